This is an optimization exercise on Yosys and OpenROAD, whose aim is small area, a short achievable clock period and few clock cycles, not a production implementation.
At most, simulation tests tie the RTL to the original design; equivalence was not proved.
Runs are listed by start time; runs that overlapped did not see each other's results, and the first one shown may already differ from the original design.
Some runs may be left out. An edit can pass the tests and still lose a function that they never use.
For run 2, only the layout was checked, not whether the RTL still works.
Power figures rest on the tool's default switching activity, not on a simulated workload.

==> flow/design.v <==
module alu_seq #(
  parameter int WIDTH = 64
) (
  input  logic             i_clk,
  input  logic             i_rst,
  input  logic             i_start,
  input  logic [WIDTH-1:0] i_a,
  input  logic [WIDTH-1:0] i_b,
  input  logic             i_cin,
  input  logic [3:0]       i_s,
  output logic [WIDTH-1:0] o_o,
  output logic [WIDTH-1:0] o_hi,
  output logic             o_cout,
  output logic             o_oflow,
  output logic             o_ntive,
  output logic             o_zero,
  output logic             o_busy,
  output logic             o_done
);
  localparam int SW = $clog2(WIDTH);
  localparam int M  = WIDTH - 1;
  localparam logic [SW-1:0] LAST = SW'(WIDTH - 1);
  typedef enum logic {IDLE, MUL} state_t;
  state_t           r_state;
  logic [SW-1:0]    r_cnt;
  logic [WIDTH-1:0] r_pa;
  logic [WIDTH-1:0] r_ph;
  logic [WIDTH-1:0] r_pl;
  logic [WIDTH-1:0] r_o;
  logic [WIDTH-1:0] r_hi;
  logic             r_cout;
  logic             r_oflow;
  logic             r_ntive;
  logic             r_zero;
  logic             r_busy;
  logic             r_done;
  logic [WIDTH:0]   w_add;
  logic [WIDTH:0]   w_sub;
  logic [SW-1:0]    w_sh;
  logic [WIDTH-1:0] w_res;
  logic             w_c;
  logic             w_v;
  logic [WIDTH:0]   w_sum;
  logic [WIDTH-1:0] w_nh;
  logic [WIDTH-1:0] w_nl;
  assign w_sh  = i_b[SW-1:0];
  assign w_add = {1'b0, i_a} + {1'b0, i_b}
               + {{WIDTH{1'b0}}, i_cin};
  assign w_sub = {1'b0, i_a} - {1'b0, i_b};
  assign w_sum = {1'b0, r_ph}
               + (r_pl[0] ? {1'b0, r_pa} : '0);
  assign w_nh  = w_sum[WIDTH:1];
  assign w_nl  = {w_sum[0], r_pl[WIDTH-1:1]};
  always_comb begin
    w_res = '0;
    w_c   = 1'b0;
    w_v   = 1'b0;
    case (i_s)
      4'd0: begin
        w_res = w_add[M:0];
        w_c   = w_add[WIDTH];
        w_v   = (i_a[M] == i_b[M]) && (w_add[M] != i_a[M]);
      end
      4'd1: begin
        w_res = w_sub[M:0];
        w_c   = ~w_sub[WIDTH];
        w_v   = (i_a[M] != i_b[M]) && (w_sub[M] != i_a[M]);
      end
      4'd2:  w_res = i_a & i_b;
      4'd3:  w_res = i_a | i_b;
      4'd4:  w_res = i_a ^ i_b;
      4'd5:  w_res = ~i_a;
      4'd6:  w_res = i_a << w_sh;
      4'd7:  w_res = i_a >> w_sh;
      4'd8:  w_res = $signed(i_a) >>> w_sh;
      4'd10: w_res = i_b;
      4'd11: w_res = {{M{1'b0}}, $signed(i_a) < $signed(i_b)};
      default: w_res = '0;
    endcase
  end
  always_ff @(posedge i_clk or posedge i_rst) begin
    if (i_rst) begin
      r_state <= IDLE;
      r_cnt   <= '0;
      r_pa    <= '0;
      r_ph    <= '0;
      r_pl    <= '0;
      r_o     <= '0;
      r_hi    <= '0;
      r_cout  <= 1'b0;
      r_oflow <= 1'b0;
      r_ntive <= 1'b0;
      r_zero  <= 1'b0;
      r_busy  <= 1'b0;
      r_done  <= 1'b0;
    end else begin
      r_done <= 1'b0;
      case (r_state)
        IDLE: begin
          if (i_start) begin
            if (i_s == 4'd9) begin
              r_state <= MUL;
              r_busy  <= 1'b1;
              r_cnt   <= '0;
              r_pa    <= i_a;
              r_ph    <= '0;
              r_pl    <= i_b;
            end else begin
              r_o     <= w_res;
              r_hi    <= '0;
              r_cout  <= w_c;
              r_oflow <= w_v;
              r_ntive <= w_res[M];
              r_zero  <= (w_res == '0);
              r_done  <= 1'b1;
            end
          end
        end
        MUL: begin
          r_ph  <= w_nh;
          r_pl  <= w_nl;
          r_cnt <= r_cnt + 1'b1;
          if (r_cnt == LAST) begin
            r_state <= IDLE;
            r_busy  <= 1'b0;
            r_o     <= w_nl;
            r_hi    <= w_nh;
            r_cout  <= 1'b0;
            r_oflow <= 1'b0;
            r_ntive <= w_nh[M];
            r_zero  <= ({w_nh, w_nl} == '0);
            r_done  <= 1'b1;
          end
        end
        default: r_state <= IDLE;
      endcase
    end
  end
  assign o_o     = r_o;
  assign o_hi    = r_hi;
  assign o_cout  = r_cout;
  assign o_oflow = r_oflow;
  assign o_ntive = r_ntive;
  assign o_zero  = r_zero;
  assign o_busy  = r_busy;
  assign o_done  = r_done;
endmodule
==> flow/run.sh <==
#!/bin/bash
# synth_recipe.tcl (not shown) runs the flow's synth.tcl, then flattens the netlist and writes it again
# the make line also repeats each setting of config.mk as NAME=value (left out here)
make -C /OpenROAD-flow-scripts/flow DESIGN_CONFIG=/design/flow/config.mk WORK_HOME=/design/flow/orfs CLKGATE_MAP_FILE= SYNTH_SCRIPT=/design/flow/synth_recipe.tcl finish
==> flow/config.mk <==
export PLATFORM = sky130hd
export DESIGN_NAME = alu_seq
export DESIGN_NICKNAME = alu_seq
export VERILOG_FILES = /design/flow/design.v
export SDC_FILE = /design/flow/constraint.sdc
export NUM_CORES = 4
export LEC_CHECK = 0
export CAP_MARGIN = 20
export CORE_MARGIN = 2
export CORE_UTILIZATION = 40
export PLACE_DENSITY = 0.6
export SLEW_MARGIN = 20
==> flow/constraint.sdc <==
create_clock -name core_clock -period 7.0 [get_ports {i_clk}]
set_input_delay 1.4000 -clock core_clock [delete_from_list [all_inputs] [get_ports {i_clk}]]
set_output_delay 1.4000 -clock core_clock [all_outputs]
set_load 0.01 [all_outputs]
==> results of run 1 <==
[synthesized netlist by cell type (all sizes together) (16+ instances only)]
cell type and n:
mux4 122, nor4 76, a31oi 54, and3 29
mux2 77, nand2b 36, o221ai 35, xnor2 56
dfrtp 333, a22oi 34, a21boi 16, a2111oi 22
o21a 29, nor3 110, o31ai 42, xor2 27
ha 267, a221oi 52, o22a 16, a221o 24
a21oi 476, nor2 504, nand3 126, nor2b 46
and2 102, or3 20, a22o 20, inv 223
o21ai 463, a211oi 50, o2111ai 26, a211o 21
o211ai 65, buf 130, mux2i 127, o22ai 74
nand4 71, or2 24, a21o 57, clkbuf 299
or4 21, o21bai 39, nand2 771
[final timing paths]
check                          from       end  slack [ns]  depth (start not counted)
max in group asynchronous     i_rst  r_pa[16]        4.34                          3
hold reg to reg            r_hi[18]  r_hi[18]        0.47                          2
setup / recovery            r_pa[0]    r_zero        0.43                         19
setup reg to reg            r_pa[0]    r_zero        0.43                         19
min in group asynchronous     i_rst   r_state        1.21                          2
hold / removal             r_hi[18]  r_hi[18]        0.47                          2
[area by class of cell]
type                            count  area share [%]
Multi-Input combinational cell   4463            61.9
Clock buffer                       54            2.38
Sequential cell                   333            17.2
Antenna cell                       12          0.0619
Tap cell                         1368            3.53
Inverter                          226            1.76
Clock inverter                     23           0.632
Timing Repair Buffer              690            12.5
[per-stage QoR]
stage / setup slack, ns / cells
6_report: 0.430 / 7169
5_1_grt: 0.447 / 7157
4_1_cts: 0.636 / 7157
3_5_place_dp: 0.117 / 7080
3_3_place_gp: 0.100 / 7080
2_1_floorplan: 0.315 / 5451
[layout by cell type, fill, tap and decap left out, drive strengths merged, types with 76 or more instances in the layout]
master / count
nand2: 771
nor2: 504
a21oi: 476
o21ai: 463
buf: 429
dfrtp: 333
ha: 267
clkdlybuf4s50: 261
inv: 223
mux2i: 127
nand3: 126
mux4: 122
nor3: 110
and2: 102
mux2: 77
nor4: 76
[cells by family (layout without fill, tap and decap cells)]
family                     Yosys count  count (layout)  synth area share (%)
adders and majority gates          271             271                  8.36
buffers and inverters              655             993                  6.64
DFF                                333             333                  20.4
other                                0              12                     0
AOI/OAI and AO/OA                 1777            1777                  28.0
xor gates and xnor gates            83              83                  1.78
muxes                              326             326                  12.1
and+or+nand+nor                   2006            2006                  22.7
[registers in the layout (all words and copies together) (netlist names)]
register and cells:
r_busy 1, r_cnt 6, r_cout 1, r_done 1, r_hi 64, r_ntive 1, r_o 64, r_oflow 1
r_pa 64, r_ph 64, r_pl 64, r_state 1, r_zero 1
[where the power goes]
| part | switching, mW | internal [mW] |
|---|---|---|
| sequential | 0.709 | 2.69 |
| combinational | 4.28 | 2.54 |
| clock | 0.999 | 1.37 |
| total | 5.99 | 6.60 |
[worst register-to-register path, delay by kind of cell (launching register included)]
kind,cells,cell delay (ns)
simple gates,15,4.11
fa+ha+maj,2,1.35
flops,1,0.65
buf+inv,2,0.38
[metal layers]
layer  GRT usage [%]  share of wire, %  up-vias
met1            57.0                36    23800
met4            40.3                11       16
met2            70.3                41     3737
met5           0.139             0.041        -
met3            17.4                13      993
li1                -                 -    20800
==> summary.md, run 1 <==
| Metric | Value |
|---|---|
| Number of global-route vias before repair | `46400` |
| Hold buffers post-CTS | `0` |
| Fin. Hold Viols | `0` |
| Postcts setup bufs | `0` |
| Die Wd | `324 um` |
| Via density per instance | `~6.9` |
| Largest buffer count on any clock path | `3` |
| Seq. cell area | `0.00834 mm^2` |
| HP Class | `flop to flop` |
| Layout fillers | `10400` |
| Relative slew slack | `18.8%` |
| Wire length per cell | `~36 um` |
| WP data arrival | `7.17 ns` |
| DR vias | `roughly 49000` |
| Layout Utilization | `47.7%` |
| Power per cell area | `about 260 mW/mm^2` |
| WS Path Type | `flop to flop` |
| CP startpoint kind | `flop` |
| Sequential-to-total area share from yosys stat | `between 20 and 25%` |
| Gr ovfl total | `0` |
| Asr flop ratio synth | `100%` |
| Primary FF master, synth | `dfrtp_1` |
| Slowest Stage Delay on Critical Path | `0.85 ns` |
| Setup_tns | `0 ns` |
| Overall routed net length | `260000 um` |
| Cts repair resizes | `0` |
| CTS Buf Count | `42` |
| Peak VDD IR | `0.282 mV` |
| Htree depth | `2` |
| Ys Warns | `1` |
| Total GRT Usage | `a little under 50%` |
| Synth unique cells | `between 90 and 100` |
| Tightest Pin Transition | `1.22 ns` |
| Hold_ws | `between 0.4 and 0.5 ns` |
| Fin area | `0.0485 mm^2` |
| Dpl hpwl | `208000 um` |
| Post-Syn Instances | `5451` |
| #FFs+latches synth | `333` |
| Die area | `0.105 mm^2` |
| Area post-placement | `0.0470 mm^2` |
| First-pass GRT wire length | `between 300000 and 400000 um` |
| Clk_skew | `0.0431 ns` |
| # IOs | `270` |
| Buf/Inv on CP | `2` |
| Reg clk slew, reported paths | `0.06 ns` |
| Clk sinks | `between 300 and 400` |
| DR pass1 iterations | `8` |
| Initial Utilization | `approximately two fifths` |
| GPL Wtd Cong | `1.15` |
| Clock latency on the worst-skew pair | `0.68 ns` |
| Required @ worst endpoint | `7.60 ns` |
| RSZ-0062 raised after global routing | `false` |
| Highest Clock Rate | `152 MHz` |
| Crit. End Element | `flop` |
| Synth area leader | `dfrtp_1` |
| Num rows | `117` |
| Slowest stage cell, crit path | `fa_1` |
| Outcome | `timing/DRC/antenna clean` |
| Starting DRT DRC Count | `8006` |
| Avg Cell Area, Syn | `7.51 um^2` |
| Post-synth EDFFs | `0` |
| DR DRC count | `0` |
| Critical Path, Cell by Cell | `and2_1 > ha_1 > fa_1 > nor4_1 > and4_1 > nand3_1 > nor4_1 > buf_4 > nand2_1 > buf_4 > nor3_1 > nor4bb_1 > nand4b_1 > nor4_1 > nand4b_1 > nor4_1 > nand4b_1 > nand4b_1 > nand2_1` |
| Number of nets with antenna violations after routing | `0` |
| Max-Cap Viols | `0` |
| Core footprint | `0.102 mm^2` |
| Power after layout | `12.6 mW` |
| Period utilisation layout | `between 90% and 100%` |
| Critical Path Fanout Max | `3` |
| Port Buffer Count | `between 200 and 300` |
| Area of the multi-input gates | `between 0.03 and 0.04 mm^2` |
| Synth Cell Area | `0.0409 mm^2` |
| Max Transition Viols Final | `0` |
| CTS tree | `built` |
| Share of layout cells above drive strength 1 | `about an eighth` |
| Die Y-Extent | `approximately 320 um` |
| Initial antenna violation count | `22` |
| Synth top area share | `20.4%` |
| Synth top area cells | `dfrtp_1 (20%), ha_1 (8.2%), nand2_1 (7.1%)` |
| Nets | `6163` |
| Synthesis-to-finish area growth | `18.5%` |
| Top delay family on crit path | `simple AND/OR/NAND/NOR gates` |
| Tmin final | `6.57 ns` |
| Final setup fails | `0` |
| Largest net degree at the start of global routing | `192` |
| Leakage Power | `20.8 nW` |
| Root Buffer | `clkbuf_16` |
Testbench counts, summed over its fixed seeds: cycles 42,720.
==> inputs of run 2 (changes only) <==
==> flow/design.v (replaced) <==
module alu_seq #(
  parameter int WIDTH = 64
) (
  input  logic             i_clk,
  input  logic             i_rst,
  input  logic             i_start,
  input  logic [WIDTH-1:0] i_a,
  input  logic [WIDTH-1:0] i_b,
  input  logic             i_cin,
  input  logic [3:0]       i_s,
  output logic [WIDTH-1:0] o_o,
  output logic [WIDTH-1:0] o_hi,
  output logic             o_cout,
  output logic             o_oflow,
  output logic             o_ntive,
  output logic             o_zero,
  output logic             o_busy,
  output logic             o_done
);
  localparam int K  = 16;                 
  localparam int NC = WIDTH / K;          
  localparam int CW = $clog2(NC);
  localparam int AW = WIDTH + K;          
  localparam int M  = WIDTH - 1;
  logic             r_busy, r_done, r_mul;
  logic [CW-1:0]    r_cnt;
  logic [WIDTH-1:0] r_a;                  
  logic [WIDTH-1:0] r_ph;                 
  logic [WIDTH-1:0] r_pl;                 
  logic             r_bp;                 
  logic             r_cout, r_oflow;
  logic             w_last;
  logic [K:0]    w_bx;
  logic [K/2-1:0] one, two, bn;
  assign w_bx = {r_pl[K-1:0], r_bp};
  always_comb
    for (int i = 0; i < K/2; i++) begin
      bn[i]  = w_bx[2*i+2] & ~(w_bx[2*i+1] & w_bx[2*i]);
      one[i] = w_bx[2*i+1] ^ w_bx[2*i];
      two[i] = (w_bx[2*i+2] & ~w_bx[2*i+1] & ~w_bx[2*i]) |
               (~w_bx[2*i+2] & w_bx[2*i+1] & w_bx[2*i]);
    end
  logic [WIDTH:0] bp0, bp1, bp2, bp3, bp4, bp5, bp6, bp7;
  function automatic logic [WIDTH:0] bsel(input logic [WIDTH-1:0] a,
                                          input logic o, input logic t,
                                          input logic n);
    logic [WIDTH+1:0] x;
    x = {1'b0, a, 1'b0} ^ {(WIDTH+2){n}};
    bsel = (x[WIDTH+1:1] & {(WIDTH+1){o}}) | (x[WIDTH:0] & {(WIDTH+1){t}});
  endfunction
  assign bp0 = bsel(r_a, one[0], two[0], bn[0]);
  assign bp1 = bsel(r_a, one[1], two[1], bn[1]);
  assign bp2 = bsel(r_a, one[2], two[2], bn[2]);
  assign bp3 = bsel(r_a, one[3], two[3], bn[3]);
  assign bp4 = bsel(r_a, one[4], two[4], bn[4]);
  assign bp5 = bsel(r_a, one[5], two[5], bn[5]);
  assign bp6 = bsel(r_a, one[6], two[6], bn[6]);
  assign bp7 = bsel(r_a, one[7], two[7], bn[7]);
  logic [WIDTH-1:0] cr;
  assign cr = r_a & {WIDTH{w_last & r_pl[K-1]}};
  logic [AW-1:0] t_s, t_c;
  logic t0, t1, t2, t3, t4, t5, t6, t7, t8, t9, t10, t11, t12, t13, t14, t15, t16, t17, t18, t19, t20, t21, t22, t23, t24, t25, t26, t27, t28, t29, t30, t31, t32, t33, t34, t35, t36, t37, t38, t39, t40, t41, t42, t43, t44, t45, t46, t47, t48, t49, t50, t51, t52, t53, t54, t55, t56, t57, t58, t59, t60, t61, t62, t63, t64, t65, t66, t67, t68, t69, t70, t71, t72, t73, t74, t75, t76, t77, t78, t79, t80, t81, t82, t83, t84, t85, t86, t87, t88, t89, t90, t91, t92, t93, t94, t95, t96, t97, t98, t99, t100, t101, t102, t103, t104, t105, t106, t107, t108, t109, t110, t111, t112, t113, t114, t115, t116, t117, t118, t119, t120, t121, t122, t123, t124, t125, t126, t127, t128, t129, t130, t131, t132, t133, t134, t135, t136, t137, t138, t139, t140, t141, t142, t143, t144, t145, t146, t147, t148, t149, t150, t151, t152, t153, t154, t155, t156, t157, t158, t159, t160, t161, t162, t163, t164, t165, t166, t167, t168, t169, t170, t171, t172, t173, t174, t175, t176, t177, t178, t179, t180, t181, t182, t183, t184, t185, t186, t187, t188, t189, t190, t191, t192, t193, t194, t195, t196, t197, t198, t199, t200, t201, t202, t203, t204, t205, t206, t207, t208, t209, t210, t211, t212, t213, t214, t215, t216, t217, t218, t219, t220, t221, t222, t223, t224, t225, t226, t227, t228, t229, t230, t231, t232, t233, t234, t235, t236, t237, t238, t239, t240, t241, t242, t243, t244, t245, t246, t247, t248, t249, t250, t251, t252, t253, t254, t255, t256, t257, t258, t259, t260, t261, t262, t263, t264, t265, t266, t267, t268, t269, t270, t271, t272, t273, t274, t275, t276, t277, t278, t279, t280, t281, t282, t283, t284, t285, t286, t287, t288, t289, t290, t291, t292, t293, t294, t295, t296, t297, t298, t299, t300, t301, t302, t303, t304, t305, t306, t307, t308, t309, t310, t311, t312, t313, t314, t315, t316, t317, t318, t319, t320, t321, t322, t323, t324, t325, t326, t327, t328, t329, t330, t331, t332, t333, t334, t335, t336, t337, t338, t339, t340, t341, t342, t343, t344, t345, t346, t347, t348, t349, t350, t351, t352, t353, t354, t355, t356, t357, t358, t359, t360, t361, t362, t363, t364, t365, t366, t367, t368, t369, t370, t371, t372, t373, t374, t375, t376, t377, t378, t379, t380, t381, t382, t383, t384, t385, t386, t387, t388, t389, t390, t391, t392, t393, t394, t395, t396, t397, t398, t399, t400, t401, t402, t403, t404, t405, t406, t407, t408, t409, t410, t411, t412, t413, t414, t415, t416, t417, t418, t419, t420, t421, t422, t423, t424, t425, t426, t427, t428, t429, t430, t431, t432, t433, t434, t435, t436, t437, t438, t439, t440, t441, t442, t443, t444, t445, t446, t447, t448, t449, t450, t451, t452, t453, t454, t455, t456, t457, t458, t459, t460, t461, t462, t463, t464, t465, t466, t467, t468, t469, t470, t471, t472, t473, t474, t475, t476, t477, t478, t479, t480, t481, t482, t483, t484, t485, t486, t487, t488, t489, t490, t491, t492, t493, t494, t495, t496, t497, t498, t499, t500, t501, t502, t503, t504, t505, t506, t507, t508, t509, t510, t511, t512, t513, t514, t515, t516, t517, t518, t519, t520, t521, t522, t523, t524, t525, t526, t527, t528, t529, t530, t531, t532, t533, t534, t535, t536, t537, t538, t539, t540, t541, t542, t543, t544, t545, t546, t547, t548, t549, t550, t551, t552, t553, t554, t555, t556, t557, t558, t559, t560, t561, t562, t563, t564, t565, t566, t567, t568, t569, t570, t571, t572, t573, t574, t575, t576, t577, t578, t579, t580, t581, t582, t583, t584, t585, t586, t587, t588, t589, t590, t591, t592, t593, t594, t595, t596, t597, t598, t599, t600, t601, t602, t603, t604, t605, t606, t607, t608, t609, t610, t611, t612, t613, t614, t615, t616, t617, t618, t619, t620, t621, t622, t623, t624, t625, t626, t627, t628, t629, t630, t631, t632, t633, t634, t635, t636, t637, t638, t639, t640, t641, t642, t643, t644, t645, t646, t647, t648, t649, t650, t651, t652, t653, t654, t655, t656, t657, t658, t659, t660, t661, t662, t663, t664, t665, t666, t667, t668, t669, t670, t671, t672, t673, t674, t675, t676, t677, t678, t679, t680, t681, t682, t683, t684, t685, t686, t687, t688, t689, t690, t691, t692, t693, t694, t695, t696, t697, t698, t699, t700, t701, t702, t703, t704, t705, t706, t707, t708, t709, t710, t711, t712, t713, t714, t715, t716, t717, t718, t719, t720, t721, t722, t723, t724, t725, t726, t727, t728, t729, t730, t731, t732, t733, t734, t735, t736, t737, t738, t739, t740, t741, t742, t743, t744, t745, t746, t747, t748, t749, t750, t751, t752, t753, t754, t755, t756, t757, t758, t759, t760, t761, t762, t763, t764, t765, t766, t767, t768, t769, t770, t771, t772, t773, t774, t775, t776, t777, t778, t779, t780, t781, t782, t783, t784, t785, t786, t787, t788, t789, t790, t791, t792, t793, t794, t795, t796, t797, t798, t799, t800, t801, t802, t803, t804, t805, t806, t807, t808, t809, t810, t811, t812, t813, t814, t815, t816, t817, t818, t819, t820, t821, t822, t823, t824, t825, t826, t827, t828, t829, t830, t831, t832, t833, t834, t835, t836, t837, t838, t839, t840, t841, t842, t843, t844, t845, t846, t847, t848, t849, t850, t851, t852, t853, t854, t855, t856, t857, t858, t859, t860, t861, t862, t863, t864, t865, t866, t867, t868, t869, t870, t871, t872, t873, t874, t875, t876, t877, t878, t879, t880, t881, t882, t883, t884, t885, t886, t887, t888, t889, t890, t891, t892, t893, t894, t895, t896, t897, t898, t899, t900, t901, t902, t903, t904, t905, t906, t907, t908, t909, t910, t911, t912, t913, t914, t915, t916, t917, t918, t919, t920, t921, t922, t923, t924, t925, t926, t927, t928, t929, t930, t931, t932, t933, t934, t935, t936, t937, t938, t939, t940, t941, t942, t943, t944, t945, t946, t947, t948, t949, t950, t951, t952, t953, t954, t955, t956, t957, t958, t959, t960, t961, t962, t963, t964, t965, t966, t967, t968, t969, t970, t971, t972, t973, t974, t975, t976, t977, t978, t979, t980, t981, t982, t983, t984, t985, t986, t987, t988, t989, t990, t991, t992, t993, t994, t995, t996, t997, t998, t999, t1000, t1001, t1002, t1003, t1004, t1005, t1006, t1007, t1008, t1009, t1010, t1011, t1012, t1013, t1014, t1015, t1016, t1017, t1018, t1019, t1020, t1021, t1022, t1023, t1024, t1025, t1026, t1027, t1028, t1029, t1030, t1031, t1032, t1033, t1034, t1035, t1036, t1037, t1038, t1039, t1040, t1041, t1042, t1043, t1044, t1045, t1046, t1047, t1048, t1049, t1050, t1051, t1052, t1053, t1054, t1055, t1056, t1057, t1058, t1059, t1060, t1061, t1062, t1063, t1064, t1065, t1066, t1067, t1068, t1069, t1070, t1071, t1072, t1073;
  assign t0 = r_ph[14] ^ bn[7];
  assign t1 = r_ph[14] & bn[7];
  assign t2 = r_ph[15] ^ bp0[15];
  assign t3 = r_ph[15] & bp0[15];
  assign t4 = r_ph[16] ^ cr[0] ^ bp0[16];
  assign t5 = (r_ph[16] & cr[0]) | (r_ph[16] & bp0[16]) | (cr[0] & bp0[16]);
  assign t6 = r_ph[17] ^ cr[1] ^ bp0[17];
  assign t7 = (r_ph[17] & cr[1]) | (r_ph[17] & bp0[17]) | (cr[1] & bp0[17]);
  assign t8 = r_ph[18] ^ cr[2] ^ bp0[18];
  assign t9 = (r_ph[18] & cr[2]) | (r_ph[18] & bp0[18]) | (cr[2] & bp0[18]);
  assign t10 = r_ph[19] ^ cr[3] ^ bp0[19];
  assign t11 = (r_ph[19] & cr[3]) | (r_ph[19] & bp0[19]) | (cr[3] & bp0[19]);
  assign t12 = r_ph[20] ^ cr[4] ^ bp0[20];
  assign t13 = (r_ph[20] & cr[4]) | (r_ph[20] & bp0[20]) | (cr[4] & bp0[20]);
  assign t14 = r_ph[21] ^ cr[5] ^ bp0[21];
  assign t15 = (r_ph[21] & cr[5]) | (r_ph[21] & bp0[21]) | (cr[5] & bp0[21]);
  assign t16 = r_ph[22] ^ cr[6] ^ bp0[22];
  assign t17 = (r_ph[22] & cr[6]) | (r_ph[22] & bp0[22]) | (cr[6] & bp0[22]);
  assign t18 = r_ph[23] ^ cr[7] ^ bp0[23];
  assign t19 = (r_ph[23] & cr[7]) | (r_ph[23] & bp0[23]) | (cr[7] & bp0[23]);
  assign t20 = r_ph[24] ^ cr[8] ^ bp0[24];
  assign t21 = (r_ph[24] & cr[8]) | (r_ph[24] & bp0[24]) | (cr[8] & bp0[24]);
  assign t22 = r_ph[25] ^ cr[9] ^ bp0[25];
  assign t23 = (r_ph[25] & cr[9]) | (r_ph[25] & bp0[25]) | (cr[9] & bp0[25]);
  assign t24 = r_ph[26] ^ cr[10] ^ bp0[26];
  assign t25 = (r_ph[26] & cr[10]) | (r_ph[26] & bp0[26]) | (cr[10] & bp0[26]);
  assign t26 = r_ph[27] ^ cr[11] ^ bp0[27];
  assign t27 = (r_ph[27] & cr[11]) | (r_ph[27] & bp0[27]) | (cr[11] & bp0[27]);
  assign t28 = r_ph[28] ^ cr[12] ^ bp0[28];
  assign t29 = (r_ph[28] & cr[12]) | (r_ph[28] & bp0[28]) | (cr[12] & bp0[28]);
  assign t30 = r_ph[29] ^ cr[13] ^ bp0[29];
  assign t31 = (r_ph[29] & cr[13]) | (r_ph[29] & bp0[29]) | (cr[13] & bp0[29]);
  assign t32 = r_ph[30] ^ cr[14] ^ bp0[30];
  assign t33 = (r_ph[30] & cr[14]) | (r_ph[30] & bp0[30]) | (cr[14] & bp0[30]);
  assign t34 = r_ph[31] ^ cr[15] ^ bp0[31];
  assign t35 = (r_ph[31] & cr[15]) | (r_ph[31] & bp0[31]) | (cr[15] & bp0[31]);
  assign t36 = r_ph[32] ^ cr[16] ^ bp0[32];
  assign t37 = (r_ph[32] & cr[16]) | (r_ph[32] & bp0[32]) | (cr[16] & bp0[32]);
  assign t38 = r_ph[33] ^ cr[17] ^ bp0[33];
  assign t39 = (r_ph[33] & cr[17]) | (r_ph[33] & bp0[33]) | (cr[17] & bp0[33]);
  assign t40 = r_ph[34] ^ cr[18] ^ bp0[34];
  assign t41 = (r_ph[34] & cr[18]) | (r_ph[34] & bp0[34]) | (cr[18] & bp0[34]);
  assign t42 = r_ph[35] ^ cr[19] ^ bp0[35];
  assign t43 = (r_ph[35] & cr[19]) | (r_ph[35] & bp0[35]) | (cr[19] & bp0[35]);
  assign t44 = r_ph[36] ^ cr[20] ^ bp0[36];
  assign t45 = (r_ph[36] & cr[20]) | (r_ph[36] & bp0[36]) | (cr[20] & bp0[36]);
  assign t46 = r_ph[37] ^ cr[21] ^ bp0[37];
  assign t47 = (r_ph[37] & cr[21]) | (r_ph[37] & bp0[37]) | (cr[21] & bp0[37]);
  assign t48 = r_ph[38] ^ cr[22] ^ bp0[38];
  assign t49 = (r_ph[38] & cr[22]) | (r_ph[38] & bp0[38]) | (cr[22] & bp0[38]);
  assign t50 = r_ph[39] ^ cr[23] ^ bp0[39];
  assign t51 = (r_ph[39] & cr[23]) | (r_ph[39] & bp0[39]) | (cr[23] & bp0[39]);
  assign t52 = r_ph[40] ^ cr[24] ^ bp0[40];
  assign t53 = (r_ph[40] & cr[24]) | (r_ph[40] & bp0[40]) | (cr[24] & bp0[40]);
  assign t54 = r_ph[41] ^ cr[25] ^ bp0[41];
  assign t55 = (r_ph[41] & cr[25]) | (r_ph[41] & bp0[41]) | (cr[25] & bp0[41]);
  assign t56 = r_ph[42] ^ cr[26] ^ bp0[42];
  assign t57 = (r_ph[42] & cr[26]) | (r_ph[42] & bp0[42]) | (cr[26] & bp0[42]);
  assign t58 = r_ph[43] ^ cr[27] ^ bp0[43];
  assign t59 = (r_ph[43] & cr[27]) | (r_ph[43] & bp0[43]) | (cr[27] & bp0[43]);
  assign t60 = r_ph[44] ^ cr[28] ^ bp0[44];
  assign t61 = (r_ph[44] & cr[28]) | (r_ph[44] & bp0[44]) | (cr[28] & bp0[44]);
  assign t62 = r_ph[45] ^ cr[29] ^ bp0[45];
  assign t63 = (r_ph[45] & cr[29]) | (r_ph[45] & bp0[45]) | (cr[29] & bp0[45]);
  assign t64 = r_ph[46] ^ cr[30] ^ bp0[46];
  assign t65 = (r_ph[46] & cr[30]) | (r_ph[46] & bp0[46]) | (cr[30] & bp0[46]);
  assign t66 = r_ph[47] ^ cr[31] ^ bp0[47];
  assign t67 = (r_ph[47] & cr[31]) | (r_ph[47] & bp0[47]) | (cr[31] & bp0[47]);
  assign t68 = r_ph[48] ^ cr[32] ^ bp0[48];
  assign t69 = (r_ph[48] & cr[32]) | (r_ph[48] & bp0[48]) | (cr[32] & bp0[48]);
  assign t70 = r_ph[49] ^ cr[33] ^ bp0[49];
  assign t71 = (r_ph[49] & cr[33]) | (r_ph[49] & bp0[49]) | (cr[33] & bp0[49]);
  assign t72 = r_ph[50] ^ cr[34] ^ bp0[50];
  assign t73 = (r_ph[50] & cr[34]) | (r_ph[50] & bp0[50]) | (cr[34] & bp0[50]);
  assign t74 = r_ph[51] ^ cr[35] ^ bp0[51];
  assign t75 = (r_ph[51] & cr[35]) | (r_ph[51] & bp0[51]) | (cr[35] & bp0[51]);
  assign t76 = r_ph[52] ^ cr[36] ^ bp0[52];
  assign t77 = (r_ph[52] & cr[36]) | (r_ph[52] & bp0[52]) | (cr[36] & bp0[52]);
  assign t78 = r_ph[53] ^ cr[37] ^ bp0[53];
  assign t79 = (r_ph[53] & cr[37]) | (r_ph[53] & bp0[53]) | (cr[37] & bp0[53]);
  assign t80 = r_ph[54] ^ cr[38] ^ bp0[54];
  assign t81 = (r_ph[54] & cr[38]) | (r_ph[54] & bp0[54]) | (cr[38] & bp0[54]);
  assign t82 = r_ph[55] ^ cr[39] ^ bp0[55];
  assign t83 = (r_ph[55] & cr[39]) | (r_ph[55] & bp0[55]) | (cr[39] & bp0[55]);
  assign t84 = r_ph[56] ^ cr[40] ^ bp0[56];
  assign t85 = (r_ph[56] & cr[40]) | (r_ph[56] & bp0[56]) | (cr[40] & bp0[56]);
  assign t86 = r_ph[57] ^ cr[41] ^ bp0[57];
  assign t87 = (r_ph[57] & cr[41]) | (r_ph[57] & bp0[57]) | (cr[41] & bp0[57]);
  assign t88 = r_ph[58] ^ cr[42] ^ bp0[58];
  assign t89 = (r_ph[58] & cr[42]) | (r_ph[58] & bp0[58]) | (cr[42] & bp0[58]);
  assign t90 = r_ph[59] ^ cr[43] ^ bp0[59];
  assign t91 = (r_ph[59] & cr[43]) | (r_ph[59] & bp0[59]) | (cr[43] & bp0[59]);
  assign t92 = r_ph[60] ^ cr[44] ^ bp0[60];
  assign t93 = (r_ph[60] & cr[44]) | (r_ph[60] & bp0[60]) | (cr[44] & bp0[60]);
  assign t94 = r_ph[61] ^ cr[45] ^ bp0[61];
  assign t95 = (r_ph[61] & cr[45]) | (r_ph[61] & bp0[61]) | (cr[45] & bp0[61]);
  assign t96 = r_ph[62] ^ cr[46] ^ bp0[62];
  assign t97 = (r_ph[62] & cr[46]) | (r_ph[62] & bp0[62]) | (cr[46] & bp0[62]);
  assign t98 = ~r_ph[63] ^ 1'b1 ^ cr[47];
  assign t99 = (~r_ph[63] & 1'b1) | (~r_ph[63] & cr[47]) | (1'b1 & cr[47]);
  assign t100 = bp0[63] ^ bp1[61];
  assign t101 = bp0[63] & bp1[61];
  assign t102 = 1'b1 ^ cr[48] ^ bp0[64];
  assign t103 = (1'b1 & cr[48]) | (1'b1 & bp0[64]) | (cr[48] & bp0[64]);
  assign t104 = bp1[62] ^ bp2[60];
  assign t105 = bp1[62] & bp2[60];
  assign t106 = ~bn[0] ^ cr[49] ^ bp1[63];
  assign t107 = (~bn[0] & cr[49]) | (~bn[0] & bp1[63]) | (cr[49] & bp1[63]);
  assign t108 = 1'b1 ^ cr[50];
  assign t109 = 1'b1 & cr[50];
  assign t110 = r_ph[8] ^ bn[4];
  assign t111 = r_ph[8] & bn[4];
  assign t112 = r_ph[9] ^ bp0[9];
  assign t113 = r_ph[9] & bp0[9];
  assign t114 = r_ph[10] ^ bn[5] ^ bp0[10];
  assign t115 = (r_ph[10] & bn[5]) | (r_ph[10] & bp0[10]) | (bn[5] & bp0[10]);
  assign t116 = bp1[8] ^ bp2[6];
  assign t117 = bp1[8] & bp2[6];
  assign t118 = r_ph[11] ^ bp0[11] ^ bp1[9];
  assign t119 = (r_ph[11] & bp0[11]) | (r_ph[11] & bp1[9]) | (bp0[11] & bp1[9]);
  assign t120 = bp2[7] ^ bp3[5];
  assign t121 = bp2[7] & bp3[5];
  assign t122 = r_ph[12] ^ bn[6] ^ bp0[12];
  assign t123 = (r_ph[12] & bn[6]) | (r_ph[12] & bp0[12]) | (bn[6] & bp0[12]);
  assign t124 = bp1[10] ^ bp2[8] ^ bp3[6];
  assign t125 = (bp1[10] & bp2[8]) | (bp1[10] & bp3[6]) | (bp2[8] & bp3[6]);
  assign t126 = bp4[4] ^ bp5[2];
  assign t127 = bp4[4] & bp5[2];
  assign t128 = r_ph[13] ^ bp0[13] ^ bp1[11];
  assign t129 = (r_ph[13] & bp0[13]) | (r_ph[13] & bp1[11]) | (bp0[13] & bp1[11]);
  assign t130 = bp2[9] ^ bp3[7] ^ bp4[5];
  assign t131 = (bp2[9] & bp3[7]) | (bp2[9] & bp4[5]) | (bp3[7] & bp4[5]);
  assign t132 = bp5[3] ^ bp6[1];
  assign t133 = bp5[3] & bp6[1];
  assign t134 = bp0[14] ^ bp1[12] ^ bp2[10];
  assign t135 = (bp0[14] & bp1[12]) | (bp0[14] & bp2[10]) | (bp1[12] & bp2[10]);
  assign t136 = bp3[8] ^ bp4[6] ^ bp5[4];
  assign t137 = (bp3[8] & bp4[6]) | (bp3[8] & bp5[4]) | (bp4[6] & bp5[4]);
  assign t138 = bp6[2] ^ bp7[0] ^ t0;
  assign t139 = (bp6[2] & bp7[0]) | (bp6[2] & t0) | (bp7[0] & t0);
  assign t140 = bp1[13] ^ bp2[11] ^ bp3[9];
  assign t141 = (bp1[13] & bp2[11]) | (bp1[13] & bp3[9]) | (bp2[11] & bp3[9]);
  assign t142 = bp4[7] ^ bp5[5] ^ bp6[3];
  assign t143 = (bp4[7] & bp5[5]) | (bp4[7] & bp6[3]) | (bp5[5] & bp6[3]);
  assign t144 = bp7[1] ^ t1 ^ t2;
  assign t145 = (bp7[1] & t1) | (bp7[1] & t2) | (t1 & t2);
  assign t146 = bp1[14] ^ bp2[12] ^ bp3[10];
  assign t147 = (bp1[14] & bp2[12]) | (bp1[14] & bp3[10]) | (bp2[12] & bp3[10]);
  assign t148 = bp4[8] ^ bp5[6] ^ bp6[4];
  assign t149 = (bp4[8] & bp5[6]) | (bp4[8] & bp6[4]) | (bp5[6] & bp6[4]);
  assign t150 = bp7[2] ^ t3 ^ t4;
  assign t151 = (bp7[2] & t3) | (bp7[2] & t4) | (t3 & t4);
  assign t152 = bp1[15] ^ bp2[13] ^ bp3[11];
  assign t153 = (bp1[15] & bp2[13]) | (bp1[15] & bp3[11]) | (bp2[13] & bp3[11]);
  assign t154 = bp4[9] ^ bp5[7] ^ bp6[5];
  assign t155 = (bp4[9] & bp5[7]) | (bp4[9] & bp6[5]) | (bp5[7] & bp6[5]);
  assign t156 = bp7[3] ^ t6 ^ t5;
  assign t157 = (bp7[3] & t6) | (bp7[3] & t5) | (t6 & t5);
  assign t158 = bp1[16] ^ bp2[14] ^ bp3[12];
  assign t159 = (bp1[16] & bp2[14]) | (bp1[16] & bp3[12]) | (bp2[14] & bp3[12]);
  assign t160 = bp4[10] ^ bp5[8] ^ bp6[6];
  assign t161 = (bp4[10] & bp5[8]) | (bp4[10] & bp6[6]) | (bp5[8] & bp6[6]);
  assign t162 = bp7[4] ^ t8 ^ t7;
  assign t163 = (bp7[4] & t8) | (bp7[4] & t7) | (t8 & t7);
  assign t164 = bp1[17] ^ bp2[15] ^ bp3[13];
  assign t165 = (bp1[17] & bp2[15]) | (bp1[17] & bp3[13]) | (bp2[15] & bp3[13]);
  assign t166 = bp4[11] ^ bp5[9] ^ bp6[7];
  assign t167 = (bp4[11] & bp5[9]) | (bp4[11] & bp6[7]) | (bp5[9] & bp6[7]);
  assign t168 = bp7[5] ^ t10 ^ t9;
  assign t169 = (bp7[5] & t10) | (bp7[5] & t9) | (t10 & t9);
  assign t170 = bp1[18] ^ bp2[16] ^ bp3[14];
  assign t171 = (bp1[18] & bp2[16]) | (bp1[18] & bp3[14]) | (bp2[16] & bp3[14]);
  assign t172 = bp4[12] ^ bp5[10] ^ bp6[8];
  assign t173 = (bp4[12] & bp5[10]) | (bp4[12] & bp6[8]) | (bp5[10] & bp6[8]);
  assign t174 = bp7[6] ^ t12 ^ t11;
  assign t175 = (bp7[6] & t12) | (bp7[6] & t11) | (t12 & t11);
  assign t176 = bp1[19] ^ bp2[17] ^ bp3[15];
  assign t177 = (bp1[19] & bp2[17]) | (bp1[19] & bp3[15]) | (bp2[17] & bp3[15]);
  assign t178 = bp4[13] ^ bp5[11] ^ bp6[9];
  assign t179 = (bp4[13] & bp5[11]) | (bp4[13] & bp6[9]) | (bp5[11] & bp6[9]);
  assign t180 = bp7[7] ^ t14 ^ t13;
  assign t181 = (bp7[7] & t14) | (bp7[7] & t13) | (t14 & t13);
  assign t182 = bp1[20] ^ bp2[18] ^ bp3[16];
  assign t183 = (bp1[20] & bp2[18]) | (bp1[20] & bp3[16]) | (bp2[18] & bp3[16]);
  assign t184 = bp4[14] ^ bp5[12] ^ bp6[10];
  assign t185 = (bp4[14] & bp5[12]) | (bp4[14] & bp6[10]) | (bp5[12] & bp6[10]);
  assign t186 = bp7[8] ^ t16 ^ t15;
  assign t187 = (bp7[8] & t16) | (bp7[8] & t15) | (t16 & t15);
  assign t188 = bp1[21] ^ bp2[19] ^ bp3[17];
  assign t189 = (bp1[21] & bp2[19]) | (bp1[21] & bp3[17]) | (bp2[19] & bp3[17]);
  assign t190 = bp4[15] ^ bp5[13] ^ bp6[11];
  assign t191 = (bp4[15] & bp5[13]) | (bp4[15] & bp6[11]) | (bp5[13] & bp6[11]);
  assign t192 = bp7[9] ^ t18 ^ t17;
  assign t193 = (bp7[9] & t18) | (bp7[9] & t17) | (t18 & t17);
  assign t194 = bp1[22] ^ bp2[20] ^ bp3[18];
  assign t195 = (bp1[22] & bp2[20]) | (bp1[22] & bp3[18]) | (bp2[20] & bp3[18]);
  assign t196 = bp4[16] ^ bp5[14] ^ bp6[12];
  assign t197 = (bp4[16] & bp5[14]) | (bp4[16] & bp6[12]) | (bp5[14] & bp6[12]);
  assign t198 = bp7[10] ^ t20 ^ t19;
  assign t199 = (bp7[10] & t20) | (bp7[10] & t19) | (t20 & t19);
  assign t200 = bp1[23] ^ bp2[21] ^ bp3[19];
  assign t201 = (bp1[23] & bp2[21]) | (bp1[23] & bp3[19]) | (bp2[21] & bp3[19]);
  assign t202 = bp4[17] ^ bp5[15] ^ bp6[13];
  assign t203 = (bp4[17] & bp5[15]) | (bp4[17] & bp6[13]) | (bp5[15] & bp6[13]);
  assign t204 = bp7[11] ^ t22 ^ t21;
  assign t205 = (bp7[11] & t22) | (bp7[11] & t21) | (t22 & t21);
  assign t206 = bp1[24] ^ bp2[22] ^ bp3[20];
  assign t207 = (bp1[24] & bp2[22]) | (bp1[24] & bp3[20]) | (bp2[22] & bp3[20]);
  assign t208 = bp4[18] ^ bp5[16] ^ bp6[14];
  assign t209 = (bp4[18] & bp5[16]) | (bp4[18] & bp6[14]) | (bp5[16] & bp6[14]);
  assign t210 = bp7[12] ^ t24 ^ t23;
  assign t211 = (bp7[12] & t24) | (bp7[12] & t23) | (t24 & t23);
  assign t212 = bp1[25] ^ bp2[23] ^ bp3[21];
  assign t213 = (bp1[25] & bp2[23]) | (bp1[25] & bp3[21]) | (bp2[23] & bp3[21]);
  assign t214 = bp4[19] ^ bp5[17] ^ bp6[15];
  assign t215 = (bp4[19] & bp5[17]) | (bp4[19] & bp6[15]) | (bp5[17] & bp6[15]);
  assign t216 = bp7[13] ^ t26 ^ t25;
  assign t217 = (bp7[13] & t26) | (bp7[13] & t25) | (t26 & t25);
  assign t218 = bp1[26] ^ bp2[24] ^ bp3[22];
  assign t219 = (bp1[26] & bp2[24]) | (bp1[26] & bp3[22]) | (bp2[24] & bp3[22]);
  assign t220 = bp4[20] ^ bp5[18] ^ bp6[16];
  assign t221 = (bp4[20] & bp5[18]) | (bp4[20] & bp6[16]) | (bp5[18] & bp6[16]);
  assign t222 = bp7[14] ^ t28 ^ t27;
  assign t223 = (bp7[14] & t28) | (bp7[14] & t27) | (t28 & t27);
  assign t224 = bp1[27] ^ bp2[25] ^ bp3[23];
  assign t225 = (bp1[27] & bp2[25]) | (bp1[27] & bp3[23]) | (bp2[25] & bp3[23]);
  assign t226 = bp4[21] ^ bp5[19] ^ bp6[17];
  assign t227 = (bp4[21] & bp5[19]) | (bp4[21] & bp6[17]) | (bp5[19] & bp6[17]);
  assign t228 = bp7[15] ^ t30 ^ t29;
  assign t229 = (bp7[15] & t30) | (bp7[15] & t29) | (t30 & t29);
  assign t230 = bp1[28] ^ bp2[26] ^ bp3[24];
  assign t231 = (bp1[28] & bp2[26]) | (bp1[28] & bp3[24]) | (bp2[26] & bp3[24]);
  assign t232 = bp4[22] ^ bp5[20] ^ bp6[18];
  assign t233 = (bp4[22] & bp5[20]) | (bp4[22] & bp6[18]) | (bp5[20] & bp6[18]);
  assign t234 = bp7[16] ^ t32 ^ t31;
  assign t235 = (bp7[16] & t32) | (bp7[16] & t31) | (t32 & t31);
  assign t236 = bp1[29] ^ bp2[27] ^ bp3[25];
  assign t237 = (bp1[29] & bp2[27]) | (bp1[29] & bp3[25]) | (bp2[27] & bp3[25]);
  assign t238 = bp4[23] ^ bp5[21] ^ bp6[19];
  assign t239 = (bp4[23] & bp5[21]) | (bp4[23] & bp6[19]) | (bp5[21] & bp6[19]);
  assign t240 = bp7[17] ^ t34 ^ t33;
  assign t241 = (bp7[17] & t34) | (bp7[17] & t33) | (t34 & t33);
  assign t242 = bp1[30] ^ bp2[28] ^ bp3[26];
  assign t243 = (bp1[30] & bp2[28]) | (bp1[30] & bp3[26]) | (bp2[28] & bp3[26]);
  assign t244 = bp4[24] ^ bp5[22] ^ bp6[20];
  assign t245 = (bp4[24] & bp5[22]) | (bp4[24] & bp6[20]) | (bp5[22] & bp6[20]);
  assign t246 = bp7[18] ^ t36 ^ t35;
  assign t247 = (bp7[18] & t36) | (bp7[18] & t35) | (t36 & t35);
  assign t248 = bp1[31] ^ bp2[29] ^ bp3[27];
  assign t249 = (bp1[31] & bp2[29]) | (bp1[31] & bp3[27]) | (bp2[29] & bp3[27]);
  assign t250 = bp4[25] ^ bp5[23] ^ bp6[21];
  assign t251 = (bp4[25] & bp5[23]) | (bp4[25] & bp6[21]) | (bp5[23] & bp6[21]);
  assign t252 = bp7[19] ^ t38 ^ t37;
  assign t253 = (bp7[19] & t38) | (bp7[19] & t37) | (t38 & t37);
  assign t254 = bp1[32] ^ bp2[30] ^ bp3[28];
  assign t255 = (bp1[32] & bp2[30]) | (bp1[32] & bp3[28]) | (bp2[30] & bp3[28]);
  assign t256 = bp4[26] ^ bp5[24] ^ bp6[22];
  assign t257 = (bp4[26] & bp5[24]) | (bp4[26] & bp6[22]) | (bp5[24] & bp6[22]);
  assign t258 = bp7[20] ^ t40 ^ t39;
  assign t259 = (bp7[20] & t40) | (bp7[20] & t39) | (t40 & t39);
  assign t260 = bp1[33] ^ bp2[31] ^ bp3[29];
  assign t261 = (bp1[33] & bp2[31]) | (bp1[33] & bp3[29]) | (bp2[31] & bp3[29]);
  assign t262 = bp4[27] ^ bp5[25] ^ bp6[23];
  assign t263 = (bp4[27] & bp5[25]) | (bp4[27] & bp6[23]) | (bp5[25] & bp6[23]);
  assign t264 = bp7[21] ^ t42 ^ t41;
  assign t265 = (bp7[21] & t42) | (bp7[21] & t41) | (t42 & t41);
  assign t266 = bp1[34] ^ bp2[32] ^ bp3[30];
  assign t267 = (bp1[34] & bp2[32]) | (bp1[34] & bp3[30]) | (bp2[32] & bp3[30]);
  assign t268 = bp4[28] ^ bp5[26] ^ bp6[24];
  assign t269 = (bp4[28] & bp5[26]) | (bp4[28] & bp6[24]) | (bp5[26] & bp6[24]);
  assign t270 = bp7[22] ^ t44 ^ t43;
  assign t271 = (bp7[22] & t44) | (bp7[22] & t43) | (t44 & t43);
  assign t272 = bp1[35] ^ bp2[33] ^ bp3[31];
  assign t273 = (bp1[35] & bp2[33]) | (bp1[35] & bp3[31]) | (bp2[33] & bp3[31]);
  assign t274 = bp4[29] ^ bp5[27] ^ bp6[25];
  assign t275 = (bp4[29] & bp5[27]) | (bp4[29] & bp6[25]) | (bp5[27] & bp6[25]);
  assign t276 = bp7[23] ^ t46 ^ t45;
  assign t277 = (bp7[23] & t46) | (bp7[23] & t45) | (t46 & t45);
  assign t278 = bp1[36] ^ bp2[34] ^ bp3[32];
  assign t279 = (bp1[36] & bp2[34]) | (bp1[36] & bp3[32]) | (bp2[34] & bp3[32]);
  assign t280 = bp4[30] ^ bp5[28] ^ bp6[26];
  assign t281 = (bp4[30] & bp5[28]) | (bp4[30] & bp6[26]) | (bp5[28] & bp6[26]);
  assign t282 = bp7[24] ^ t48 ^ t47;
  assign t283 = (bp7[24] & t48) | (bp7[24] & t47) | (t48 & t47);
  assign t284 = bp1[37] ^ bp2[35] ^ bp3[33];
  assign t285 = (bp1[37] & bp2[35]) | (bp1[37] & bp3[33]) | (bp2[35] & bp3[33]);
  assign t286 = bp4[31] ^ bp5[29] ^ bp6[27];
  assign t287 = (bp4[31] & bp5[29]) | (bp4[31] & bp6[27]) | (bp5[29] & bp6[27]);
  assign t288 = bp7[25] ^ t50 ^ t49;
  assign t289 = (bp7[25] & t50) | (bp7[25] & t49) | (t50 & t49);
  assign t290 = bp1[38] ^ bp2[36] ^ bp3[34];
  assign t291 = (bp1[38] & bp2[36]) | (bp1[38] & bp3[34]) | (bp2[36] & bp3[34]);
  assign t292 = bp4[32] ^ bp5[30] ^ bp6[28];
  assign t293 = (bp4[32] & bp5[30]) | (bp4[32] & bp6[28]) | (bp5[30] & bp6[28]);
  assign t294 = bp7[26] ^ t52 ^ t51;
  assign t295 = (bp7[26] & t52) | (bp7[26] & t51) | (t52 & t51);
  assign t296 = bp1[39] ^ bp2[37] ^ bp3[35];
  assign t297 = (bp1[39] & bp2[37]) | (bp1[39] & bp3[35]) | (bp2[37] & bp3[35]);
  assign t298 = bp4[33] ^ bp5[31] ^ bp6[29];
  assign t299 = (bp4[33] & bp5[31]) | (bp4[33] & bp6[29]) | (bp5[31] & bp6[29]);
  assign t300 = bp7[27] ^ t54 ^ t53;
  assign t301 = (bp7[27] & t54) | (bp7[27] & t53) | (t54 & t53);
  assign t302 = bp1[40] ^ bp2[38] ^ bp3[36];
  assign t303 = (bp1[40] & bp2[38]) | (bp1[40] & bp3[36]) | (bp2[38] & bp3[36]);
  assign t304 = bp4[34] ^ bp5[32] ^ bp6[30];
  assign t305 = (bp4[34] & bp5[32]) | (bp4[34] & bp6[30]) | (bp5[32] & bp6[30]);
  assign t306 = bp7[28] ^ t56 ^ t55;
  assign t307 = (bp7[28] & t56) | (bp7[28] & t55) | (t56 & t55);
  assign t308 = bp1[41] ^ bp2[39] ^ bp3[37];
  assign t309 = (bp1[41] & bp2[39]) | (bp1[41] & bp3[37]) | (bp2[39] & bp3[37]);
  assign t310 = bp4[35] ^ bp5[33] ^ bp6[31];
  assign t311 = (bp4[35] & bp5[33]) | (bp4[35] & bp6[31]) | (bp5[33] & bp6[31]);
  assign t312 = bp7[29] ^ t58 ^ t57;
  assign t313 = (bp7[29] & t58) | (bp7[29] & t57) | (t58 & t57);
  assign t314 = bp1[42] ^ bp2[40] ^ bp3[38];
  assign t315 = (bp1[42] & bp2[40]) | (bp1[42] & bp3[38]) | (bp2[40] & bp3[38]);
  assign t316 = bp4[36] ^ bp5[34] ^ bp6[32];
  assign t317 = (bp4[36] & bp5[34]) | (bp4[36] & bp6[32]) | (bp5[34] & bp6[32]);
  assign t318 = bp7[30] ^ t60 ^ t59;
  assign t319 = (bp7[30] & t60) | (bp7[30] & t59) | (t60 & t59);
  assign t320 = bp1[43] ^ bp2[41] ^ bp3[39];
  assign t321 = (bp1[43] & bp2[41]) | (bp1[43] & bp3[39]) | (bp2[41] & bp3[39]);
  assign t322 = bp4[37] ^ bp5[35] ^ bp6[33];
  assign t323 = (bp4[37] & bp5[35]) | (bp4[37] & bp6[33]) | (bp5[35] & bp6[33]);
  assign t324 = bp7[31] ^ t62 ^ t61;
  assign t325 = (bp7[31] & t62) | (bp7[31] & t61) | (t62 & t61);
  assign t326 = bp1[44] ^ bp2[42] ^ bp3[40];
  assign t327 = (bp1[44] & bp2[42]) | (bp1[44] & bp3[40]) | (bp2[42] & bp3[40]);
  assign t328 = bp4[38] ^ bp5[36] ^ bp6[34];
  assign t329 = (bp4[38] & bp5[36]) | (bp4[38] & bp6[34]) | (bp5[36] & bp6[34]);
  assign t330 = bp7[32] ^ t64 ^ t63;
  assign t331 = (bp7[32] & t64) | (bp7[32] & t63) | (t64 & t63);
  assign t332 = bp1[45] ^ bp2[43] ^ bp3[41];
  assign t333 = (bp1[45] & bp2[43]) | (bp1[45] & bp3[41]) | (bp2[43] & bp3[41]);
  assign t334 = bp4[39] ^ bp5[37] ^ bp6[35];
  assign t335 = (bp4[39] & bp5[37]) | (bp4[39] & bp6[35]) | (bp5[37] & bp6[35]);
  assign t336 = bp7[33] ^ t66 ^ t65;
  assign t337 = (bp7[33] & t66) | (bp7[33] & t65) | (t66 & t65);
  assign t338 = bp1[46] ^ bp2[44] ^ bp3[42];
  assign t339 = (bp1[46] & bp2[44]) | (bp1[46] & bp3[42]) | (bp2[44] & bp3[42]);
  assign t340 = bp4[40] ^ bp5[38] ^ bp6[36];
  assign t341 = (bp4[40] & bp5[38]) | (bp4[40] & bp6[36]) | (bp5[38] & bp6[36]);
  assign t342 = bp7[34] ^ t68 ^ t67;
  assign t343 = (bp7[34] & t68) | (bp7[34] & t67) | (t68 & t67);
  assign t344 = bp1[47] ^ bp2[45] ^ bp3[43];
  assign t345 = (bp1[47] & bp2[45]) | (bp1[47] & bp3[43]) | (bp2[45] & bp3[43]);
  assign t346 = bp4[41] ^ bp5[39] ^ bp6[37];
  assign t347 = (bp4[41] & bp5[39]) | (bp4[41] & bp6[37]) | (bp5[39] & bp6[37]);
  assign t348 = bp7[35] ^ t70 ^ t69;
  assign t349 = (bp7[35] & t70) | (bp7[35] & t69) | (t70 & t69);
  assign t350 = bp1[48] ^ bp2[46] ^ bp3[44];
  assign t351 = (bp1[48] & bp2[46]) | (bp1[48] & bp3[44]) | (bp2[46] & bp3[44]);
  assign t352 = bp4[42] ^ bp5[40] ^ bp6[38];
  assign t353 = (bp4[42] & bp5[40]) | (bp4[42] & bp6[38]) | (bp5[40] & bp6[38]);
  assign t354 = bp7[36] ^ t72 ^ t71;
  assign t355 = (bp7[36] & t72) | (bp7[36] & t71) | (t72 & t71);
  assign t356 = bp1[49] ^ bp2[47] ^ bp3[45];
  assign t357 = (bp1[49] & bp2[47]) | (bp1[49] & bp3[45]) | (bp2[47] & bp3[45]);
  assign t358 = bp4[43] ^ bp5[41] ^ bp6[39];
  assign t359 = (bp4[43] & bp5[41]) | (bp4[43] & bp6[39]) | (bp5[41] & bp6[39]);
  assign t360 = bp7[37] ^ t74 ^ t73;
  assign t361 = (bp7[37] & t74) | (bp7[37] & t73) | (t74 & t73);
  assign t362 = bp1[50] ^ bp2[48] ^ bp3[46];
  assign t363 = (bp1[50] & bp2[48]) | (bp1[50] & bp3[46]) | (bp2[48] & bp3[46]);
  assign t364 = bp4[44] ^ bp5[42] ^ bp6[40];
  assign t365 = (bp4[44] & bp5[42]) | (bp4[44] & bp6[40]) | (bp5[42] & bp6[40]);
  assign t366 = bp7[38] ^ t76 ^ t75;
  assign t367 = (bp7[38] & t76) | (bp7[38] & t75) | (t76 & t75);
  assign t368 = bp1[51] ^ bp2[49] ^ bp3[47];
  assign t369 = (bp1[51] & bp2[49]) | (bp1[51] & bp3[47]) | (bp2[49] & bp3[47]);
  assign t370 = bp4[45] ^ bp5[43] ^ bp6[41];
  assign t371 = (bp4[45] & bp5[43]) | (bp4[45] & bp6[41]) | (bp5[43] & bp6[41]);
  assign t372 = bp7[39] ^ t78 ^ t77;
  assign t373 = (bp7[39] & t78) | (bp7[39] & t77) | (t78 & t77);
  assign t374 = bp1[52] ^ bp2[50] ^ bp3[48];
  assign t375 = (bp1[52] & bp2[50]) | (bp1[52] & bp3[48]) | (bp2[50] & bp3[48]);
  assign t376 = bp4[46] ^ bp5[44] ^ bp6[42];
  assign t377 = (bp4[46] & bp5[44]) | (bp4[46] & bp6[42]) | (bp5[44] & bp6[42]);
  assign t378 = bp7[40] ^ t80 ^ t79;
  assign t379 = (bp7[40] & t80) | (bp7[40] & t79) | (t80 & t79);
  assign t380 = bp1[53] ^ bp2[51] ^ bp3[49];
  assign t381 = (bp1[53] & bp2[51]) | (bp1[53] & bp3[49]) | (bp2[51] & bp3[49]);
  assign t382 = bp4[47] ^ bp5[45] ^ bp6[43];
  assign t383 = (bp4[47] & bp5[45]) | (bp4[47] & bp6[43]) | (bp5[45] & bp6[43]);
  assign t384 = bp7[41] ^ t82 ^ t81;
  assign t385 = (bp7[41] & t82) | (bp7[41] & t81) | (t82 & t81);
  assign t386 = bp1[54] ^ bp2[52] ^ bp3[50];
  assign t387 = (bp1[54] & bp2[52]) | (bp1[54] & bp3[50]) | (bp2[52] & bp3[50]);
  assign t388 = bp4[48] ^ bp5[46] ^ bp6[44];
  assign t389 = (bp4[48] & bp5[46]) | (bp4[48] & bp6[44]) | (bp5[46] & bp6[44]);
  assign t390 = bp7[42] ^ t84 ^ t83;
  assign t391 = (bp7[42] & t84) | (bp7[42] & t83) | (t84 & t83);
  assign t392 = bp1[55] ^ bp2[53] ^ bp3[51];
  assign t393 = (bp1[55] & bp2[53]) | (bp1[55] & bp3[51]) | (bp2[53] & bp3[51]);
  assign t394 = bp4[49] ^ bp5[47] ^ bp6[45];
  assign t395 = (bp4[49] & bp5[47]) | (bp4[49] & bp6[45]) | (bp5[47] & bp6[45]);
  assign t396 = bp7[43] ^ t86 ^ t85;
  assign t397 = (bp7[43] & t86) | (bp7[43] & t85) | (t86 & t85);
  assign t398 = bp1[56] ^ bp2[54] ^ bp3[52];
  assign t399 = (bp1[56] & bp2[54]) | (bp1[56] & bp3[52]) | (bp2[54] & bp3[52]);
  assign t400 = bp4[50] ^ bp5[48] ^ bp6[46];
  assign t401 = (bp4[50] & bp5[48]) | (bp4[50] & bp6[46]) | (bp5[48] & bp6[46]);
  assign t402 = bp7[44] ^ t88 ^ t87;
  assign t403 = (bp7[44] & t88) | (bp7[44] & t87) | (t88 & t87);
  assign t404 = bp1[57] ^ bp2[55] ^ bp3[53];
  assign t405 = (bp1[57] & bp2[55]) | (bp1[57] & bp3[53]) | (bp2[55] & bp3[53]);
  assign t406 = bp4[51] ^ bp5[49] ^ bp6[47];
  assign t407 = (bp4[51] & bp5[49]) | (bp4[51] & bp6[47]) | (bp5[49] & bp6[47]);
  assign t408 = bp7[45] ^ t90 ^ t89;
  assign t409 = (bp7[45] & t90) | (bp7[45] & t89) | (t90 & t89);
  assign t410 = bp1[58] ^ bp2[56] ^ bp3[54];
  assign t411 = (bp1[58] & bp2[56]) | (bp1[58] & bp3[54]) | (bp2[56] & bp3[54]);
  assign t412 = bp4[52] ^ bp5[50] ^ bp6[48];
  assign t413 = (bp4[52] & bp5[50]) | (bp4[52] & bp6[48]) | (bp5[50] & bp6[48]);
  assign t414 = bp7[46] ^ t92 ^ t91;
  assign t415 = (bp7[46] & t92) | (bp7[46] & t91) | (t92 & t91);
  assign t416 = bp1[59] ^ bp2[57] ^ bp3[55];
  assign t417 = (bp1[59] & bp2[57]) | (bp1[59] & bp3[55]) | (bp2[57] & bp3[55]);
  assign t418 = bp4[53] ^ bp5[51] ^ bp6[49];
  assign t419 = (bp4[53] & bp5[51]) | (bp4[53] & bp6[49]) | (bp5[51] & bp6[49]);
  assign t420 = bp7[47] ^ t94 ^ t93;
  assign t421 = (bp7[47] & t94) | (bp7[47] & t93) | (t94 & t93);
  assign t422 = bp1[60] ^ bp2[58] ^ bp3[56];
  assign t423 = (bp1[60] & bp2[58]) | (bp1[60] & bp3[56]) | (bp2[58] & bp3[56]);
  assign t424 = bp4[54] ^ bp5[52] ^ bp6[50];
  assign t425 = (bp4[54] & bp5[52]) | (bp4[54] & bp6[50]) | (bp5[52] & bp6[50]);
  assign t426 = bp7[48] ^ t96 ^ t95;
  assign t427 = (bp7[48] & t96) | (bp7[48] & t95) | (t96 & t95);
  assign t428 = bp2[59] ^ bp3[57] ^ bp4[55];
  assign t429 = (bp2[59] & bp3[57]) | (bp2[59] & bp4[55]) | (bp3[57] & bp4[55]);
  assign t430 = bp5[53] ^ bp6[51] ^ bp7[49];
  assign t431 = (bp5[53] & bp6[51]) | (bp5[53] & bp7[49]) | (bp6[51] & bp7[49]);
  assign t432 = t98 ^ t100 ^ t97;
  assign t433 = (t98 & t100) | (t98 & t97) | (t100 & t97);
  assign t434 = bp3[58] ^ bp4[56] ^ bp5[54];
  assign t435 = (bp3[58] & bp4[56]) | (bp3[58] & bp5[54]) | (bp4[56] & bp5[54]);
  assign t436 = bp6[52] ^ bp7[50] ^ t104;
  assign t437 = (bp6[52] & bp7[50]) | (bp6[52] & t104) | (bp7[50] & t104);
  assign t438 = t99 ^ t101 ^ t102;
  assign t439 = (t99 & t101) | (t99 & t102) | (t101 & t102);
  assign t440 = bp2[61] ^ bp3[59] ^ bp4[57];
  assign t441 = (bp2[61] & bp3[59]) | (bp2[61] & bp4[57]) | (bp3[59] & bp4[57]);
  assign t442 = bp5[55] ^ bp6[53] ^ bp7[51];
  assign t443 = (bp5[55] & bp6[53]) | (bp5[55] & bp7[51]) | (bp6[53] & bp7[51]);
  assign t444 = t105 ^ t106 ^ t103;
  assign t445 = (t105 & t106) | (t105 & t103) | (t106 & t103);
  assign t446 = bp1[64] ^ bp2[62] ^ bp3[60];
  assign t447 = (bp1[64] & bp2[62]) | (bp1[64] & bp3[60]) | (bp2[62] & bp3[60]);
  assign t448 = bp4[58] ^ bp5[56] ^ bp6[54];
  assign t449 = (bp4[58] & bp5[56]) | (bp4[58] & bp6[54]) | (bp5[56] & bp6[54]);
  assign t450 = bp7[52] ^ t108 ^ t107;
  assign t451 = (bp7[52] & t108) | (bp7[52] & t107) | (t108 & t107);
  assign t452 = ~bn[1] ^ cr[51] ^ bp2[63];
  assign t453 = (~bn[1] & cr[51]) | (~bn[1] & bp2[63]) | (cr[51] & bp2[63]);
  assign t454 = bp3[61] ^ bp4[59] ^ bp5[57];
  assign t455 = (bp3[61] & bp4[59]) | (bp3[61] & bp5[57]) | (bp4[59] & bp5[57]);
  assign t456 = bp6[55] ^ bp7[53] ^ t109;
  assign t457 = (bp6[55] & bp7[53]) | (bp6[55] & t109) | (bp7[53] & t109);
  assign t458 = 1'b1 ^ cr[52] ^ bp2[64];
  assign t459 = (1'b1 & cr[52]) | (1'b1 & bp2[64]) | (cr[52] & bp2[64]);
  assign t460 = bp3[62] ^ bp4[60] ^ bp5[58];
  assign t461 = (bp3[62] & bp4[60]) | (bp3[62] & bp5[58]) | (bp4[60] & bp5[58]);
  assign t462 = bp6[56] ^ bp7[54];
  assign t463 = bp6[56] & bp7[54];
  assign t464 = ~bn[2] ^ cr[53] ^ bp3[63];
  assign t465 = (~bn[2] & cr[53]) | (~bn[2] & bp3[63]) | (cr[53] & bp3[63]);
  assign t466 = bp4[61] ^ bp5[59] ^ bp6[57];
  assign t467 = (bp4[61] & bp5[59]) | (bp4[61] & bp6[57]) | (bp5[59] & bp6[57]);
  assign t468 = 1'b1 ^ cr[54] ^ bp3[64];
  assign t469 = (1'b1 & cr[54]) | (1'b1 & bp3[64]) | (cr[54] & bp3[64]);
  assign t470 = bp4[62] ^ bp5[60];
  assign t471 = bp4[62] & bp5[60];
  assign t472 = ~bn[3] ^ cr[55] ^ bp4[63];
  assign t473 = (~bn[3] & cr[55]) | (~bn[3] & bp4[63]) | (cr[55] & bp4[63]);
  assign t474 = 1'b1 ^ cr[56];
  assign t475 = 1'b1 & cr[56];
  assign t476 = r_ph[4] ^ bn[2];
  assign t477 = r_ph[4] & bn[2];
  assign t478 = r_ph[5] ^ bp0[5];
  assign t479 = r_ph[5] & bp0[5];
  assign t480 = r_ph[6] ^ bn[3] ^ bp0[6];
  assign t481 = (r_ph[6] & bn[3]) | (r_ph[6] & bp0[6]) | (bn[3] & bp0[6]);
  assign t482 = bp1[4] ^ bp2[2];
  assign t483 = bp1[4] & bp2[2];
  assign t484 = r_ph[7] ^ bp0[7] ^ bp1[5];
  assign t485 = (r_ph[7] & bp0[7]) | (r_ph[7] & bp1[5]) | (bp0[7] & bp1[5]);
  assign t486 = bp2[3] ^ bp3[1];
  assign t487 = bp2[3] & bp3[1];
  assign t488 = bp0[8] ^ bp1[6] ^ bp2[4];
  assign t489 = (bp0[8] & bp1[6]) | (bp0[8] & bp2[4]) | (bp1[6] & bp2[4]);
  assign t490 = bp3[2] ^ bp4[0] ^ t110;
  assign t491 = (bp3[2] & bp4[0]) | (bp3[2] & t110) | (bp4[0] & t110);
  assign t492 = bp1[7] ^ bp2[5] ^ bp3[3];
  assign t493 = (bp1[7] & bp2[5]) | (bp1[7] & bp3[3]) | (bp2[5] & bp3[3]);
  assign t494 = bp4[1] ^ t111 ^ t112;
  assign t495 = (bp4[1] & t111) | (bp4[1] & t112) | (t111 & t112);
  assign t496 = bp3[4] ^ bp4[2] ^ bp5[0];
  assign t497 = (bp3[4] & bp4[2]) | (bp3[4] & bp5[0]) | (bp4[2] & bp5[0]);
  assign t498 = t116 ^ t113 ^ t114;
  assign t499 = (t116 & t113) | (t116 & t114) | (t113 & t114);
  assign t500 = bp4[3] ^ bp5[1] ^ t120;
  assign t501 = (bp4[3] & bp5[1]) | (bp4[3] & t120) | (bp5[1] & t120);
  assign t502 = t117 ^ t118 ^ t115;
  assign t503 = (t117 & t118) | (t117 & t115) | (t118 & t115);
  assign t504 = bp6[0] ^ t126 ^ t121;
  assign t505 = (bp6[0] & t126) | (bp6[0] & t121) | (t126 & t121);
  assign t506 = t122 ^ t124 ^ t119;
  assign t507 = (t122 & t124) | (t122 & t119) | (t124 & t119);
  assign t508 = t132 ^ t127 ^ t128;
  assign t509 = (t132 & t127) | (t132 & t128) | (t127 & t128);
  assign t510 = t130 ^ t123 ^ t125;
  assign t511 = (t130 & t123) | (t130 & t125) | (t123 & t125);
  assign t512 = t133 ^ t134 ^ t136;
  assign t513 = (t133 & t134) | (t133 & t136) | (t134 & t136);
  assign t514 = t138 ^ t129 ^ t131;
  assign t515 = (t138 & t129) | (t138 & t131) | (t129 & t131);
  assign t516 = t140 ^ t142 ^ t135;
  assign t517 = (t140 & t142) | (t140 & t135) | (t142 & t135);
  assign t518 = t137 ^ t139 ^ t144;
  assign t519 = (t137 & t139) | (t137 & t144) | (t139 & t144);
  assign t520 = t146 ^ t148 ^ t141;
  assign t521 = (t146 & t148) | (t146 & t141) | (t148 & t141);
  assign t522 = t143 ^ t145 ^ t150;
  assign t523 = (t143 & t145) | (t143 & t150) | (t145 & t150);
  assign t524 = t152 ^ t154 ^ t147;
  assign t525 = (t152 & t154) | (t152 & t147) | (t154 & t147);
  assign t526 = t149 ^ t156 ^ t151;
  assign t527 = (t149 & t156) | (t149 & t151) | (t156 & t151);
  assign t528 = t158 ^ t160 ^ t153;
  assign t529 = (t158 & t160) | (t158 & t153) | (t160 & t153);
  assign t530 = t155 ^ t162 ^ t157;
  assign t531 = (t155 & t162) | (t155 & t157) | (t162 & t157);
  assign t532 = t164 ^ t166 ^ t159;
  assign t533 = (t164 & t166) | (t164 & t159) | (t166 & t159);
  assign t534 = t161 ^ t168 ^ t163;
  assign t535 = (t161 & t168) | (t161 & t163) | (t168 & t163);
  assign t536 = t170 ^ t172 ^ t165;
  assign t537 = (t170 & t172) | (t170 & t165) | (t172 & t165);
  assign t538 = t167 ^ t174 ^ t169;
  assign t539 = (t167 & t174) | (t167 & t169) | (t174 & t169);
  assign t540 = t176 ^ t178 ^ t171;
  assign t541 = (t176 & t178) | (t176 & t171) | (t178 & t171);
  assign t542 = t173 ^ t180 ^ t175;
  assign t543 = (t173 & t180) | (t173 & t175) | (t180 & t175);
  assign t544 = t182 ^ t184 ^ t177;
  assign t545 = (t182 & t184) | (t182 & t177) | (t184 & t177);
  assign t546 = t179 ^ t186 ^ t181;
  assign t547 = (t179 & t186) | (t179 & t181) | (t186 & t181);
  assign t548 = t188 ^ t190 ^ t183;
  assign t549 = (t188 & t190) | (t188 & t183) | (t190 & t183);
  assign t550 = t185 ^ t192 ^ t187;
  assign t551 = (t185 & t192) | (t185 & t187) | (t192 & t187);
  assign t552 = t194 ^ t196 ^ t189;
  assign t553 = (t194 & t196) | (t194 & t189) | (t196 & t189);
  assign t554 = t191 ^ t198 ^ t193;
  assign t555 = (t191 & t198) | (t191 & t193) | (t198 & t193);
  assign t556 = t200 ^ t202 ^ t195;
  assign t557 = (t200 & t202) | (t200 & t195) | (t202 & t195);
  assign t558 = t197 ^ t204 ^ t199;
  assign t559 = (t197 & t204) | (t197 & t199) | (t204 & t199);
  assign t560 = t206 ^ t208 ^ t201;
  assign t561 = (t206 & t208) | (t206 & t201) | (t208 & t201);
  assign t562 = t203 ^ t210 ^ t205;
  assign t563 = (t203 & t210) | (t203 & t205) | (t210 & t205);
  assign t564 = t212 ^ t214 ^ t207;
  assign t565 = (t212 & t214) | (t212 & t207) | (t214 & t207);
  assign t566 = t209 ^ t216 ^ t211;
  assign t567 = (t209 & t216) | (t209 & t211) | (t216 & t211);
  assign t568 = t218 ^ t220 ^ t213;
  assign t569 = (t218 & t220) | (t218 & t213) | (t220 & t213);
  assign t570 = t215 ^ t222 ^ t217;
  assign t571 = (t215 & t222) | (t215 & t217) | (t222 & t217);
  assign t572 = t224 ^ t226 ^ t219;
  assign t573 = (t224 & t226) | (t224 & t219) | (t226 & t219);
  assign t574 = t221 ^ t228 ^ t223;
  assign t575 = (t221 & t228) | (t221 & t223) | (t228 & t223);
  assign t576 = t230 ^ t232 ^ t225;
  assign t577 = (t230 & t232) | (t230 & t225) | (t232 & t225);
  assign t578 = t227 ^ t234 ^ t229;
  assign t579 = (t227 & t234) | (t227 & t229) | (t234 & t229);
  assign t580 = t236 ^ t238 ^ t231;
  assign t581 = (t236 & t238) | (t236 & t231) | (t238 & t231);
  assign t582 = t233 ^ t240 ^ t235;
  assign t583 = (t233 & t240) | (t233 & t235) | (t240 & t235);
  assign t584 = t242 ^ t244 ^ t237;
  assign t585 = (t242 & t244) | (t242 & t237) | (t244 & t237);
  assign t586 = t239 ^ t246 ^ t241;
  assign t587 = (t239 & t246) | (t239 & t241) | (t246 & t241);
  assign t588 = t248 ^ t250 ^ t243;
  assign t589 = (t248 & t250) | (t248 & t243) | (t250 & t243);
  assign t590 = t245 ^ t252 ^ t247;
  assign t591 = (t245 & t252) | (t245 & t247) | (t252 & t247);
  assign t592 = t254 ^ t256 ^ t249;
  assign t593 = (t254 & t256) | (t254 & t249) | (t256 & t249);
  assign t594 = t251 ^ t258 ^ t253;
  assign t595 = (t251 & t258) | (t251 & t253) | (t258 & t253);
  assign t596 = t260 ^ t262 ^ t255;
  assign t597 = (t260 & t262) | (t260 & t255) | (t262 & t255);
  assign t598 = t257 ^ t264 ^ t259;
  assign t599 = (t257 & t264) | (t257 & t259) | (t264 & t259);
  assign t600 = t266 ^ t268 ^ t261;
  assign t601 = (t266 & t268) | (t266 & t261) | (t268 & t261);
  assign t602 = t263 ^ t270 ^ t265;
  assign t603 = (t263 & t270) | (t263 & t265) | (t270 & t265);
  assign t604 = t272 ^ t274 ^ t267;
  assign t605 = (t272 & t274) | (t272 & t267) | (t274 & t267);
  assign t606 = t269 ^ t276 ^ t271;
  assign t607 = (t269 & t276) | (t269 & t271) | (t276 & t271);
  assign t608 = t278 ^ t280 ^ t273;
  assign t609 = (t278 & t280) | (t278 & t273) | (t280 & t273);
  assign t610 = t275 ^ t282 ^ t277;
  assign t611 = (t275 & t282) | (t275 & t277) | (t282 & t277);
  assign t612 = t284 ^ t286 ^ t279;
  assign t613 = (t284 & t286) | (t284 & t279) | (t286 & t279);
  assign t614 = t281 ^ t288 ^ t283;
  assign t615 = (t281 & t288) | (t281 & t283) | (t288 & t283);
  assign t616 = t290 ^ t292 ^ t285;
  assign t617 = (t290 & t292) | (t290 & t285) | (t292 & t285);
  assign t618 = t287 ^ t294 ^ t289;
  assign t619 = (t287 & t294) | (t287 & t289) | (t294 & t289);
  assign t620 = t296 ^ t298 ^ t291;
  assign t621 = (t296 & t298) | (t296 & t291) | (t298 & t291);
  assign t622 = t293 ^ t300 ^ t295;
  assign t623 = (t293 & t300) | (t293 & t295) | (t300 & t295);
  assign t624 = t302 ^ t304 ^ t297;
  assign t625 = (t302 & t304) | (t302 & t297) | (t304 & t297);
  assign t626 = t299 ^ t306 ^ t301;
  assign t627 = (t299 & t306) | (t299 & t301) | (t306 & t301);
  assign t628 = t308 ^ t310 ^ t303;
  assign t629 = (t308 & t310) | (t308 & t303) | (t310 & t303);
  assign t630 = t305 ^ t312 ^ t307;
  assign t631 = (t305 & t312) | (t305 & t307) | (t312 & t307);
  assign t632 = t314 ^ t316 ^ t309;
  assign t633 = (t314 & t316) | (t314 & t309) | (t316 & t309);
  assign t634 = t311 ^ t318 ^ t313;
  assign t635 = (t311 & t318) | (t311 & t313) | (t318 & t313);
  assign t636 = t320 ^ t322 ^ t315;
  assign t637 = (t320 & t322) | (t320 & t315) | (t322 & t315);
  assign t638 = t317 ^ t324 ^ t319;
  assign t639 = (t317 & t324) | (t317 & t319) | (t324 & t319);
  assign t640 = t326 ^ t328 ^ t321;
  assign t641 = (t326 & t328) | (t326 & t321) | (t328 & t321);
  assign t642 = t323 ^ t330 ^ t325;
  assign t643 = (t323 & t330) | (t323 & t325) | (t330 & t325);
  assign t644 = t332 ^ t334 ^ t327;
  assign t645 = (t332 & t334) | (t332 & t327) | (t334 & t327);
  assign t646 = t329 ^ t336 ^ t331;
  assign t647 = (t329 & t336) | (t329 & t331) | (t336 & t331);
  assign t648 = t338 ^ t340 ^ t333;
  assign t649 = (t338 & t340) | (t338 & t333) | (t340 & t333);
  assign t650 = t335 ^ t342 ^ t337;
  assign t651 = (t335 & t342) | (t335 & t337) | (t342 & t337);
  assign t652 = t344 ^ t346 ^ t339;
  assign t653 = (t344 & t346) | (t344 & t339) | (t346 & t339);
  assign t654 = t341 ^ t348 ^ t343;
  assign t655 = (t341 & t348) | (t341 & t343) | (t348 & t343);
  assign t656 = t350 ^ t352 ^ t345;
  assign t657 = (t350 & t352) | (t350 & t345) | (t352 & t345);
  assign t658 = t347 ^ t354 ^ t349;
  assign t659 = (t347 & t354) | (t347 & t349) | (t354 & t349);
  assign t660 = t356 ^ t358 ^ t351;
  assign t661 = (t356 & t358) | (t356 & t351) | (t358 & t351);
  assign t662 = t353 ^ t360 ^ t355;
  assign t663 = (t353 & t360) | (t353 & t355) | (t360 & t355);
  assign t664 = t362 ^ t364 ^ t357;
  assign t665 = (t362 & t364) | (t362 & t357) | (t364 & t357);
  assign t666 = t359 ^ t366 ^ t361;
  assign t667 = (t359 & t366) | (t359 & t361) | (t366 & t361);
  assign t668 = t368 ^ t370 ^ t363;
  assign t669 = (t368 & t370) | (t368 & t363) | (t370 & t363);
  assign t670 = t365 ^ t372 ^ t367;
  assign t671 = (t365 & t372) | (t365 & t367) | (t372 & t367);
  assign t672 = t374 ^ t376 ^ t369;
  assign t673 = (t374 & t376) | (t374 & t369) | (t376 & t369);
  assign t674 = t371 ^ t378 ^ t373;
  assign t675 = (t371 & t378) | (t371 & t373) | (t378 & t373);
  assign t676 = t380 ^ t382 ^ t375;
  assign t677 = (t380 & t382) | (t380 & t375) | (t382 & t375);
  assign t678 = t377 ^ t384 ^ t379;
  assign t679 = (t377 & t384) | (t377 & t379) | (t384 & t379);
  assign t680 = t386 ^ t388 ^ t381;
  assign t681 = (t386 & t388) | (t386 & t381) | (t388 & t381);
  assign t682 = t383 ^ t390 ^ t385;
  assign t683 = (t383 & t390) | (t383 & t385) | (t390 & t385);
  assign t684 = t392 ^ t394 ^ t387;
  assign t685 = (t392 & t394) | (t392 & t387) | (t394 & t387);
  assign t686 = t389 ^ t396 ^ t391;
  assign t687 = (t389 & t396) | (t389 & t391) | (t396 & t391);
  assign t688 = t398 ^ t400 ^ t393;
  assign t689 = (t398 & t400) | (t398 & t393) | (t400 & t393);
  assign t690 = t395 ^ t402 ^ t397;
  assign t691 = (t395 & t402) | (t395 & t397) | (t402 & t397);
  assign t692 = t404 ^ t406 ^ t399;
  assign t693 = (t404 & t406) | (t404 & t399) | (t406 & t399);
  assign t694 = t401 ^ t408 ^ t403;
  assign t695 = (t401 & t408) | (t401 & t403) | (t408 & t403);
  assign t696 = t410 ^ t412 ^ t405;
  assign t697 = (t410 & t412) | (t410 & t405) | (t412 & t405);
  assign t698 = t407 ^ t414 ^ t409;
  assign t699 = (t407 & t414) | (t407 & t409) | (t414 & t409);
  assign t700 = t416 ^ t418 ^ t411;
  assign t701 = (t416 & t418) | (t416 & t411) | (t418 & t411);
  assign t702 = t413 ^ t420 ^ t415;
  assign t703 = (t413 & t420) | (t413 & t415) | (t420 & t415);
  assign t704 = t422 ^ t424 ^ t417;
  assign t705 = (t422 & t424) | (t422 & t417) | (t424 & t417);
  assign t706 = t419 ^ t426 ^ t421;
  assign t707 = (t419 & t426) | (t419 & t421) | (t426 & t421);
  assign t708 = t428 ^ t430 ^ t423;
  assign t709 = (t428 & t430) | (t428 & t423) | (t430 & t423);
  assign t710 = t425 ^ t432 ^ t427;
  assign t711 = (t425 & t432) | (t425 & t427) | (t432 & t427);
  assign t712 = t434 ^ t429 ^ t431;
  assign t713 = (t434 & t429) | (t434 & t431) | (t429 & t431);
  assign t714 = t436 ^ t438 ^ t433;
  assign t715 = (t436 & t438) | (t436 & t433) | (t438 & t433);
  assign t716 = t440 ^ t442 ^ t435;
  assign t717 = (t440 & t442) | (t440 & t435) | (t442 & t435);
  assign t718 = t437 ^ t444 ^ t439;
  assign t719 = (t437 & t444) | (t437 & t439) | (t444 & t439);
  assign t720 = t446 ^ t448 ^ t441;
  assign t721 = (t446 & t448) | (t446 & t441) | (t448 & t441);
  assign t722 = t443 ^ t450 ^ t445;
  assign t723 = (t443 & t450) | (t443 & t445) | (t450 & t445);
  assign t724 = t452 ^ t454 ^ t456;
  assign t725 = (t452 & t454) | (t452 & t456) | (t454 & t456);
  assign t726 = t447 ^ t449 ^ t451;
  assign t727 = (t447 & t449) | (t447 & t451) | (t449 & t451);
  assign t728 = t462 ^ t458 ^ t460;
  assign t729 = (t462 & t458) | (t462 & t460) | (t458 & t460);
  assign t730 = t453 ^ t455 ^ t457;
  assign t731 = (t453 & t455) | (t453 & t457) | (t455 & t457);
  assign t732 = bp7[55] ^ t463 ^ t464;
  assign t733 = (bp7[55] & t463) | (bp7[55] & t464) | (t463 & t464);
  assign t734 = t466 ^ t459 ^ t461;
  assign t735 = (t466 & t459) | (t466 & t461) | (t459 & t461);
  assign t736 = bp6[58] ^ bp7[56] ^ t470;
  assign t737 = (bp6[58] & bp7[56]) | (bp6[58] & t470) | (bp7[56] & t470);
  assign t738 = t468 ^ t465 ^ t467;
  assign t739 = (t468 & t465) | (t468 & t467) | (t465 & t467);
  assign t740 = bp5[61] ^ bp6[59] ^ bp7[57];
  assign t741 = (bp5[61] & bp6[59]) | (bp5[61] & bp7[57]) | (bp6[59] & bp7[57]);
  assign t742 = t471 ^ t472 ^ t469;
  assign t743 = (t471 & t472) | (t471 & t469) | (t472 & t469);
  assign t744 = bp4[64] ^ bp5[62] ^ bp6[60];
  assign t745 = (bp4[64] & bp5[62]) | (bp4[64] & bp6[60]) | (bp5[62] & bp6[60]);
  assign t746 = bp7[58] ^ t474 ^ t473;
  assign t747 = (bp7[58] & t474) | (bp7[58] & t473) | (t474 & t473);
  assign t748 = ~bn[4] ^ cr[57] ^ bp5[63];
  assign t749 = (~bn[4] & cr[57]) | (~bn[4] & bp5[63]) | (cr[57] & bp5[63]);
  assign t750 = bp6[61] ^ bp7[59] ^ t475;
  assign t751 = (bp6[61] & bp7[59]) | (bp6[61] & t475) | (bp7[59] & t475);
  assign t752 = 1'b1 ^ cr[58] ^ bp5[64];
  assign t753 = (1'b1 & cr[58]) | (1'b1 & bp5[64]) | (cr[58] & bp5[64]);
  assign t754 = bp6[62] ^ bp7[60];
  assign t755 = bp6[62] & bp7[60];
  assign t756 = ~bn[5] ^ cr[59] ^ bp6[63];
  assign t757 = (~bn[5] & cr[59]) | (~bn[5] & bp6[63]) | (cr[59] & bp6[63]);
  assign t758 = 1'b1 ^ cr[60];
  assign t759 = 1'b1 & cr[60];
  assign t760 = r_ph[2] ^ bn[1];
  assign t761 = r_ph[2] & bn[1];
  assign t762 = r_ph[3] ^ bp0[3];
  assign t763 = r_ph[3] & bp0[3];
  assign t764 = bp0[4] ^ bp1[2] ^ bp2[0];
  assign t765 = (bp0[4] & bp1[2]) | (bp0[4] & bp2[0]) | (bp1[2] & bp2[0]);
  assign t766 = bp1[3] ^ bp2[1] ^ t477;
  assign t767 = (bp1[3] & bp2[1]) | (bp1[3] & t477) | (bp2[1] & t477);
  assign t768 = bp3[0] ^ t482 ^ t479;
  assign t769 = (bp3[0] & t482) | (bp3[0] & t479) | (t482 & t479);
  assign t770 = t486 ^ t483 ^ t484;
  assign t771 = (t486 & t483) | (t486 & t484) | (t483 & t484);
  assign t772 = t487 ^ t488 ^ t490;
  assign t773 = (t487 & t488) | (t487 & t490) | (t488 & t490);
  assign t774 = t492 ^ t489 ^ t491;
  assign t775 = (t492 & t489) | (t492 & t491) | (t489 & t491);
  assign t776 = t496 ^ t493 ^ t495;
  assign t777 = (t496 & t493) | (t496 & t495) | (t493 & t495);
  assign t778 = t497 ^ t500 ^ t502;
  assign t779 = (t497 & t500) | (t497 & t502) | (t500 & t502);
  assign t780 = t504 ^ t501 ^ t506;
  assign t781 = (t504 & t501) | (t504 & t506) | (t501 & t506);
  assign t782 = t505 ^ t508 ^ t510;
  assign t783 = (t505 & t508) | (t505 & t510) | (t508 & t510);
  assign t784 = t512 ^ t514 ^ t509;
  assign t785 = (t512 & t514) | (t512 & t509) | (t514 & t509);
  assign t786 = t516 ^ t513 ^ t515;
  assign t787 = (t516 & t513) | (t516 & t515) | (t513 & t515);
  assign t788 = t520 ^ t517 ^ t519;
  assign t789 = (t520 & t517) | (t520 & t519) | (t517 & t519);
  assign t790 = t524 ^ t521 ^ t526;
  assign t791 = (t524 & t521) | (t524 & t526) | (t521 & t526);
  assign t792 = t528 ^ t525 ^ t530;
  assign t793 = (t528 & t525) | (t528 & t530) | (t525 & t530);
  assign t794 = t532 ^ t529 ^ t534;
  assign t795 = (t532 & t529) | (t532 & t534) | (t529 & t534);
  assign t796 = t536 ^ t533 ^ t538;
  assign t797 = (t536 & t533) | (t536 & t538) | (t533 & t538);
  assign t798 = t540 ^ t537 ^ t542;
  assign t799 = (t540 & t537) | (t540 & t542) | (t537 & t542);
  assign t800 = t544 ^ t541 ^ t546;
  assign t801 = (t544 & t541) | (t544 & t546) | (t541 & t546);
  assign t802 = t548 ^ t545 ^ t550;
  assign t803 = (t548 & t545) | (t548 & t550) | (t545 & t550);
  assign t804 = t552 ^ t549 ^ t554;
  assign t805 = (t552 & t549) | (t552 & t554) | (t549 & t554);
  assign t806 = t556 ^ t553 ^ t558;
  assign t807 = (t556 & t553) | (t556 & t558) | (t553 & t558);
  assign t808 = t560 ^ t557 ^ t562;
  assign t809 = (t560 & t557) | (t560 & t562) | (t557 & t562);
  assign t810 = t564 ^ t561 ^ t566;
  assign t811 = (t564 & t561) | (t564 & t566) | (t561 & t566);
  assign t812 = t568 ^ t565 ^ t570;
  assign t813 = (t568 & t565) | (t568 & t570) | (t565 & t570);
  assign t814 = t572 ^ t569 ^ t574;
  assign t815 = (t572 & t569) | (t572 & t574) | (t569 & t574);
  assign t816 = t576 ^ t573 ^ t578;
  assign t817 = (t576 & t573) | (t576 & t578) | (t573 & t578);
  assign t818 = t580 ^ t577 ^ t582;
  assign t819 = (t580 & t577) | (t580 & t582) | (t577 & t582);
  assign t820 = t584 ^ t581 ^ t586;
  assign t821 = (t584 & t581) | (t584 & t586) | (t581 & t586);
  assign t822 = t588 ^ t585 ^ t590;
  assign t823 = (t588 & t585) | (t588 & t590) | (t585 & t590);
  assign t824 = t592 ^ t589 ^ t594;
  assign t825 = (t592 & t589) | (t592 & t594) | (t589 & t594);
  assign t826 = t596 ^ t593 ^ t598;
  assign t827 = (t596 & t593) | (t596 & t598) | (t593 & t598);
  assign t828 = t600 ^ t597 ^ t602;
  assign t829 = (t600 & t597) | (t600 & t602) | (t597 & t602);
  assign t830 = t604 ^ t601 ^ t606;
  assign t831 = (t604 & t601) | (t604 & t606) | (t601 & t606);
  assign t832 = t608 ^ t605 ^ t610;
  assign t833 = (t608 & t605) | (t608 & t610) | (t605 & t610);
  assign t834 = t612 ^ t609 ^ t614;
  assign t835 = (t612 & t609) | (t612 & t614) | (t609 & t614);
  assign t836 = t616 ^ t613 ^ t618;
  assign t837 = (t616 & t613) | (t616 & t618) | (t613 & t618);
  assign t838 = t620 ^ t617 ^ t622;
  assign t839 = (t620 & t617) | (t620 & t622) | (t617 & t622);
  assign t840 = t624 ^ t621 ^ t626;
  assign t841 = (t624 & t621) | (t624 & t626) | (t621 & t626);
  assign t842 = t628 ^ t625 ^ t630;
  assign t843 = (t628 & t625) | (t628 & t630) | (t625 & t630);
  assign t844 = t632 ^ t629 ^ t634;
  assign t845 = (t632 & t629) | (t632 & t634) | (t629 & t634);
  assign t846 = t636 ^ t633 ^ t638;
  assign t847 = (t636 & t633) | (t636 & t638) | (t633 & t638);
  assign t848 = t640 ^ t637 ^ t642;
  assign t849 = (t640 & t637) | (t640 & t642) | (t637 & t642);
  assign t850 = t644 ^ t641 ^ t646;
  assign t851 = (t644 & t641) | (t644 & t646) | (t641 & t646);
  assign t852 = t648 ^ t645 ^ t650;
  assign t853 = (t648 & t645) | (t648 & t650) | (t645 & t650);
  assign t854 = t652 ^ t649 ^ t654;
  assign t855 = (t652 & t649) | (t652 & t654) | (t649 & t654);
  assign t856 = t656 ^ t653 ^ t658;
  assign t857 = (t656 & t653) | (t656 & t658) | (t653 & t658);
  assign t858 = t660 ^ t657 ^ t662;
  assign t859 = (t660 & t657) | (t660 & t662) | (t657 & t662);
  assign t860 = t664 ^ t661 ^ t666;
  assign t861 = (t664 & t661) | (t664 & t666) | (t661 & t666);
  assign t862 = t668 ^ t665 ^ t670;
  assign t863 = (t668 & t665) | (t668 & t670) | (t665 & t670);
  assign t864 = t672 ^ t669 ^ t674;
  assign t865 = (t672 & t669) | (t672 & t674) | (t669 & t674);
  assign t866 = t676 ^ t673 ^ t678;
  assign t867 = (t676 & t673) | (t676 & t678) | (t673 & t678);
  assign t868 = t680 ^ t677 ^ t682;
  assign t869 = (t680 & t677) | (t680 & t682) | (t677 & t682);
  assign t870 = t684 ^ t681 ^ t686;
  assign t871 = (t684 & t681) | (t684 & t686) | (t681 & t686);
  assign t872 = t688 ^ t685 ^ t690;
  assign t873 = (t688 & t685) | (t688 & t690) | (t685 & t690);
  assign t874 = t692 ^ t689 ^ t694;
  assign t875 = (t692 & t689) | (t692 & t694) | (t689 & t694);
  assign t876 = t696 ^ t693 ^ t698;
  assign t877 = (t696 & t693) | (t696 & t698) | (t693 & t698);
  assign t878 = t700 ^ t697 ^ t702;
  assign t879 = (t700 & t697) | (t700 & t702) | (t697 & t702);
  assign t880 = t704 ^ t701 ^ t706;
  assign t881 = (t704 & t701) | (t704 & t706) | (t701 & t706);
  assign t882 = t708 ^ t705 ^ t710;
  assign t883 = (t708 & t705) | (t708 & t710) | (t705 & t710);
  assign t884 = t712 ^ t709 ^ t714;
  assign t885 = (t712 & t709) | (t712 & t714) | (t709 & t714);
  assign t886 = t716 ^ t713 ^ t718;
  assign t887 = (t716 & t713) | (t716 & t718) | (t713 & t718);
  assign t888 = t720 ^ t717 ^ t722;
  assign t889 = (t720 & t717) | (t720 & t722) | (t717 & t722);
  assign t890 = t724 ^ t721 ^ t726;
  assign t891 = (t724 & t721) | (t724 & t726) | (t721 & t726);
  assign t892 = t728 ^ t730 ^ t725;
  assign t893 = (t728 & t730) | (t728 & t725) | (t730 & t725);
  assign t894 = t732 ^ t734 ^ t729;
  assign t895 = (t732 & t734) | (t732 & t729) | (t734 & t729);
  assign t896 = t736 ^ t738 ^ t733;
  assign t897 = (t736 & t738) | (t736 & t733) | (t738 & t733);
  assign t898 = t740 ^ t737 ^ t742;
  assign t899 = (t740 & t737) | (t740 & t742) | (t737 & t742);
  assign t900 = t744 ^ t741 ^ t746;
  assign t901 = (t744 & t741) | (t744 & t746) | (t741 & t746);
  assign t902 = t748 ^ t750 ^ t745;
  assign t903 = (t748 & t750) | (t748 & t745) | (t750 & t745);
  assign t904 = t754 ^ t752 ^ t749;
  assign t905 = (t754 & t752) | (t754 & t749) | (t752 & t749);
  assign t906 = bp7[61] ^ t755 ^ t756;
  assign t907 = (bp7[61] & t755) | (bp7[61] & t756) | (t755 & t756);
  assign t908 = bp6[64] ^ bp7[62] ^ t758;
  assign t909 = (bp6[64] & bp7[62]) | (bp6[64] & t758) | (bp7[62] & t758);
  assign t910 = ~bn[6] ^ cr[61] ^ bp7[63];
  assign t911 = (~bn[6] & cr[61]) | (~bn[6] & bp7[63]) | (cr[61] & bp7[63]);
  assign t912 = 1'b1 ^ cr[62];
  assign t913 = 1'b1 & cr[62];
  assign t914 = r_ph[0] ^ bn[0];
  assign t915 = r_ph[0] & bn[0];
  assign t916 = r_ph[1] ^ bp0[1];
  assign t917 = r_ph[1] & bp0[1];
  assign t918 = bp0[2] ^ bp1[0] ^ t760;
  assign t919 = (bp0[2] & bp1[0]) | (bp0[2] & t760) | (bp1[0] & t760);
  assign t920 = bp1[1] ^ t761 ^ t762;
  assign t921 = (bp1[1] & t761) | (bp1[1] & t762) | (t761 & t762);
  assign t922 = t476 ^ t763 ^ t764;
  assign t923 = (t476 & t763) | (t476 & t764) | (t763 & t764);
  assign t924 = t478 ^ t766 ^ t765;
  assign t925 = (t478 & t766) | (t478 & t765) | (t766 & t765);
  assign t926 = t480 ^ t767 ^ t768;
  assign t927 = (t480 & t767) | (t480 & t768) | (t767 & t768);
  assign t928 = t481 ^ t769 ^ t770;
  assign t929 = (t481 & t769) | (t481 & t770) | (t769 & t770);
  assign t930 = t485 ^ t772 ^ t771;
  assign t931 = (t485 & t772) | (t485 & t771) | (t772 & t771);
  assign t932 = t494 ^ t774 ^ t773;
  assign t933 = (t494 & t774) | (t494 & t773) | (t774 & t773);
  assign t934 = t498 ^ t775 ^ t776;
  assign t935 = (t498 & t775) | (t498 & t776) | (t775 & t776);
  assign t936 = t499 ^ t777 ^ t778;
  assign t937 = (t499 & t777) | (t499 & t778) | (t777 & t778);
  assign t938 = t503 ^ t780 ^ t779;
  assign t939 = (t503 & t780) | (t503 & t779) | (t780 & t779);
  assign t940 = t507 ^ t782 ^ t781;
  assign t941 = (t507 & t782) | (t507 & t781) | (t782 & t781);
  assign t942 = t511 ^ t784 ^ t783;
  assign t943 = (t511 & t784) | (t511 & t783) | (t784 & t783);
  assign t944 = t518 ^ t786 ^ t785;
  assign t945 = (t518 & t786) | (t518 & t785) | (t786 & t785);
  assign t946 = t522 ^ t787 ^ t788;
  assign t947 = (t522 & t787) | (t522 & t788) | (t787 & t788);
  assign t948 = t523 ^ t789 ^ t790;
  assign t949 = (t523 & t789) | (t523 & t790) | (t789 & t790);
  assign t950 = t527 ^ t792 ^ t791;
  assign t951 = (t527 & t792) | (t527 & t791) | (t792 & t791);
  assign t952 = t531 ^ t794 ^ t793;
  assign t953 = (t531 & t794) | (t531 & t793) | (t794 & t793);
  assign t954 = t535 ^ t796 ^ t795;
  assign t955 = (t535 & t796) | (t535 & t795) | (t796 & t795);
  assign t956 = t539 ^ t798 ^ t797;
  assign t957 = (t539 & t798) | (t539 & t797) | (t798 & t797);
  assign t958 = t543 ^ t800 ^ t799;
  assign t959 = (t543 & t800) | (t543 & t799) | (t800 & t799);
  assign t960 = t547 ^ t802 ^ t801;
  assign t961 = (t547 & t802) | (t547 & t801) | (t802 & t801);
  assign t962 = t551 ^ t804 ^ t803;
  assign t963 = (t551 & t804) | (t551 & t803) | (t804 & t803);
  assign t964 = t555 ^ t806 ^ t805;
  assign t965 = (t555 & t806) | (t555 & t805) | (t806 & t805);
  assign t966 = t559 ^ t808 ^ t807;
  assign t967 = (t559 & t808) | (t559 & t807) | (t808 & t807);
  assign t968 = t563 ^ t810 ^ t809;
  assign t969 = (t563 & t810) | (t563 & t809) | (t810 & t809);
  assign t970 = t567 ^ t812 ^ t811;
  assign t971 = (t567 & t812) | (t567 & t811) | (t812 & t811);
  assign t972 = t571 ^ t814 ^ t813;
  assign t973 = (t571 & t814) | (t571 & t813) | (t814 & t813);
  assign t974 = t575 ^ t816 ^ t815;
  assign t975 = (t575 & t816) | (t575 & t815) | (t816 & t815);
  assign t976 = t579 ^ t818 ^ t817;
  assign t977 = (t579 & t818) | (t579 & t817) | (t818 & t817);
  assign t978 = t583 ^ t820 ^ t819;
  assign t979 = (t583 & t820) | (t583 & t819) | (t820 & t819);
  assign t980 = t587 ^ t822 ^ t821;
  assign t981 = (t587 & t822) | (t587 & t821) | (t822 & t821);
  assign t982 = t591 ^ t824 ^ t823;
  assign t983 = (t591 & t824) | (t591 & t823) | (t824 & t823);
  assign t984 = t595 ^ t826 ^ t825;
  assign t985 = (t595 & t826) | (t595 & t825) | (t826 & t825);
  assign t986 = t599 ^ t828 ^ t827;
  assign t987 = (t599 & t828) | (t599 & t827) | (t828 & t827);
  assign t988 = t603 ^ t830 ^ t829;
  assign t989 = (t603 & t830) | (t603 & t829) | (t830 & t829);
  assign t990 = t607 ^ t832 ^ t831;
  assign t991 = (t607 & t832) | (t607 & t831) | (t832 & t831);
  assign t992 = t611 ^ t834 ^ t833;
  assign t993 = (t611 & t834) | (t611 & t833) | (t834 & t833);
  assign t994 = t615 ^ t836 ^ t835;
  assign t995 = (t615 & t836) | (t615 & t835) | (t836 & t835);
  assign t996 = t619 ^ t838 ^ t837;
  assign t997 = (t619 & t838) | (t619 & t837) | (t838 & t837);
  assign t998 = t623 ^ t840 ^ t839;
  assign t999 = (t623 & t840) | (t623 & t839) | (t840 & t839);
  assign t1000 = t627 ^ t842 ^ t841;
  assign t1001 = (t627 & t842) | (t627 & t841) | (t842 & t841);
  assign t1002 = t631 ^ t844 ^ t843;
  assign t1003 = (t631 & t844) | (t631 & t843) | (t844 & t843);
  assign t1004 = t635 ^ t846 ^ t845;
  assign t1005 = (t635 & t846) | (t635 & t845) | (t846 & t845);
  assign t1006 = t639 ^ t848 ^ t847;
  assign t1007 = (t639 & t848) | (t639 & t847) | (t848 & t847);
  assign t1008 = t643 ^ t850 ^ t849;
  assign t1009 = (t643 & t850) | (t643 & t849) | (t850 & t849);
  assign t1010 = t647 ^ t852 ^ t851;
  assign t1011 = (t647 & t852) | (t647 & t851) | (t852 & t851);
  assign t1012 = t651 ^ t854 ^ t853;
  assign t1013 = (t651 & t854) | (t651 & t853) | (t854 & t853);
  assign t1014 = t655 ^ t856 ^ t855;
  assign t1015 = (t655 & t856) | (t655 & t855) | (t856 & t855);
  assign t1016 = t659 ^ t858 ^ t857;
  assign t1017 = (t659 & t858) | (t659 & t857) | (t858 & t857);
  assign t1018 = t663 ^ t860 ^ t859;
  assign t1019 = (t663 & t860) | (t663 & t859) | (t860 & t859);
  assign t1020 = t667 ^ t862 ^ t861;
  assign t1021 = (t667 & t862) | (t667 & t861) | (t862 & t861);
  assign t1022 = t671 ^ t864 ^ t863;
  assign t1023 = (t671 & t864) | (t671 & t863) | (t864 & t863);
  assign t1024 = t675 ^ t866 ^ t865;
  assign t1025 = (t675 & t866) | (t675 & t865) | (t866 & t865);
  assign t1026 = t679 ^ t868 ^ t867;
  assign t1027 = (t679 & t868) | (t679 & t867) | (t868 & t867);
  assign t1028 = t683 ^ t870 ^ t869;
  assign t1029 = (t683 & t870) | (t683 & t869) | (t870 & t869);
  assign t1030 = t687 ^ t872 ^ t871;
  assign t1031 = (t687 & t872) | (t687 & t871) | (t872 & t871);
  assign t1032 = t691 ^ t874 ^ t873;
  assign t1033 = (t691 & t874) | (t691 & t873) | (t874 & t873);
  assign t1034 = t695 ^ t876 ^ t875;
  assign t1035 = (t695 & t876) | (t695 & t875) | (t876 & t875);
  assign t1036 = t699 ^ t878 ^ t877;
  assign t1037 = (t699 & t878) | (t699 & t877) | (t878 & t877);
  assign t1038 = t703 ^ t880 ^ t879;
  assign t1039 = (t703 & t880) | (t703 & t879) | (t880 & t879);
  assign t1040 = t707 ^ t882 ^ t881;
  assign t1041 = (t707 & t882) | (t707 & t881) | (t882 & t881);
  assign t1042 = t711 ^ t884 ^ t883;
  assign t1043 = (t711 & t884) | (t711 & t883) | (t884 & t883);
  assign t1044 = t715 ^ t886 ^ t885;
  assign t1045 = (t715 & t886) | (t715 & t885) | (t886 & t885);
  assign t1046 = t719 ^ t888 ^ t887;
  assign t1047 = (t719 & t888) | (t719 & t887) | (t888 & t887);
  assign t1048 = t723 ^ t890 ^ t889;
  assign t1049 = (t723 & t890) | (t723 & t889) | (t890 & t889);
  assign t1050 = t727 ^ t892 ^ t891;
  assign t1051 = (t727 & t892) | (t727 & t891) | (t892 & t891);
  assign t1052 = t731 ^ t894 ^ t893;
  assign t1053 = (t731 & t894) | (t731 & t893) | (t894 & t893);
  assign t1054 = t735 ^ t896 ^ t895;
  assign t1055 = (t735 & t896) | (t735 & t895) | (t896 & t895);
  assign t1056 = t739 ^ t898 ^ t897;
  assign t1057 = (t739 & t898) | (t739 & t897) | (t898 & t897);
  assign t1058 = t743 ^ t900 ^ t899;
  assign t1059 = (t743 & t900) | (t743 & t899) | (t900 & t899);
  assign t1060 = t747 ^ t902 ^ t901;
  assign t1061 = (t747 & t902) | (t747 & t901) | (t902 & t901);
  assign t1062 = t751 ^ t904 ^ t903;
  assign t1063 = (t751 & t904) | (t751 & t903) | (t904 & t903);
  assign t1064 = t753 ^ t906 ^ t905;
  assign t1065 = (t753 & t906) | (t753 & t905) | (t906 & t905);
  assign t1066 = t757 ^ t908 ^ t907;
  assign t1067 = (t757 & t908) | (t757 & t907) | (t908 & t907);
  assign t1068 = t759 ^ t910 ^ t909;
  assign t1069 = (t759 & t910) | (t759 & t909) | (t910 & t909);
  assign t1070 = bp7[64] ^ t912 ^ t911;
  assign t1071 = (bp7[64] & t912) | (bp7[64] & t911) | (t912 & t911);
  assign t1072 = ~bn[7] ^ cr[63] ^ t913;
  assign t1073 = (~bn[7] & cr[63]) | (~bn[7] & t913) | (cr[63] & t913);
  assign t_s = {t1072, t1070, t1068, t1066, t1064, t1062, t1060, t1058, t1056, t1054, t1052, t1050, t1048, t1046, t1044, t1042, t1040, t1038, t1036, t1034, t1032, t1030, t1028, t1026, t1024, t1022, t1020, t1018, t1016, t1014, t1012, t1010, t1008, t1006, t1004, t1002, t1000, t998, t996, t994, t992, t990, t988, t986, t984, t982, t980, t978, t976, t974, t972, t970, t968, t966, t964, t962, t960, t958, t956, t954, t952, t950, t948, t946, t944, t942, t940, t938, t936, t934, t932, t930, t928, t926, t924, t922, t920, t918, t916, bp0[0]};
  assign t_c = {t1071, t1069, t1067, t1065, t1063, t1061, t1059, t1057, t1055, t1053, t1051, t1049, t1047, t1045, t1043, t1041, t1039, t1037, t1035, t1033, t1031, t1029, t1027, t1025, t1023, t1021, t1019, t1017, t1015, t1013, t1011, t1009, t1007, t1005, t1003, t1001, t999, t997, t995, t993, t991, t989, t987, t985, t983, t981, t979, t977, t975, t973, t971, t969, t967, t965, t963, t961, t959, t957, t955, t953, t951, t949, t947, t945, t943, t941, t939, t937, t935, t933, t931, t929, t927, t925, t923, t921, t919, t917, t915, t914};
  logic          w_sub;
  logic [AW-1:0] w_x, w_y;
  logic          w_ci;
  logic [AW:0]   w_t;
  assign w_sub = (i_s != 4'd0);           
  assign w_x   = r_busy ? t_s : AW'(i_a);
  assign w_y   = r_busy ? t_c : AW'(i_b ^ {WIDTH{w_sub}});
  assign w_ci  = ~r_busy & (w_sub | i_cin);
  assign w_t   = w_x + w_y + AW'(w_ci);
  logic w_c, w_v;
  assign w_c = w_t[WIDTH];
  assign w_v = (i_a[M] == w_y[M]) && (w_t[M] != i_a[M]);
  logic             w_left, w_fill;
  logic [WIDTH-1:0] w_sx, w_sy, w_shf;
  assign w_left = (i_s == 4'd6);
  assign w_fill = (i_s == 4'd8) & i_a[M];
  always_comb begin
    for (int i = 0; i < WIDTH; i++) w_sx[i] = w_left ? i_a[M-i] : i_a[i];
    w_sy = WIDTH'($signed({w_fill, w_sx}) >>> i_b[5:0]);
    for (int i = 0; i < WIDTH; i++) w_shf[i] = w_left ? w_sy[M-i] : w_sy[i];
  end
  logic [WIDTH-1:0] w_res;
  logic             w_rc, w_rv;
  always_comb begin
    w_res = '0;
    w_rc  = 1'b0;
    w_rv  = 1'b0;
    case (i_s)
      4'd0, 4'd1: begin
        w_res = w_t[M:0];
        w_rc  = w_c;
        w_rv  = w_v;
      end
      4'd2:  w_res = i_a & i_b;
      4'd3:  w_res = i_a | i_b;
      4'd4:  w_res = i_a ^ i_b;
      4'd5:  w_res = ~i_a;
      4'd6, 4'd7, 4'd8: w_res = w_shf;
      4'd9:  w_res = i_b;                 
      4'd10: w_res = i_b;
      4'd11: w_res = {{M{1'b0}}, w_t[M] ^ w_v};
      default: w_res = '0;
    endcase
  end
  logic w_go;
  assign w_go   = i_start & ~r_busy;
  assign w_last = (r_cnt == CW'(NC - 1));
  always_ff @(posedge i_clk or posedge i_rst) begin
    if (i_rst) begin
      r_busy <= 1'b0;
      r_done <= 1'b0;
      r_mul  <= 1'b0;
      r_cnt  <= '0;
    end else begin
      if (r_busy) begin
        r_cnt <= r_cnt + 1'b1;
        if (w_last) begin
          r_busy <= 1'b0;
          r_done <= 1'b1;
        end
      end else begin
        r_cnt  <= '0;
        r_mul  <= (i_s == 4'd9);
        r_busy <= w_go & (i_s == 4'd9);
        r_done <= w_go & (i_s != 4'd9);
      end
    end
  end
  always_ff @(posedge i_clk) begin
    if (r_busy) begin
      r_ph <= w_t[AW-1:K];
      r_pl <= {w_t[K-1:0], r_pl[WIDTH-1:K]};
      r_bp <= r_pl[K-1];
    end else begin
      r_a     <= i_a;
      r_ph    <= '0;
      r_pl    <= w_res;
      r_bp    <= 1'b0;
      r_cout  <= w_rc;
      r_oflow <= w_rv;
    end
  end
  assign o_o     = r_pl;
  assign o_hi    = r_ph;
  assign o_cout  = r_cout;
  assign o_oflow = r_oflow;
  assign o_ntive = r_mul ? r_ph[M] : r_pl[M];
  assign o_zero  = ~|{r_ph, r_pl};
  assign o_busy  = r_busy;
  assign o_done  = r_done;
endmodule
--- a/flow/config.mk
+++ b/flow/config.mk
@@ -9,4 +9,5 @@
 export CORE_MARGIN = 2
 export CORE_UTILIZATION = 40
 export PLACE_DENSITY = 0.6
+export SETUP_SLACK_MARGIN = 2.5
 export SLEW_MARGIN = 20
==> summary.md, run 2 <==
| Metric | Value |
|---|---|
| Tightest Pin Transition | `1.20 ns (was 1.22 ns)` |
| Nets | `7113 (was 6163)` |
| Period utilisation layout | `101% (was 93.9%)` |
| #FFs+latches synth | `200 (was 333)` |
| Synth Cell Area | `0.0459 mm^2 (was 0.0409 mm^2)` |
| WP data arrival | `7.52 ns (was 7.17 ns)` |
| WS Path Type | `flop to flop (unchanged)` |
| Core footprint | `0.114 mm^2 (was 0.102 mm^2)` |
| Hold_ws | `0.511 ns (was 0.465 ns)` |
| Via density per instance | `6.38 (was 6.89)` |
| Root Buffer | `clkbuf_16 (unchanged)` |
| Initial antenna violation count | `20 (was 22)` |
| Commonest cells in the netlist | `inv_1 (676), xnor2_1 (580), fa_1 (508), nand2_1 (439), a21oi_1 (358) (was nand2_1 (771), nor2_1 (504), a21oi_1 (475), o21ai_0 (461), dfrtp_1 (333))` |
| Hold buffers post-CTS | `0 (unchanged)` |
| Number of global-route vias before repair | `47800 (was 46400)` |
| Dpl hpwl | `224000 um (was 208000 um)` |
| Clk sinks | `200 (was 333)` |
| Outcome | `complete, but fails checks (was timing/DRC/antenna clean)` |
| Max Transition Viols Final | `0 (unchanged)` |
| RSZ-0062 raised after global routing | `true (was false)` |
| Die Y-Extent | `343 um (was 324 um)` |
| HP Class | `flop to flop (unchanged)` |
| Initial Utilization | `40.3% (about the same)` |
| DR DRC count | `0 (unchanged)` |
| Num rows | `124 (was 117)` |
| Placed cell count | `7542 (was 7080)` |
| Synth top area cells | `fa_1 (22%), xnor2_1 (11%), ha_1 (6.6%) (was dfrtp_1 (20%), ha_1 (8.2%), nand2_1 (7.1%))` |
| Ys Warns | `1 (unchanged)` |
| Max-Cap Viols | `0 (unchanged)` |
| Die area | `0.118 mm^2 (was 0.105 mm^2)` |
| Primary FF master, synth | `dfxtp_1 (was dfrtp_1)` |
| Crit. End Element | `flop (unchanged)` |
| Slowest stage cell, crit path | `fa_1 (unchanged)` |
| # IOs | `270 (unchanged)` |
| Synth area leader | `fa_1 (was dfrtp_1)` |
| Avg Cell Area, Syn | `8.28 um^2 (was 7.51 um^2)` |
| Gr ovfl total | `0 (unchanged)` |
| Die Wd | `343 um (was 324 um)` |
| Final setup fails | `5 (was 0)` |
| Synthesis-to-finish area growth | `32.0% (was 18.5%)` |
| DR pass1 iterations | `8 (unchanged)` |
| Wire length per cell | `35.3 um (was 36.3 um)` |
| Tmin final | `7.06 ns (was 6.57 ns)` |
| Largest net degree at the start of global routing | `136 (was 192)` |
| Post-Syn Instances | `5544 (was 5451)` |
| Most frequent CP cell | `fa_1` |
| Required @ worst endpoint | `7.47 ns (was 7.60 ns)` |
| Top Registers | `r_a: 64 flops, r_ph: 64 flops, r_pl: 64 flops` |
| Fin. Hold Viols | `0 (unchanged)` |
| Commonest cells after routing, fill and taps aside | `buf_4 (704), inv_1 (655), xnor2_1 (497) (was nand2_1 (768), nor2_1 (500), a21oi_1 (474))` |
| Share of layout cells above drive strength 1 | `25.2% (was 13.3%)` |
| Total GRT Usage | `45.3% (was 48.4%)` |
| DR vias | `49500 (was 49400)` |
| CP startpoint kind | `flop (unchanged)` |
| Reg clk slew, reported paths | `0.09 ns (was 0.06 ns)` |
| GPL Wtd Cong | `1.15 (about the same)` |
| Highest Clock Rate | `142 MHz (was 152 MHz)` |
| Asr flop ratio synth | `2.50% (was 100%)` |
| Post-synth EDFFs | `66 (was 0)` |
| Clk_skew | `0.0214 ns (was 0.0431 ns)` |
| Critical Path Fanout Max | `5 (was 3)` |
| Commonest non-fill, non-tap cell in the layout | `buf_4 (was nand2_1)` |
| Sequential-to-total area share from yosys stat | `10.2% (was 20.4%)` |
| Fail Reasons | `setup timing` |
| Largest buffer count on any clock path | `2 (was 3)` |
| Slowest Stage Delay on Critical Path | `0.52 ns (was 0.85 ns)` |
| Most frequent cell after synthesis | `inv_1 (was nand2_1)` |
| Dpl ws | `-0.676 ns (was 0.117 ns)` |
| Overall routed net length | `274000 um (was 260000 um)` |
| Number of nets with antenna violations after routing | `0 (unchanged)` |
| Relative slew slack | `20.1% (was 18.8%)` |
| Htree depth | `4 (was 2)` |
| Cell Count, Final, Fillers Out | `7764 (was 7169)` |
| Synth unique cells | `87 (was 97)` |
| Post-route setup slack | `-0.0573 ns (was 0.430 ns)` |
| First-pass GRT wire length | `373000 um (was 359000 um)` |
| Port Buffer Count | `269 (unchanged)` |
| Synth top area share | `22.1% (was 20.4%)` |
| CTS Buf Count | `17 (was 42)` |
| Clock latency on the worst-skew pair | `0.55 ns (was 0.68 ns)` |
| Starting DRT DRC Count | `6424 (was 8006)` |
| CTS tree | `built (unchanged)` |
run 2: changes by cell type in the layout (fill, tap and decap cells not counted), sizes merged, moves of 117 or more:
cell	delta
fa	+504
a21oi	-117
dfrtp	-328
o22ai	+125
buf	+425
o21ai	-182
xnor2	+524
nand2	-332
dfxtp	+129
inv	+470
a22oi	+279
nor2	-219
run 2: final timing paths:
kind	start	endpoint	slack (ns)	depth (start not counted)
max	r_pl[0]	r_ph[59]	-0.06	34
max reg2reg	r_pl[0]	r_ph[59]	-0.06	34
min in group asynchronous	i_rst	r_done	1.06	2
min reg2reg	r_mul	r_mul	0.51	1
max in group asynchronous	i_rst	r_busy	5.73	2
min	r_mul	r_mul	0.51	1
run 2: area by class of cell:
| type | count | area (um^2) |
|---|---|---|
| Fill cell | 10700 | 53400 |
| Multi-Input combinational cell | 4197 | 40500 |
| Timing Repair Buffer | 1124 | 10300 |
| Sequential cell | 200 | 4710 |
| Inverter | 688 | 2600 |
| Tap cell | 1512 | 1890 |
| Clock buffer | 19 | 454 |
| Clock inverter | 13 | 106 |
| Antenna cell | 11 | 27.5 |
run 2: critical path: cells and delay by family (launching register included):
family | cells | cell delay (ns)
fa+ha+maj | 7 | 2.90
buf+inv | 12 | 1.43
compound gates | 9 | 1.36
simple gates | 4 | 0.51
flops | 1 | 0.36
xor+xnor | 1 | 0.18
mux | 1 | 0.18
run 2: what timing repair did:
item	CTS	global route
pin swaps	82	201
resized for setup	213	586
setup buffers	43	127
setup endpoints to repair	131	131
cloned	2	7
endpoints found under the hold margin	0	0
run 2: routing by layer:
layer | global-route usage (%) | wire [um]
met3 | 9.40 | 29400
met5 | 0 | 136
met2 | 67.5 | 116000
met4 | 28.8 | 22900
met1 | 59.8 | 106000
run 2: stage by stage:
stage	area [um^2]	TNS, ns	utilization [%]
2_1_floorplan	46400	0	-
3_3_place_gp	54900	-21.24	48.1
3_5_place_dp	54900	-17.69	48.1
4_1_cts	56700	0	49.7
5_1_grt	60600	-4.18	53.1
6_report	60600	-0.0931	53.2
run 2: kinds of logic (layout without fill, tap and decap cells):
family                   Yosys count  in the layout  share of synthesized area, %
XOR/XNOR                         652            652                          12.4
buffers and inverters           1147           1844                          9.55
AND/OR/NAND/NOR                 1051           1051                          10.2
adder cells (fa/ha/maj)          750            750                          28.7
other                              0             11                             0
multiplexers                     210            210                          7.22
AO/OA/AOI/OAI                   1534           1534                          21.6
flip-flops                       200            200                          10.2
Power of run 2 is not shown: default switching activity piles up to over one toggle a cycle in this logic, so the estimate is an artifact.
--- run 3: outline of the changes from run 2 ---
flow/design.v: 1229 -> 1382 lines; modules unchanged: 0
  alu_seq: edited, 1229 -> 1382 lines, shown in part
==> module alu_seq, changes in run 3, first 44 of 2494 lines <==
@@ -18,27 +18,29 @@
   output logic             o_done
 );
   localparam int K  = 16;                 
+  localparam int D  = K / 2;              
   localparam int NC = WIDTH / K;          
-  localparam int CW = $clog2(NC);
   localparam int AW = WIDTH + K;          
   localparam int M  = WIDTH - 1;
   logic             r_busy, r_done, r_mul;
-  logic [CW-1:0]    r_cnt;
+  logic [2:0]       r_cnt;                
   logic [WIDTH-1:0] r_a;                  
-  logic [WIDTH-1:0] r_ph;                 
+  logic [WIDTH:0]   r_s, r_c;             
+  logic [K-1:0]     r_xl, r_yl;           
+  logic             r_cy;                 
   logic [WIDTH-1:0] r_pl;                 
-  logic             r_bp;                 
+  logic [D-1:0]     r_on, r_tw, r_ng;     
+  logic             r_cr;                 
   logic             r_cout, r_oflow;
-  logic             w_last;
-  logic [K:0]    w_bx;
-  logic [K/2-1:0] one, two, bn;
-  assign w_bx = {r_pl[K-1:0], r_bp};
+  logic [K:0]   w_bx;
+  logic [D-1:0] w_on, w_tw, w_ng;
+  assign w_bx = r_busy ? r_pl[2*K-1:K-1] : {i_b[K-1:0], 1'b0};
   always_comb
-    for (int i = 0; i < K/2; i++) begin
-      bn[i]  = w_bx[2*i+2] & ~(w_bx[2*i+1] & w_bx[2*i]);
-      one[i] = w_bx[2*i+1] ^ w_bx[2*i];
-      two[i] = (w_bx[2*i+2] & ~w_bx[2*i+1] & ~w_bx[2*i]) |
-               (~w_bx[2*i+2] & w_bx[2*i+1] & w_bx[2*i]);
+    for (int i = 0; i < D; i++) begin
+      w_ng[i] = w_bx[2*i+2] & ~(w_bx[2*i+1] & w_bx[2*i]);
+      w_on[i] = w_bx[2*i+1] ^ w_bx[2*i];
+      w_tw[i] = (w_bx[2*i+2] & ~w_bx[2*i+1] & ~w_bx[2*i]) |
+                (~w_bx[2*i+2] & w_bx[2*i+1] & w_bx[2*i]);
     end
   logic [WIDTH:0] bp0, bp1, bp2, bp3, bp4, bp5, bp6, bp7;
   function automatic logic [WIDTH:0] bsel(input logic [WIDTH-1:0] a,
@@ -48,1106 +50,1239 @@
==> summary.md, run 3 <==
| Metric | Value |
|---|---|
| Via density per instance | `6.27 (was 6.38)` |
| DR pass1 iterations | `6 (was 8)` |
| Highest Clock Rate | `197 MHz (was 142 MHz)` |
| Most frequent cell after synthesis | `inv_1 (unchanged)` |
| Fin. Hold Viols | `0 (unchanged)` |
| Initial Utilization | `40.4% (was 40.3%)` |
| Placed cell count | `7368 (was 7542)` |
| Ys Warns | `1 (unchanged)` |
| Largest buffer count on any clock path | `3 (was 2)` |
| Clk_skew | `0.0413 ns (was 0.0214 ns)` |
| Nets | `6821 (was 7113)` |
| Required @ worst endpoint | `7.53 ns (was 7.47 ns)` |
| Root Buffer | `clkbuf_16 (unchanged)` |
| Max-Cap Viols | `0 (unchanged)` |
| HP Class | `flop to flop (unchanged)` |
| Synth area leader | `fa_1 (unchanged)` |
| Critical Path Fanout Max | `5 (unchanged)` |
| Hold buffers post-CTS | `0 (unchanged)` |
| Setup_tns | `0 ns (was -0.0931 ns)` |
| Dpl hpwl | `204000 um (was 224000 um)` |
| Gr ovfl total | `0 (unchanged)` |
| Tmin final | `5.09 ns (was 7.06 ns)` |
| Outcome | `timing/DRC/antenna clean (was complete, but fails checks)` |
| Overall routed net length | `260000 um (was 274000 um)` |
| # IOs | `270 (unchanged)` |
| WP data arrival | `5.61 ns (was 7.52 ns)` |
| Sequential-to-total area share from yosys stat | `14.1% (was 10.2%)` |
| Synth top area share | `22.6% (was 22.1%)` |
| Crit. End Element | `flop (unchanged)` |
| Relative slew slack | `15.7% (was 20.1%)` |
| Commonest cells in the netlist | `inv_1 (835), xor2_1 (594), fa_1 (575), nand2_1 (531), clkbuf_1 (394) (was inv_1 (676), xnor2_1 (580), fa_1 (508), nand2_1 (439), a21oi_1 (358))` |
| Reg with most FFs | `r_s` |
| WS Path Type | `input port to flop (was flop to flop)` |
| Largest net degree at the start of global routing | `75 (was 136)` |
| DR vias | `48200 (was 49500)` |
| Die Wd | `360 um (was 343 um)` |
| CTS Buf Count | `42 (was 17)` |
| Port Buffer Count | `269 (unchanged)` |
| Share of layout cells above drive strength 1 | `17.8% (was 25.2%)` |
| Clk sinks | `323 (was 200)` |
| CP startpoint kind | `input port (was flop)` |
| Number of global-route vias before repair | `47200 (was 47800)` |
| GPL Wtd Cong | `1.09 (was 1.15)` |
| Max Transition Viols Final | `0 (unchanged)` |
| Clock latency on the worst-skew pair | `0.66 ns (was 0.55 ns)` |
| CTS tree | `built (unchanged)` |
| DR DRC count | `0 (unchanged)` |
| Primary FF master, synth | `dfxtp_1 (unchanged)` |
| Num rows | `130 (was 124)` |
| Tightest Pin Transition | `1.26 ns (was 1.20 ns)` |
| Number of nets with antenna violations after routing | `0 (unchanged)` |
| Largest register FFs | `65` |
| Synth top area cells | `fa_1 (23%), xor2_1 (10%), dfxtp_1 (9.9%) (was fa_1 (22%), xnor2_1 (11%), ha_1 (6.6%))` |
| RSZ-0062 raised after global routing | `true (unchanged)` |
| Layout fillers | `12200 (was 10700)` |
| Reg clk slew, reported paths | `0.06 ns (was 0.09 ns)` |
| Avg Cell Area, Syn | `8.75 um^2 (was 8.28 um^2)` |
| First-pass GRT wire length | `364000 um (was 373000 um)` |
| Post-Syn Instances | `5812 (was 5544)` |
| Asr flop ratio synth | `1.86% (was 2.50%)` |
| Commonest cells after routing, fill and taps aside | `inv_1 (828), fa_1 (571), xor2_1 (569) (was buf_4 (704), inv_1 (655), xnor2_1 (497))` |
| Die area | `0.130 mm^2 (was 0.118 mm^2)` |
| Total GRT Usage | `39.3% (was 45.3%)` |
| Initial antenna violation count | `19 (was 20)` |
| Layout Utilization | `48.4% (was 53.2%)` |
| Core footprint | `0.126 mm^2 (was 0.114 mm^2)` |
| Htree depth | `2 (was 4)` |
| Period utilisation layout | `72.6% (was 101%)` |
| Starting DRT DRC Count | `6656 (was 6424)` |
| Synth unique cells | `89 (was 87)` |
| Synthesis-to-finish area growth | `19.9% (was 32.0%)` |
| Die Y-Extent | `360 um (was 343 um)` |
| Wire length per cell | `33.9 um (was 35.3 um)` |
| Synth Cell Area | `0.0508 mm^2 (was 0.0459 mm^2)` |
| Post-synth EDFFs | `66 (unchanged)` |
| Final setup fails | `0 (was 5)` |
| #FFs+latches synth | `323 (was 200)` |
| Cell Count, Final, Fillers Out | `7680 (was 7764)` |
| Commonest non-fill, non-tap cell in the layout | `inv_1 (was buf_4)` |
## run 3: through the flow
stage	cell area (um^2)	hold slack, ns	worst slack [ns]
2_1_floorplan	51200	0.424	1.95
3_3_place_gp	55100	0.439	0.550
3_5_place_dp	55100	0.444	0.550
4_1_cts	59500	0.452	2.05
5_1_grt	60900	0.471	1.85
6_report	61000	0.448	1.91
## run 3: what timing repair did
action | in CTS | in global routing
gates resized for setup | 312 | 181
setup buffers | 160 | 67
gates cloned | 2 | 0
pin swaps | 147 | 145
setup endpoints to repair | 159 | 127
## run 3: cells by family (layout without fill, tap and decap cells)
logic type	count (synthesis)	in the layout	synth area share [%]
muxes	400	400	11.3
other	0	5	0
xor gates and xnor gates	657	657	11.3
buffers and inverters	1395	1608	10.9
and+or+nand+nor	1010	1010	8.56
DFF	323	323	14.1
AOI/OAI and AO/OA	1332	1332	18.2
adders and majority gates	695	695	25.6
## run 3: final timing paths
kind	slack, ns	end	from	cells past startpoint
min in group asynchronous	1.00	r_mul	i_rst	2
max	1.91	r_s[43]	i_s[0]	23
min reg2reg	0.45	r_xl[5]	r_xl[5]	2
min	0.45	r_xl[5]	r_xl[5]	2
max in group asynchronous	5.78	r_busy	i_rst	2
max reg2reg	2.16	r_pl[50]	r_busy	19
## run 3: final cells by class
type	count	area (um^2)	area share [%]
timing repair buffer	690	6640	10.9
clock inverter	22	238	0.390
tap	1650	2060	3.39
inverter	840	3180	5.21
multi-input combinational	4094	40300	66.1
antenna	5	12.5	0.0205
sequential	323	7240	11.9
clock buffer	56	1260	2.06
## run 3: layer usage
layer	track usage, %	wire length, um	vias to the layer above
li1	-	-	19800
met1	52.1	101000	24200
met2	56.7	107000	3500
met3	12.5	34300	666
met4	21.7	17900	18
met5	0	109	-
## run 3: worst max-delay path: stages
cell,delay (ns)
buf_8,0.10
inv_6,0.05
ha_4,0.14
nor3b_4,0.21
buf_12,0.18
buf_16,0.17
buf_8,0.15
xnor2_2,0.11
o21ai_1,0.08
ha_1,0.40
buf_6,0.14
a21o_1,0.11
a21oi_2,0.06
a32o_2,0.31
a2111oi_4,0.50
o21bai_4,0.13
o21bai_4,0.35
buf_6,0.15
a41o_4,0.22
a21oi_2,0.07
xnor2_2,0.19
buf_4,0.15
a22o_1,0.16
Testbench counts for the RTL of run 3, summed over its fixed seeds: cycles 5,550.
Power of run 3 is left out for the same reason.
==> inputs of run 4 (changes only) <==
--- a/flow/design.v
+++ b/flow/design.v
@@ -32,6 +32,7 @@
   logic [D-1:0]     r_on, r_tw, r_ng;     
   logic             r_cr;                 
   logic             r_cout, r_oflow;
+  logic             r_mz;                 
   logic [K:0]   w_bx;
   logic [D-1:0] w_on, w_tw, w_ng;
   assign w_bx = r_busy ? r_pl[2*K-1:K-1] : {i_b[K-1:0], 1'b0};
@@ -1270,19 +1271,20 @@
   assign t1203 = (~r_ng[7] & cr[63]) | (~r_ng[7] & t1043) | (cr[63] & t1043);
   assign t_x = {t1203, t1202, t1200, t1198, t1196, t1194, t1192, t1190, t1188, t1186, t1184, t1182, t1180, t1178, t1176, t1174, t1172, t1170, t1168, t1166, t1164, t1162, t1160, t1158, t1156, t1154, t1152, t1150, t1148, t1146, t1144, t1142, t1140, t1138, t1136, t1134, t1132, t1130, t1128, t1126, t1124, t1122, t1120, t1118, t1116, t1114, t1112, t1110, t1108, t1106, t1104, t1102, t1100, t1098, t1096, t1094, t1092, t1090, t1088, t1086, t1084, t1082, t1080, t1078, t1076, t1074, t1072, t1070, t1068, t1066, t1064, t1062, t1060, t1058, t1056, t1054, t1052, t1050, t1048, t1046, bp0[0]};
   assign t_y = {1'b0, t1201, t1199, t1197, t1195, t1193, t1191, t1189, t1187, t1185, t1183, t1181, t1179, t1177, t1175, t1173, t1171, t1169, t1167, t1165, t1163, t1161, t1159, t1157, t1155, t1153, t1151, t1149, t1147, t1145, t1143, t1141, t1139, t1137, t1135, t1133, t1131, t1129, t1127, t1125, t1123, t1121, t1119, t1117, t1115, t1113, t1111, t1109, t1107, t1105, t1103, t1101, t1099, t1097, t1095, t1093, t1091, t1089, t1087, t1085, t1083, t1081, t1079, t1077, t1075, t1073, t1071, t1069, t1067, t1065, t1063, t1061, t1059, t1057, t1055, t1053, t1051, t1049, t1047, t1045, t1044};
-  logic          w_sub;
-  logic [AW-1:0] w_x, w_y;
-  logic          w_ci;
-  logic [AW-1:0] w_t;
-  assign w_sub = (i_s != 4'd0);           
-  assign w_x   = r_busy ? {r_s[WIDTH-1:0], r_xl} : AW'(i_a);
-  assign w_y   = r_busy ? {r_c[WIDTH-1:0], r_yl} : AW'(i_b ^ {WIDTH{w_sub}});
-  assign w_ci  = r_busy ? r_cy : (w_sub | i_cin);
-  assign w_t   = w_x + w_y + AW'(w_ci);
-  logic w_c, w_v, w_cy;
-  assign w_c  = w_t[WIDTH] ^ w_x[WIDTH] ^ w_y[WIDTH];
-  assign w_v  = (i_a[M] == w_y[M]) && (w_t[M] != i_a[M]);
-  assign w_cy = w_t[K] ^ w_x[K] ^ w_y[K];
+  logic             w_sub, w_ci, w_t0;
+  logic [WIDTH-1:0] w_y, w_t;
+  logic             w_c, w_v;
+  assign w_sub = i_s[0];
+  assign w_ci  = i_s[0] | i_cin;
+  assign w_y   = i_b ^ {WIDTH{w_sub}};
+  assign {w_c, w_t, w_t0} = {1'b0, i_a, w_ci} + {1'b0, w_y, w_ci};
+  assign w_v   = (i_a[M] == w_y[M]) && (w_t[M] != i_a[M]);
+  logic [AW-1:0] m_x, m_y, m_t;
+  logic          m_t0, m_cy;
+  assign m_x = {r_s[WIDTH-1:0], r_xl};
+  assign m_y = {r_c[WIDTH-1:0], r_yl};
+  assign {m_t, m_t0} = {m_x, r_cy} + {m_y, r_cy};
+  assign m_cy = m_t[K] ^ m_x[K] ^ m_y[K];
   logic             w_left, w_fill;
   logic [WIDTH-1:0] w_sx, w_sy, w_shf;
   assign w_left = (i_s == 4'd6);
@@ -1347,11 +1349,11 @@
     r_tw <= w_tw;
     r_ng <= w_ng;
     if (r_busy) begin
-      r_pl <= {w_t[K-1:0], r_pl[WIDTH-1:K]};
-      r_cy <= w_cy;
+      r_pl <= {m_t[K-1:0], r_pl[WIDTH-1:K]};
+      r_cy <= m_cy;
       r_cr <= (r_cnt == 3'(NC - 2)) & r_pl[2*K-1];
       if (w_fin) begin
-        r_s <= {1'b0, w_t[AW-1:K]};
+        r_s <= {1'b0, m_t[AW-1:K]};
       end else begin
         r_s  <= t_x[AW:K];
         r_c  <= t_y[AW:K];
@@ -1369,6 +1371,7 @@
       r_pl    <= w_res;
       r_cout  <= w_ar & w_c;
       r_oflow <= w_ar & w_v;
+      r_mz    <= (i_a == '0) | (i_b == '0);
     end
   end
   assign o_o     = r_pl;
@@ -1376,7 +1379,7 @@
   assign o_cout  = r_cout;
   assign o_oflow = r_oflow;
   assign o_ntive = r_mul ? r_s[M] : r_pl[M];
-  assign o_zero  = ~|{r_s[WIDTH-1:0], r_pl};
+  assign o_zero  = r_mul ? r_mz : ~|r_pl;
   assign o_busy  = r_busy;
   assign o_done  = r_done;
 endmodule
--- a/flow/config.mk
+++ b/flow/config.mk
@@ -9,5 +9,5 @@
 export CORE_MARGIN = 2
 export CORE_UTILIZATION = 40
 export PLACE_DENSITY = 0.6
-export SETUP_SLACK_MARGIN = 2.5
+export SETUP_SLACK_MARGIN = 3.0
 export SLEW_MARGIN = 20
==> summary.md, run 4 <==
| Metric | Value |
|---|---|
| Clock latency on the worst-skew pair | `0.64 ns (was 0.66 ns)` |
| Post-synth EDFFs | `67 (was 66)` |
| Synth unique cells | `91 (was 89)` |
| Max-Cap Viols | `0 (unchanged)` |
| Slowest Stage Delay on Critical Path | `0.61 ns (was 0.50 ns)` |
| Slowest stage cell, crit path | `fa_2 (was a2111oi_4)` |
| R2r startpoint | `r_ng[2] (was r_busy)` |
| Primary FF master, synth | `dfxtp_1 (unchanged)` |
| Avg Cell Area, Syn | `8.63 um^2 (was 8.75 um^2)` |
| Die Y-Extent | `369 um (was 360 um)` |
| DR DRC count | `0 (unchanged)` |
| Htree depth | `2 (unchanged)` |
| Hold buffers post-CTS | `0 (unchanged)` |
| Core footprint | `0.132 mm^2 (was 0.126 mm^2)` |
| Sequential-to-total area share from yosys stat | `13.5% (was 14.1%)` |
| RSZ-0062 raised after global routing | `true (unchanged)` |
| Reg with most FFs | `r_s (unchanged)` |
| Nets | `7313 (was 6821)` |
| Die area | `0.136 mm^2 (was 0.130 mm^2)` |
| Num rows | `133 (was 130)` |
| Met2 capacity usage during global routing | `55.4% (was 56.7%)` |
| Reg clk slew, reported paths | `0.06 ns (about the same)` |
| Reg2Reg Capture Point | `r_s[2] (was r_pl[50])` |
| Via density per instance | `6.32 (was 6.27)` |
| Relative slew slack | `31.5% (was 15.7%)` |
| Synthesis-to-finish area growth | `23.2% (was 19.9%)` |
| Final setup fails | `0 (unchanged)` |
| HP Class | `flop to flop (unchanged)` |
| Asr flop ratio synth | `1.85% (was 1.86%)` |
| Number of nets with antenna violations after routing | `0 (unchanged)` |
| Worst R2R Setup Slack | `2.79 ns (was 2.16 ns)` |
| Buf/Inv on CP | `4 (was 8)` |
| Met3 usage | `10.8% (was 12.5%)` |
| Die Wd | `369 um (was 360 um)` |
| Area of the multi-input gates | `0.0435 mm^2 (was 0.0403 mm^2)` |
| Port Buffer Count | `269 (unchanged)` |
| Initial antenna violation count | `14 (was 19)` |
| Largest net degree at the start of global routing | `110 (was 75)` |
| Outcome | `timing/DRC/antenna clean (unchanged)` |
| Largest register FFs | `65 (unchanged)` |
| #FFs+latches synth | `324 (was 323)` |
| Hold Startpoint | `r_xl[9] (was r_xl[5])` |
| Commonest non-fill, non-tap cell in the layout | `inv_1 (unchanged)` |
| Root Buffer | `clkbuf_16 (unchanged)` |
| DR pass1 iterations | `9 (was 6)` |
| First-pass GRT wire length | `364000 um (about the same)` |
| Largest buffer count on any clock path | `3 (unchanged)` |
| Synth top area share | `21.8% (was 22.6%)` |
| Initial Utilization | `40.4% (about the same)` |
| Seq. cell area | `0.00729 mm^2 (was 0.00724 mm^2)` |
| Required @ worst endpoint | `7.54 ns (was 7.53 ns)` |
| DR vias | `52000 (was 48200)` |
| Wire length per cell | `31.5 um (was 33.9 um)` |
| CTS Buf Count | `44 (was 42)` |
| Tightest Pin Transition | `1.02 ns (was 1.26 ns)` |
| Synth Cell Area | `0.0532 mm^2 (was 0.0508 mm^2)` |
| Total GRT Usage | `36.7% (was 39.3%)` |
| Fin. Hold Viols | `0 (unchanged)` |
| Max Transition Viols Final | `0 (unchanged)` |
| Synth area leader | `fa_1 (unchanged)` |
| Setup_tns | `0 ns (unchanged)` |
| CP startpoint kind | `flop (was input port)` |
| Commonest cells after routing, fill and taps aside | `inv_1 (819), xor2_1 (531), nand2_1 (521) (was inv_1 (828), fa_1 (571), xor2_1 (569))` |
| Number of global-route vias before repair | `50900 (was 47200)` |
| Share of layout cells above drive strength 1 | `21.1% (was 17.8%)` |
| Period utilisation layout | `60.1% (was 72.6%)` |
| Clk_skew | `0.0306 ns (was 0.0413 ns)` |
| Dpl hpwl | `190000 um (was 204000 um)` |
| Grt met1 use | `45.5% (was 52.1%)` |
| Reg2Reg Depth | `13 (was 19)` |
| Critical Path Fanout Max | `7 (was 5)` |
| Overall routed net length | `259000 um (was 260000 um)` |
| Ys Warns | `1 (unchanged)` |
| Top delay family on crit path | `adder cells (was compound AO/OA/AOI/OAI gates)` |
| GR peak layer | `met2 (unchanged)` |
| Layout fillers | `12400 (was 12200)` |
| Commonest cells in the netlist | `inv_1 (867), xor2_1 (628), fa_1 (579), nand2_1 (538), a21oi_1 (393) (was inv_1 (835), xor2_1 (594), fa_1 (575), nand2_1 (531), clkbuf_1 (394))` |
| CTS tree | `built (unchanged)` |
| Hold path depth | `2 (unchanged)` |
| Post-Syn Instances | `6168 (was 5812)` |
| Highest Clock Rate | `238 MHz (was 197 MHz)` |
| CP startpoint | `r_ng[2] (was i_s[0])` |
| Clk sinks | `324 (was 323)` |
| WS Path Type | `flop to flop (was input port to flop)` |
| Most frequent CP cell | `fa_1` |
| Gr ovfl total | `0 (unchanged)` |
| Synth top area cells | `fa_1 (22%), xor2_1 (10%), dfxtp_1 (9.4%) (was fa_1 (23%), xor2_1 (10%), dfxtp_1 (9.9%))` |
| Hold Crit Endpoint | `r_xl[9] (was r_xl[5])` |
| GPL Wtd Cong | `1.10 (was 1.09)` |
| Crit. End Element | `flop (unchanged)` |
| Most frequent cell after synthesis | `inv_1 (unchanged)` |
| # IOs | `270 (unchanged)` |
| Starting DRT DRC Count | `6625 (was 6656)` |
| WP data arrival | `4.74 ns (was 5.61 ns)` |
| Tmin final | `4.21 ns (was 5.09 ns)` |
| Critical Path, Cell by Cell | `buf_12 > buf_16 > xor2_2 > a22o_1 > fa_1 > fa_1 > inv_2 > fa_1 > fa_2 > inv_2 > fa_1 > nand2_2 > a21oi_2 (was buf_8 > inv_6 > ha_4 > nor3b_4 > buf_12 > buf_16 > buf_8 > xnor2_2 > o21ai_1 > ha_1 > buf_6 > a21o_1 > a21oi_2 > a32o_2 > a2111oi_4 > o21bai_4 > o21bai_4 > buf_6 > a41o_4 > a21oi_2 > xnor2_2 > buf_4 > a22o_1)` |
[run 4: cell types whose count changed after synthesis, sizes merged, moves of 32 or more]
| cell | previous run | this run |
|---|---|---|
| a21oi | 303 | 396 |
| ha | 119 | 178 |
| mux2 | 78 | 14 |
| nand4 | 27 | 62 |
| nor2 | 241 | 191 |
| nor3 | 24 | 56 |
| xor2 | 594 | 628 |
[run 4: layout make-up]
cell class	count	area share, %
sequential	324	11.1
clock buffer	58	1.87
timing repair buffer	756	11.8
tap	1755	3.35
multi-input combinational	4425	66.3
antenna	28	0.107
clock inverter	20	0.355
inverter	869	5.02
[run 4: metal layers]
| layer | share of wire [%] | routed length (um) |
|---|---|---|
| met1 | 37 | 96600 |
| met2 | 43 | 111000 |
| met3 | 11 | 29700 |
| met4 | 8.5 | 22100 |
| met5 | 0.058 | 151 |
[run 4: how the worst max path moves through the flow]
| stage | to | depth (start not counted) |
|---|---|---|
| 2_1_floorplan | r_pl[58] | 16 |
| 3_3_place_gp | r_pl[37] | 13 |
| 3_5_place_dp | r_pl[48] | 13 |
| 4_1_cts | r_s[2] | 13 |
| 5_1_grt | r_s[2] | 13 |
| 6_report | r_s[2] | 13 |
[run 4: worst min-delay path, stage by stage, from the launching register on]
cell     delay [ns]
dfxtp_1        0.31
nand2_1        0.05
a21oi_1        0.05
[run 4: through the flow]
step,std cells,setup WS (ns),cell area [um^2],utilization (%),hold slack (ns)
floorplan,6168,2.49,53700,-,0.424
global placement,7783,1.06,57200,43.4,0.443
detailed placement,7783,1.04,57200,43.4,0.448
CTS,8092,2.85,62500,47.4,0.456
global route,8209,2.71,65500,49.7,0.470
finish,8235,2.79,65600,49.7,0.456
[run 4: repair_timing]
| action | 4_1_cts | 5_1_grt |
|---|---|---|
| cloned | 9 | 9 |
| setup buffers | 222 | 106 |
| resized for setup | 525 | 523 |
| hold endpoints to repair | 0 | 0 |
| pin swaps | 202 | 330 |
| setup endpoints to repair | 199 | 171 |
[run 4: cells by family (layout without fill, tap and decap cells)]
| logic type | count (synthesis) | count (layout) | share of synthesized area, % |
|---|---|---|---|
| compound gates | 1548 | 1548 | 19.9 |
| buf+inv | 1421 | 1703 | 10.7 |
| simple gates | 1082 | 1084 | 9.18 |
| fa+ha+maj | 757 | 757 | 26.0 |
| xor+xnor | 706 | 706 | 11.6 |
| mux | 330 | 330 | 9.17 |
| flops | 324 | 324 | 13.5 |
| other cells | 0 | 28 | 0 |
Testbench counts for the RTL of run 4, summed over its fixed seeds: cycles 5,550.
Power of run 4 is left out for the same reason.
==> inputs of run 5 (changes only) <==
--- a/flow/design.v
+++ b/flow/design.v
@@ -33,9 +33,18 @@
   logic             r_cr;                 
   logic             r_cout, r_oflow;
   logic             r_mz;                 
+  logic             r_early;              
+  logic w_sha, w_shb, w_swap, w_early;
+  logic [WIDTH-1:0] w_mcand;
+  assign w_sha   = ~|i_a[WIDTH-1:K];
+  assign w_shb   = ~|i_b[WIDTH-1:K];
+  assign w_swap  = w_sha & ~w_shb;
+  assign w_early = w_sha | w_shb;
+  assign w_mcand = w_swap ? i_b : i_a;
   logic [K:0]   w_bx;
   logic [D-1:0] w_on, w_tw, w_ng;
-  assign w_bx = r_busy ? r_pl[2*K-1:K-1] : {i_b[K-1:0], 1'b0};
+  assign w_bx = r_busy ? r_pl[2*K-1:K-1]
+                      : {(w_swap ? i_a[K-1:0] : i_b[K-1:0]), 1'b0};
   always_comb
     for (int i = 0; i < D; i++) begin
       w_ng[i] = w_bx[2*i+2] & ~(w_bx[2*i+1] & w_bx[2*i]);
@@ -1309,7 +1318,8 @@
       4'd4:             w_tt = 4'b0110;
       4'd5:             w_tt = 4'b0011;
       4'd6, 4'd7, 4'd8: w_sf = 1'b1;
-      4'd9, 4'd10:      w_tt = 4'b1010;   
+      4'd9:             w_tt = w_swap ? 4'b1100 : 4'b1010;   
+      4'd10:            w_tt = 4'b1010;   
       4'd11:            w_lt = 1'b1;
       default: ;
     endcase
@@ -1331,7 +1341,7 @@
       r_cnt  <= '0;
     end else begin
       if (r_busy) begin
-        r_cnt <= r_cnt + 1'b1;
+        r_cnt <= (r_early && r_cnt == 3'd0) ? 3'(NC) : r_cnt + 1'b1;
         if (w_fin) begin
           r_busy <= 1'b0;
           r_done <= 1'b1;
@@ -1353,7 +1363,12 @@
       r_cy <= m_cy;
       r_cr <= (r_cnt == 3'(NC - 2)) & r_pl[2*K-1];
       if (w_fin) begin
-        r_s <= {1'b0, m_t[AW-1:K]};
+        if (r_early) begin
+          r_s  <= {{(WIDTH+1-K){1'b0}}, m_t[AW-1:WIDTH]};
+          r_pl <= m_t[WIDTH-1:0];
+        end else begin
+          r_s  <= {1'b0, m_t[AW-1:K]};
+        end
       end else begin
         r_s  <= t_x[AW:K];
         r_c  <= t_y[AW:K];
@@ -1361,13 +1376,14 @@
         r_yl <= t_y[K-1:0];
       end
     end else begin
-      r_a     <= i_a;
+      r_a     <= w_mcand;
+      r_early <= w_early;
       r_s     <= '0;
       r_c     <= '0;
       r_xl    <= '0;
       r_yl    <= '0;
       r_cy    <= 1'b0;
-      r_cr    <= 1'b0;
+      r_cr    <= w_early & (w_swap ? i_a[K-1] : i_b[K-1]);
       r_pl    <= w_res;
       r_cout  <= w_ar & w_c;
       r_oflow <= w_ar & w_v;
--- a/flow/config.mk
+++ b/flow/config.mk
@@ -7,7 +7,8 @@
 export LEC_CHECK = 0
 export CAP_MARGIN = 20
 export CORE_MARGIN = 2
-export CORE_UTILIZATION = 40
-export PLACE_DENSITY = 0.6
+export CORE_UTILIZATION = 60
+export PLACE_DENSITY = 0.75
 export SETUP_SLACK_MARGIN = 3.0
 export SLEW_MARGIN = 20
+export TNS_END_PERCENT = 0
==> summary.md, run 5 <==
| Metric | Value |
|---|---|
| Fin area | `0.0647 mm^2 (was 0.0656 mm^2)` |
| Period utilisation layout | `68.1% (was 60.1%)` |
| RSZ-0062 raised after global routing | `true (unchanged)` |
| Buf/Inv on CP | `4 (unchanged)` |
| # IOs | `270 (unchanged)` |
| Share of layout cells above drive strength 1 | `13.8% (was 21.1%)` |
| Starting DRT DRC Count | `8836 (was 6625)` |
| CTS tree | `built (unchanged)` |
| Hold_ws | `0.458 ns (was 0.456 ns)` |
| Synth unique cells | `91 (unchanged)` |
| Fin. Hold Viols | `0 (unchanged)` |
| Synth area leader | `fa_1 (unchanged)` |
| Dpl hpwl | `205000 um (was 190000 um)` |
| Critical Path Fanout Max | `4 (was 7)` |
| Outcome | `timing/DRC/antenna clean (unchanged)` |
| XOR/XNOR share of the synthesized area | `11.1% (was 11.6%)` |
| Number of nets with antenna violations after routing | `0 (unchanged)` |
| Htree depth | `2 (unchanged)` |
| Ys Warns | `1 (unchanged)` |
| Tmin final | `4.77 ns (was 4.21 ns)` |
| Die area | `0.0949 mm^2 (was 0.136 mm^2)` |
| Synth top area share | `20.9% (was 21.8%)` |
| Port Buffer Count | `269 (unchanged)` |
| Gr ovfl total | `0 (unchanged)` |
| DR vias | `58100 (was 52000)` |
| DR pass1 iterations | `13 (was 9)` |
| #FFs+latches synth | `325 (was 324)` |
| Clock latency on the worst-skew pair | `0.62 ns (was 0.64 ns)` |
| Layout fillers | `7159 (was 12400)` |
| Top delay family on crit path | `compound AO/OA/AOI/OAI gates (was adder cells)` |
| Avg Cell Area, Syn | `8.41 um^2 (was 8.63 um^2)` |
| Area of the multi-input gates | `0.0441 mm^2 (was 0.0435 mm^2)` |
| Required @ worst endpoint | `7.46 ns (was 7.54 ns)` |
| CP startpoint kind | `input port (was flop)` |
| Root Buffer | `clkbuf_16 (unchanged)` |
| Max-Cap Viols | `0 (unchanged)` |
| First-pass GRT wire length | `396000 um (was 364000 um)` |
| Slowest Stage Delay on Critical Path | `0.55 ns (was 0.61 ns)` |
| Nets | `7594 (was 7313)` |
| DR DRC count | `0 (unchanged)` |
| Highest Clock Rate | `210 MHz (was 238 MHz)` |
| WS Path Type | `input port to flop (was flop to flop)` |
| GPL Wtd Cong | `1.23 (was 1.10)` |
| Die Wd | `308 um (was 369 um)` |
| Crit. End Element | `flop (unchanged)` |
| CTS Buf Count | `40 (was 44)` |
| Overall routed net length | `280000 um (was 259000 um)` |
| Compound-Gate Fraction of Synth Area | `21.6% (was 19.9%)` |
| Initial antenna violation count | `33 (was 14)` |
| Wire length per cell | `35.2 um (was 31.5 um)` |
| Final setup fails | `0 (unchanged)` |
| Seq. cell area | `0.00729 mm^2 (about the same)` |
| Num rows | `111 (was 133)` |
| Largest net degree at the start of global routing | `81 (was 110)` |
| HP Class | `flop to flop (unchanged)` |
| Critical Path, Cell by Cell | `dlygate4sd2_1 > ha_4 > buf_4 > a21oi_1 > o21ai_4 > nor2_4 > a2111o_1 > buf_4 > a21oi_1 > nor2_1 > nor2_1 > nor2_1 > xnor2_1 > a21oi_1 > buf_4 > a22oi_2 (was buf_12 > buf_16 > xor2_2 > a22o_1 > fa_1 > fa_1 > inv_2 > fa_1 > fa_2 > inv_2 > fa_1 > nand2_2 > a21oi_2)` |
| Asr flop ratio synth | `1.85% (about the same)` |
| Post-synth EDFFs | `68 (was 67)` |
| Number of global-route vias before repair | `56600 (was 50900)` |
| Adder-cell share of the synthesized area | `24.8% (was 26.0%)` |
| Die Y-Extent | `308 um (was 369 um)` |
| Most frequent cell after synthesis | `inv_1 (unchanged)` |
| Hold buffers post-CTS | `0 (unchanged)` |
| Commonest cells after routing, fill and taps aside | `inv_1 (877), nand2_1 (602), xor2_1 (595) (was inv_1 (819), xor2_1 (531), nand2_1 (521))` |
| Total GRT Usage | `58.1% (was 36.7%)` |
| Primary FF master, synth | `dfxtp_1 (unchanged)` |
| Largest family of logic cells by synthesized area | `adder cells (unchanged)` |
| Setup_tns | `0 ns (unchanged)` |
| Largest register FFs | `65 (unchanged)` |
| Initial Utilization | `60.5% (was 40.4%)` |
| Clk sinks | `325 (was 324)` |
| Area post-placement | `0.0587 mm^2 (was 0.0572 mm^2)` |
| WP data arrival | `5.22 ns (was 4.74 ns)` |
| Tightest Pin Transition | `1.26 ns (was 1.02 ns)` |
| Reg clk slew, reported paths | `0.06 ns (about the same)` |
| Post-Syn Instances | `6601 (was 6168)` |
| Largest buffer count on any clock path | `3 (unchanged)` |
| Slowest stage cell, crit path | `dlygate4sd2_1 (was fa_2)` |
| Clk_skew | `0.0298 ns (was 0.0306 ns)` |
| Commonest non-fill, non-tap cell in the layout | `inv_1 (unchanged)` |
| Relative slew slack | `15.2% (was 31.5%)` |
| Max Transition Viols Final | `0 (unchanged)` |
| Synthesis-to-finish area growth | `16.5% (was 23.2%)` |
| Sequential-to-total area share from yosys stat | `13.0% (was 13.5%)` |
| Reg with most FFs | `r_s (unchanged)` |
| Commonest cells in the netlist | `inv_1 (877), xor2_1 (632), nand2_1 (619), fa_1 (579), clkbuf_1 (440) (was inv_1 (867), xor2_1 (628), fa_1 (579), nand2_1 (538), a21oi_1 (393))` |
| Via density per instance | `7.30 (was 6.32)` |
| Mux share of post-synthesis cell area | `8.95% (was 9.17%)` |
| Core footprint | `0.0917 mm^2 (was 0.132 mm^2)` |
| Synth Cell Area | `0.0555 mm^2 (was 0.0532 mm^2)` |
| Synth top area cells | `fa_1 (21%), xor2_1 (10%), dfxtp_1 (9.1%) (was fa_1 (22%), xor2_1 (10%), dfxtp_1 (9.4%))` |
| Simple-gate share of the synthesized area | `9.83% (was 9.18%)` |
run 5: changes by cell type in the layout (fill, tap and decap cells not counted), moves of 57 or more:
cell     previous run  this run
fa_1              503       560
nand2_1           521       602
a21oi_1           329       417
fa_2               76        19
xor2_1            531       595
inv_1             819       877
o21ai_0           144       234
run 5: cell families (layout without fill, tap and decap cells):
logic type / Yosys count / after routing
fa+ha+maj: 753 / 753
compound gates: 1767 / 1767
simple gates: 1214 / 1215
buf+inv: 1490 / 1623
xor+xnor: 706 / 706
mux: 346 / 346
flops: 325 / 325
other cells: 0 / 37
run 5: worst paths after layout:
kind	startpoint	end	slack (ns)	depth (start not counted)
max in group asynchronous	i_rst	r_busy	5.59	2
worst max register to register	r_ng[2]	r_s[4]	2.50	12
worst min-delay path	r_yl[8]	r_yl[8]	0.46	2
min in group asynchronous	i_rst	r_cnt[2]	1.07	2
worst max-delay path	i_a[11]	r_pl[32]	2.23	16
worst min register to register	r_yl[8]	r_yl[8]	0.46	2
run 5: metal layers:
metal	routed length (um)	global-route usage [%]	vias up
met2	114000	83.5	5548
met3	42700	24.9	1976
met1	86800	63.4	27800
li1	-	-	22800
met4	36500	56.3	18
met5	113	1.71	-
run 5: stage by stage:
| stage | setup WS (ns) | util, % | std cells |
|---|---|---|---|
| 2_1_floorplan | 1.86 | - | 6601 |
| 3_3_place_gp | 0.912 | 64.1 | 7632 |
| 3_5_place_dp | 0.911 | 64.1 | 7632 |
| 4_1_cts | 2.69 | 70.2 | 7913 |
| 5_1_grt | 2.25 | 70.5 | 7929 |
| 6_report | 2.23 | 70.5 | 7958 |
run 5: worst register-to-register path: cells and delay by family (launching register included):
| family | cells | cell delay [ns] |
|---|---|---|
| buffers and inverters | 3 | 0.35 |
| AOI/OAI and AO/OA | 3 | 0.74 |
| xor gates and xnor gates | 1 | 0.12 |
| DFF | 1 | 0.55 |
| adders and majority gates | 5 | 2.62 |
run 5: what timing repair did:
action,4_1_cts,5_1_grt
pin swaps,120,20
endpoints found under the setup margin,256,216
gates cloned,15,1
setup buffers,194,7
resized for setup,459,45
run 5: final cells by class:
class / instances / area share, %
antenna: 37 / 0.143
clock buffer: 53 / 1.73
clock inverter: 19 / 0.393
inverter: 880 / 5.12
multi-input combinational: 4787 / 68.2
sequential: 325 / 11.3
tap: 1186 / 2.29
timing repair buffer: 671 / 10.8
Testbench counts for the RTL of run 5, summed over its fixed seeds: cycles 5,103.
Power of run 5 is left out for the same reason.
==> inputs of run 6 (changes only) <==
--- a/flow/config.mk
+++ b/flow/config.mk
@@ -7,8 +7,7 @@
 export LEC_CHECK = 0
 export CAP_MARGIN = 20
 export CORE_MARGIN = 2
-export CORE_UTILIZATION = 60
-export PLACE_DENSITY = 0.75
+export CORE_UTILIZATION = 40
+export PLACE_DENSITY = 0.6
 export SETUP_SLACK_MARGIN = 3.0
 export SLEW_MARGIN = 20
-export TNS_END_PERCENT = 0
==> summary.md, run 6 <==
| Metric | Value |
|---|---|
| Max Transition Viols Final | `0 (unchanged)` |
| CTS tree | `built (unchanged)` |
| Nets | `7834 (was 7594)` |
| Slowest stage cell, crit path | `a2111o_1 (was dlygate4sd2_1)` |
| Initial antenna violation count | `24 (was 33)` |
| #FFs+latches synth | `325 (unchanged)` |
| # IOs | `270 (unchanged)` |
| Ys Warns | `1 (unchanged)` |
| Fin area | `0.0712 mm^2 (was 0.0647 mm^2)` |
| DR vias | `57200 (was 58100)` |
| Die Y-Extent | `376 um (was 308 um)` |
| Synthesis-to-finish area growth | `28.3% (was 16.5%)` |
| Clk_skew | `0.0535 ns (was 0.0298 ns)` |
| Crit. End Element | `flop (unchanged)` |
| Top delay family on crit path | `compound AO/OA/AOI/OAI gates (unchanged)` |
| Root Buffer | `clkbuf_16 (unchanged)` |
| Htree depth | `2 (unchanged)` |
| Post-route setup slack | `2.59 ns (was 2.23 ns)` |
| Dpl hpwl | `220000 um (was 205000 um)` |
| Met2 capacity usage during global routing | `62.5% (was 83.5%)` |
| Fin. Hold Viols | `0 (unchanged)` |
| Core footprint | `0.138 mm^2 (was 0.0917 mm^2)` |
| Number of nets with antenna violations after routing | `0 (unchanged)` |
| Primary FF master, synth | `dfxtp_1 (unchanged)` |
| Outcome | `timing/DRC/antenna clean (unchanged)` |
| Highest Clock Rate | `227 MHz (was 210 MHz)` |
| Slowest Stage Delay on Critical Path | `0.59 ns (was 0.55 ns)` |
| Synth area leader | `fa_1 (unchanged)` |
| Max-Cap Viols | `0 (unchanged)` |
| Reg2Reg Depth | `13 (was 12)` |
| Num rows | `136 (was 111)` |
| Hold buffers post-CTS | `0 (unchanged)` |
| Clk sinks | `325 (unchanged)` |
| Total GRT Usage | `41.4% (was 58.1%)` |
| Final setup fails | `0 (unchanged)` |
| Overall routed net length | `304000 um (was 280000 um)` |
| Synth unique cells | `91 (unchanged)` |
| Die Wd | `376 um (was 308 um)` |
| Grt met1 use | `49.1% (was 63.4%)` |
| Required @ worst endpoint | `7.58 ns (was 7.46 ns)` |
| DR pass1 iterations | `7 (was 13)` |
| GPL Wtd Cong | `1.08 (was 1.23)` |
| WP data arrival | `4.99 ns (was 5.22 ns)` |
| Period utilisation layout | `62.9% (was 68.1%)` |
| Post-Syn Instances | `6601 (unchanged)` |
| Synth Cell Area | `0.0555 mm^2 (unchanged)` |
| Wire length per cell | `34.6 um (was 35.2 um)` |
| DR DRC count | `0 (unchanged)` |
| Commonest non-fill, non-tap cell in the layout | `inv_1 (unchanged)` |
| Tightest Pin Transition | `1.28 ns (was 1.26 ns)` |
| Tmin final | `4.41 ns (was 4.77 ns)` |
| Die area | `0.142 mm^2 (was 0.0949 mm^2)` |
| Dpl ws | `0.844 ns (was 0.911 ns)` |
| Critical Path, Cell by Cell | `clkbuf_16 > xor2_2 > ha_1 > o211ai_1 > a211oi_2 > o211ai_1 > buf_4 > a2111o_1 > a211oi_4 > nor4_4 > buf_4 > o31ai_4 > a31oi_2 > xnor2_1 > nand2_1 > a21oi_1 (was dlygate4sd2_1 > ha_4 > buf_4 > a21oi_1 > o21ai_4 > nor2_4 > a2111o_1 > buf_4 > a21oi_1 > nor2_1 > nor2_1 > nor2_1 > xnor2_1 > a21oi_1 > buf_4 > a22oi_2)` |
| CTS Buf Count | `41 (was 40)` |
| Worst R2R Setup Slack | `2.63 ns (was 2.50 ns)` |
| Largest buffer count on any clock path | `3 (unchanged)` |
| Clock latency on the worst-skew pair | `0.65 ns (was 0.62 ns)` |
| Port Buffer Count | `269 (unchanged)` |
| Layout Utilization | `51.7% (was 70.5%)` |
| First-pass GRT wire length | `418000 um (was 396000 um)` |
| Commonest cells in the netlist | `inv_1 (877), xor2_1 (632), nand2_1 (619), fa_1 (579), clkbuf_1 (440) (unchanged)` |
| CP startpoint | `i_s[0] (was i_a[11])` |
| Met3 usage | `11.5% (was 24.9%)` |
| Reg clk slew, reported paths | `0.06 ns (about the same)` |
| Critical Path Fanout Max | `4 (unchanged)` |
| Relative slew slack | `13.6% (was 15.2%)` |
| HP Class | `flop to flop (unchanged)` |
| Largest net degree at the start of global routing | `152 (was 81)` |
| Cell count along the critical path | `16 (unchanged)` |
| Avg Cell Area, Syn | `8.41 um^2 (unchanged)` |
| Synth top area share | `20.9% (unchanged)` |
| WS Path Type | `input port to flop (unchanged)` |
| CP startpoint kind | `input port (unchanged)` |
| Initial Utilization | `40.3% (was 60.5%)` |
| Starting DRT DRC Count | `7638 (was 8836)` |
| Largest register FFs | `65 (unchanged)` |
| Number of global-route vias before repair | `55600 (was 56600)` |
| Asr flop ratio synth | `1.85% (unchanged)` |
| Area post-placement | `0.0596 mm^2 (was 0.0587 mm^2)` |
| Crit path to | `r_pl[62] (was r_pl[32])` |
| Share of layout cells above drive strength 1 | `25.1% (was 13.8%)` |
| Synth top area cells | `fa_1 (21%), xor2_1 (10%), dfxtp_1 (9.1%) (unchanged)` |
| Commonest cells after routing, fill and taps aside | `inv_1 (843), nand2_1 (590), xor2_1 (513) (was inv_1 (877), nand2_1 (602), xor2_1 (595))` |
| Buf/Inv on CP | `3 (was 4)` |
| Via density per instance | `6.50 (was 7.30)` |
| RSZ-0062 raised after global routing | `true (unchanged)` |
| R2r startpoint | `r_ng[1] (was r_ng[2])` |
| Reg with most FFs | `r_s (unchanged)` |
| Most frequent cell after synthesis | `inv_1 (unchanged)` |
| Sequential-to-total area share from yosys stat | `13.0% (unchanged)` |
| Gr ovfl total | `0 (unchanged)` |
| Post-synth EDFFs | `68 (unchanged)` |
| Reg2Reg Capture Point | `r_s[7] (was r_s[4])` |
| GR peak layer | `met2 (unchanged)` |
run 6: cell counts after synthesis:
No cell type changed its count.
run 6: through the flow:
stage / instances / TNS, ns / hold WS, ns
after global routing: 8775 / 0 / 0.474
after global placement: 8247 / -0.102 / 0.444
after detailed placement: 8248 / 0 / 0.450
after CTS: 8636 / 0 / 0.458
final: 8788 / 0 / 0.459
after floorplan: 6601 / 0 / 0.436
run 6: layer usage:
| metal | up-vias | share of wire [%] |
|---|---|---|
| met5 | - | 0.066 |
| li1 | 23200 | - |
| met1 | 28200 | 35 |
| met3 | 1396 | 12 |
| met2 | 4379 | 42 |
| met4 | 18 | 11 |
run 6: logic make-up after synthesis:
logic type	share of synthesized area [%]
AND/OR/NAND/NOR	9.83
buffers and inverters	10.7
AO/OA/AOI/OAI	21.6
XOR/XNOR	11.1
flip-flops	13.0
adder cells (fa/ha/maj)	24.8
multiplexers	8.95
run 6: cell type report:
type | instances | area, um^2
Fill cell | 12700 | 66500
Multi-Input combinational cell | 4787 | 47300
Timing Repair Buffer | 910 | 9420
Sequential cell | 325 | 7330
Inverter | 880 | 3320
Tap cell | 1794 | 2240
Clock buffer | 51 | 1150
Clock inverter | 25 | 359
Antenna cell | 16 | 40.0
run 6: how the worst min path moves through the flow:
stage / depth (start not counted) / endpoint / from / slack [ns]
final: 2 / r_yl[7] / r_yl[7] / 0.46
after global routing: 2 / r_yl[10] / r_yl[10] / 0.47
after CTS: 2 / r_yl[10] / r_yl[10] / 0.46
after detailed placement: 2 / r_c[2] / r_c[2] / 0.45
after global placement: 2 / r_yl[6] / r_yl[6] / 0.44
after floorplan: 2 / r_yl[1] / r_yl[1] / 0.44
run 6: worst min-delay path: stages (launching register included):
cell,delay [ns]
dfxtp_1,0.31
nand2_1,0.05
a21oi_1,0.05
run 6: repair_timing:
action                                  in CTS  in global routing
setup buffers                              294                125
pin swaps                                  227                300
gates cloned                                18                 11
gates resized for setup                    956                613
endpoints found under the setup margin     290                187
Power of run 6 is left out for the same reason.
==> inputs of run 7 (changes only) <==
--- a/flow/design.v
+++ b/flow/design.v
@@ -33,18 +33,9 @@
   logic             r_cr;                 
   logic             r_cout, r_oflow;
   logic             r_mz;                 
-  logic             r_early;              
-  logic w_sha, w_shb, w_swap, w_early;
-  logic [WIDTH-1:0] w_mcand;
-  assign w_sha   = ~|i_a[WIDTH-1:K];
-  assign w_shb   = ~|i_b[WIDTH-1:K];
-  assign w_swap  = w_sha & ~w_shb;
-  assign w_early = w_sha | w_shb;
-  assign w_mcand = w_swap ? i_b : i_a;
   logic [K:0]   w_bx;
   logic [D-1:0] w_on, w_tw, w_ng;
-  assign w_bx = r_busy ? r_pl[2*K-1:K-1]
-                      : {(w_swap ? i_a[K-1:0] : i_b[K-1:0]), 1'b0};
+  assign w_bx = r_busy ? r_pl[2*K-1:K-1] : {i_b[K-1:0], 1'b0};
   always_comb
     for (int i = 0; i < D; i++) begin
       w_ng[i] = w_bx[2*i+2] & ~(w_bx[2*i+1] & w_bx[2*i]);
@@ -1318,8 +1309,7 @@
       4'd4:             w_tt = 4'b0110;
       4'd5:             w_tt = 4'b0011;
       4'd6, 4'd7, 4'd8: w_sf = 1'b1;
-      4'd9:             w_tt = w_swap ? 4'b1100 : 4'b1010;   
-      4'd10:            w_tt = 4'b1010;   
+      4'd9, 4'd10:      w_tt = 4'b1010;   
       4'd11:            w_lt = 1'b1;
       default: ;
     endcase
@@ -1341,7 +1331,7 @@
       r_cnt  <= '0;
     end else begin
       if (r_busy) begin
-        r_cnt <= (r_early && r_cnt == 3'd0) ? 3'(NC) : r_cnt + 1'b1;
+        r_cnt <= r_cnt + 1'b1;
         if (w_fin) begin
           r_busy <= 1'b0;
           r_done <= 1'b1;
@@ -1363,12 +1353,7 @@
       r_cy <= m_cy;
       r_cr <= (r_cnt == 3'(NC - 2)) & r_pl[2*K-1];
       if (w_fin) begin
-        if (r_early) begin
-          r_s  <= {{(WIDTH+1-K){1'b0}}, m_t[AW-1:WIDTH]};
-          r_pl <= m_t[WIDTH-1:0];
-        end else begin
-          r_s  <= {1'b0, m_t[AW-1:K]};
-        end
+        r_s <= {1'b0, m_t[AW-1:K]};
       end else begin
         r_s  <= t_x[AW:K];
         r_c  <= t_y[AW:K];
@@ -1376,14 +1361,13 @@
         r_yl <= t_y[K-1:0];
       end
     end else begin
-      r_a     <= w_mcand;
-      r_early <= w_early;
+      r_a     <= i_a;
       r_s     <= '0;
       r_c     <= '0;
       r_xl    <= '0;
       r_yl    <= '0;
       r_cy    <= 1'b0;
-      r_cr    <= w_early & (w_swap ? i_a[K-1] : i_b[K-1]);
+      r_cr    <= 1'b0;
       r_pl    <= w_res;
       r_cout  <= w_ar & w_c;
       r_oflow <= w_ar & w_v;
--- a/flow/config.mk
+++ b/flow/config.mk
@@ -11,3 +11,4 @@
 export PLACE_DENSITY = 0.6
 export SETUP_SLACK_MARGIN = 3.0
 export SLEW_MARGIN = 20
+export TNS_END_PERCENT = 10
==> summary.md, run 7 <==
| Metric | Value |
|---|---|
| Die Wd | `369 um (was 376 um)` |
| Max-Cap Viols | `0 (unchanged)` |
| Clk_skew | `0.0270 ns (was 0.0535 ns)` |
| Initial Utilization | `40.4% (was 40.3%)` |
| Commonest cells in the netlist | `inv_1 (867), xor2_1 (628), fa_1 (579), nand2_1 (538), a21oi_1 (393) (was inv_1 (877), xor2_1 (632), nand2_1 (619), fa_1 (579), clkbuf_1 (440))` |
| Largest net degree at the start of global routing | `77 (was 152)` |
| Clock latency on the worst-skew pair | `0.64 ns (was 0.65 ns)` |
| Synth Cell Area | `0.0532 mm^2 (was 0.0555 mm^2)` |
| WP data arrival | `4.77 ns (was 4.99 ns)` |
| Synthesis-to-finish area growth | `16.7% (was 28.3%)` |
| Required @ worst endpoint | `7.53 ns (was 7.58 ns)` |
| Most frequent cell after synthesis | `inv_1 (unchanged)` |
| Highest Clock Rate | `236 MHz (was 227 MHz)` |
| Core footprint | `0.132 mm^2 (was 0.138 mm^2)` |
| Layout fillers | `12800 (was 12700)` |
| DR pass1 iterations | `7 (unchanged)` |
| Num rows | `133 (was 136)` |
| Largest register FFs | `65 (unchanged)` |
| CP startpoint | `i_s[1] (was i_s[0])` |
| Clk sinks | `324 (was 325)` |
| Via density per instance | `6.21 (was 6.50)` |
| HP Class | `flop to flop (unchanged)` |
| Tmin final | `4.24 ns (was 4.41 ns)` |
| Fin. Hold Viols | `0 (unchanged)` |
| Max Transition Viols Final | `0 (unchanged)` |
| Area post-placement | `0.0571 mm^2 (was 0.0596 mm^2)` |
| R2r startpoint | `r_ng[2] (was r_ng[1])` |
| Hold Startpoint | `r_yl[13] (was r_yl[7])` |
| Root Buffer | `clkbuf_16 (unchanged)` |
| DR DRC count | `0 (unchanged)` |
| Primary FF master, synth | `dfxtp_1 (unchanged)` |
| Post-Syn Instances | `6168 (was 6601)` |
| Synth top area cells | `fa_1 (22%), xor2_1 (10%), dfxtp_1 (9.4%) (was fa_1 (21%), xor2_1 (10%), dfxtp_1 (9.1%))` |
| Number of nets with antenna violations after routing | `0 (unchanged)` |
| Hold buffers post-CTS | `0 (unchanged)` |
| Number of global-route vias before repair | `49800 (was 55600)` |
| #FFs+latches synth | `324 (was 325)` |
| Synth area leader | `fa_1 (unchanged)` |
| Crit. End Element | `flop (unchanged)` |
| GPL Wtd Cong | `1.10 (was 1.08)` |
| Nets | `7155 (was 7834)` |
| Share of layout cells above drive strength 1 | `13.9% (was 25.1%)` |
| Dpl hpwl | `193000 um (was 220000 um)` |
| Setup_tns | `0 ns (unchanged)` |
| Wire length per cell | `31.0 um (was 34.6 um)` |
| Initial antenna violation count | `18 (was 24)` |
| Htree depth | `2 (unchanged)` |
| Ys Warns | `1 (unchanged)` |
| Synth unique cells | `91 (unchanged)` |
| Tightest Pin Transition | `1.20 ns (was 1.28 ns)` |
| Hold_ws | `0.456 ns (was 0.459 ns)` |
| Reg clk slew, reported paths | `0.07 ns (was 0.06 ns)` |
| RSZ-0062 raised after global routing | `true (unchanged)` |
| Avg Cell Area, Syn | `8.63 um^2 (was 8.41 um^2)` |
| First-pass GRT wire length | `354000 um (was 418000 um)` |
| Die area | `0.136 mm^2 (was 0.142 mm^2)` |
| Die Y-Extent | `369 um (was 376 um)` |
| Met3 usage | `8.49% (was 11.5%)` |
| CTS Buf Count | `43 (was 41)` |
| WS Path Type | `input port to flop (unchanged)` |
| Outcome | `timing/DRC/antenna clean (unchanged)` |
| Period utilisation layout | `60.6% (was 62.9%)` |
| DR vias | `50100 (was 57200)` |
| Commonest non-fill, non-tap cell in the layout | `inv_1 (unchanged)` |
| # IOs | `270 (unchanged)` |
| Final setup fails | `0 (unchanged)` |
| Reg with most FFs | `r_s (unchanged)` |
| CP startpoint kind | `input port (unchanged)` |
| Commonest cells after routing, fill and taps aside | `inv_1 (862), xor2_1 (607), fa_1 (560) (was inv_1 (843), nand2_1 (590), xor2_1 (513))` |
| Relative slew slack | `19.5% (was 13.6%)` |
| CTS tree | `built (unchanged)` |
| Largest buffer count on any clock path | `3 (unchanged)` |
| Synth top area share | `21.8% (was 20.9%)` |
| Sequential-to-total area share from yosys stat | `13.5% (was 13.0%)` |
| Met2 capacity usage during global routing | `54.2% (was 62.5%)` |
| Port Buffer Count | `269 (unchanged)` |
| Gr ovfl total | `0 (unchanged)` |
| Overall routed net length | `250000 um (was 304000 um)` |
| Asr flop ratio synth | `1.85% (about the same)` |
| GR peak layer | `met2 (unchanged)` |
| Post-synth EDFFs | `67 (was 68)` |
| Fin area | `0.0621 mm^2 (was 0.0712 mm^2)` |
| Critical Path Fanout Max | `11 (was 4)` |
| Starting DRT DRC Count | `6163 (was 7638)` |
| Total GRT Usage | `35.6% (was 41.4%)` |
| Grt met1 use | `45.6% (was 49.1%)` |
## run 7: cell types whose count changed in the layout (fill, tap and decap cells not counted), moves of 50 or more
| cell | delta |
|---|---|
| buf_4 | -173 |
| xor2_1 | +94 |
| mux2i_1 | +79 |
| xor2_2 | -77 |
| buf_6 | -72 |
| fa_1 | +64 |
| fa_2 | -64 |
| nand2_1 | -59 |
| clkdlybuf4s50_1 | +50 |
## run 7: area by class of cell
cell class	instances	area [um^2]	area share, %
multi-input cells	4424	41900	67.4
flip-flops and latches	324	7270	11.7
repair buffers	600	5960	9.59
inverters	869	3280	5.28
well taps	1755	2200	3.53
clock buffers	55	1200	1.94
clock inverters	24	298	0.479
diodes	12	30.0	0.0483
## run 7: path summary, 6_finish.rpt
kind / endpoint / depth (start not counted) / slack (ns)
max in group asynchronous: r_busy / 2 / 5.37
worst max-delay path: r_pl[27] / 14 / 2.76
worst min register to register: r_yl[13] / 2 / 0.46
min in group asynchronous: r_done / 2 / 1.15
worst min-delay path: r_yl[13] / 2 / 0.46
worst max register to register: r_s[27] / 13 / 2.81
## run 7: stage by stage
step / utilization, % / setup WS (ns) / instances
final: 47.1 / 2.76 / 8063
after detailed placement: 43.3 / 1.16 / 7790
after CTS: 46.3 / 2.80 / 8006
after global placement: 43.3 / 1.13 / 7790
after global routing: 47.1 / 2.70 / 8054
after floorplan: - / 2.49 / 6168
## run 7: critical path, stage by stage
cell and delay, ns:
clkdlybuf4s15_2 0.25, ha_4 0.23, nand3b_4 0.09, buf_12 0.19, buf_4 0.18, mux4_2 0.31
mux2i_1 0.26, mux2i_1 0.19, o21ai_0 0.43, mux2i_2 0.22, buf_4 0.19, nor2_1 0.35
o221ai_1 0.22, o22a_1 0.20
## run 7: logic make-up after synthesis
kind of cell / synth area share, %
AO/OA/AOI/OAI: 19.9
adder cells (fa/ha/maj): 26.0
multiplexers: 9.17
flip-flops: 13.5
AND/OR/NAND/NOR: 9.18
XOR/XNOR: 11.6
buffers and inverters: 10.7
## run 7: routing by layer
layer,share of wire [%],wire [um]
met1,39,97000
met2,43,107000
met3,11,26700
met4,7.6,19000
met5,0.030,76
## run 7: timing repair
item | CTS | global route
setup buffers | 133 | 42
gates cloned | 4 | 3
endpoints found under the setup margin | 201 | 193
resized for setup | 349 | 155
pin swaps | 39 | 78
Testbench counts for the RTL of run 7, summed over its fixed seeds: cycles 5,550.
Power of run 7 is left out for the same reason.
==> inputs of run 8 (changes only) <==
--- a/flow/config.mk
+++ b/flow/config.mk
@@ -9,6 +9,5 @@
 export CORE_MARGIN = 2
 export CORE_UTILIZATION = 40
 export PLACE_DENSITY = 0.6
-export SETUP_SLACK_MARGIN = 3.0
+export SETUP_SLACK_MARGIN = 3.2
 export SLEW_MARGIN = 20
-export TNS_END_PERCENT = 10
==> summary.md, run 8 <==
| Metric | Value |
|---|---|
| Largest register FFs | `65 (unchanged)` |
| Port Buffer Count | `269 (unchanged)` |
| Synth unique cells | `91 (unchanged)` |
| Total GRT Usage | `37.5% (was 35.6%)` |
| Reg with most FFs | `r_s (unchanged)` |
| Synth area leader | `fa_1 (unchanged)` |
| Reg2Reg Depth | `13 (unchanged)` |
| Crit path to | `r_pl[15] (was r_pl[27])` |
| Starting DRT DRC Count | `6297 (was 6163)` |
| GPL Wtd Cong | `1.14 (was 1.10)` |
| Htree depth | `2 (unchanged)` |
| Outcome | `timing/DRC/antenna clean (unchanged)` |
| Post-Syn Instances | `6168 (unchanged)` |
| Slowest stage cell, crit path | `o211ai_1 (was o21ai_0)` |
| WS Path Type | `input port to flop (unchanged)` |
| Root Buffer | `clkbuf_16 (unchanged)` |
| Setup_tns | `0 ns (unchanged)` |
| Critical Path Fanout Max | `4 (was 11)` |
| Critical Path, Cell by Cell | `clkdlybuf4s50_1 > buf_12 > buf_12 > mux4_2 > mux2i_1 > mux2i_1 > mux2i_4 > a21oi_2 > o211ai_1 > o211ai_1 (was clkdlybuf4s15_2 > ha_4 > nand3b_4 > buf_12 > buf_4 > mux4_2 > mux2i_1 > mux2i_1 > o21ai_0 > mux2i_2 > buf_4 > nor2_1 > o221ai_1 > o22a_1)` |
| Number of nets with antenna violations after routing | `0 (unchanged)` |
| Crit. End Element | `flop (unchanged)` |
| Fin. Hold Viols | `0 (unchanged)` |
| R2r startpoint | `r_ng[2] (unchanged)` |
| Wire length per cell | `31.8 um (was 31.0 um)` |
| HP Class | `flop to flop (unchanged)` |
| Synthesis-to-finish area growth | `27.6% (was 16.7%)` |
| Max-Cap Viols | `0 (unchanged)` |
| Period utilisation layout | `61.8% (was 60.6%)` |
| #FFs+latches synth | `324 (unchanged)` |
| Initial Utilization | `40.4% (unchanged)` |
| Clk_skew | `0.0334 ns (was 0.0270 ns)` |
| Avg Cell Area, Syn | `8.63 um^2 (unchanged)` |
| Slowest Stage Delay on Critical Path | `1.06 ns (was 0.43 ns)` |
| Commonest cells after routing, fill and taps aside | `inv_1 (803), xor2_1 (507), nand2_1 (500) (was inv_1 (862), xor2_1 (607), fa_1 (560))` |
| DR pass1 iterations | `6 (was 7)` |
| Area post-placement | `0.0571 mm^2 (about the same)` |
| Commonest non-fill, non-tap cell in the layout | `inv_1 (unchanged)` |
| Tightest Pin Transition | `1.32 ns (was 1.20 ns)` |
| Die area | `0.136 mm^2 (unchanged)` |
| Layout Utilization | `51.5% (was 47.1%)` |
| Nets | `7413 (was 7155)` |
| Worst R2R Setup Slack | `2.82 ns (was 2.81 ns)` |
| Cell Count, Final, Fillers Out | `8329 (was 8063)` |
| Most frequent cell after synthesis | `inv_1 (unchanged)` |
| Overall routed net length | `265000 um (was 250000 um)` |
| Placed cell count | `7778 (was 7790)` |
| First-pass GRT wire length | `371000 um (was 354000 um)` |
| Clock latency on the worst-skew pair | `0.66 ns (was 0.64 ns)` |
| Via density per instance | `6.29 (was 6.21)` |
| Largest buffer count on any clock path | `3 (unchanged)` |
| Clk sinks | `324 (unchanged)` |
| Reg clk slew, reported paths | `0.06 ns (was 0.07 ns)` |
| Synth top area cells | `fa_1 (22%), xor2_1 (10%), dfxtp_1 (9.4%) (unchanged)` |
| Die Wd | `369 um (unchanged)` |
| Die Y-Extent | `369 um (unchanged)` |
| Hold buffers post-CTS | `0 (unchanged)` |
| Relative slew slack | `11.6% (was 19.5%)` |
| Synth Cell Area | `0.0532 mm^2 (unchanged)` |
| CTS tree | `built (unchanged)` |
| Initial antenna violation count | `19 (was 18)` |
| Largest net degree at the start of global routing | `94 (was 77)` |
| Primary FF master, synth | `dfxtp_1 (unchanged)` |
| RSZ-0062 raised after global routing | `true (unchanged)` |
| Reg2Reg Capture Point | `r_s[2] (was r_s[27])` |
| Gr ovfl total | `0 (unchanged)` |
| CP startpoint | `i_a[8] (was i_s[1])` |
| Fin area | `0.0679 mm^2 (was 0.0621 mm^2)` |
| Core footprint | `0.132 mm^2 (unchanged)` |
| # IOs | `270 (unchanged)` |
| Num rows | `133 (unchanged)` |
| Post-synth EDFFs | `67 (unchanged)` |
| WP data arrival | `4.77 ns (about the same)` |
| CTS Buf Count | `45 (was 43)` |
| Sequential-to-total area share from yosys stat | `13.5% (unchanged)` |
| Ys Warns | `1 (unchanged)` |
| CP startpoint kind | `input port (unchanged)` |
| Share of layout cells above drive strength 1 | `25.9% (was 13.9%)` |
| Tmin final | `4.33 ns (was 4.24 ns)` |
| Asr flop ratio synth | `1.85% (unchanged)` |
| Layout fillers | `12000 (was 12800)` |
| DR vias | `52400 (was 50100)` |
| DR DRC count | `0 (unchanged)` |
| Number of global-route vias before repair | `51900 (was 49800)` |
| Highest Clock Rate | `231 MHz (was 236 MHz)` |
| Dpl hpwl | `190000 um (was 193000 um)` |
| Synth top area share | `21.8% (unchanged)` |
| Final setup fails | `0 (unchanged)` |
| Required @ worst endpoint | `7.45 ns (was 7.53 ns)` |
| Commonest cells in the netlist | `inv_1 (867), xor2_1 (628), fa_1 (579), nand2_1 (538), a21oi_1 (393) (unchanged)` |
| Max Transition Viols Final | `0 (unchanged)` |
-- run 8: repair_timing --
action                     4_1_cts  5_1_grt
gates resized for setup        782      546
setup buffers                  319      110
pin swaps                      194      257
setup endpoints to repair      201      196
cloned                          13        7
-- run 8: critical path: cells and delay by family --
kind	cells	cell delay (ns)
AOI/OAI and AO/OA	3	1.44
buffers and inverters	3	0.76
muxes	4	1.16
-- run 8: stage by stage --
step	hold WS (ns)	worst slack (ns)
finish	0.455	2.67
global route	0.477	2.75
CTS	0.457	2.91
detailed placement	0.450	1.11
global placement	0.440	1.18
floorplan	0.424	2.49
-- run 8: cells by family after synthesis --
family / after synthesis / synth area share (%)
adders and majority gates: 757 / 26.0
DFF: 324 / 13.5
and+or+nand+nor: 1082 / 9.18
muxes: 330 / 9.17
buffers and inverters: 1421 / 10.7
xor gates and xnor gates: 706 / 11.6
AOI/OAI and AO/OA: 1548 / 19.9
-- run 8: area by class of cell --
cell class	instances	area [um^2]	area share, %
multi-input combinational	4426	44700	65.8
timing repair buffer	854	8840	13.0
sequential	324	7300	10.7
inverter	869	3290	4.84
tap	1755	2200	3.23
clock buffer	59	1300	1.92
clock inverter	25	256	0.378
antenna	17	42.5	0.0626
-- run 8: worst min-delay path by stage --
stage               startpoint       end  cells past startpoint
finish                 r_c[12]   r_c[12]                      2
global route          r_yl[14]  r_yl[14]                      2
CTS                    r_c[12]   r_c[12]                      2
detailed placement      r_c[2]    r_c[2]                      2
global placement      r_cnt[0]  r_cnt[0]                      1
floorplan             r_cnt[0]  r_cnt[0]                      1
-- run 8: layer usage --
layer	wire length (um)	share of wire (%)	global-route usage, %
met1	97300	37	46.1
met2	112000	42	55.8
met3	30900	12	11.4
met4	24100	9.1	26.6
met5	98	0.037	0
Power of run 8 is left out for the same reason.
==> inputs of run 9 (changes only) <==
--- a/flow/config.mk
+++ b/flow/config.mk
@@ -9,5 +9,6 @@
 export CORE_MARGIN = 2
 export CORE_UTILIZATION = 40
 export PLACE_DENSITY = 0.6
-export SETUP_SLACK_MARGIN = 3.2
+export SETUP_SLACK_MARGIN = 3.0
 export SLEW_MARGIN = 20
+export TNS_END_PERCENT = 5
==> summary.md, run 9 <==
| Metric | Value |
|---|---|
| Dpl hpwl | `192000 um (was 190000 um)` |
| Via density per instance | `6.20 (was 6.29)` |
| Clk sinks | `324 (unchanged)` |
| Synthesis-to-finish area growth | `16.7% (was 27.6%)` |
| Overall routed net length | `248000 um (was 265000 um)` |
| Number of global-route vias before repair | `49600 (was 51900)` |
| Hold buffers post-CTS | `0 (unchanged)` |
| Die Y-Extent | `369 um (unchanged)` |
| Reg with most FFs | `r_s (unchanged)` |
| Period utilisation layout | `62.9% (was 61.8%)` |
| Commonest non-fill, non-tap cell in the layout | `inv_1 (unchanged)` |
| Tightest Pin Transition | `1.17 ns (was 1.32 ns)` |
| CP startpoint kind | `input port (unchanged)` |
| DR pass1 iterations | `8 (was 6)` |
| Commonest cells after routing, fill and taps aside | `inv_1 (863), xor2_1 (609), fa_1 (576) (was inv_1 (803), xor2_1 (507), nand2_1 (500))` |
| Synth unique cells | `91 (unchanged)` |
| Layout fillers | `12800 (was 12000)` |
| WP data arrival | `4.76 ns (was 4.77 ns)` |
| Fin area | `0.0621 mm^2 (was 0.0679 mm^2)` |
| Initial Utilization | `40.4% (unchanged)` |
| Largest register FFs | `65 (unchanged)` |
| CTS Buf Count | `42 (was 45)` |
| Total GRT Usage | `35.7% (was 37.5%)` |
| HP Class | `flop to flop (unchanged)` |
| Fin. Hold Viols | `0 (unchanged)` |
| Number of nets with antenna violations after routing | `0 (unchanged)` |
| Share of layout cells above drive strength 1 | `13.8% (was 25.9%)` |
| Synth top area cells | `fa_1 (22%), xor2_1 (10%), dfxtp_1 (9.4%) (unchanged)` |
| Reg clk slew, reported paths | `0.06 ns (about the same)` |
| Synth top area share | `21.8% (unchanged)` |
| Synth Cell Area | `0.0532 mm^2 (unchanged)` |
| Sequential-to-total area share from yosys stat | `13.5% (unchanged)` |
| Wire length per cell | `30.7 um (was 31.8 um)` |
| First-pass GRT wire length | `355000 um (was 371000 um)` |
| Root Buffer | `clkbuf_16 (unchanged)` |
| Avg Cell Area, Syn | `8.63 um^2 (unchanged)` |
| CTS tree | `built (unchanged)` |
| Htree depth | `2 (unchanged)` |
| Dpl ws | `1.07 ns (was 1.11 ns)` |
| Die area | `0.136 mm^2 (unchanged)` |
| Setup_tns | `0 ns (unchanged)` |
| Starting DRT DRC Count | `6085 (was 6297)` |
| Clock latency on the worst-skew pair | `0.64 ns (was 0.66 ns)` |
| Ys Warns | `1 (unchanged)` |
| Post-route setup slack | `2.60 ns (was 2.67 ns)` |
| Initial antenna violation count | `22 (was 19)` |
| Synth area leader | `fa_1 (unchanged)` |
| Nets | `7166 (was 7413)` |
| Max-Cap Viols | `0 (unchanged)` |
| Most frequent cell after synthesis | `inv_1 (unchanged)` |
| Post-synth EDFFs | `67 (unchanged)` |
| Max Transition Viols Final | `0 (unchanged)` |
| DR vias | `50100 (was 52400)` |
| Core footprint | `0.132 mm^2 (unchanged)` |
| Critical Path Fanout Max | `12 (was 4)` |
| Clk_skew | `0.0223 ns (was 0.0334 ns)` |
| Commonest cells in the netlist | `inv_1 (867), xor2_1 (628), fa_1 (579), nand2_1 (538), a21oi_1 (393) (unchanged)` |
| Num rows | `133 (unchanged)` |
| Gr ovfl total | `0 (unchanged)` |
| Area post-placement | `0.0570 mm^2 (was 0.0571 mm^2)` |
| DR DRC count | `0 (unchanged)` |
| Die Wd | `369 um (unchanged)` |
| Crit. End Element | `flop (unchanged)` |
| Tmin final | `4.40 ns (was 4.33 ns)` |
| Final setup fails | `0 (unchanged)` |
| Required @ worst endpoint | `7.36 ns (was 7.45 ns)` |
| # IOs | `270 (unchanged)` |
| Relative slew slack | `21.9% (was 11.6%)` |
| Asr flop ratio synth | `1.85% (unchanged)` |
| Largest net degree at the start of global routing | `106 (was 94)` |
| Largest buffer count on any clock path | `3 (unchanged)` |
| Highest Clock Rate | `227 MHz (was 231 MHz)` |
| GPL Wtd Cong | `1.06 (was 1.14)` |
| Outcome | `timing/DRC/antenna clean (unchanged)` |
| RSZ-0062 raised after global routing | `true (unchanged)` |
| Hold_ws | `0.454 ns (was 0.455 ns)` |
| Post-Syn Instances | `6168 (unchanged)` |
| Primary FF master, synth | `dfxtp_1 (unchanged)` |
| WS Path Type | `input port to flop (unchanged)` |
| Port Buffer Count | `269 (unchanged)` |
| #FFs+latches synth | `324 (unchanged)` |
## run 9: cell counts after synthesis
Identical to the previous run, type by type.
## run 9: cells by family (layout without fill, tap and decap cells)
logic type / after synthesis / after routing / synth area share, %
AO/OA/AOI/OAI: 1548 / 1548 / 19.9
buffers and inverters: 1421 / 1557 / 10.7
AND/OR/NAND/NOR: 1082 / 1083 / 9.18
adder cells (fa/ha/maj): 757 / 757 / 26.0
XOR/XNOR: 706 / 706 / 11.6
multiplexers: 330 / 330 / 9.17
flip-flops: 324 / 324 / 13.5
other: 0 / 23 / 0
## run 9: path summary, 6_finish.rpt
check / from / endpoint / slack, ns / depth (start not counted)
setup / recovery: i_a[48] / r_oflow / 2.60 / 11
hold / removal: r_yl[4] / r_yl[4] / 0.45 / 2
setup reg to reg: r_ng[1] / r_s[29] / 2.73 / 12
hold reg to reg: r_yl[4] / r_yl[4] / 0.45 / 2
max in group asynchronous: i_rst / r_busy / 5.39 / 2
min in group asynchronous: i_rst / r_cnt[2] / 1.14 / 2
## run 9: timing repair
item / CTS / global route
setup buffers: 168 / 31
cloned: 7 / 2
pin swaps: 41 / 36
gates resized for setup: 376 / 156
setup endpoints to repair: 197 / 193
## run 9: cell type report
type | count | area, um^2 | area share, %
Multi-Input combinational cell | 4424 | 41800 | 67.3
Sequential cell | 324 | 7260 | 11.7
Timing Repair Buffer | 612 | 6120 | 9.85
Inverter | 869 | 3280 | 5.28
Tap cell | 1755 | 2200 | 3.53
Clock buffer | 56 | 1170 | 1.89
Clock inverter | 20 | 228 | 0.366
Antenna cell | 23 | 57.6 | 0.0926
## run 9: metrics by stage
step                      util, %  cells
final                        47.1   8083
after CTS                    46.4   8026
after global routing         47.1   8071
after global placement       43.2   7775
after detailed placement     43.2   7775
after floorplan                 -   6168
## run 9: per-layer routing
metal | part of all wire (%) | track usage [%] | vias up | wire length, um
li1 | - | - | 21200 | -
met1 | 39 | 45.6 | 24800 | 95700
met2 | 43 | 53.9 | 3270 | 106000
met3 | 11 | 9.18 | 849 | 26400
met4 | 7.7 | 22.0 | 18 | 19100
met5 | 0.19 | 1.53 | - | 474
## run 9: critical path, stage by stage
cell,delay [ns]
dlygate4sd2_1,0.89
ha_1,0.51
a21o_1,0.23
a21oi_1,0.14
o21bai_1,0.12
a21oi_1,0.41
o21ai_0,0.20
a311oi_1,0.44
o21ai_2,0.15
xnor2_1,0.20
nor3_1,0.08
Power of run 9 is left out for the same reason.
==> inputs of run 10 (changes only) <==
==> flow/design.v (replaced) <==
module alu_seq #(
  parameter int WIDTH = 64
) (
  input  logic             i_clk,
  input  logic             i_rst,
  input  logic             i_start,
  input  logic [WIDTH-1:0] i_a,
  input  logic [WIDTH-1:0] i_b,
  input  logic             i_cin,
  input  logic [3:0]       i_s,
  output logic [WIDTH-1:0] o_o,
  output logic [WIDTH-1:0] o_hi,
  output logic             o_cout,
  output logic             o_oflow,
  output logic             o_ntive,
  output logic             o_zero,
  output logic             o_busy,
  output logic             o_done
);
  localparam int K  = 16;                 
  localparam int D  = K / 2;              
  localparam int NC = WIDTH / K;          
  localparam int AW = WIDTH + K;          
  localparam int M  = WIDTH - 1;
  logic             r_busy, r_done, r_mul;
  logic [2:0]       r_cnt;                
  logic [WIDTH-1:0] r_a;                  
  logic [WIDTH:0]   r_s, r_c;             
  logic [K-1:0]     r_xl, r_yl;           
  logic             r_cy;                 
  logic [WIDTH-1:0] r_pl;                 
  logic [D-1:0]     r_on, r_tw, r_ng;     
  logic             r_cr;                 
  logic             r_cout, r_oflow;
  logic             r_mz;                 
  logic [K:0]   w_bx;
  logic [D-1:0] w_on, w_tw, w_ng;
  assign w_bx = r_busy ? r_pl[2*K-1:K-1] : {i_b[K-1:0], 1'b0};
  always_comb
    for (int i = 0; i < D; i++) begin
      w_ng[i] = w_bx[2*i+2] & ~(w_bx[2*i+1] & w_bx[2*i]);
      w_on[i] = w_bx[2*i+1] ^ w_bx[2*i];
      w_tw[i] = (w_bx[2*i+2] & ~w_bx[2*i+1] & ~w_bx[2*i]) |
                (~w_bx[2*i+2] & w_bx[2*i+1] & w_bx[2*i]);
    end
  logic [WIDTH:0] bp0, bp1, bp2, bp3, bp4, bp5, bp6, bp7;
  logic [WIDTH:0] bp [D];
  logic [WIDTH+1:0] w_ax;
  assign w_ax = {1'b0, r_a, 1'b0};
  for (genvar i = 0; i < D; i++) begin : g_row
    for (genvar j = 0; j <= WIDTH; j++) begin : g_bit
      alu_bs u_bs (.a1(w_ax[j+1]), .a0(w_ax[j]), .o(r_on[i]), .t(r_tw[i]),
                   .n(r_ng[i]), .p(bp[i][j]));
    end
  end
  assign bp0 = bp[0];
  assign bp1 = bp[1];
  assign bp2 = bp[2];
  assign bp3 = bp[3];
  assign bp4 = bp[4];
  assign bp5 = bp[5];
  assign bp6 = bp[6];
  assign bp7 = bp[7];
  logic [WIDTH-1:0] cr;
  assign cr = r_a & {WIDTH{r_cr}};
  logic w_first;
  assign w_first = (r_cnt == 3'd0);
  logic [AW:0] t_x, t_y;
  logic t0, t1, t2, t3, t4, t5, t6, t7, t8, t9, t10, t11, t12, t13, t14, t15, t16, t17, t18, t19, t20, t21, t22, t23, t24, t25, t26, t27, t28, t29, t30, t31, t32, t33, t34, t35, t36, t37, t38, t39, t40, t41, t42, t43, t44, t45, t46, t47, t48, t49, t50, t51, t52, t53, t54, t55, t56, t57, t58, t59, t60, t61, t62, t63, t64, t65, t66, t67, t68, t69, t70, t71, t72, t73, t74, t75, t76, t77, t78, t79, t80, t81, t82, t83, t84, t85, t86, t87, t88, t89, t90, t91, t92, t93, t94, t95, t96, t97, t98, t99, t100, t101, t102, t103, t104, t105, t106, t107, t108, t109, t110, t111, t112, t113, t114, t115, t116, t117, t118, t119, t120, t121, t122, t123, t124, t125, t126, t127, t128, t129, t130, t131, t132, t133, t134, t135, t136, t137, t138, t139, t140, t141, t142, t143, t144, t145, t146, t147, t148, t149, t150, t151, t152, t153, t154, t155, t156, t157, t158, t159, t160, t161, t162, t163, t164, t165, t166, t167, t168, t169, t170, t171, t172, t173, t174, t175, t176, t177, t178, t179, t180, t181, t182, t183, t184, t185, t186, t187, t188, t189, t190, t191, t192, t193, t194, t195, t196, t197, t198, t199, t200, t201, t202, t203, t204, t205, t206, t207, t208, t209, t210, t211, t212, t213, t214, t215, t216, t217, t218, t219, t220, t221, t222, t223, t224, t225, t226, t227, t228, t229, t230, t231, t232, t233, t234, t235, t236, t237, t238, t239, t240, t241, t242, t243, t244, t245, t246, t247, t248, t249, t250, t251, t252, t253, t254, t255, t256, t257, t258, t259, t260, t261, t262, t263, t264, t265, t266, t267, t268, t269, t270, t271, t272, t273, t274, t275, t276, t277, t278, t279, t280, t281, t282, t283, t284, t285, t286, t287, t288, t289, t290, t291, t292, t293, t294, t295, t296, t297, t298, t299, t300, t301, t302, t303, t304, t305, t306, t307, t308, t309, t310, t311, t312, t313, t314, t315, t316, t317, t318, t319, t320, t321, t322, t323, t324, t325, t326, t327, t328, t329, t330, t331, t332, t333, t334, t335, t336, t337, t338, t339, t340, t341, t342, t343, t344, t345, t346, t347, t348, t349, t350, t351, t352, t353, t354, t355, t356, t357, t358, t359, t360, t361, t362, t363, t364, t365, t366, t367, t368, t369, t370, t371, t372, t373, t374, t375, t376, t377, t378, t379, t380, t381, t382, t383, t384, t385, t386, t387, t388, t389, t390, t391, t392, t393, t394, t395, t396, t397, t398, t399, t400, t401, t402, t403, t404, t405, t406, t407, t408, t409, t410, t411, t412, t413, t414, t415, t416, t417, t418, t419, t420, t421, t422, t423, t424, t425, t426, t427, t428, t429, t430, t431, t432, t433, t434, t435, t436, t437, t438, t439, t440, t441, t442, t443, t444, t445, t446, t447, t448, t449, t450, t451, t452, t453, t454, t455, t456, t457, t458, t459, t460, t461, t462, t463, t464, t465, t466, t467, t468, t469, t470, t471, t472, t473, t474, t475, t476, t477, t478, t479, t480, t481, t482, t483, t484, t485, t486, t487, t488, t489, t490, t491, t492, t493, t494, t495, t496, t497, t498, t499, t500, t501, t502, t503, t504, t505, t506, t507, t508, t509, t510, t511, t512, t513, t514, t515, t516, t517, t518, t519, t520, t521, t522, t523, t524, t525, t526, t527, t528, t529, t530, t531, t532, t533, t534, t535, t536, t537, t538, t539, t540, t541, t542, t543, t544, t545, t546, t547, t548, t549, t550, t551, t552, t553, t554, t555, t556, t557, t558, t559, t560, t561, t562, t563, t564, t565, t566, t567, t568, t569, t570, t571, t572, t573, t574, t575, t576, t577, t578, t579, t580, t581, t582, t583, t584, t585, t586, t587, t588, t589, t590, t591, t592, t593, t594, t595, t596, t597, t598, t599, t600, t601, t602, t603, t604, t605, t606, t607, t608, t609, t610, t611, t612, t613, t614, t615, t616, t617, t618, t619, t620, t621, t622, t623, t624, t625, t626, t627, t628, t629, t630, t631, t632, t633, t634, t635, t636, t637, t638, t639, t640, t641, t642, t643, t644, t645, t646, t647, t648, t649, t650, t651, t652, t653, t654, t655, t656, t657, t658, t659, t660, t661, t662, t663, t664, t665, t666, t667, t668, t669, t670, t671, t672, t673, t674, t675, t676, t677, t678, t679, t680, t681, t682, t683, t684, t685, t686, t687, t688, t689, t690, t691, t692, t693, t694, t695, t696, t697, t698, t699, t700, t701, t702, t703, t704, t705, t706, t707, t708, t709, t710, t711, t712, t713, t714, t715, t716, t717, t718, t719, t720, t721, t722, t723, t724, t725, t726, t727, t728, t729, t730, t731, t732, t733, t734, t735, t736, t737, t738, t739, t740, t741, t742, t743, t744, t745, t746, t747, t748, t749, t750, t751, t752, t753, t754, t755, t756, t757, t758, t759, t760, t761, t762, t763, t764, t765, t766, t767, t768, t769, t770, t771, t772, t773, t774, t775, t776, t777, t778, t779, t780, t781, t782, t783, t784, t785, t786, t787, t788, t789, t790, t791, t792, t793, t794, t795, t796, t797, t798, t799, t800, t801, t802, t803, t804, t805, t806, t807, t808, t809, t810, t811, t812, t813, t814, t815, t816, t817, t818, t819, t820, t821, t822, t823, t824, t825, t826, t827, t828, t829, t830, t831, t832, t833, t834, t835, t836, t837, t838, t839, t840, t841, t842, t843, t844, t845, t846, t847, t848, t849, t850, t851, t852, t853, t854, t855, t856, t857, t858, t859, t860, t861, t862, t863, t864, t865, t866, t867, t868, t869, t870, t871, t872, t873, t874, t875, t876, t877, t878, t879, t880, t881, t882, t883, t884, t885, t886, t887, t888, t889, t890, t891, t892, t893, t894, t895, t896, t897, t898, t899, t900, t901, t902, t903, t904, t905, t906, t907, t908, t909, t910, t911, t912, t913, t914, t915, t916, t917, t918, t919, t920, t921, t922, t923, t924, t925, t926, t927, t928, t929, t930, t931, t932, t933, t934, t935, t936, t937, t938, t939, t940, t941, t942, t943, t944, t945, t946, t947, t948, t949, t950, t951, t952, t953, t954, t955, t956, t957, t958, t959, t960, t961, t962, t963, t964, t965, t966, t967, t968, t969, t970, t971, t972, t973, t974, t975, t976, t977, t978, t979, t980, t981, t982, t983, t984, t985, t986, t987, t988, t989, t990, t991, t992, t993, t994, t995, t996, t997, t998, t999, t1000, t1001, t1002, t1003, t1004, t1005, t1006, t1007, t1008, t1009, t1010, t1011, t1012, t1013, t1014, t1015, t1016, t1017, t1018, t1019, t1020, t1021, t1022, t1023, t1024, t1025, t1026, t1027, t1028, t1029, t1030, t1031, t1032, t1033, t1034, t1035, t1036, t1037, t1038, t1039, t1040, t1041, t1042, t1043, t1044, t1045, t1046, t1047, t1048, t1049, t1050, t1051, t1052, t1053, t1054, t1055, t1056, t1057, t1058, t1059, t1060, t1061, t1062, t1063, t1064, t1065, t1066, t1067, t1068, t1069, t1070, t1071, t1072, t1073, t1074, t1075, t1076, t1077, t1078, t1079, t1080, t1081, t1082, t1083, t1084, t1085, t1086, t1087, t1088, t1089, t1090, t1091, t1092, t1093, t1094, t1095, t1096, t1097, t1098, t1099, t1100, t1101, t1102, t1103, t1104, t1105, t1106, t1107, t1108, t1109, t1110, t1111, t1112, t1113, t1114, t1115, t1116, t1117, t1118, t1119, t1120, t1121, t1122, t1123, t1124, t1125, t1126, t1127, t1128, t1129, t1130, t1131, t1132, t1133, t1134, t1135, t1136, t1137, t1138, t1139, t1140, t1141, t1142, t1143, t1144, t1145, t1146, t1147, t1148, t1149, t1150, t1151, t1152, t1153, t1154, t1155, t1156, t1157, t1158, t1159, t1160, t1161, t1162, t1163, t1164, t1165, t1166, t1167, t1168, t1169, t1170, t1171, t1172, t1173, t1174, t1175, t1176, t1177, t1178, t1179, t1180, t1181, t1182, t1183, t1184, t1185, t1186, t1187, t1188, t1189, t1190, t1191, t1192, t1193, t1194, t1195, t1196, t1197, t1198, t1199, t1200, t1201, t1202, t1203;
  assign t0 = r_s[12] ^ r_c[12];
  assign t1 = r_s[12] & r_c[12];
  assign t2 = r_s[13] ^ r_c[13];
  assign t3 = r_s[13] & r_c[13];
  alu_fa u0 (.a(r_s[14]), .b(r_c[14]), .c(r_ng[7]), .s(t4), .co(t5));
  assign t6 = bp0[14] ^ bp1[12];
  assign t7 = bp0[14] & bp1[12];
  alu_fa u1 (.a(r_s[15]), .b(r_c[15]), .c(bp0[15]), .s(t8), .co(t9));
  assign t10 = bp1[13] ^ bp2[11];
  assign t11 = bp1[13] & bp2[11];
  alu_fa u2 (.a(r_s[16]), .b(r_c[16]), .c(cr[0]), .s(t12), .co(t13));
  alu_fa u3 (.a(bp0[16]), .b(bp1[14]), .c(bp2[12]), .s(t14), .co(t15));
  alu_fa u4 (.a(r_s[17]), .b(r_c[17]), .c(cr[1]), .s(t16), .co(t17));
  alu_fa u5 (.a(bp0[17]), .b(bp1[15]), .c(bp2[13]), .s(t18), .co(t19));
  alu_fa u6 (.a(r_s[18]), .b(r_c[18]), .c(cr[2]), .s(t20), .co(t21));
  alu_fa u7 (.a(bp0[18]), .b(bp1[16]), .c(bp2[14]), .s(t22), .co(t23));
  alu_fa u8 (.a(r_s[19]), .b(r_c[19]), .c(cr[3]), .s(t24), .co(t25));
  alu_fa u9 (.a(bp0[19]), .b(bp1[17]), .c(bp2[15]), .s(t26), .co(t27));
  alu_fa u10 (.a(r_s[20]), .b(r_c[20]), .c(cr[4]), .s(t28), .co(t29));
  alu_fa u11 (.a(bp0[20]), .b(bp1[18]), .c(bp2[16]), .s(t30), .co(t31));
  alu_fa u12 (.a(r_s[21]), .b(r_c[21]), .c(cr[5]), .s(t32), .co(t33));
  alu_fa u13 (.a(bp0[21]), .b(bp1[19]), .c(bp2[17]), .s(t34), .co(t35));
  alu_fa u14 (.a(r_s[22]), .b(r_c[22]), .c(cr[6]), .s(t36), .co(t37));
  alu_fa u15 (.a(bp0[22]), .b(bp1[20]), .c(bp2[18]), .s(t38), .co(t39));
  alu_fa u16 (.a(r_s[23]), .b(r_c[23]), .c(cr[7]), .s(t40), .co(t41));
  alu_fa u17 (.a(bp0[23]), .b(bp1[21]), .c(bp2[19]), .s(t42), .co(t43));
  alu_fa u18 (.a(r_s[24]), .b(r_c[24]), .c(cr[8]), .s(t44), .co(t45));
  alu_fa u19 (.a(bp0[24]), .b(bp1[22]), .c(bp2[20]), .s(t46), .co(t47));
  alu_fa u20 (.a(r_s[25]), .b(r_c[25]), .c(cr[9]), .s(t48), .co(t49));
  alu_fa u21 (.a(bp0[25]), .b(bp1[23]), .c(bp2[21]), .s(t50), .co(t51));
  alu_fa u22 (.a(r_s[26]), .b(r_c[26]), .c(cr[10]), .s(t52), .co(t53));
  alu_fa u23 (.a(bp0[26]), .b(bp1[24]), .c(bp2[22]), .s(t54), .co(t55));
  alu_fa u24 (.a(r_s[27]), .b(r_c[27]), .c(cr[11]), .s(t56), .co(t57));
  alu_fa u25 (.a(bp0[27]), .b(bp1[25]), .c(bp2[23]), .s(t58), .co(t59));
  alu_fa u26 (.a(r_s[28]), .b(r_c[28]), .c(cr[12]), .s(t60), .co(t61));
  alu_fa u27 (.a(bp0[28]), .b(bp1[26]), .c(bp2[24]), .s(t62), .co(t63));
  alu_fa u28 (.a(r_s[29]), .b(r_c[29]), .c(cr[13]), .s(t64), .co(t65));
  alu_fa u29 (.a(bp0[29]), .b(bp1[27]), .c(bp2[25]), .s(t66), .co(t67));
  alu_fa u30 (.a(r_s[30]), .b(r_c[30]), .c(cr[14]), .s(t68), .co(t69));
  alu_fa u31 (.a(bp0[30]), .b(bp1[28]), .c(bp2[26]), .s(t70), .co(t71));
  alu_fa u32 (.a(r_s[31]), .b(r_c[31]), .c(cr[15]), .s(t72), .co(t73));
  alu_fa u33 (.a(bp0[31]), .b(bp1[29]), .c(bp2[27]), .s(t74), .co(t75));
  alu_fa u34 (.a(r_s[32]), .b(r_c[32]), .c(cr[16]), .s(t76), .co(t77));
  alu_fa u35 (.a(bp0[32]), .b(bp1[30]), .c(bp2[28]), .s(t78), .co(t79));
  alu_fa u36 (.a(r_s[33]), .b(r_c[33]), .c(cr[17]), .s(t80), .co(t81));
  alu_fa u37 (.a(bp0[33]), .b(bp1[31]), .c(bp2[29]), .s(t82), .co(t83));
  alu_fa u38 (.a(r_s[34]), .b(r_c[34]), .c(cr[18]), .s(t84), .co(t85));
  alu_fa u39 (.a(bp0[34]), .b(bp1[32]), .c(bp2[30]), .s(t86), .co(t87));
  alu_fa u40 (.a(r_s[35]), .b(r_c[35]), .c(cr[19]), .s(t88), .co(t89));
  alu_fa u41 (.a(bp0[35]), .b(bp1[33]), .c(bp2[31]), .s(t90), .co(t91));
  alu_fa u42 (.a(r_s[36]), .b(r_c[36]), .c(cr[20]), .s(t92), .co(t93));
  alu_fa u43 (.a(bp0[36]), .b(bp1[34]), .c(bp2[32]), .s(t94), .co(t95));
  alu_fa u44 (.a(r_s[37]), .b(r_c[37]), .c(cr[21]), .s(t96), .co(t97));
  alu_fa u45 (.a(bp0[37]), .b(bp1[35]), .c(bp2[33]), .s(t98), .co(t99));
  alu_fa u46 (.a(r_s[38]), .b(r_c[38]), .c(cr[22]), .s(t100), .co(t101));
  alu_fa u47 (.a(bp0[38]), .b(bp1[36]), .c(bp2[34]), .s(t102), .co(t103));
  alu_fa u48 (.a(r_s[39]), .b(r_c[39]), .c(cr[23]), .s(t104), .co(t105));
  alu_fa u49 (.a(bp0[39]), .b(bp1[37]), .c(bp2[35]), .s(t106), .co(t107));
  alu_fa u50 (.a(r_s[40]), .b(r_c[40]), .c(cr[24]), .s(t108), .co(t109));
  alu_fa u51 (.a(bp0[40]), .b(bp1[38]), .c(bp2[36]), .s(t110), .co(t111));
  alu_fa u52 (.a(r_s[41]), .b(r_c[41]), .c(cr[25]), .s(t112), .co(t113));
  alu_fa u53 (.a(bp0[41]), .b(bp1[39]), .c(bp2[37]), .s(t114), .co(t115));
  alu_fa u54 (.a(r_s[42]), .b(r_c[42]), .c(cr[26]), .s(t116), .co(t117));
  alu_fa u55 (.a(bp0[42]), .b(bp1[40]), .c(bp2[38]), .s(t118), .co(t119));
  alu_fa u56 (.a(r_s[43]), .b(r_c[43]), .c(cr[27]), .s(t120), .co(t121));
  alu_fa u57 (.a(bp0[43]), .b(bp1[41]), .c(bp2[39]), .s(t122), .co(t123));
  alu_fa u58 (.a(r_s[44]), .b(r_c[44]), .c(cr[28]), .s(t124), .co(t125));
  alu_fa u59 (.a(bp0[44]), .b(bp1[42]), .c(bp2[40]), .s(t126), .co(t127));
  alu_fa u60 (.a(r_s[45]), .b(r_c[45]), .c(cr[29]), .s(t128), .co(t129));
  alu_fa u61 (.a(bp0[45]), .b(bp1[43]), .c(bp2[41]), .s(t130), .co(t131));
  alu_fa u62 (.a(r_s[46]), .b(r_c[46]), .c(cr[30]), .s(t132), .co(t133));
  alu_fa u63 (.a(bp0[46]), .b(bp1[44]), .c(bp2[42]), .s(t134), .co(t135));
  alu_fa u64 (.a(r_s[47]), .b(r_c[47]), .c(cr[31]), .s(t136), .co(t137));
  alu_fa u65 (.a(bp0[47]), .b(bp1[45]), .c(bp2[43]), .s(t138), .co(t139));
  alu_fa u66 (.a(r_s[48]), .b(r_c[48]), .c(cr[32]), .s(t140), .co(t141));
  alu_fa u67 (.a(bp0[48]), .b(bp1[46]), .c(bp2[44]), .s(t142), .co(t143));
  alu_fa u68 (.a(r_s[49]), .b(r_c[49]), .c(cr[33]), .s(t144), .co(t145));
  alu_fa u69 (.a(bp0[49]), .b(bp1[47]), .c(bp2[45]), .s(t146), .co(t147));
  alu_fa u70 (.a(r_s[50]), .b(r_c[50]), .c(cr[34]), .s(t148), .co(t149));
  alu_fa u71 (.a(bp0[50]), .b(bp1[48]), .c(bp2[46]), .s(t150), .co(t151));
  alu_fa u72 (.a(r_s[51]), .b(r_c[51]), .c(cr[35]), .s(t152), .co(t153));
  alu_fa u73 (.a(bp0[51]), .b(bp1[49]), .c(bp2[47]), .s(t154), .co(t155));
  alu_fa u74 (.a(r_s[52]), .b(r_c[52]), .c(cr[36]), .s(t156), .co(t157));
  alu_fa u75 (.a(bp0[52]), .b(bp1[50]), .c(bp2[48]), .s(t158), .co(t159));
  alu_fa u76 (.a(r_s[53]), .b(r_c[53]), .c(cr[37]), .s(t160), .co(t161));
  alu_fa u77 (.a(bp0[53]), .b(bp1[51]), .c(bp2[49]), .s(t162), .co(t163));
  alu_fa u78 (.a(r_s[54]), .b(r_c[54]), .c(cr[38]), .s(t164), .co(t165));
  alu_fa u79 (.a(bp0[54]), .b(bp1[52]), .c(bp2[50]), .s(t166), .co(t167));
  alu_fa u80 (.a(r_s[55]), .b(r_c[55]), .c(cr[39]), .s(t168), .co(t169));
  alu_fa u81 (.a(bp0[55]), .b(bp1[53]), .c(bp2[51]), .s(t170), .co(t171));
  alu_fa u82 (.a(r_s[56]), .b(r_c[56]), .c(cr[40]), .s(t172), .co(t173));
  alu_fa u83 (.a(bp0[56]), .b(bp1[54]), .c(bp2[52]), .s(t174), .co(t175));
  alu_fa u84 (.a(r_s[57]), .b(r_c[57]), .c(cr[41]), .s(t176), .co(t177));
  alu_fa u85 (.a(bp0[57]), .b(bp1[55]), .c(bp2[53]), .s(t178), .co(t179));
  alu_fa u86 (.a(r_s[58]), .b(r_c[58]), .c(cr[42]), .s(t180), .co(t181));
  alu_fa u87 (.a(bp0[58]), .b(bp1[56]), .c(bp2[54]), .s(t182), .co(t183));
  alu_fa u88 (.a(r_s[59]), .b(r_c[59]), .c(cr[43]), .s(t184), .co(t185));
  alu_fa u89 (.a(bp0[59]), .b(bp1[57]), .c(bp2[55]), .s(t186), .co(t187));
  alu_fa u90 (.a(r_s[60]), .b(r_c[60]), .c(cr[44]), .s(t188), .co(t189));
  alu_fa u91 (.a(bp0[60]), .b(bp1[58]), .c(bp2[56]), .s(t190), .co(t191));
  alu_fa u92 (.a(r_s[61]), .b(r_c[61]), .c(cr[45]), .s(t192), .co(t193));
  alu_fa u93 (.a(bp0[61]), .b(bp1[59]), .c(bp2[57]), .s(t194), .co(t195));
  alu_fa u94 (.a(r_s[62]), .b(r_c[62]), .c(cr[46]), .s(t196), .co(t197));
  alu_fa u95 (.a(bp0[62]), .b(bp1[60]), .c(bp2[58]), .s(t198), .co(t199));
  alu_fa u96 (.a(r_s[63]), .b(r_c[63]), .c(cr[47]), .s(t200), .co(t201));
  alu_fa u97 (.a(bp0[63]), .b(bp1[61]), .c(bp2[59]), .s(t202), .co(t203));
  alu_fa u98 (.a(r_s[64]), .b(r_c[64]), .c(cr[48]), .s(t204), .co(t205));
  alu_fa u99 (.a(~w_first), .b(bp0[64]), .c(bp1[62]), .s(t206), .co(t207));
  assign t208 = bp2[60] ^ bp3[58];
  assign t209 = bp2[60] & bp3[58];
  alu_fa u100 (.a(~r_ng[0]), .b(cr[49]), .c(w_first), .s(t210), .co(t211));
  alu_fa u101 (.a(bp1[63]), .b(bp2[61]), .c(bp3[59]), .s(t212), .co(t213));
  alu_fa u102 (.a(1'b1), .b(cr[50]), .c(bp1[64]), .s(t214), .co(t215));
  assign t216 = r_s[6] ^ r_c[6];
  assign t217 = r_s[6] & r_c[6];
  assign t218 = r_s[7] ^ r_c[7];
  assign t219 = r_s[7] & r_c[7];
  alu_fa u103 (.a(r_s[8]), .b(r_c[8]), .c(r_ng[4]), .s(t220), .co(t221));
  assign t222 = bp0[8] ^ bp1[6];
  assign t223 = bp0[8] & bp1[6];
  alu_fa u104 (.a(r_s[9]), .b(r_c[9]), .c(bp0[9]), .s(t224), .co(t225));
  assign t226 = bp1[7] ^ bp2[5];
  assign t227 = bp1[7] & bp2[5];
  alu_fa u105 (.a(r_s[10]), .b(r_c[10]), .c(r_ng[5]), .s(t228), .co(t229));
  alu_fa u106 (.a(bp0[10]), .b(bp1[8]), .c(bp2[6]), .s(t230), .co(t231));
  assign t232 = bp3[4] ^ bp4[2];
  assign t233 = bp3[4] & bp4[2];
  alu_fa u107 (.a(r_s[11]), .b(r_c[11]), .c(bp0[11]), .s(t234), .co(t235));
  alu_fa u108 (.a(bp1[9]), .b(bp2[7]), .c(bp3[5]), .s(t236), .co(t237));
  assign t238 = bp4[3] ^ bp5[1];
  assign t239 = bp4[3] & bp5[1];
  alu_fa u109 (.a(r_ng[6]), .b(t0), .c(bp0[12]), .s(t240), .co(t241));
  alu_fa u110 (.a(bp1[10]), .b(bp2[8]), .c(bp3[6]), .s(t242), .co(t243));
  alu_fa u111 (.a(bp4[4]), .b(bp5[2]), .c(bp6[0]), .s(t244), .co(t245));
  alu_fa u112 (.a(t2), .b(t1), .c(bp0[13]), .s(t246), .co(t247));
  alu_fa u113 (.a(bp1[11]), .b(bp2[9]), .c(bp3[7]), .s(t248), .co(t249));
  alu_fa u114 (.a(bp4[5]), .b(bp5[3]), .c(bp6[1]), .s(t250), .co(t251));
  alu_fa u115 (.a(t3), .b(bp2[10]), .c(bp3[8]), .s(t252), .co(t253));
  alu_fa u116 (.a(bp4[6]), .b(bp5[4]), .c(bp6[2]), .s(t254), .co(t255));
  alu_fa u117 (.a(bp7[0]), .b(t4), .c(t6), .s(t256), .co(t257));
  alu_fa u118 (.a(bp3[9]), .b(bp4[7]), .c(bp5[5]), .s(t258), .co(t259));
  alu_fa u119 (.a(bp6[3]), .b(bp7[1]), .c(t10), .s(t260), .co(t261));
  alu_fa u120 (.a(t5), .b(t7), .c(t8), .s(t262), .co(t263));
  alu_fa u121 (.a(bp3[10]), .b(bp4[8]), .c(bp5[6]), .s(t264), .co(t265));
  alu_fa u122 (.a(bp6[4]), .b(bp7[2]), .c(t12), .s(t266), .co(t267));
  alu_fa u123 (.a(t11), .b(t14), .c(t9), .s(t268), .co(t269));
  alu_fa u124 (.a(bp3[11]), .b(bp4[9]), .c(bp5[7]), .s(t270), .co(t271));
  alu_fa u125 (.a(bp6[5]), .b(bp7[3]), .c(t16), .s(t272), .co(t273));
  alu_fa u126 (.a(t13), .b(t18), .c(t15), .s(t274), .co(t275));
  alu_fa u127 (.a(bp3[12]), .b(bp4[10]), .c(bp5[8]), .s(t276), .co(t277));
  alu_fa u128 (.a(bp6[6]), .b(bp7[4]), .c(t20), .s(t278), .co(t279));
  alu_fa u129 (.a(t17), .b(t22), .c(t19), .s(t280), .co(t281));
  alu_fa u130 (.a(bp3[13]), .b(bp4[11]), .c(bp5[9]), .s(t282), .co(t283));
  alu_fa u131 (.a(bp6[7]), .b(bp7[5]), .c(t24), .s(t284), .co(t285));
  alu_fa u132 (.a(t21), .b(t26), .c(t23), .s(t286), .co(t287));
  alu_fa u133 (.a(bp3[14]), .b(bp4[12]), .c(bp5[10]), .s(t288), .co(t289));
  alu_fa u134 (.a(bp6[8]), .b(bp7[6]), .c(t28), .s(t290), .co(t291));
  alu_fa u135 (.a(t25), .b(t30), .c(t27), .s(t292), .co(t293));
  alu_fa u136 (.a(bp3[15]), .b(bp4[13]), .c(bp5[11]), .s(t294), .co(t295));
  alu_fa u137 (.a(bp6[9]), .b(bp7[7]), .c(t32), .s(t296), .co(t297));
  alu_fa u138 (.a(t29), .b(t34), .c(t31), .s(t298), .co(t299));
  alu_fa u139 (.a(bp3[16]), .b(bp4[14]), .c(bp5[12]), .s(t300), .co(t301));
  alu_fa u140 (.a(bp6[10]), .b(bp7[8]), .c(t36), .s(t302), .co(t303));
  alu_fa u141 (.a(t33), .b(t38), .c(t35), .s(t304), .co(t305));
  alu_fa u142 (.a(bp3[17]), .b(bp4[15]), .c(bp5[13]), .s(t306), .co(t307));
  alu_fa u143 (.a(bp6[11]), .b(bp7[9]), .c(t40), .s(t308), .co(t309));
  alu_fa u144 (.a(t37), .b(t42), .c(t39), .s(t310), .co(t311));
  alu_fa u145 (.a(bp3[18]), .b(bp4[16]), .c(bp5[14]), .s(t312), .co(t313));
  alu_fa u146 (.a(bp6[12]), .b(bp7[10]), .c(t44), .s(t314), .co(t315));
  alu_fa u147 (.a(t41), .b(t46), .c(t43), .s(t316), .co(t317));
  alu_fa u148 (.a(bp3[19]), .b(bp4[17]), .c(bp5[15]), .s(t318), .co(t319));
  alu_fa u149 (.a(bp6[13]), .b(bp7[11]), .c(t48), .s(t320), .co(t321));
  alu_fa u150 (.a(t45), .b(t50), .c(t47), .s(t322), .co(t323));
  alu_fa u151 (.a(bp3[20]), .b(bp4[18]), .c(bp5[16]), .s(t324), .co(t325));
  alu_fa u152 (.a(bp6[14]), .b(bp7[12]), .c(t52), .s(t326), .co(t327));
  alu_fa u153 (.a(t49), .b(t54), .c(t51), .s(t328), .co(t329));
  alu_fa u154 (.a(bp3[21]), .b(bp4[19]), .c(bp5[17]), .s(t330), .co(t331));
  alu_fa u155 (.a(bp6[15]), .b(bp7[13]), .c(t56), .s(t332), .co(t333));
  alu_fa u156 (.a(t53), .b(t58), .c(t55), .s(t334), .co(t335));
  alu_fa u157 (.a(bp3[22]), .b(bp4[20]), .c(bp5[18]), .s(t336), .co(t337));
  alu_fa u158 (.a(bp6[16]), .b(bp7[14]), .c(t60), .s(t338), .co(t339));
  alu_fa u159 (.a(t57), .b(t62), .c(t59), .s(t340), .co(t341));
  alu_fa u160 (.a(bp3[23]), .b(bp4[21]), .c(bp5[19]), .s(t342), .co(t343));
  alu_fa u161 (.a(bp6[17]), .b(bp7[15]), .c(t64), .s(t344), .co(t345));
  alu_fa u162 (.a(t61), .b(t66), .c(t63), .s(t346), .co(t347));
  alu_fa u163 (.a(bp3[24]), .b(bp4[22]), .c(bp5[20]), .s(t348), .co(t349));
  alu_fa u164 (.a(bp6[18]), .b(bp7[16]), .c(t68), .s(t350), .co(t351));
  alu_fa u165 (.a(t65), .b(t70), .c(t67), .s(t352), .co(t353));
  alu_fa u166 (.a(bp3[25]), .b(bp4[23]), .c(bp5[21]), .s(t354), .co(t355));
  alu_fa u167 (.a(bp6[19]), .b(bp7[17]), .c(t72), .s(t356), .co(t357));
  alu_fa u168 (.a(t69), .b(t74), .c(t71), .s(t358), .co(t359));
  alu_fa u169 (.a(bp3[26]), .b(bp4[24]), .c(bp5[22]), .s(t360), .co(t361));
  alu_fa u170 (.a(bp6[20]), .b(bp7[18]), .c(t76), .s(t362), .co(t363));
  alu_fa u171 (.a(t73), .b(t78), .c(t75), .s(t364), .co(t365));
  alu_fa u172 (.a(bp3[27]), .b(bp4[25]), .c(bp5[23]), .s(t366), .co(t367));
  alu_fa u173 (.a(bp6[21]), .b(bp7[19]), .c(t80), .s(t368), .co(t369));
  alu_fa u174 (.a(t77), .b(t82), .c(t79), .s(t370), .co(t371));
  alu_fa u175 (.a(bp3[28]), .b(bp4[26]), .c(bp5[24]), .s(t372), .co(t373));
  alu_fa u176 (.a(bp6[22]), .b(bp7[20]), .c(t84), .s(t374), .co(t375));
  alu_fa u177 (.a(t81), .b(t86), .c(t83), .s(t376), .co(t377));
  alu_fa u178 (.a(bp3[29]), .b(bp4[27]), .c(bp5[25]), .s(t378), .co(t379));
  alu_fa u179 (.a(bp6[23]), .b(bp7[21]), .c(t88), .s(t380), .co(t381));
  alu_fa u180 (.a(t85), .b(t90), .c(t87), .s(t382), .co(t383));
  alu_fa u181 (.a(bp3[30]), .b(bp4[28]), .c(bp5[26]), .s(t384), .co(t385));
  alu_fa u182 (.a(bp6[24]), .b(bp7[22]), .c(t92), .s(t386), .co(t387));
  alu_fa u183 (.a(t89), .b(t94), .c(t91), .s(t388), .co(t389));
  alu_fa u184 (.a(bp3[31]), .b(bp4[29]), .c(bp5[27]), .s(t390), .co(t391));
  alu_fa u185 (.a(bp6[25]), .b(bp7[23]), .c(t96), .s(t392), .co(t393));
  alu_fa u186 (.a(t93), .b(t98), .c(t95), .s(t394), .co(t395));
  alu_fa u187 (.a(bp3[32]), .b(bp4[30]), .c(bp5[28]), .s(t396), .co(t397));
  alu_fa u188 (.a(bp6[26]), .b(bp7[24]), .c(t100), .s(t398), .co(t399));
  alu_fa u189 (.a(t97), .b(t102), .c(t99), .s(t400), .co(t401));
  alu_fa u190 (.a(bp3[33]), .b(bp4[31]), .c(bp5[29]), .s(t402), .co(t403));
  alu_fa u191 (.a(bp6[27]), .b(bp7[25]), .c(t104), .s(t404), .co(t405));
  alu_fa u192 (.a(t101), .b(t106), .c(t103), .s(t406), .co(t407));
  alu_fa u193 (.a(bp3[34]), .b(bp4[32]), .c(bp5[30]), .s(t408), .co(t409));
  alu_fa u194 (.a(bp6[28]), .b(bp7[26]), .c(t108), .s(t410), .co(t411));
  alu_fa u195 (.a(t105), .b(t110), .c(t107), .s(t412), .co(t413));
  alu_fa u196 (.a(bp3[35]), .b(bp4[33]), .c(bp5[31]), .s(t414), .co(t415));
  alu_fa u197 (.a(bp6[29]), .b(bp7[27]), .c(t112), .s(t416), .co(t417));
  alu_fa u198 (.a(t109), .b(t114), .c(t111), .s(t418), .co(t419));
  alu_fa u199 (.a(bp3[36]), .b(bp4[34]), .c(bp5[32]), .s(t420), .co(t421));
  alu_fa u200 (.a(bp6[30]), .b(bp7[28]), .c(t116), .s(t422), .co(t423));
  alu_fa u201 (.a(t113), .b(t118), .c(t115), .s(t424), .co(t425));
  alu_fa u202 (.a(bp3[37]), .b(bp4[35]), .c(bp5[33]), .s(t426), .co(t427));
  alu_fa u203 (.a(bp6[31]), .b(bp7[29]), .c(t120), .s(t428), .co(t429));
  alu_fa u204 (.a(t117), .b(t122), .c(t119), .s(t430), .co(t431));
  alu_fa u205 (.a(bp3[38]), .b(bp4[36]), .c(bp5[34]), .s(t432), .co(t433));
  alu_fa u206 (.a(bp6[32]), .b(bp7[30]), .c(t124), .s(t434), .co(t435));
  alu_fa u207 (.a(t121), .b(t126), .c(t123), .s(t436), .co(t437));
  alu_fa u208 (.a(bp3[39]), .b(bp4[37]), .c(bp5[35]), .s(t438), .co(t439));
  alu_fa u209 (.a(bp6[33]), .b(bp7[31]), .c(t128), .s(t440), .co(t441));
  alu_fa u210 (.a(t125), .b(t130), .c(t127), .s(t442), .co(t443));
  alu_fa u211 (.a(bp3[40]), .b(bp4[38]), .c(bp5[36]), .s(t444), .co(t445));
  alu_fa u212 (.a(bp6[34]), .b(bp7[32]), .c(t132), .s(t446), .co(t447));
  alu_fa u213 (.a(t129), .b(t134), .c(t131), .s(t448), .co(t449));
  alu_fa u214 (.a(bp3[41]), .b(bp4[39]), .c(bp5[37]), .s(t450), .co(t451));
  alu_fa u215 (.a(bp6[35]), .b(bp7[33]), .c(t136), .s(t452), .co(t453));
  alu_fa u216 (.a(t133), .b(t138), .c(t135), .s(t454), .co(t455));
  alu_fa u217 (.a(bp3[42]), .b(bp4[40]), .c(bp5[38]), .s(t456), .co(t457));
  alu_fa u218 (.a(bp6[36]), .b(bp7[34]), .c(t140), .s(t458), .co(t459));
  alu_fa u219 (.a(t137), .b(t142), .c(t139), .s(t460), .co(t461));
  alu_fa u220 (.a(bp3[43]), .b(bp4[41]), .c(bp5[39]), .s(t462), .co(t463));
  alu_fa u221 (.a(bp6[37]), .b(bp7[35]), .c(t144), .s(t464), .co(t465));
  alu_fa u222 (.a(t141), .b(t146), .c(t143), .s(t466), .co(t467));
  alu_fa u223 (.a(bp3[44]), .b(bp4[42]), .c(bp5[40]), .s(t468), .co(t469));
  alu_fa u224 (.a(bp6[38]), .b(bp7[36]), .c(t148), .s(t470), .co(t471));
  alu_fa u225 (.a(t145), .b(t150), .c(t147), .s(t472), .co(t473));
  alu_fa u226 (.a(bp3[45]), .b(bp4[43]), .c(bp5[41]), .s(t474), .co(t475));
  alu_fa u227 (.a(bp6[39]), .b(bp7[37]), .c(t152), .s(t476), .co(t477));
  alu_fa u228 (.a(t149), .b(t154), .c(t151), .s(t478), .co(t479));
  alu_fa u229 (.a(bp3[46]), .b(bp4[44]), .c(bp5[42]), .s(t480), .co(t481));
  alu_fa u230 (.a(bp6[40]), .b(bp7[38]), .c(t156), .s(t482), .co(t483));
  alu_fa u231 (.a(t153), .b(t158), .c(t155), .s(t484), .co(t485));
  alu_fa u232 (.a(bp3[47]), .b(bp4[45]), .c(bp5[43]), .s(t486), .co(t487));
  alu_fa u233 (.a(bp6[41]), .b(bp7[39]), .c(t160), .s(t488), .co(t489));
  alu_fa u234 (.a(t157), .b(t162), .c(t159), .s(t490), .co(t491));
  alu_fa u235 (.a(bp3[48]), .b(bp4[46]), .c(bp5[44]), .s(t492), .co(t493));
  alu_fa u236 (.a(bp6[42]), .b(bp7[40]), .c(t164), .s(t494), .co(t495));
  alu_fa u237 (.a(t161), .b(t166), .c(t163), .s(t496), .co(t497));
  alu_fa u238 (.a(bp3[49]), .b(bp4[47]), .c(bp5[45]), .s(t498), .co(t499));
  alu_fa u239 (.a(bp6[43]), .b(bp7[41]), .c(t168), .s(t500), .co(t501));
  alu_fa u240 (.a(t165), .b(t170), .c(t167), .s(t502), .co(t503));
  alu_fa u241 (.a(bp3[50]), .b(bp4[48]), .c(bp5[46]), .s(t504), .co(t505));
  alu_fa u242 (.a(bp6[44]), .b(bp7[42]), .c(t172), .s(t506), .co(t507));
  alu_fa u243 (.a(t169), .b(t174), .c(t171), .s(t508), .co(t509));
  alu_fa u244 (.a(bp3[51]), .b(bp4[49]), .c(bp5[47]), .s(t510), .co(t511));
  alu_fa u245 (.a(bp6[45]), .b(bp7[43]), .c(t176), .s(t512), .co(t513));
  alu_fa u246 (.a(t173), .b(t178), .c(t175), .s(t514), .co(t515));
  alu_fa u247 (.a(bp3[52]), .b(bp4[50]), .c(bp5[48]), .s(t516), .co(t517));
  alu_fa u248 (.a(bp6[46]), .b(bp7[44]), .c(t180), .s(t518), .co(t519));
  alu_fa u249 (.a(t177), .b(t182), .c(t179), .s(t520), .co(t521));
  alu_fa u250 (.a(bp3[53]), .b(bp4[51]), .c(bp5[49]), .s(t522), .co(t523));
  alu_fa u251 (.a(bp6[47]), .b(bp7[45]), .c(t184), .s(t524), .co(t525));
  alu_fa u252 (.a(t181), .b(t186), .c(t183), .s(t526), .co(t527));
  alu_fa u253 (.a(bp3[54]), .b(bp4[52]), .c(bp5[50]), .s(t528), .co(t529));
  alu_fa u254 (.a(bp6[48]), .b(bp7[46]), .c(t188), .s(t530), .co(t531));
  alu_fa u255 (.a(t185), .b(t190), .c(t187), .s(t532), .co(t533));
  alu_fa u256 (.a(bp3[55]), .b(bp4[53]), .c(bp5[51]), .s(t534), .co(t535));
  alu_fa u257 (.a(bp6[49]), .b(bp7[47]), .c(t192), .s(t536), .co(t537));
  alu_fa u258 (.a(t189), .b(t194), .c(t191), .s(t538), .co(t539));
  alu_fa u259 (.a(bp3[56]), .b(bp4[54]), .c(bp5[52]), .s(t540), .co(t541));
  alu_fa u260 (.a(bp6[50]), .b(bp7[48]), .c(t196), .s(t542), .co(t543));
  alu_fa u261 (.a(t193), .b(t198), .c(t195), .s(t544), .co(t545));
  alu_fa u262 (.a(bp3[57]), .b(bp4[55]), .c(bp5[53]), .s(t546), .co(t547));
  alu_fa u263 (.a(bp6[51]), .b(bp7[49]), .c(t200), .s(t548), .co(t549));
  alu_fa u264 (.a(t197), .b(t202), .c(t199), .s(t550), .co(t551));
  alu_fa u265 (.a(bp4[56]), .b(bp5[54]), .c(bp6[52]), .s(t552), .co(t553));
  alu_fa u266 (.a(bp7[50]), .b(t204), .c(t208), .s(t554), .co(t555));
  alu_fa u267 (.a(t201), .b(t206), .c(t203), .s(t556), .co(t557));
  alu_fa u268 (.a(bp4[57]), .b(bp5[55]), .c(bp6[53]), .s(t558), .co(t559));
  alu_fa u269 (.a(bp7[51]), .b(t210), .c(t205), .s(t560), .co(t561));
  alu_fa u270 (.a(t209), .b(t212), .c(t207), .s(t562), .co(t563));
  alu_fa u271 (.a(bp2[62]), .b(bp3[60]), .c(bp4[58]), .s(t564), .co(t565));
  alu_fa u272 (.a(bp5[56]), .b(bp6[54]), .c(bp7[52]), .s(t566), .co(t567));
  alu_fa u273 (.a(t211), .b(t214), .c(t213), .s(t568), .co(t569));
  alu_fa u274 (.a(~r_ng[1]), .b(cr[51]), .c(bp2[63]), .s(t570), .co(t571));
  alu_fa u275 (.a(bp3[61]), .b(bp4[59]), .c(bp5[57]), .s(t572), .co(t573));
  alu_fa u276 (.a(bp6[55]), .b(bp7[53]), .c(t215), .s(t574), .co(t575));
  alu_fa u277 (.a(1'b1), .b(cr[52]), .c(bp2[64]), .s(t576), .co(t577));
  alu_fa u278 (.a(bp3[62]), .b(bp4[60]), .c(bp5[58]), .s(t578), .co(t579));
  assign t580 = bp6[56] ^ bp7[54];
  assign t581 = bp6[56] & bp7[54];
  alu_fa u279 (.a(~r_ng[2]), .b(cr[53]), .c(bp3[63]), .s(t582), .co(t583));
  alu_fa u280 (.a(bp4[61]), .b(bp5[59]), .c(bp6[57]), .s(t584), .co(t585));
  alu_fa u281 (.a(1'b1), .b(cr[54]), .c(bp3[64]), .s(t586), .co(t587));
  assign t588 = bp4[62] ^ bp5[60];
  assign t589 = bp4[62] & bp5[60];
  alu_fa u282 (.a(~r_ng[3]), .b(cr[55]), .c(bp4[63]), .s(t590), .co(t591));
  assign t592 = 1'b1 ^ cr[56];
  assign t593 = 1'b1 & cr[56];
  assign t594 = r_s[2] ^ r_c[2];
  assign t595 = r_s[2] & r_c[2];
  assign t596 = r_s[3] ^ r_c[3];
  assign t597 = r_s[3] & r_c[3];
  alu_fa u283 (.a(r_s[4]), .b(r_c[4]), .c(r_ng[2]), .s(t598), .co(t599));
  assign t600 = bp0[4] ^ bp1[2];
  assign t601 = bp0[4] & bp1[2];
  alu_fa u284 (.a(r_s[5]), .b(r_c[5]), .c(bp0[5]), .s(t602), .co(t603));
  assign t604 = bp1[3] ^ bp2[1];
  assign t605 = bp1[3] & bp2[1];
  alu_fa u285 (.a(r_ng[3]), .b(t216), .c(bp0[6]), .s(t606), .co(t607));
  alu_fa u286 (.a(bp1[4]), .b(bp2[2]), .c(bp3[0]), .s(t608), .co(t609));
  alu_fa u287 (.a(t218), .b(t217), .c(bp0[7]), .s(t610), .co(t611));
  alu_fa u288 (.a(bp1[5]), .b(bp2[3]), .c(bp3[1]), .s(t612), .co(t613));
  alu_fa u289 (.a(t219), .b(bp2[4]), .c(bp3[2]), .s(t614), .co(t615));
  alu_fa u290 (.a(bp4[0]), .b(t220), .c(t222), .s(t616), .co(t617));
  alu_fa u291 (.a(bp3[3]), .b(bp4[1]), .c(t226), .s(t618), .co(t619));
  alu_fa u292 (.a(t221), .b(t223), .c(t224), .s(t620), .co(t621));
  alu_fa u293 (.a(bp5[0]), .b(t228), .c(t232), .s(t622), .co(t623));
  alu_fa u294 (.a(t227), .b(t230), .c(t225), .s(t624), .co(t625));
  alu_fa u295 (.a(t238), .b(t229), .c(t233), .s(t626), .co(t627));
  alu_fa u296 (.a(t234), .b(t236), .c(t231), .s(t628), .co(t629));
  alu_fa u297 (.a(t239), .b(t240), .c(t242), .s(t630), .co(t631));
  alu_fa u298 (.a(t244), .b(t235), .c(t237), .s(t632), .co(t633));
  alu_fa u299 (.a(t246), .b(t248), .c(t250), .s(t634), .co(t635));
  alu_fa u300 (.a(t241), .b(t243), .c(t245), .s(t636), .co(t637));
  alu_fa u301 (.a(t252), .b(t254), .c(t247), .s(t638), .co(t639));
  alu_fa u302 (.a(t249), .b(t251), .c(t256), .s(t640), .co(t641));
  alu_fa u303 (.a(t258), .b(t253), .c(t255), .s(t642), .co(t643));
  alu_fa u304 (.a(t260), .b(t257), .c(t262), .s(t644), .co(t645));
  alu_fa u305 (.a(t264), .b(t259), .c(t266), .s(t646), .co(t647));
  alu_fa u306 (.a(t261), .b(t268), .c(t263), .s(t648), .co(t649));
  alu_fa u307 (.a(t270), .b(t265), .c(t272), .s(t650), .co(t651));
  alu_fa u308 (.a(t267), .b(t274), .c(t269), .s(t652), .co(t653));
  alu_fa u309 (.a(t276), .b(t271), .c(t278), .s(t654), .co(t655));
  alu_fa u310 (.a(t273), .b(t280), .c(t275), .s(t656), .co(t657));
  alu_fa u311 (.a(t282), .b(t277), .c(t284), .s(t658), .co(t659));
  alu_fa u312 (.a(t279), .b(t286), .c(t281), .s(t660), .co(t661));
  alu_fa u313 (.a(t288), .b(t283), .c(t290), .s(t662), .co(t663));
  alu_fa u314 (.a(t285), .b(t292), .c(t287), .s(t664), .co(t665));
  alu_fa u315 (.a(t294), .b(t289), .c(t296), .s(t666), .co(t667));
  alu_fa u316 (.a(t291), .b(t298), .c(t293), .s(t668), .co(t669));
  alu_fa u317 (.a(t300), .b(t295), .c(t302), .s(t670), .co(t671));
  alu_fa u318 (.a(t297), .b(t304), .c(t299), .s(t672), .co(t673));
  alu_fa u319 (.a(t306), .b(t301), .c(t308), .s(t674), .co(t675));
  alu_fa u320 (.a(t303), .b(t310), .c(t305), .s(t676), .co(t677));
  alu_fa u321 (.a(t312), .b(t307), .c(t314), .s(t678), .co(t679));
  alu_fa u322 (.a(t309), .b(t316), .c(t311), .s(t680), .co(t681));
  alu_fa u323 (.a(t318), .b(t313), .c(t320), .s(t682), .co(t683));
  alu_fa u324 (.a(t315), .b(t322), .c(t317), .s(t684), .co(t685));
  alu_fa u325 (.a(t324), .b(t319), .c(t326), .s(t686), .co(t687));
  alu_fa u326 (.a(t321), .b(t328), .c(t323), .s(t688), .co(t689));
  alu_fa u327 (.a(t330), .b(t325), .c(t332), .s(t690), .co(t691));
  alu_fa u328 (.a(t327), .b(t334), .c(t329), .s(t692), .co(t693));
  alu_fa u329 (.a(t336), .b(t331), .c(t338), .s(t694), .co(t695));
  alu_fa u330 (.a(t333), .b(t340), .c(t335), .s(t696), .co(t697));
  alu_fa u331 (.a(t342), .b(t337), .c(t344), .s(t698), .co(t699));
  alu_fa u332 (.a(t339), .b(t346), .c(t341), .s(t700), .co(t701));
  alu_fa u333 (.a(t348), .b(t343), .c(t350), .s(t702), .co(t703));
  alu_fa u334 (.a(t345), .b(t352), .c(t347), .s(t704), .co(t705));
  alu_fa u335 (.a(t354), .b(t349), .c(t356), .s(t706), .co(t707));
  alu_fa u336 (.a(t351), .b(t358), .c(t353), .s(t708), .co(t709));
  alu_fa u337 (.a(t360), .b(t355), .c(t362), .s(t710), .co(t711));
  alu_fa u338 (.a(t357), .b(t364), .c(t359), .s(t712), .co(t713));
  alu_fa u339 (.a(t366), .b(t361), .c(t368), .s(t714), .co(t715));
  alu_fa u340 (.a(t363), .b(t370), .c(t365), .s(t716), .co(t717));
  alu_fa u341 (.a(t372), .b(t367), .c(t374), .s(t718), .co(t719));
  alu_fa u342 (.a(t369), .b(t376), .c(t371), .s(t720), .co(t721));
  alu_fa u343 (.a(t378), .b(t373), .c(t380), .s(t722), .co(t723));
  alu_fa u344 (.a(t375), .b(t382), .c(t377), .s(t724), .co(t725));
  alu_fa u345 (.a(t384), .b(t379), .c(t386), .s(t726), .co(t727));
  alu_fa u346 (.a(t381), .b(t388), .c(t383), .s(t728), .co(t729));
  alu_fa u347 (.a(t390), .b(t385), .c(t392), .s(t730), .co(t731));
  alu_fa u348 (.a(t387), .b(t394), .c(t389), .s(t732), .co(t733));
  alu_fa u349 (.a(t396), .b(t391), .c(t398), .s(t734), .co(t735));
  alu_fa u350 (.a(t393), .b(t400), .c(t395), .s(t736), .co(t737));
  alu_fa u351 (.a(t402), .b(t397), .c(t404), .s(t738), .co(t739));
  alu_fa u352 (.a(t399), .b(t406), .c(t401), .s(t740), .co(t741));
  alu_fa u353 (.a(t408), .b(t403), .c(t410), .s(t742), .co(t743));
  alu_fa u354 (.a(t405), .b(t412), .c(t407), .s(t744), .co(t745));
  alu_fa u355 (.a(t414), .b(t409), .c(t416), .s(t746), .co(t747));
  alu_fa u356 (.a(t411), .b(t418), .c(t413), .s(t748), .co(t749));
  alu_fa u357 (.a(t420), .b(t415), .c(t422), .s(t750), .co(t751));
  alu_fa u358 (.a(t417), .b(t424), .c(t419), .s(t752), .co(t753));
  alu_fa u359 (.a(t426), .b(t421), .c(t428), .s(t754), .co(t755));
  alu_fa u360 (.a(t423), .b(t430), .c(t425), .s(t756), .co(t757));
  alu_fa u361 (.a(t432), .b(t427), .c(t434), .s(t758), .co(t759));
  alu_fa u362 (.a(t429), .b(t436), .c(t431), .s(t760), .co(t761));
  alu_fa u363 (.a(t438), .b(t433), .c(t440), .s(t762), .co(t763));
  alu_fa u364 (.a(t435), .b(t442), .c(t437), .s(t764), .co(t765));
  alu_fa u365 (.a(t444), .b(t439), .c(t446), .s(t766), .co(t767));
  alu_fa u366 (.a(t441), .b(t448), .c(t443), .s(t768), .co(t769));
  alu_fa u367 (.a(t450), .b(t445), .c(t452), .s(t770), .co(t771));
  alu_fa u368 (.a(t447), .b(t454), .c(t449), .s(t772), .co(t773));
  alu_fa u369 (.a(t456), .b(t451), .c(t458), .s(t774), .co(t775));
  alu_fa u370 (.a(t453), .b(t460), .c(t455), .s(t776), .co(t777));
  alu_fa u371 (.a(t462), .b(t457), .c(t464), .s(t778), .co(t779));
  alu_fa u372 (.a(t459), .b(t466), .c(t461), .s(t780), .co(t781));
  alu_fa u373 (.a(t468), .b(t463), .c(t470), .s(t782), .co(t783));
  alu_fa u374 (.a(t465), .b(t472), .c(t467), .s(t784), .co(t785));
  alu_fa u375 (.a(t474), .b(t469), .c(t476), .s(t786), .co(t787));
  alu_fa u376 (.a(t471), .b(t478), .c(t473), .s(t788), .co(t789));
  alu_fa u377 (.a(t480), .b(t475), .c(t482), .s(t790), .co(t791));
  alu_fa u378 (.a(t477), .b(t484), .c(t479), .s(t792), .co(t793));
  alu_fa u379 (.a(t486), .b(t481), .c(t488), .s(t794), .co(t795));
  alu_fa u380 (.a(t483), .b(t490), .c(t485), .s(t796), .co(t797));
  alu_fa u381 (.a(t492), .b(t487), .c(t494), .s(t798), .co(t799));
  alu_fa u382 (.a(t489), .b(t496), .c(t491), .s(t800), .co(t801));
  alu_fa u383 (.a(t498), .b(t493), .c(t500), .s(t802), .co(t803));
  alu_fa u384 (.a(t495), .b(t502), .c(t497), .s(t804), .co(t805));
  alu_fa u385 (.a(t504), .b(t499), .c(t506), .s(t806), .co(t807));
  alu_fa u386 (.a(t501), .b(t508), .c(t503), .s(t808), .co(t809));
  alu_fa u387 (.a(t510), .b(t505), .c(t512), .s(t810), .co(t811));
  alu_fa u388 (.a(t507), .b(t514), .c(t509), .s(t812), .co(t813));
  alu_fa u389 (.a(t516), .b(t511), .c(t518), .s(t814), .co(t815));
  alu_fa u390 (.a(t513), .b(t520), .c(t515), .s(t816), .co(t817));
  alu_fa u391 (.a(t522), .b(t517), .c(t524), .s(t818), .co(t819));
  alu_fa u392 (.a(t519), .b(t526), .c(t521), .s(t820), .co(t821));
  alu_fa u393 (.a(t528), .b(t523), .c(t530), .s(t822), .co(t823));
  alu_fa u394 (.a(t525), .b(t532), .c(t527), .s(t824), .co(t825));
  alu_fa u395 (.a(t534), .b(t529), .c(t536), .s(t826), .co(t827));
  alu_fa u396 (.a(t531), .b(t538), .c(t533), .s(t828), .co(t829));
  alu_fa u397 (.a(t540), .b(t535), .c(t542), .s(t830), .co(t831));
  alu_fa u398 (.a(t537), .b(t544), .c(t539), .s(t832), .co(t833));
  alu_fa u399 (.a(t546), .b(t541), .c(t548), .s(t834), .co(t835));
  alu_fa u400 (.a(t543), .b(t550), .c(t545), .s(t836), .co(t837));
  alu_fa u401 (.a(t552), .b(t547), .c(t554), .s(t838), .co(t839));
  alu_fa u402 (.a(t549), .b(t556), .c(t551), .s(t840), .co(t841));
  alu_fa u403 (.a(t558), .b(t553), .c(t560), .s(t842), .co(t843));
  alu_fa u404 (.a(t555), .b(t562), .c(t557), .s(t844), .co(t845));
  alu_fa u405 (.a(t564), .b(t566), .c(t559), .s(t846), .co(t847));
  alu_fa u406 (.a(t561), .b(t568), .c(t563), .s(t848), .co(t849));
  alu_fa u407 (.a(t570), .b(t572), .c(t565), .s(t850), .co(t851));
  alu_fa u408 (.a(t567), .b(t574), .c(t569), .s(t852), .co(t853));
  alu_fa u409 (.a(t580), .b(t576), .c(t578), .s(t854), .co(t855));
  alu_fa u410 (.a(t571), .b(t573), .c(t575), .s(t856), .co(t857));
  alu_fa u411 (.a(bp7[55]), .b(t581), .c(t582), .s(t858), .co(t859));
  alu_fa u412 (.a(t584), .b(t577), .c(t579), .s(t860), .co(t861));
  alu_fa u413 (.a(bp6[58]), .b(bp7[56]), .c(t588), .s(t862), .co(t863));
  alu_fa u414 (.a(t586), .b(t583), .c(t585), .s(t864), .co(t865));
  alu_fa u415 (.a(bp5[61]), .b(bp6[59]), .c(bp7[57]), .s(t866), .co(t867));
  alu_fa u416 (.a(t589), .b(t590), .c(t587), .s(t868), .co(t869));
  alu_fa u417 (.a(bp4[64]), .b(bp5[62]), .c(bp6[60]), .s(t870), .co(t871));
  alu_fa u418 (.a(bp7[58]), .b(t592), .c(t591), .s(t872), .co(t873));
  alu_fa u419 (.a(~r_ng[4]), .b(cr[57]), .c(bp5[63]), .s(t874), .co(t875));
  alu_fa u420 (.a(bp6[61]), .b(bp7[59]), .c(t593), .s(t876), .co(t877));
  alu_fa u421 (.a(1'b1), .b(cr[58]), .c(bp5[64]), .s(t878), .co(t879));
  assign t880 = bp6[62] ^ bp7[60];
  assign t881 = bp6[62] & bp7[60];
  alu_fa u422 (.a(~r_ng[5]), .b(cr[59]), .c(bp6[63]), .s(t882), .co(t883));
  assign t884 = 1'b1 ^ cr[60];
  assign t885 = 1'b1 & cr[60];
  assign t886 = r_s[0] ^ r_c[0];
  assign t887 = r_s[0] & r_c[0];
  assign t888 = r_s[1] ^ r_c[1];
  assign t889 = r_s[1] & r_c[1];
  alu_fa u423 (.a(r_ng[1]), .b(t594), .c(bp0[2]), .s(t890), .co(t891));
  alu_fa u424 (.a(t596), .b(t595), .c(bp0[3]), .s(t892), .co(t893));
  alu_fa u425 (.a(t597), .b(bp2[0]), .c(t598), .s(t894), .co(t895));
  alu_fa u426 (.a(t604), .b(t599), .c(t601), .s(t896), .co(t897));
  alu_fa u427 (.a(t605), .b(t606), .c(t608), .s(t898), .co(t899));
  alu_fa u428 (.a(t610), .b(t612), .c(t607), .s(t900), .co(t901));
  alu_fa u429 (.a(t614), .b(t611), .c(t613), .s(t902), .co(t903));
  alu_fa u430 (.a(t615), .b(t618), .c(t617), .s(t904), .co(t905));
  alu_fa u431 (.a(t622), .b(t619), .c(t624), .s(t906), .co(t907));
  alu_fa u432 (.a(t626), .b(t623), .c(t628), .s(t908), .co(t909));
  alu_fa u433 (.a(t627), .b(t630), .c(t632), .s(t910), .co(t911));
  alu_fa u434 (.a(t634), .b(t636), .c(t631), .s(t912), .co(t913));
  alu_fa u435 (.a(t638), .b(t635), .c(t637), .s(t914), .co(t915));
  alu_fa u436 (.a(t642), .b(t639), .c(t641), .s(t916), .co(t917));
  alu_fa u437 (.a(t643), .b(t646), .c(t648), .s(t918), .co(t919));
  alu_fa u438 (.a(t650), .b(t647), .c(t652), .s(t920), .co(t921));
  alu_fa u439 (.a(t654), .b(t651), .c(t656), .s(t922), .co(t923));
  alu_fa u440 (.a(t658), .b(t655), .c(t660), .s(t924), .co(t925));
  alu_fa u441 (.a(t662), .b(t659), .c(t664), .s(t926), .co(t927));
  alu_fa u442 (.a(t666), .b(t663), .c(t668), .s(t928), .co(t929));
  alu_fa u443 (.a(t670), .b(t667), .c(t672), .s(t930), .co(t931));
  alu_fa u444 (.a(t674), .b(t671), .c(t676), .s(t932), .co(t933));
  alu_fa u445 (.a(t678), .b(t675), .c(t680), .s(t934), .co(t935));
  alu_fa u446 (.a(t682), .b(t679), .c(t684), .s(t936), .co(t937));
  alu_fa u447 (.a(t686), .b(t683), .c(t688), .s(t938), .co(t939));
  alu_fa u448 (.a(t690), .b(t687), .c(t692), .s(t940), .co(t941));
  alu_fa u449 (.a(t694), .b(t691), .c(t696), .s(t942), .co(t943));
  alu_fa u450 (.a(t698), .b(t695), .c(t700), .s(t944), .co(t945));
  alu_fa u451 (.a(t702), .b(t699), .c(t704), .s(t946), .co(t947));
  alu_fa u452 (.a(t706), .b(t703), .c(t708), .s(t948), .co(t949));
  alu_fa u453 (.a(t710), .b(t707), .c(t712), .s(t950), .co(t951));
  alu_fa u454 (.a(t714), .b(t711), .c(t716), .s(t952), .co(t953));
  alu_fa u455 (.a(t718), .b(t715), .c(t720), .s(t954), .co(t955));
  alu_fa u456 (.a(t722), .b(t719), .c(t724), .s(t956), .co(t957));
  alu_fa u457 (.a(t726), .b(t723), .c(t728), .s(t958), .co(t959));
  alu_fa u458 (.a(t730), .b(t727), .c(t732), .s(t960), .co(t961));
  alu_fa u459 (.a(t734), .b(t731), .c(t736), .s(t962), .co(t963));
  alu_fa u460 (.a(t738), .b(t735), .c(t740), .s(t964), .co(t965));
  alu_fa u461 (.a(t742), .b(t739), .c(t744), .s(t966), .co(t967));
  alu_fa u462 (.a(t746), .b(t743), .c(t748), .s(t968), .co(t969));
  alu_fa u463 (.a(t750), .b(t747), .c(t752), .s(t970), .co(t971));
  alu_fa u464 (.a(t754), .b(t751), .c(t756), .s(t972), .co(t973));
  alu_fa u465 (.a(t758), .b(t755), .c(t760), .s(t974), .co(t975));
  alu_fa u466 (.a(t762), .b(t759), .c(t764), .s(t976), .co(t977));
  alu_fa u467 (.a(t766), .b(t763), .c(t768), .s(t978), .co(t979));
  alu_fa u468 (.a(t770), .b(t767), .c(t772), .s(t980), .co(t981));
  alu_fa u469 (.a(t774), .b(t771), .c(t776), .s(t982), .co(t983));
  alu_fa u470 (.a(t778), .b(t775), .c(t780), .s(t984), .co(t985));
  alu_fa u471 (.a(t782), .b(t779), .c(t784), .s(t986), .co(t987));
  alu_fa u472 (.a(t786), .b(t783), .c(t788), .s(t988), .co(t989));
  alu_fa u473 (.a(t790), .b(t787), .c(t792), .s(t990), .co(t991));
  alu_fa u474 (.a(t794), .b(t791), .c(t796), .s(t992), .co(t993));
  alu_fa u475 (.a(t798), .b(t795), .c(t800), .s(t994), .co(t995));
  alu_fa u476 (.a(t802), .b(t799), .c(t804), .s(t996), .co(t997));
  alu_fa u477 (.a(t806), .b(t803), .c(t808), .s(t998), .co(t999));
  alu_fa u478 (.a(t810), .b(t807), .c(t812), .s(t1000), .co(t1001));
  alu_fa u479 (.a(t814), .b(t811), .c(t816), .s(t1002), .co(t1003));
  alu_fa u480 (.a(t818), .b(t815), .c(t820), .s(t1004), .co(t1005));
  alu_fa u481 (.a(t822), .b(t819), .c(t824), .s(t1006), .co(t1007));
  alu_fa u482 (.a(t826), .b(t823), .c(t828), .s(t1008), .co(t1009));
  alu_fa u483 (.a(t830), .b(t827), .c(t832), .s(t1010), .co(t1011));
  alu_fa u484 (.a(t834), .b(t831), .c(t836), .s(t1012), .co(t1013));
  alu_fa u485 (.a(t838), .b(t835), .c(t840), .s(t1014), .co(t1015));
  alu_fa u486 (.a(t842), .b(t839), .c(t844), .s(t1016), .co(t1017));
  alu_fa u487 (.a(t846), .b(t843), .c(t848), .s(t1018), .co(t1019));
  alu_fa u488 (.a(t850), .b(t847), .c(t852), .s(t1020), .co(t1021));
  alu_fa u489 (.a(t854), .b(t851), .c(t856), .s(t1022), .co(t1023));
  alu_fa u490 (.a(t858), .b(t860), .c(t855), .s(t1024), .co(t1025));
  alu_fa u491 (.a(t862), .b(t864), .c(t859), .s(t1026), .co(t1027));
  alu_fa u492 (.a(t866), .b(t863), .c(t868), .s(t1028), .co(t1029));
  alu_fa u493 (.a(t870), .b(t867), .c(t872), .s(t1030), .co(t1031));
  alu_fa u494 (.a(t874), .b(t876), .c(t871), .s(t1032), .co(t1033));
  alu_fa u495 (.a(t880), .b(t878), .c(t875), .s(t1034), .co(t1035));
  alu_fa u496 (.a(bp7[61]), .b(t881), .c(t882), .s(t1036), .co(t1037));
  alu_fa u497 (.a(bp6[64]), .b(bp7[62]), .c(t884), .s(t1038), .co(t1039));
  alu_fa u498 (.a(~r_ng[6]), .b(cr[61]), .c(bp7[63]), .s(t1040), .co(t1041));
  assign t1042 = 1'b1 ^ cr[62];
  assign t1043 = 1'b1 & cr[62];
  assign t1044 = r_ng[0] ^ t886;
  assign t1045 = r_ng[0] & t886;
  alu_fa u499 (.a(t888), .b(t887), .c(bp0[1]), .s(t1046), .co(t1047));
  alu_fa u500 (.a(t889), .b(bp1[0]), .c(t890), .s(t1048), .co(t1049));
  alu_fa u501 (.a(bp1[1]), .b(t892), .c(t891), .s(t1050), .co(t1051));
  alu_fa u502 (.a(t600), .b(t893), .c(t894), .s(t1052), .co(t1053));
  alu_fa u503 (.a(t602), .b(t896), .c(t895), .s(t1054), .co(t1055));
  alu_fa u504 (.a(t603), .b(t897), .c(t898), .s(t1056), .co(t1057));
  alu_fa u505 (.a(t609), .b(t900), .c(t899), .s(t1058), .co(t1059));
  alu_fa u506 (.a(t616), .b(t902), .c(t901), .s(t1060), .co(t1061));
  alu_fa u507 (.a(t620), .b(t903), .c(t904), .s(t1062), .co(t1063));
  alu_fa u508 (.a(t621), .b(t905), .c(t906), .s(t1064), .co(t1065));
  alu_fa u509 (.a(t625), .b(t908), .c(t907), .s(t1066), .co(t1067));
  alu_fa u510 (.a(t629), .b(t910), .c(t909), .s(t1068), .co(t1069));
  alu_fa u511 (.a(t633), .b(t912), .c(t911), .s(t1070), .co(t1071));
  alu_fa u512 (.a(t640), .b(t914), .c(t913), .s(t1072), .co(t1073));
  alu_fa u513 (.a(t644), .b(t915), .c(t916), .s(t1074), .co(t1075));
  alu_fa u514 (.a(t645), .b(t917), .c(t918), .s(t1076), .co(t1077));
  alu_fa u515 (.a(t649), .b(t920), .c(t919), .s(t1078), .co(t1079));
  alu_fa u516 (.a(t653), .b(t922), .c(t921), .s(t1080), .co(t1081));
  alu_fa u517 (.a(t657), .b(t924), .c(t923), .s(t1082), .co(t1083));
  alu_fa u518 (.a(t661), .b(t926), .c(t925), .s(t1084), .co(t1085));
  alu_fa u519 (.a(t665), .b(t928), .c(t927), .s(t1086), .co(t1087));
  alu_fa u520 (.a(t669), .b(t930), .c(t929), .s(t1088), .co(t1089));
  alu_fa u521 (.a(t673), .b(t932), .c(t931), .s(t1090), .co(t1091));
  alu_fa u522 (.a(t677), .b(t934), .c(t933), .s(t1092), .co(t1093));
  alu_fa u523 (.a(t681), .b(t936), .c(t935), .s(t1094), .co(t1095));
  alu_fa u524 (.a(t685), .b(t938), .c(t937), .s(t1096), .co(t1097));
  alu_fa u525 (.a(t689), .b(t940), .c(t939), .s(t1098), .co(t1099));
  alu_fa u526 (.a(t693), .b(t942), .c(t941), .s(t1100), .co(t1101));
  alu_fa u527 (.a(t697), .b(t944), .c(t943), .s(t1102), .co(t1103));
  alu_fa u528 (.a(t701), .b(t946), .c(t945), .s(t1104), .co(t1105));
  alu_fa u529 (.a(t705), .b(t948), .c(t947), .s(t1106), .co(t1107));
  alu_fa u530 (.a(t709), .b(t950), .c(t949), .s(t1108), .co(t1109));
  alu_fa u531 (.a(t713), .b(t952), .c(t951), .s(t1110), .co(t1111));
  alu_fa u532 (.a(t717), .b(t954), .c(t953), .s(t1112), .co(t1113));
  alu_fa u533 (.a(t721), .b(t956), .c(t955), .s(t1114), .co(t1115));
  alu_fa u534 (.a(t725), .b(t958), .c(t957), .s(t1116), .co(t1117));
  alu_fa u535 (.a(t729), .b(t960), .c(t959), .s(t1118), .co(t1119));
  alu_fa u536 (.a(t733), .b(t962), .c(t961), .s(t1120), .co(t1121));
  alu_fa u537 (.a(t737), .b(t964), .c(t963), .s(t1122), .co(t1123));
  alu_fa u538 (.a(t741), .b(t966), .c(t965), .s(t1124), .co(t1125));
  alu_fa u539 (.a(t745), .b(t968), .c(t967), .s(t1126), .co(t1127));
  alu_fa u540 (.a(t749), .b(t970), .c(t969), .s(t1128), .co(t1129));
  alu_fa u541 (.a(t753), .b(t972), .c(t971), .s(t1130), .co(t1131));
  alu_fa u542 (.a(t757), .b(t974), .c(t973), .s(t1132), .co(t1133));
  alu_fa u543 (.a(t761), .b(t976), .c(t975), .s(t1134), .co(t1135));
  alu_fa u544 (.a(t765), .b(t978), .c(t977), .s(t1136), .co(t1137));
  alu_fa u545 (.a(t769), .b(t980), .c(t979), .s(t1138), .co(t1139));
  alu_fa u546 (.a(t773), .b(t982), .c(t981), .s(t1140), .co(t1141));
  alu_fa u547 (.a(t777), .b(t984), .c(t983), .s(t1142), .co(t1143));
  alu_fa u548 (.a(t781), .b(t986), .c(t985), .s(t1144), .co(t1145));
  alu_fa u549 (.a(t785), .b(t988), .c(t987), .s(t1146), .co(t1147));
  alu_fa u550 (.a(t789), .b(t990), .c(t989), .s(t1148), .co(t1149));
  alu_fa u551 (.a(t793), .b(t992), .c(t991), .s(t1150), .co(t1151));
  alu_fa u552 (.a(t797), .b(t994), .c(t993), .s(t1152), .co(t1153));
  alu_fa u553 (.a(t801), .b(t996), .c(t995), .s(t1154), .co(t1155));
  alu_fa u554 (.a(t805), .b(t998), .c(t997), .s(t1156), .co(t1157));
  alu_fa u555 (.a(t809), .b(t1000), .c(t999), .s(t1158), .co(t1159));
  alu_fa u556 (.a(t813), .b(t1002), .c(t1001), .s(t1160), .co(t1161));
  alu_fa u557 (.a(t817), .b(t1004), .c(t1003), .s(t1162), .co(t1163));
  alu_fa u558 (.a(t821), .b(t1006), .c(t1005), .s(t1164), .co(t1165));
  alu_fa u559 (.a(t825), .b(t1008), .c(t1007), .s(t1166), .co(t1167));
  alu_fa u560 (.a(t829), .b(t1010), .c(t1009), .s(t1168), .co(t1169));
  alu_fa u561 (.a(t833), .b(t1012), .c(t1011), .s(t1170), .co(t1171));
  alu_fa u562 (.a(t837), .b(t1014), .c(t1013), .s(t1172), .co(t1173));
  alu_fa u563 (.a(t841), .b(t1016), .c(t1015), .s(t1174), .co(t1175));
  alu_fa u564 (.a(t845), .b(t1018), .c(t1017), .s(t1176), .co(t1177));
  alu_fa u565 (.a(t849), .b(t1020), .c(t1019), .s(t1178), .co(t1179));
  alu_fa u566 (.a(t853), .b(t1022), .c(t1021), .s(t1180), .co(t1181));
  alu_fa u567 (.a(t857), .b(t1024), .c(t1023), .s(t1182), .co(t1183));
  alu_fa u568 (.a(t861), .b(t1026), .c(t1025), .s(t1184), .co(t1185));
  alu_fa u569 (.a(t865), .b(t1028), .c(t1027), .s(t1186), .co(t1187));
  alu_fa u570 (.a(t869), .b(t1030), .c(t1029), .s(t1188), .co(t1189));
  alu_fa u571 (.a(t873), .b(t1032), .c(t1031), .s(t1190), .co(t1191));
  alu_fa u572 (.a(t877), .b(t1034), .c(t1033), .s(t1192), .co(t1193));
  alu_fa u573 (.a(t879), .b(t1036), .c(t1035), .s(t1194), .co(t1195));
  alu_fa u574 (.a(t883), .b(t1038), .c(t1037), .s(t1196), .co(t1197));
  alu_fa u575 (.a(t885), .b(t1040), .c(t1039), .s(t1198), .co(t1199));
  alu_fa u576 (.a(bp7[64]), .b(t1042), .c(t1041), .s(t1200), .co(t1201));
  alu_fa u577 (.a(~r_ng[7]), .b(cr[63]), .c(t1043), .s(t1202), .co(t1203));
  assign t_x = {t1203, t1202, t1200, t1198, t1196, t1194, t1192, t1190, t1188, t1186, t1184, t1182, t1180, t1178, t1176, t1174, t1172, t1170, t1168, t1166, t1164, t1162, t1160, t1158, t1156, t1154, t1152, t1150, t1148, t1146, t1144, t1142, t1140, t1138, t1136, t1134, t1132, t1130, t1128, t1126, t1124, t1122, t1120, t1118, t1116, t1114, t1112, t1110, t1108, t1106, t1104, t1102, t1100, t1098, t1096, t1094, t1092, t1090, t1088, t1086, t1084, t1082, t1080, t1078, t1076, t1074, t1072, t1070, t1068, t1066, t1064, t1062, t1060, t1058, t1056, t1054, t1052, t1050, t1048, t1046, bp0[0]};
  assign t_y = {1'b0, t1201, t1199, t1197, t1195, t1193, t1191, t1189, t1187, t1185, t1183, t1181, t1179, t1177, t1175, t1173, t1171, t1169, t1167, t1165, t1163, t1161, t1159, t1157, t1155, t1153, t1151, t1149, t1147, t1145, t1143, t1141, t1139, t1137, t1135, t1133, t1131, t1129, t1127, t1125, t1123, t1121, t1119, t1117, t1115, t1113, t1111, t1109, t1107, t1105, t1103, t1101, t1099, t1097, t1095, t1093, t1091, t1089, t1087, t1085, t1083, t1081, t1079, t1077, t1075, t1073, t1071, t1069, t1067, t1065, t1063, t1061, t1059, t1057, t1055, t1053, t1051, t1049, t1047, t1045, t1044};
  logic             w_sub, w_ci, w_t0;
  logic [WIDTH-1:0] w_y, w_t;
  logic             w_c, w_v;
  assign w_sub = i_s[0];
  assign w_ci  = i_s[0] | i_cin;
  assign w_y   = i_b ^ {WIDTH{w_sub}};
  assign {w_c, w_t, w_t0} = {1'b0, i_a, w_ci} + {1'b0, w_y, w_ci};
  assign w_v   = (i_a[M] == w_y[M]) && (w_t[M] != i_a[M]);
  logic [AW-1:0] m_x, m_y, m_t;
  logic          m_t0, m_cy;
  assign m_x = {r_s[WIDTH-1:0], r_xl};
  assign m_y = {r_c[WIDTH-1:0], r_yl};
  assign {m_t, m_t0} = {m_x, r_cy} + {m_y, r_cy};
  assign m_cy = m_t[K] ^ m_x[K] ^ m_y[K];
  logic             w_left, w_fill;
  logic [WIDTH-1:0] w_sx, w_sy, w_shf;
  assign w_left = (i_s == 4'd6);
  assign w_fill = (i_s == 4'd8) & i_a[M];
  always_comb begin
    for (int i = 0; i < WIDTH; i++) w_sx[i] = w_left ? i_a[M-i] : i_a[i];
    w_sy = WIDTH'($signed({w_fill, w_sx}) >>> i_b[5:0]);
    for (int i = 0; i < WIDTH; i++) w_shf[i] = w_left ? w_sy[M-i] : w_sy[i];
  end
  logic [3:0]       w_tt;
  logic             w_ar, w_sf, w_lt;
  logic [WIDTH-1:0] w_lg, w_res;
  always_comb begin
    w_tt = 4'b0000;
    w_ar = 1'b0;
    w_sf = 1'b0;
    w_lt = 1'b0;
    case (i_s)
      4'd0, 4'd1:       w_ar = 1'b1;
      4'd2:             w_tt = 4'b1000;
      4'd3:             w_tt = 4'b1110;
      4'd4:             w_tt = 4'b0110;
      4'd5:             w_tt = 4'b0011;
      4'd6, 4'd7, 4'd8: w_sf = 1'b1;
      4'd9, 4'd10:      w_tt = 4'b1010;   
      4'd11:            w_lt = 1'b1;
      default: ;
    endcase
    for (int i = 0; i < WIDTH; i++) begin
      w_lg[i]  = i_b[i] ? (i_a[i] ? w_tt[3] : w_tt[1])
                        : (i_a[i] ? w_tt[2] : w_tt[0]);
      w_res[i] = w_lg[i] | (w_ar & w_t[i]) | (w_sf & w_shf[i]);
    end
    w_res[0] = w_res[0] | (w_lt & (w_t[M] ^ w_v));
  end
  logic w_go, w_fin;
  assign w_go  = i_start & ~r_busy;
  assign w_fin = (r_cnt == 3'(NC));
  always_ff @(posedge i_clk or posedge i_rst) begin
    if (i_rst) begin
      r_busy <= 1'b0;
      r_done <= 1'b0;
      r_mul  <= 1'b0;
      r_cnt  <= '0;
    end else begin
      if (r_busy) begin
        r_cnt <= r_cnt + 1'b1;
        if (w_fin) begin
          r_busy <= 1'b0;
          r_done <= 1'b1;
        end
      end else begin
        r_cnt  <= '0;
        r_mul  <= (i_s == 4'd9);
        r_busy <= w_go & (i_s == 4'd9);
        r_done <= w_go & (i_s != 4'd9);
      end
    end
  end
  always_ff @(posedge i_clk) begin
    r_on <= w_on;
    r_tw <= w_tw;
    r_ng <= w_ng;
    if (r_busy) begin
      r_pl <= {m_t[K-1:0], r_pl[WIDTH-1:K]};
      r_cy <= m_cy;
      r_cr <= (r_cnt == 3'(NC - 2)) & r_pl[2*K-1];
      if (w_fin) begin
        r_s <= {1'b0, m_t[AW-1:K]};
      end else begin
        r_s  <= t_x[AW:K];
        r_c  <= t_y[AW:K];
        r_xl <= t_x[K-1:0];
        r_yl <= t_y[K-1:0];
      end
    end else begin
      r_a     <= i_a;
      r_s     <= '0;
      r_c     <= '0;
      r_xl    <= '0;
      r_yl    <= '0;
      r_cy    <= 1'b0;
      r_cr    <= 1'b0;
      r_pl    <= w_res;
      r_cout  <= w_ar & w_c;
      r_oflow <= w_ar & w_v;
      r_mz    <= (i_a == '0) | (i_b == '0);
    end
  end
  assign o_o     = r_pl;
  assign o_hi    = r_s[WIDTH-1:0];
  assign o_cout  = r_cout;
  assign o_oflow = r_oflow;
  assign o_ntive = r_mul ? r_s[M] : r_pl[M];
  assign o_zero  = r_mul ? r_mz : ~|r_pl;
  assign o_busy  = r_busy;
  assign o_done  = r_done;
endmodule
module alu_fa (
  input  logic a,
  input  logic b,
  input  logic c,
  output logic s,
  output logic co
);
  assign s  = a ^ b ^ c;
  assign co = (a & b) | (a & c) | (b & c);
endmodule
module alu_bs (
  input  logic a1,    
  input  logic a0,    
  input  logic o,     
  input  logic t,     
  input  logic n,     
  output logic p
);
  assign p = ((a1 & o) | (a0 & t)) ^ n;
endmodule
--- a/flow/config.mk
+++ b/flow/config.mk
@@ -11,4 +11,6 @@
 export PLACE_DENSITY = 0.6
 export SETUP_SLACK_MARGIN = 3.0
 export SLEW_MARGIN = 20
-export TNS_END_PERCENT = 5
+export SYNTH_HIERARCHICAL = 1
+export SYNTH_MINIMUM_KEEP_SIZE = 0
+export TNS_END_PERCENT = 10
==> summary.md, run 10 <==
| Metric | Value |
|---|---|
| #FFs+latches synth | `324 (unchanged)` |
| RSZ-0062 raised after global routing | `true (unchanged)` |
| Initial Utilization | `40.3% (was 40.4%)` |
| DR pass1 iterations | `9 (was 8)` |
| WP data arrival | `4.86 ns (was 4.76 ns)` |
| Largest buffer count on any clock path | `3 (unchanged)` |
| Largest net degree at the start of global routing | `128 (was 106)` |
| DR vias | `50000 (was 50100)` |
| Required @ worst endpoint | `7.51 ns (was 7.36 ns)` |
| Synth area leader | `fa_1 (unchanged)` |
| Synthesis-to-finish area growth | `21.1% (was 16.7%)` |
| Post-Syn Instances | `5141 (was 6168)` |
| Highest Clock Rate | `230 MHz (was 227 MHz)` |
| Wire length per cell | `35.2 um (was 30.7 um)` |
| Dpl hpwl | `185000 um (was 192000 um)` |
| Seq. cell area | `0.00728 mm^2 (was 0.00726 mm^2)` |
| Hold buffers post-CTS | `0 (unchanged)` |
| Synth unique cells | `91 (unchanged)` |
| Die Y-Extent | `365 um (was 369 um)` |
| CP startpoint kind | `input port (unchanged)` |
| Layout fillers | `12000 (was 12800)` |
| Post-synth EDFFs | `67 (unchanged)` |
| Die Wd | `365 um (was 369 um)` |
| HP Class | `flop to flop (unchanged)` |
| Critical Path Fanout Max | `8 (was 12)` |
| Dpl ws | `0.953 ns (was 1.07 ns)` |
| Avg Cell Area, Syn | `10.1 um^2 (was 8.63 um^2)` |
| Sequential-to-total area share from yosys stat | `13.8% (was 13.5%)` |
| First-pass GRT wire length | `362000 um (was 355000 um)` |
| Via density per instance | `6.76 (was 6.20)` |
| Fin. Hold Viols | `0 (unchanged)` |
| Clock latency on the worst-skew pair | `0.68 ns (was 0.64 ns)` |
| Root Buffer | `clkbuf_16 (unchanged)` |
| Tmin final | `4.34 ns (was 4.40 ns)` |
| Number of nets with antenna violations after routing | `0 (unchanged)` |
| Clk_skew | `0.0522 ns (was 0.0223 ns)` |
| Largest register FFs | `65 (unchanged)` |
| Total GRT Usage | `37.7% (was 35.7%)` |
| Setup_tns | `0 ns (unchanged)` |
| Max-Cap Viols | `0 (unchanged)` |
| WS Path Type | `input port to flop (unchanged)` |
| Nets | `6478 (was 7166)` |
| Most frequent cell after synthesis | `xnor2_1 (was inv_1)` |
| Clk sinks | `324 (unchanged)` |
| # IOs | `270 (unchanged)` |
| Reg with most FFs | `r_s (unchanged)` |
| Starting DRT DRC Count | `6442 (was 6085)` |
| Htree depth | `2 (unchanged)` |
| Outcome | `timing/DRC/antenna clean (unchanged)` |
| Tightest Pin Transition | `1.19 ns (was 1.17 ns)` |
| Synth top area cells | `fa_1 (22%), a22oi_2 (12%), xnor2_1 (9.8%) (was fa_1 (22%), xor2_1 (10%), dfxtp_1 (9.4%))` |
| Max Transition Viols Final | `0 (unchanged)` |
| Layout Utilization | `48.8% (was 47.1%)` |
| Share of layout cells above drive strength 1 | `26.4% (was 13.8%)` |
| Final setup fails | `0 (unchanged)` |
| Area of the multi-input gates | `0.0446 mm^2 (was 0.0418 mm^2)` |
| Port Buffer Count | `269 (unchanged)` |
| Commonest cells in the netlist | `xnor2_1 (583), fa_1 (580), a22oi_2 (520), nand2_1 (478), a21oi_1 (368) (was inv_1 (867), xor2_1 (628), fa_1 (579), nand2_1 (538), a21oi_1 (393))` |
| GPL Wtd Cong | `1.07 (was 1.06)` |
| CTS Buf Count | `42 (unchanged)` |
| Post-route setup slack | `2.66 ns (was 2.60 ns)` |
| Synth top area share | `22.3% (was 21.8%)` |
| Relative slew slack | `20.8% (was 21.9%)` |
| CTS tree | `built (unchanged)` |
| Die area | `0.133 mm^2 (was 0.136 mm^2)` |
| Period utilisation layout | `62.1% (was 62.9%)` |
| Synth Cell Area | `0.0521 mm^2 (was 0.0532 mm^2)` |
| Asr flop ratio synth | `1.85% (unchanged)` |
| Ys Warns | `8 (was 1)` |
| Initial antenna violation count | `31 (was 22)` |
| Hold_ws | `0.459 ns (was 0.454 ns)` |
| Commonest cells after routing, fill and taps aside | `xnor2_1 (576), fa_1 (573), a22oi_2 (521) (was inv_1 (863), xor2_1 (609), fa_1 (576))` |
| DR DRC count | `0 (unchanged)` |
| Reg clk slew, reported paths | `0.06 ns (about the same)` |
| Primary FF master, synth | `dfxtp_1 (unchanged)` |
| Crit. End Element | `flop (unchanged)` |
| Commonest non-fill, non-tap cell in the layout | `xnor2_1 (was inv_1)` |
| Num rows | `132 (was 133)` |
| Overall routed net length | `260000 um (was 248000 um)` |
| Number of global-route vias before repair | `48000 (was 49600)` |
| Gr ovfl total | `0 (unchanged)` |
| Core footprint | `0.129 mm^2 (was 0.132 mm^2)` |
[run 10: changes by cell type after synthesis, sizes merged, moves of 25 or more]
cell	previous run	this run
and2	22	82
mux4	124	163
mux2i	192	138
xnor2	78	583
a21oi	396	371
buf	168	114
inv	869	96
a22o	229	3
a22oi	292	537
xor2	628	112
clkbuf	384	207
nand2	538	478
[run 10: Yosys stat by module (local to each module, per instance)]
| module | times used | area (um^2) | cells inside |
|---|---|---|---|
| alu_seq | 1 | 29500 | 3523 |
| alu_fa | 578 | 20.0 | 1 |
| alu_bs | 520 | 21.3 | 2 |
[run 10: stage by stage]
| stage | area (um^2) | std cells |
|---|---|---|
| after floorplan | 52500 | 5160 |
| final | 63100 | 7399 |
| after global placement | 57100 | 7023 |
| after global routing | 63100 | 7374 |
| after detailed placement | 57100 | 7024 |
| after CTS | 61300 | 7267 |
[run 10: critical path: stages]
cell and delay (ns):
clkdlybuf4s50_1 0.67, xor2_2 0.20, ha_4 0.26, a21oi_1 0.21
o21ai_1 0.17, o31ai_4 0.36, o211ai_1 0.14, buf_4 0.19
o2111ai_2 0.34, nand2_1 0.17, xor2_1 0.18, a211oi_2 0.39
a32oi_1 0.16
[run 10: cells by family (layout without fill, tap and decap cells)]
| kind of cell | count (synthesis) | in the layout | share of synthesized area [%] |
|---|---|---|---|
| buffers and inverters | 418 | 879 | 3.60 |
| adder cells (fa/ha/maj) | 752 | 752 | 26.4 |
| other | 2 | 56 | 0.0144 |
| AO/OA/AOI/OAI | 1535 | 1535 | 24.8 |
| XOR/XNOR | 695 | 695 | 11.7 |
| flip-flops | 324 | 324 | 13.8 |
| multiplexers | 314 | 314 | 9.99 |
| AND/OR/NAND/NOR | 1101 | 1102 | 9.78 |
[run 10: worst paths after layout]
check,cells after the start,slack [ns],end,start
setup / recovery,13,2.66,r_pl[45],i_b[12]
hold / removal,2,0.46,r_c[6],r_c[6]
setup reg to reg,9,2.83,r_s[2],r_tw[4]
hold reg to reg,2,0.46,r_c[6],r_c[6]
max in group asynchronous,2,5.49,r_busy,i_rst
min in group asynchronous,2,1.10,r_busy,i_rst
[run 10: area by class of cell]
type	instances	area share (%)
clock inverters	21	0.412
flip-flops and latches	324	11.5
clock buffers	55	1.89
inverters	97	0.594
repair buffers	706	11.4
multi-input cells	4419	70.6
well taps	1742	3.45
diodes	35	0.139
[run 10: routing by layer]
| metal | wire, um | global-route usage (%) | vias to the layer above |
|---|---|---|---|
| li1 | - | - | 19900 |
| met1 | 96500 | 48.3 | 25100 |
| met2 | 111000 | 55.7 | 4001 |
| met3 | 32300 | 11.4 | 1012 |
| met4 | 20400 | 23.4 | 22 |
| met5 | 185 | 0.290 | - |
[run 10: timing repair]
action                                  4_1_cts  5_1_grt
pin swaps                                    35       48
gates cloned                                  5        2
setup buffers                               162       95
endpoints found under the setup margin      190      190
gates resized for setup                     279      192
Testbench counts for the RTL of run 10, summed over its fixed seeds: cycles 5,550.
Power of run 10 is left out for the same reason.

afterwards: timing with drivers on the ports:
In the flow no input, the clock included, has a driving cell. The finished layouts below were timed again as built, in two steps. Step 1, drivers: a clkbuf_16 drives i_clk and a buf_2 each remaining input, both assumed. Step 2 adds t to the input delays and takes it off the output delays; t is the mean of the earliest and latest rising clock arrival at the registers after step 1. Input paths then give back, and output paths get back, about the clock's delay inside the block. Slacks: no drivers / after step 1 / after step 2; pairs: no drivers / after step 1.
| run | t, ns | setup slack, ns | hold slack, ns | clock arrival spread, ns |
|---|---|---|---|---|
| run 1 | 0.728 | 0.430 / 0.430 / -0.170 | 0.465 / 0.465 / 0.465 | 0.052 / 0.053 |
| run 2 | 0.600 | -0.057 / -0.057 / -0.057 | 0.511 / 0.511 / 0.511 | 0.022 / 0.022 |
| run 3 | 0.710 | 1.915 / 1.943 / 1.234 | 0.448 / 0.448 / 0.448 | 0.042 / 0.041 |
| run 4 | 0.700 | 2.792 / 2.792 / 2.122 | 0.456 / 0.456 / 0.456 | 0.030 / 0.031 |
| run 5 | 0.670 | 2.234 / 2.064 / 1.394 | 0.458 / 0.458 / 0.458 | 0.030 / 0.030 |
| run 6 | 0.689 | 2.595 / 2.379 / 1.691 | 0.459 / 0.459 / 0.459 | 0.054 / 0.053 |
| run 7 | 0.700 | 2.757 / 2.722 / 2.022 | 0.456 / 0.456 / 0.456 | 0.028 / 0.029 |
| run 8 | 0.722 | 2.674 / 2.542 / 1.820 | 0.455 / 0.455 / 0.455 | 0.038 / 0.038 |
| run 9 | 0.708 | 2.596 / 2.658 / 1.950 | 0.454 / 0.454 / 0.454 | 0.023 / 0.022 |
| run 10 | 0.726 | 2.656 / 2.651 / 1.926 | 0.459 / 0.459 / 0.459 | 0.055 / 0.055 |
With both steps, setup timing fails in run 1, where it was met with ideal ports. The setup slack of run 6, which loses most, moves by -0.216 ns with the drivers and by -0.904 ns with both steps.
